Context: an optimization exercise on an open-source flow, tuned for small area, a short achievable clock period and few clock cycles per item. The choices shown serve that exercise and are no tape-out recipe. In this exercise RTL edits were held to simulation tests only and were not proved equivalent to the original. Runs are listed by start time; runs that overlapped did not see each other's results, and the first one shown may already differ from the original design. The series may have gaps, and a smaller design here may also do less where the tests do not look.

[flow/design.v]
`timescale 1ns/1ns
module tile_writer
(
	input  logic clk,
	input  logic reset,
	input  logic [64-1:0] in_data,
	input  logic in_empty_n,
	output logic in_read,
	input  logic tile_valid,
	output logic wr_en,
	output logic [6-1:0] wr_addr,
	output logic [64-1:0] wr_data,
	output logic fill_done
);
	logic [6-1:0] word_cnt;
	logic xfer;
	logic tile_end;
	assign xfer = in_read & in_empty_n;
	assign tile_end = (word_cnt == 6'(64 - 1));
	always_ff @(posedge clk or posedge reset) begin
		if (reset) begin
			in_read <= 1'b0;
		end else if (xfer && tile_end) begin
			in_read <= 1'b0;
		end else begin
			in_read <= ~tile_valid;
		end
	end
	always_ff @(posedge clk or posedge reset) begin
		if (reset) begin
			word_cnt <= '0;
		end else if (xfer) begin
			if (tile_end) begin
				word_cnt <= '0;
			end else begin
				word_cnt <= word_cnt + 1'b1;
			end
		end
	end
	assign wr_en = xfer;
	assign wr_addr = word_cnt;
	assign wr_data = in_data;
	assign fill_done = xfer & tile_end;
endmodule
`timescale 1ns/1ns
module tile_buffer
(
	input  logic clk,
	input  logic reset,
	input  logic wr_en,
	input  logic [6-1:0] wr_addr,
	input  logic [64-1:0] wr_data,
	input  logic fill_done,
	input  logic [$clog2(4)-1:0] rd_col,
	input  logic [$clog2(2)-1:0] rd_group,
	output logic [8*64-1:0] rd_words,
	input  logic drain_done,
	output logic tile_valid
);
	localparam int LANE_W = $clog2(8);
	logic [64-1:0] mem [0:64-1];
	always_ff @(posedge clk) begin
		if (wr_en) begin
			mem[wr_addr] <= wr_data;
		end
	end
	always_comb begin
		for (int k = 0; k < 8; k++) begin
			rd_words[k*64 +: 64] = mem[{rd_group, LANE_W'(k), rd_col}];
		end
	end
	always_ff @(posedge clk or posedge reset) begin
		if (reset) begin
			tile_valid <= 1'b0;
		end else if (drain_done) begin
			tile_valid <= 1'b0;
		end else if (fill_done) begin
			tile_valid <= 1'b1;
		end
	end
endmodule
`timescale 1ns/1ns
module transpose_reader
(
	input  logic clk,
	input  logic reset,
	input  logic tile_valid,
	input  logic [8*64-1:0] rd_words,
	output logic [$clog2(4)-1:0] rd_col,
	output logic [$clog2(2)-1:0] rd_group,
	output logic drain_done,
	input  logic out_full_n,
	output logic [64-1:0] out_data,
	output logic out_last,
	output logic out_write
);
	localparam int PIX_W = $clog2(8);
	localparam int COL_W = $clog2(4);
	localparam int GRP_W = $clog2(2);
	logic [GRP_W-1:0] grp_cnt;
	logic [PIX_W-1:0] pix_cnt;
	logic [COL_W-1:0] col_cnt;
	logic grp_wrap;
	logic pix_wrap;
	logic col_wrap;
	logic last_pos;
	logic tile_loaded;
	logic load;
	logic out_xfer;
	logic [PIX_W-1:0] lane_sel;
	logic [64-1:0] packed_word;
	assign grp_wrap = (grp_cnt == GRP_W'(2 - 1));
	assign pix_wrap = (pix_cnt == PIX_W'(8 - 1));
	assign col_wrap = (col_cnt == COL_W'(4 - 1));
	assign last_pos = grp_wrap & pix_wrap & col_wrap;
	assign out_xfer = out_write & out_full_n;
	assign load = tile_valid & ~tile_loaded & (~out_write | out_full_n);
	assign drain_done = out_xfer & out_last;
	assign rd_col = col_cnt;
	assign rd_group = grp_cnt;
	assign lane_sel = PIX_W'(8 - 1) - pix_cnt;
	always_comb begin
		for (int k = 0; k < 8; k++) begin
			packed_word[(8-1-k)*8 +: 8] =
				rd_words[k*64 + lane_sel*8 +: 8];
		end
	end
	always_ff @(posedge clk or posedge reset) begin
		if (reset) begin
			grp_cnt <= '0;
			pix_cnt <= '0;
			col_cnt <= '0;
		end else if (load) begin
			grp_cnt <= grp_wrap ? '0 : grp_cnt + 1'b1;
			if (grp_wrap) begin
				pix_cnt <= pix_wrap ? '0 : pix_cnt + 1'b1;
				if (pix_wrap) begin
					col_cnt <= col_wrap ? '0 : col_cnt + 1'b1;
				end
			end
		end
	end
	always_ff @(posedge clk or posedge reset) begin
		if (reset) begin
			tile_loaded <= 1'b0;
		end else if (drain_done) begin
			tile_loaded <= 1'b0;
		end else if (load && last_pos) begin
			tile_loaded <= 1'b1;
		end
	end
	always_ff @(posedge clk or posedge reset) begin
		if (reset) begin
			out_write <= 1'b0;
			out_last <= 1'b0;
		end else if (load) begin
			out_write <= 1'b1;
			out_last <= last_pos;
		end else if (out_xfer) begin
			out_write <= 1'b0;
			out_last <= 1'b0;
		end
	end
	always_ff @(posedge clk) begin
		if (load) begin
			out_data <= packed_word;
		end
	end
endmodule
`timescale 1ns/1ns
module ifmap_converter
(
	input  logic clk,
	input  logic reset,
	input  logic [64-1:0] in_data,
	input  logic in_empty_n,
	output logic in_read,
	input  logic out_full_n,
	output logic [64-1:0] out_data,
	output logic out_last,
	output logic out_write
);
	logic wr_en;
	logic [6-1:0] wr_addr;
	logic [64-1:0] wr_data;
	logic fill_done;
	logic tile_valid;
	logic [$clog2(4)-1:0] rd_col;
	logic [$clog2(2)-1:0] rd_group;
	logic [8*64-1:0] rd_words;
	logic drain_done;
	tile_writer writer_i (
		.clk(clk),
		.reset(reset),
		.in_data(in_data),
		.in_empty_n(in_empty_n),
		.in_read(in_read),
		.tile_valid(tile_valid),
		.wr_en(wr_en),
		.wr_addr(wr_addr),
		.wr_data(wr_data),
		.fill_done(fill_done)
	);
	tile_buffer buffer_i (
		.clk(clk),
		.reset(reset),
		.wr_en(wr_en),
		.wr_addr(wr_addr),
		.wr_data(wr_data),
		.fill_done(fill_done),
		.rd_col(rd_col),
		.rd_group(rd_group),
		.rd_words(rd_words),
		.drain_done(drain_done),
		.tile_valid(tile_valid)
	);
	transpose_reader reader_i (
		.clk(clk),
		.reset(reset),
		.tile_valid(tile_valid),
		.rd_words(rd_words),
		.rd_col(rd_col),
		.rd_group(rd_group),
		.drain_done(drain_done),
		.out_full_n(out_full_n),
		.out_data(out_data),
		.out_last(out_last),
		.out_write(out_write)
	);
endmodule
[flow/run.sh]
#!/bin/bash
# synth_recipe.tcl (not shown) runs the flow's synth.tcl, then flattens the netlist and writes it again
# the make line also repeats each setting of config.mk as NAME=value (left out here)
make -C /OpenROAD-flow-scripts/flow DESIGN_CONFIG=/design/flow/config.mk WORK_HOME=/design/flow/orfs CLKGATE_MAP_FILE= SYNTH_SCRIPT=/design/flow/synth_recipe.tcl finish
[flow/config.mk]
export PLATFORM = sky130hd
export DESIGN_NAME = ifmap_converter
export DESIGN_NICKNAME = ifmap_converter
export VERILOG_FILES = /design/flow/design.v
export SDC_FILE = /design/flow/constraint.sdc
export NUM_CORES = 4
export LEC_CHECK = 0
export CAP_MARGIN = 20
export CORE_MARGIN = 2
export CORE_UTILIZATION = 45
export SLEW_MARGIN = 20
[flow/constraint.sdc]
create_clock -name core_clock -period 5.0 [get_ports {clk}]
set_input_delay 1.0000 -clock core_clock [delete_from_list [all_inputs] [get_ports {clk}]]
set_output_delay 1.0000 -clock core_clock [all_outputs]
set_load 0.01 [all_outputs]
==> results of run 1 <==
-- per-stage QoR --
| step | util [%] | instance area [um^2] | setup WS, ns | cells |
|---|---|---|---|---|
| after floorplan | - | 157000 | 0.264 | 6569 |
| after global placement | 47.8 | 167000 | 0.592 | 11300 |
| after detailed placement | 47.8 | 167000 | 0.676 | 11300 |
| after CTS | 51.6 | 180000 | 0.838 | 12000 |
| after global routing | 51.6 | 180000 | 0.891 | 12000 |
| final | 51.6 | 180000 | 0.836 | 12000 |
-- worst max-delay path, stage by stage (launching register included) --
cell      delay, ns
dfrtp_4        0.96
nor2b_4        0.58
buf_4          0.57
buf_4          0.34
a22oi_1        0.09
and3_1         0.22
a211oi_1       0.91
-- final cells by class --
class / count / area (um^2)
Clock buffer: 494 / 10700
Sequential cell: 4177 / 125000
Inverter: 5 / 18.8
Tap cell: 4599 / 5750
Clock inverter: 262 / 2560
Fill cell: 26800 / 169000
Multi-Input combinational cell: 2012 / 30600
Antenna cell: 23 / 57.6
Timing Repair Buffer: 469 / 4880
-- cells by family after synthesis --
logic type      count (synthesis)  share of synthesized area (%)
buf+inv                       380                           1.21
simple gates                  324                          0.928
xor+xnor                        5                         0.0279
compound gates                582                           2.92
flops                        4177                           79.7
mux                          1097                           15.1
fa+ha+maj                       4                         0.0318
-- layout by cell type, fill, tap and decap left out, types with 70 or more instances in the layout --
cell,Yosys,final
buf_12,0,105
buf_4,77,243
clkbuf_16,0,416
nand2_1,149,146
clkbuf_1,162,74
a22oi_1,320,320
mux4_2,1024,1024
clkinv_2,0,91
edfxtp_1,4160,4160
clkdlybuf4s50_1,0,70
clkinv_1,0,81
-- state kept, by name (all words and copies together) (netlist names), 2 cells and up --
name / flops
buffer_i.mem: 4096
writer_i.word_cnt: 6
reader_i.out_data: 64
reader_i.col_cnt: 2
reader_i.pix_cnt: 3
-- how the worst max path moves through the flow --
stage	from	cells after the start	slack (ns)	to
floorplan	in_empty_n	4	0.26	buffer_i.mem[22][0]
global placement	in_empty_n	6	0.59	buffer_i.mem[60][62]
detailed placement	in_empty_n	6	0.68	buffer_i.mem[60][7]
CTS	reader_i.grp_cnt	7	0.84	reader_i.out_data[55]
global route	reader_i.grp_cnt	7	0.89	reader_i.out_data[55]
finish	reader_i.grp_cnt	6	0.84	reader_i.out_data[46]
-- per-layer routing --
layer,up-vias,track usage (%),part of all wire [%]
met5,-,0,0.014
met3,560,3.95,8.7
met2,3618,39.6,49
met4,10,5.91,2.5
li1,29700,-,-
met1,41800,34.0,39
==> summary.md, run 1 <==
| Metric | Value |
|---|---|
| Post-CTS Setup Inserts | 0 |
| Antenna violations before repair | 34 |
| Final setup violation count | 0 |
| Type of the worst min-delay path | input port to flop |
| Yosys Warn Count | 3 |
| Mapped Cells | 6569 |
| Max-Cap Viols | 0 |
| Clk sinks | 4177 |
| Layout Nets | between 7000 and 8000 |
| Die height | 595 um |
| Post-synth EDFFs | 4160 |
| Clock transition at the registers of the reported paths | 0.06 ns |
| Syn nets | 6641 |
| Synth area leader | edfxtp_1 |
| R2R depth | 6 |
| Share of the synthesized area in the top cell type | 79.5% |
| Worst Path Required | 5.55 ns |
| Slew @ Worst Pin | about 1.1 ns |
| Area of the core | about 350000 um^2 |
| Post-cts resize count | 0 |
| Netlist cell types | 36 |
| Die W | 595 um |
| Crit path DAT | 4.71 ns |
| Max Fclk | 240 MHz |
| Gpl congestion | 0.794 |
| RSZ-0062 raised after global routing | false |
| Crit path max fanout | between 40 and 50 |
| CTS Buffer Depth | 4 |
| Routed len/inst | 35.7 um |
| #FFs+latches synth | 4177 |
| Element type at the critical path start | flop |
| Critical Path End Type | flop |
| Most common cell in the netlist | edfxtp_1 |
| Worst skew pair latency | 0.93 ns |
| Largest net degree at the start of global routing | 119 |
| Root Driver | clkbuf_16 |
| Initial Util | 45.1% |
| Status | finished clean |
| Tot GR Track Use | 24.1% |
| Starting DRT DRC Count | 10100 |
| Slew Limit Fails | 0 |
| Primary FF master, synth | edfxtp_1 |
| H-Tree Depth | 5 |
| Post-route ant nets | 0 |
| Slew margin rel. | 24.7% |
| Clock skew | around 0.062 ns |
| CTS tree | done |
| Grt total ovfl | 0 |
| Via density | 6.29 |
| I/O pins | around 140 |
| Hold path cells | 1 |
| # rows | 217 |
| FF-to-FF Start | reader_i.grp_cnt |
| Fin crit period | roughly 4.2 ns |
| DRC | 0 |
| Setup TNS | 0 ns |
| Syn avg cell area | 23.9 um^2 |
| Share of cells above drive strength 1 | 28.5% |
| Area contributors post-synth | edfxtp_1, mux4_2, a22oi_1, mux2i_1, clkbuf_1 |
| CP Class | flop to flop |
| Port bufs | about 130 |
| Vias in the first global route | 76700 |
| Hold WS | 0.430 ns |
| Reg2reg setup slack | around 0.84 ns |
| Post-synth top cells | edfxtp_1, mux4_2, a22oi_1, clkbuf_1, nand2_1 |
| WL final | between 400000 and 500000 um |
| Final worst-path cycle share | between 80% and 90% |
| Sequential-to-total area share from yosys stat | around 80% |
| WHS Endpoint | buffer_i.mem[44][17] |
| Async set or reset register ratio after synthesis | 0.407% |
| Die area | about 350000 um^2 |
| CTS buffer count | 410 |
| RR Endpoint | reader_i.out_data[46] |
| Dpl hpwl | 240000 um |
| Area Overhead vs Synth | 14.5% |
| DRT Pass-1 Iters | 5 |
| Final hold viol count | 0 |
| First-pass GRT wire length | 599000 um |
| Via Count | between 70000 and 80000 |
| Mapped Area | around 160000 um^2 |
| Hold buffer count at cts | 0 |
| Hold path start | in_data[17] |
Testbench counts, summed over its fixed seeds: cycles 16,640, tiles 128.
Power of run 1 is not shown: the default activity estimate is doubtful for this run.
==> run 2: changes to the inputs <==
==> flow/design.v (replaced) <==
`timescale 1ns/1ns
module tile_writer
(
	input  logic clk,
	input  logic reset,
	input  logic [64-1:0] in_data,
	input  logic in_empty_n,
	output logic in_read,
	input  logic wr_room,
	output logic wr_en,
	output logic [8*6-1:0] wr_addr,
	output logic [64-1:0] wr_data
);
	function automatic logic [5:0] cvt_q1(input logic [5:0] x);
		cvt_q1 = {x[0], x[3:1], x[5:4]};
	endfunction
	function automatic logic [5:0] cvt_qpow(input logic [5:0] x, input logic [3:0] t);
		logic [5:0] r;
		logic [3:0] t6;
		r = x;
		t6 = (t >= 4'd6) ? t - 4'd6 : t;
		for (int s = 0; s < 5; s++) begin
			if (4'(s) < t6) r = cvt_q1(r);
		end
		cvt_qpow = r;
	endfunction
	function automatic logic [5:0] cvt_mask(input logic [2:0] b, input logic [3:0] t);
		logic [5:0] acc;
		logic [5:0] v;
		acc = '0;
		v = {1'b0, b, 2'b00};
		for (int s = 0; s < 11; s++) begin
			if (4'(s) < t) acc = acc ^ v;
			v = cvt_q1(v);
		end
		cvt_mask = acc;
	endfunction
	function automatic logic [5:0] cvt_loc(input logic [2:0] b, input logic [3:0] t, input logic [5:0] n);
		cvt_loc = cvt_qpow(n, t) ^ cvt_mask(b, t);
	endfunction
	logic [6-1:0] wr_n;
	logic [3:0] wr_t;
	logic [6-1:0] nx_n;
	logic [3:0] nx_t;
	logic [2:0] wr_k;
	assign wr_en = in_read & in_empty_n;
	always_ff @(posedge clk or posedge reset) begin
		if (reset) begin
			in_read <= 1'b0;
		end else begin
			in_read <= wr_room;
		end
	end
	assign nx_n = wr_n + 1'b1;
	assign nx_t = (wr_n != '1) ? wr_t : (wr_t == 4'd11) ? 4'd0 : wr_t + 1'b1;
	always_ff @(posedge clk or posedge reset) begin
		if (reset) begin
			wr_n <= '0;
			wr_t <= '0;
		end else if (wr_en) begin
			wr_n <= nx_n;
			wr_t <= nx_t;
		end
	end
	for (genvar b = 0; b < 8; b++) begin : g_addr
		always_ff @(posedge clk or posedge reset) begin
			if (reset) begin
				wr_addr[b*6 +: 6] <= '0;
			end else if (wr_en) begin
				wr_addr[b*6 +: 6] <= cvt_loc(3'(b), nx_t, nx_n);
			end
		end
	end
	assign wr_k = wr_n[4:2];
	always_comb begin
		for (int b = 0; b < 8; b++) begin
			wr_data[b*8 +: 8] =
				in_data[(8-1-(b ^ wr_k))*8 +: 8];
		end
	end
endmodule
`timescale 1ns/1ns
module tile_buffer
(
	input  logic clk,
	input  logic wr_en,
	input  logic [8*6-1:0] wr_addr,
	input  logic [64-1:0] wr_data,
	input  logic [8*6-1:0] rd_addr,
	output logic [64-1:0] rd_data
);
	localparam int DEPTH = 64;
	logic [8-1:0] mem [0:8-1][0:DEPTH-1];
	for (genvar b = 0; b < 8; b++) begin : g_bank
		logic [6-1:0] wa;
		logic [6-1:0] ra;
		assign wa = wr_addr[b*6 +: 6];
		assign ra = rd_addr[b*6 +: 6];
		for (genvar a = 0; a < DEPTH; a++) begin : g_ent
			always_ff @(posedge clk) begin
				if (wr_en && wa == 6'(a)) begin
					mem[b][a] <= wr_data[b*8 +: 8];
				end
			end
		end
		always_comb begin
			rd_data[b*8 +: 8] = '0;
			for (int a = 0; a < DEPTH; a++) begin
				rd_data[b*8 +: 8] = rd_data[b*8 +: 8] |
					(mem[b][a] & {8{ra == 6'(a)}});
			end
		end
	end
endmodule
`timescale 1ns/1ns
module transpose_reader
(
	input  logic clk,
	input  logic reset,
	input  logic wr_en,
	output logic wr_room,
	input  logic [64-1:0] rd_data,
	output logic [8*6-1:0] rd_addr,
	input  logic out_full_n,
	output logic [64-1:0] out_data,
	output logic out_last,
	output logic out_write
);
	function automatic logic [5:0] cvt_q1(input logic [5:0] x);
		cvt_q1 = {x[0], x[3:1], x[5:4]};
	endfunction
	function automatic logic [5:0] cvt_qpow(input logic [5:0] x, input logic [3:0] t);
		logic [5:0] r;
		logic [3:0] t6;
		r = x;
		t6 = (t >= 4'd6) ? t - 4'd6 : t;
		for (int s = 0; s < 5; s++) begin
			if (4'(s) < t6) r = cvt_q1(r);
		end
		cvt_qpow = r;
	endfunction
	function automatic logic [5:0] cvt_mask(input logic [2:0] b, input logic [3:0] t);
		logic [5:0] acc;
		logic [5:0] v;
		acc = '0;
		v = {1'b0, b, 2'b00};
		for (int s = 0; s < 11; s++) begin
			if (4'(s) < t) acc = acc ^ v;
			v = cvt_q1(v);
		end
		cvt_mask = acc;
	endfunction
	function automatic logic [5:0] cvt_loc(input logic [2:0] b, input logic [3:0] t, input logic [5:0] n);
		cvt_loc = cvt_qpow(n, t) ^ cvt_mask(b, t);
	endfunction
	logic [6-1:0] rd_n;
	logic [3:0] rd_t1;
	logic [6-1:0] nx_n;
	logic [3:0] nx_t1;
	logic [6:0] occ;
	logic [6-1:0] need;
	logic rd_ok;
	logic adv;
	logic rd;
	logic [2:0] rd_p;
	logic [64-1:0] packed_word;
	function automatic logic [6-1:0] need_occ(input logic [6-1:0] n);
		logic [7:0] thr;
		thr = 8'd93 + (n[0] ? 8'd31 : 8'd0) - 8'(15 * n[5:4]) - 8'({n[3:1], 1'b0});
		need_occ = (thr > 8'd64) ? 6'(thr - 8'd64) : '0;
	endfunction
	assign rd_ok = {1'b0, occ} >= {2'b00, need};
	assign adv = ~out_write | out_full_n;
	assign rd = adv & rd_ok;
	always_ff @(posedge clk or posedge reset) begin
		if (reset) begin
			occ <= '0;
		end else if (wr_en != rd) begin
			occ <= wr_en ? occ + 1'b1 : occ - 1'b1;
		end
	end
	assign wr_room = ~(~rd & ((occ == 7'd64) | ((occ == 7'd63) & wr_en)));
	assign nx_n = rd_n + 1'b1;
	assign nx_t1 = (rd_n != '1) ? rd_t1 : (rd_t1 == 4'd11) ? 4'd0 : rd_t1 + 1'b1;
	always_ff @(posedge clk or posedge reset) begin
		if (reset) begin
			rd_n <= '0;
			rd_t1 <= 4'd1;
			need <= need_occ('0);
		end else if (rd) begin
			rd_n <= nx_n;
			rd_t1 <= nx_t1;
			need <= need_occ(nx_n);
		end
	end
	for (genvar b = 0; b < 8; b++) begin : g_addr
		always_ff @(posedge clk or posedge reset) begin
			if (reset) begin
				rd_addr[b*6 +: 6] <= cvt_loc(3'(b), 4'd1, '0);
			end else if (rd) begin
				rd_addr[b*6 +: 6] <= cvt_loc(3'(b), nx_t1, nx_n);
			end
		end
	end
	assign rd_p = rd_n[3:1];
	always_comb begin
		for (int k = 0; k < 8; k++) begin
			packed_word[(8-1-k)*8 +: 8] =
				rd_data[(3'(k) ^ rd_p)*8 +: 8];
		end
	end
	always_ff @(posedge clk or posedge reset) begin
		if (reset) begin
			out_write <= 1'b0;
			out_last <= 1'b0;
		end else if (adv) begin
			out_write <= rd_ok;
			out_last <= rd_ok & (rd_n == '1);
		end
	end
	always_ff @(posedge clk) begin
		if (rd) begin
			out_data <= packed_word;
		end
	end
endmodule
`timescale 1ns/1ns
module ifmap_converter
(
	input  logic clk,
	input  logic reset,
	input  logic [64-1:0] in_data,
	input  logic in_empty_n,
	output logic in_read,
	input  logic out_full_n,
	output logic [64-1:0] out_data,
	output logic out_last,
	output logic out_write
);
	logic wr_en;
	logic [8*6-1:0] wr_addr;
	logic [64-1:0] wr_data;
	logic wr_room;
	logic [8*6-1:0] rd_addr;
	logic [64-1:0] rd_data;
	tile_writer writer_i (
		.clk(clk),
		.reset(reset),
		.in_data(in_data),
		.in_empty_n(in_empty_n),
		.in_read(in_read),
		.wr_room(wr_room),
		.wr_en(wr_en),
		.wr_addr(wr_addr),
		.wr_data(wr_data)
	);
	tile_buffer buffer_i (
		.clk(clk),
		.wr_en(wr_en),
		.wr_addr(wr_addr),
		.wr_data(wr_data),
		.rd_addr(rd_addr),
		.rd_data(rd_data)
	);
	transpose_reader reader_i (
		.clk(clk),
		.reset(reset),
		.wr_en(wr_en),
		.wr_room(wr_room),
		.rd_data(rd_data),
		.rd_addr(rd_addr),
		.out_full_n(out_full_n),
		.out_data(out_data),
		.out_last(out_last),
		.out_write(out_write)
	);
endmodule
==> run 2 against run 1 <==
  * The layout now fails its checks (setup timing)
  * First-iteration DRC count is 95% higher
  * Synthesized cell count is 44% higher
  * Non-clock buffer count is 1133 higher
  * Highest routed layer unchanged
==> summary.md, run 2 <==
| Metric | Value |
|---|---|
| Async set or reset register ratio after synthesis | 3.08% (was 0.407%) |
| Worst slack, placed | -0.209 ns (was 0.676 ns) |
| #FFs+latches synth | 4292 (was 4177) |
| Final worst-path cycle share | 101% (was 83.3%) |
| Critical Path Max Stage Delay | 0.68 ns (was 0.96 ns) |
| Die W | 608 um (was 595 um) |
| CTS tree | done (unchanged) |
| Clock skew | 0.0981 ns (was 0.0620 ns) |
| Critical Path End Type | flop (unchanged) |
| H-Tree Depth | 5 (unchanged) |
| Most frequent cells in the layout | edfxtp_1, buf_4, a22o_1 (was edfxtp_1, mux4_2, clkbuf_16) |
| First-pass GRT wire length | 976000 um (was 599000 um) |
| Mapped Area | 164000 um^2 (was 157000 um^2) |
| Clk sinks | 4292 (was 4177) |
| Slew margin rel. | 9.59% (was 24.7%) |
| Final WS setup | -0.0296 ns (was 0.836 ns) |
| RSZ-0062 raised after global routing | false (unchanged) |
| Mapped Cells | 9480 (was 6569) |
| Share of cells above drive strength 1 | 21.6% (was 28.5%) |
| Max reg flops | 4096 (unchanged) |
| Crit path DAT | 5.77 ns (was 4.71 ns) |
| Setup TNS | -0.0582 ns (was 0 ns) |
| Most common cell in the netlist | edfxtp_1 (unchanged) |
| WL final | 744000 um (was 430000 um) |
| Post-synth top cells | edfxtp_1, nor2_1, a22o_1, a221oi_1, nand2_1 (was edfxtp_1, mux4_2, a22oi_1, clkbuf_1, nand2_1) |
| Worst Path Required | 5.74 ns (was 5.55 ns) |
| Post-synth EDFFs | 4160 (unchanged) |
| Via density | 6.84 (was 6.29) |
| Netlist cell types | 87 (was 36) |
| Element type at the critical path start | flop (unchanged) |
| Slew @ Worst Pin | 1.35 ns (was 1.12 ns) |
| Worst path cell trace | nor2b_1 -> nand2_1 -> nor2_1 -> a22o_1 -> a221oi_1 -> nand4_1 -> or4_1 -> buf_4 -> mux2i_1 -> buf_4 -> mux2i_1 -> mux2_2 (was nor2b_4 -> buf_4 -> buf_4 -> a22oi_1 -> and3_1 -> a211oi_1) |
| Grt total ovfl | 0 (unchanged) |
| Die area | 370000 um^2 (was 354000 um^2) |
| Final Instance Area | 197000 um^2 (was 180000 um^2) |
| Worst skew pair latency | 1.04 ns (was 0.93 ns) |
| CTS buffer count | 447 (was 410) |
| Layout Nets | 11400 (was 7147) |
| Dpl hpwl | 539000 um (was 240000 um) |
| Largest regs | buffer_i.mem x4096, reader_i.out_data x64 (was buffer_i.mem x4096, reader_i.out_data x64, writer_i.word_cnt x6) |
| DRC | 0 (unchanged) |
| Area of the core | 363000 um^2 (was 349000 um^2) |
| Port bufs | 134 (unchanged) |
| Share of the synthesized area in the top cell type | 76.0% (was 79.5%) |
| Sequential-to-total area share from yosys stat | 78.0% (was 79.7%) |
| Status | finished with violations (was finished clean) |
| Primary FF master, synth | edfxtp_1 (unchanged) |
| I/O pins | 135 (unchanged) |
| Syn nets | 9583 (was 6641) |
| Commonest non-fill, non-tap cell in the layout | edfxtp_1 (unchanged) |
| Max-Cap Viols | 0 (unchanged) |
| Initial Util | 45.3% (was 45.1%) |
| Root Driver | clkbuf_16 (unchanged) |
| Antenna violations before repair | 41 (was 34) |
| Final setup violation count | 5 (was 0) |
| # rows | 221 (was 217) |
| Type of the worst min-delay path | input port to async pin (was input port to flop) |
| Post-route ant nets | 0 (unchanged) |
| Placed instance area | 182000 um^2 (was 167000 um^2) |
| Hold WS | 0.433 ns (was 0.430 ns) |
| CP Class | flop to flop (unchanged) |
| Largest register by flop count | buffer_i.mem (unchanged) |
| Post-CTS Setup Inserts | 0 (unchanged) |
| DRT Pass-1 Iters | 6 (was 5) |
| Area Overhead vs Synth | 19.9% (was 14.5%) |
| Slowest stage cell, crit path | or4_1 (was dfrtp_4) |
| Largest net degree at the start of global routing | 67 (was 119) |
| Starting DRT DRC Count | 19600 (was 10100) |
| Area contributors post-synth | edfxtp_1, a22o_1, a221oi_1, nor2_1, dfrtp_1 (was edfxtp_1, mux4_2, a22oi_1, mux2i_1, clkbuf_1) |
| Vias in the first global route | 105000 (was 76700) |
| Hold buffer count at cts | 0 (unchanged) |
| Routed len/inst | 45.1 um (was 35.7 um) |
| Layout Check Fails | setup timing |
| CTS Buffer Depth | 4 (unchanged) |
| Via Count | 113000 (was 75700) |
| Final hold viol count | 0 (unchanged) |
| Max Fclk | 199 MHz (was 240 MHz) |
| Slew Limit Fails | 0 (unchanged) |
| Syn avg cell area | 17.3 um^2 (was 23.9 um^2) |
| Clock transition at the registers of the reported paths | 0.06 ns (about the same) |
| Fin crit period | 5.03 ns (was 4.16 ns) |
| Synth area leader | edfxtp_1 (unchanged) |
| Tot GR Track Use | 39.4% (was 24.1%) |
| Gpl congestion | 1.02 (was 0.794) |
| Crit path max fanout | 8 (was 41) |
| Yosys Warn Count | 4 (was 3) |
| Die height | 608 um (was 595 um) |
==> run 2: metal layers <==
metal	vias up	wire length, um	global-route usage, %	share of wire (%)
met5	-	194	0	0.026
met4	28	53800	22.9	7.2
met3	1769	84300	8.78	11
met2	8581	329000	59.4	44
met1	58700	277000	52.8	37
li1	43700	-	-	-
==> run 2: path summary, 6_finish.rpt <==
check,slack (ns),from,depth (start not counted),end
min in group core_clock,0.50,reader_i.need[0],2,reader_i.need[0]
max in group asynchronous,3.41,reset,3,writer_i.wr_addr[41]
setup reg to reg,-0.03,reader_i.rd_addr[27],12,reader_i.out_data[49]
hold reg to reg,0.50,reader_i.need[0],2,reader_i.need[0]
setup / recovery,-0.03,reader_i.rd_addr[27],12,reader_i.out_data[49]
hold / removal,0.43,reset,2,writer_i.wr_addr[29]
==> run 2: through the flow <==
step | utilization [%] | cells
finish | 54.3 | 16500
global route | 54.3 | 16500
CTS | 54.3 | 16500
detailed placement | 50.3 | 15700
global placement | 50.2 | 15700
floorplan | - | 9480
==> run 2: layout make-up <==
cell class	count	area, um^2
Antenna cell	12	30.0
Clock buffer	539	11600
Clock inverter	284	3000
Fill cell	29100	166000
Inverter	32	130
Multi-Input combinational cell	4948	35600
Sequential cell	4292	128000
Tap cell	4794	6000
Timing Repair Buffer	1602	12500
==> run 2: critical path: cells and delay by family, from the launching register on <==
family	cells	cell delay (ns)
buffers and inverters	2	0.45
and+or+nand+nor	5	2.01
muxes	3	0.77
DFF	1	0.66
AOI/OAI and AO/OA	2	0.86
==> run 2: cells by family after synthesis <==
family / after synthesis / share of synthesized area, %
xor gates and xnor gates: 104 / 0.554
buffers and inverters: 240 / 0.575
DFF: 4292 / 78.0
muxes: 344 / 2.69
AOI/OAI and AO/OA: 2351 / 12.0
and+or+nand+nor: 2114 / 5.83
adders and majority gates: 35 / 0.285
==> run 2: what timing repair did <==
item,CTS,global route
gates cloned,0,0
resized for setup,3,4
endpoints found under the setup margin,6,14
pin swaps,0,0
Testbench counts for the RTL of run 2, summed over its fixed seeds: cycles 8,688, tiles 128.
Power of run 2 is not shown: the default activity estimate is doubtful for this run.
==> run 3: changes to the inputs <==
==> flow/design.v (replaced) <==
`timescale 1ns/1ns
module tile_writer
(
	input  logic clk,
	input  logic reset,
	input  logic [64-1:0] in_data,
	input  logic in_empty_n,
	output logic in_read,
	input  logic wr_room,
	output logic take,
	output logic [8*8-1:0] wr_hi,
	output logic [8*8-1:0] wr_lo,
	output logic [64-1:0] wr_data
);
	function automatic logic [5:0] cvt_loc(input logic [2:0] b, input logic [11:0] t, input logic [5:0] n);
		logic [5:0] r;
		r = '0;
		if (t[0]) r = r | {n[5], n[4], n[3], n[2], n[1], n[0]};
		if (t[1]) r = r | {n[0], n[3] ^ b[2], n[2] ^ b[1], n[1] ^ b[0], n[5], n[4]};
		if (t[2]) r = r | {n[4], n[2] ^ b[1] ^ b[2], n[1] ^ b[0] ^ b[1], n[5] ^ b[0], n[0], n[3] ^ b[2]};
		if (t[3]) r = r | {n[3] ^ b[2], n[1] ^ b[0] ^ b[1] ^ b[2], n[5] ^ b[0] ^ b[1], n[0] ^ b[0], n[4], n[2] ^ b[1] ^ b[2]};
		if (t[4]) r = r | {n[2] ^ b[1] ^ b[2], n[5] ^ b[0] ^ b[1] ^ b[2], n[0] ^ b[0] ^ b[1], n[4] ^ b[0], n[3] ^ b[2], n[1] ^ b[0] ^ b[1] ^ b[2]};
		if (t[5]) r = r | {n[1] ^ b[0] ^ b[1] ^ b[2], n[0] ^ b[0] ^ b[1] ^ b[2], n[4] ^ b[0] ^ b[1], n[3] ^ b[0] ^ b[2], n[2] ^ b[1] ^ b[2], n[5] ^ b[0] ^ b[1] ^ b[2]};
		if (t[6]) r = r | {n[5] ^ b[0] ^ b[1] ^ b[2], n[4] ^ b[0] ^ b[1] ^ b[2], n[3] ^ b[0] ^ b[1] ^ b[2], n[2] ^ b[0] ^ b[1] ^ b[2], n[1] ^ b[0] ^ b[1] ^ b[2], n[0] ^ b[0] ^ b[1] ^ b[2]};
		if (t[7]) r = r | {n[0] ^ b[0] ^ b[1] ^ b[2], n[3] ^ b[0] ^ b[1], n[2] ^ b[0] ^ b[2], n[1] ^ b[1] ^ b[2], n[5] ^ b[0] ^ b[1] ^ b[2], n[4] ^ b[0] ^ b[1] ^ b[2]};
		if (t[8]) r = r | {n[4] ^ b[0] ^ b[1] ^ b[2], n[2] ^ b[0], n[1] ^ b[2], n[5] ^ b[1] ^ b[2], n[0] ^ b[0] ^ b[1] ^ b[2], n[3] ^ b[0] ^ b[1]};
		if (t[9]) r = r | {n[3] ^ b[0] ^ b[1], n[1], n[5] ^ b[2], n[0] ^ b[1] ^ b[2], n[4] ^ b[0] ^ b[1] ^ b[2], n[2] ^ b[0]};
		if (t[10]) r = r | {n[2] ^ b[0], n[5], n[0] ^ b[2], n[4] ^ b[1] ^ b[2], n[3] ^ b[0] ^ b[1], n[1]};
		if (t[11]) r = r | {n[1], n[0], n[4] ^ b[2], n[3] ^ b[1], n[2] ^ b[0], n[5]};
		cvt_loc = r;
	endfunction
	function automatic logic [8-1:0] dec3(input logic [2:0] x);
		dec3 = 8'(1) << x;
	endfunction
	logic [6-1:0] tk_n;
	logic [6-1:0] tk_n1;
	logic [11:0] tk_t;
	logic tk_wrap;
	logic [2:0] tk_k;
	assign take = in_read & in_empty_n;
	assign tk_wrap = (tk_n == '1);
	always_ff @(posedge clk or posedge reset) begin
		if (reset) begin
			in_read <= 1'b0;
			tk_n <= '0;
			tk_n1 <= 6'(1);
			tk_t <= 12'd1;
		end else begin
			in_read <= wr_room;
			if (take) begin
				if (tk_wrap) begin
					tk_n <= '0;
					tk_n1 <= 6'(1);
					tk_t <= {tk_t[10:0], tk_t[11]};
				end else begin
					tk_n <= tk_n1;
					tk_n1 <= tk_n1 + 1'b1;
				end
			end
		end
	end
	assign tk_k = tk_n[4:2];
	always_ff @(posedge clk) begin
		for (int b = 0; b < 8; b++) begin
			wr_data[b*8 +: 8] <=
				in_data[(8-1-(b ^ tk_k))*8 +: 8];
		end
	end
	for (genvar b = 0; b < 8; b++) begin : g_addr
		logic [6-1:0] wa;
		assign wa = cvt_loc(3'(b), tk_t, tk_n);
		always_ff @(posedge clk or posedge reset) begin
			if (reset) begin
				wr_hi[b*8 +: 8] <= '0;
			end else begin
				wr_hi[b*8 +: 8] <= take ? dec3(wa[5:3]) : '0;
			end
		end
		always_ff @(posedge clk) begin
			wr_lo[b*8 +: 8] <= dec3(wa[2:0]);
		end
	end
endmodule
`timescale 1ns/1ns
module tile_buffer
(
	input  logic clk,
	input  logic [8*8-1:0] wr_hi,
	input  logic [8*8-1:0] wr_lo,
	input  logic [64-1:0] wr_data,
	input  logic [8*8-1:0] rd_hi,
	input  logic [8*8-1:0] rd_lo,
	output logic [64-1:0] rd_data
);
	localparam int DEPTH = 64;
	logic [8-1:0] mem [0:8-1][0:DEPTH-1];
	for (genvar b = 0; b < 8; b++) begin : g_bank
		logic [8-1:0] whi;
		logic [8-1:0] wlo;
		logic [8-1:0] hi;
		logic [8-1:0] lo;
		logic [8-1:0] grp [0:8-1];
		assign whi = wr_hi[b*8 +: 8];
		assign wlo = wr_lo[b*8 +: 8];
		assign hi = rd_hi[b*8 +: 8];
		assign lo = rd_lo[b*8 +: 8];
		for (genvar a = 0; a < DEPTH; a++) begin : g_ent
			always_ff @(posedge clk) begin
				if (whi[a / 8] && wlo[a % 8]) begin
					mem[b][a] <= wr_data[b*8 +: 8];
				end
			end
		end
		always_comb begin
			for (int h = 0; h < 8; h++) begin
				grp[h] = '0;
				for (int l = 0; l < 8; l++) begin
					grp[h] = grp[h] | (mem[b][h*8 + l] & {8{lo[l]}});
				end
			end
			rd_data[b*8 +: 8] = '0;
			for (int h = 0; h < 8; h++) begin
				rd_data[b*8 +: 8] = rd_data[b*8 +: 8] |
					(grp[h] & {8{hi[h]}});
			end
		end
	end
endmodule
`timescale 1ns/1ns
module transpose_reader
(
	input  logic clk,
	input  logic reset,
	input  logic take,
	input  logic wr_en,
	output logic wr_room,
	input  logic [64-1:0] rd_data,
	output logic [8*8-1:0] rd_hi,
	output logic [8*8-1:0] rd_lo,
	input  logic out_full_n,
	output logic [64-1:0] out_data,
	output logic out_last,
	output logic out_write
);
	function automatic logic [5:0] cvt_loc(input logic [2:0] b, input logic [11:0] t, input logic [5:0] n);
		logic [5:0] r;
		r = '0;
		if (t[0]) r = r | {n[5], n[4], n[3], n[2], n[1], n[0]};
		if (t[1]) r = r | {n[0], n[3] ^ b[2], n[2] ^ b[1], n[1] ^ b[0], n[5], n[4]};
		if (t[2]) r = r | {n[4], n[2] ^ b[1] ^ b[2], n[1] ^ b[0] ^ b[1], n[5] ^ b[0], n[0], n[3] ^ b[2]};
		if (t[3]) r = r | {n[3] ^ b[2], n[1] ^ b[0] ^ b[1] ^ b[2], n[5] ^ b[0] ^ b[1], n[0] ^ b[0], n[4], n[2] ^ b[1] ^ b[2]};
		if (t[4]) r = r | {n[2] ^ b[1] ^ b[2], n[5] ^ b[0] ^ b[1] ^ b[2], n[0] ^ b[0] ^ b[1], n[4] ^ b[0], n[3] ^ b[2], n[1] ^ b[0] ^ b[1] ^ b[2]};
		if (t[5]) r = r | {n[1] ^ b[0] ^ b[1] ^ b[2], n[0] ^ b[0] ^ b[1] ^ b[2], n[4] ^ b[0] ^ b[1], n[3] ^ b[0] ^ b[2], n[2] ^ b[1] ^ b[2], n[5] ^ b[0] ^ b[1] ^ b[2]};
		if (t[6]) r = r | {n[5] ^ b[0] ^ b[1] ^ b[2], n[4] ^ b[0] ^ b[1] ^ b[2], n[3] ^ b[0] ^ b[1] ^ b[2], n[2] ^ b[0] ^ b[1] ^ b[2], n[1] ^ b[0] ^ b[1] ^ b[2], n[0] ^ b[0] ^ b[1] ^ b[2]};
		if (t[7]) r = r | {n[0] ^ b[0] ^ b[1] ^ b[2], n[3] ^ b[0] ^ b[1], n[2] ^ b[0] ^ b[2], n[1] ^ b[1] ^ b[2], n[5] ^ b[0] ^ b[1] ^ b[2], n[4] ^ b[0] ^ b[1] ^ b[2]};
		if (t[8]) r = r | {n[4] ^ b[0] ^ b[1] ^ b[2], n[2] ^ b[0], n[1] ^ b[2], n[5] ^ b[1] ^ b[2], n[0] ^ b[0] ^ b[1] ^ b[2], n[3] ^ b[0] ^ b[1]};
		if (t[9]) r = r | {n[3] ^ b[0] ^ b[1], n[1], n[5] ^ b[2], n[0] ^ b[1] ^ b[2], n[4] ^ b[0] ^ b[1] ^ b[2], n[2] ^ b[0]};
		if (t[10]) r = r | {n[2] ^ b[0], n[5], n[0] ^ b[2], n[4] ^ b[1] ^ b[2], n[3] ^ b[0] ^ b[1], n[1]};
		if (t[11]) r = r | {n[1], n[0], n[4] ^ b[2], n[3] ^ b[1], n[2] ^ b[0], n[5]};
		cvt_loc = r;
	endfunction
	function automatic logic [6-1:0] need_occ(input logic [6-1:0] n);
		case (n)
			6'd0: need_occ = 6'd29;
			6'd1: need_occ = 6'd60;
			6'd2: need_occ = 6'd27;
			6'd3: need_occ = 6'd58;
			6'd4: need_occ = 6'd25;
			6'd5: need_occ = 6'd56;
			6'd6: need_occ = 6'd23;
			6'd7: need_occ = 6'd54;
			6'd8: need_occ = 6'd21;
			6'd9: need_occ = 6'd52;
			6'd10: need_occ = 6'd19;
			6'd11: need_occ = 6'd50;
			6'd12: need_occ = 6'd17;
			6'd13: need_occ = 6'd48;
			6'd14: need_occ = 6'd15;
			6'd15: need_occ = 6'd46;
			6'd16: need_occ = 6'd14;
			6'd17: need_occ = 6'd45;
			6'd18: need_occ = 6'd12;
			6'd19: need_occ = 6'd43;
			6'd20: need_occ = 6'd10;
			6'd21: need_occ = 6'd41;
			6'd22: need_occ = 6'd8;
			6'd23: need_occ = 6'd39;
			6'd24: need_occ = 6'd6;
			6'd25: need_occ = 6'd37;
			6'd26: need_occ = 6'd4;
			6'd27: need_occ = 6'd35;
			6'd28: need_occ = 6'd2;
			6'd29: need_occ = 6'd33;
			6'd30: need_occ = 6'd0;
			6'd31: need_occ = 6'd31;
			6'd32: need_occ = 6'd0;
			6'd33: need_occ = 6'd30;
			6'd34: need_occ = 6'd0;
			6'd35: need_occ = 6'd28;
			6'd36: need_occ = 6'd0;
			6'd37: need_occ = 6'd26;
			6'd38: need_occ = 6'd0;
			6'd39: need_occ = 6'd24;
			6'd40: need_occ = 6'd0;
			6'd41: need_occ = 6'd22;
			6'd42: need_occ = 6'd0;
			6'd43: need_occ = 6'd20;
			6'd44: need_occ = 6'd0;
			6'd45: need_occ = 6'd18;
			6'd46: need_occ = 6'd0;
			6'd47: need_occ = 6'd16;
			6'd48: need_occ = 6'd0;
			6'd49: need_occ = 6'd15;
			6'd50: need_occ = 6'd0;
			6'd51: need_occ = 6'd13;
			6'd52: need_occ = 6'd0;
			6'd53: need_occ = 6'd11;
			6'd54: need_occ = 6'd0;
			6'd55: need_occ = 6'd9;
			6'd56: need_occ = 6'd0;
			6'd57: need_occ = 6'd7;
			6'd58: need_occ = 6'd0;
			6'd59: need_occ = 6'd5;
			6'd60: need_occ = 6'd0;
			6'd61: need_occ = 6'd3;
			6'd62: need_occ = 6'd0;
			6'd63: need_occ = 6'd1;
			default: need_occ = 6'd0;
		endcase
	endfunction
	function automatic logic [8-1:0] dec3(input logic [2:0] x);
		dec3 = 8'(1) << x;
	endfunction
	logic [6-1:0] rd_n;
	logic [6-1:0] rd_n1;
	logic [11:0] rd_t1;
	logic [11:0] rd_t1_nx;
	logic rd_wrap;
	logic [6:0] occ;
	logic [6:0] pend;
	logic [6-1:0] need;
	logic rd_ok;
	logic adv;
	logic rd;
	logic s1_valid;
	logic s1_last;
	logic [64-1:0] s1_data;
	logic [2:0] s1_p;
	logic [64-1:0] packed_word;
	assign rd_ok = {1'b0, occ} >= {2'b00, need};
	assign adv = ~out_write | out_full_n;
	assign rd = adv & rd_ok;
	always_ff @(posedge clk or posedge reset) begin
		if (reset) begin
			occ <= '0;
			pend <= '0;
		end else begin
			if (wr_en != rd) begin
				occ <= wr_en ? occ + 1'b1 : occ - 1'b1;
			end
			if (take != rd) begin
				pend <= take ? pend + 1'b1 : pend - 1'b1;
			end
		end
	end
	assign wr_room = ~(~rd & ((pend == 7'd64) | ((pend == 7'd63) & take)));
	assign rd_wrap = (rd_n == '1);
	assign rd_t1_nx = {rd_t1[10:0], rd_t1[11]};
	always_ff @(posedge clk or posedge reset) begin
		if (reset) begin
			rd_n <= '0;
			rd_n1 <= 6'(1);
			rd_t1 <= 12'd2;
			need <= need_occ('0);
		end else if (rd) begin
			if (rd_wrap) begin
				rd_n <= '0;
				rd_n1 <= 6'(1);
				rd_t1 <= rd_t1_nx;
				need <= need_occ('0);
			end else begin
				rd_n <= rd_n1;
				rd_n1 <= rd_n1 + 1'b1;
				need <= need_occ(rd_n1);
			end
		end
	end
	for (genvar b = 0; b < 8; b++) begin : g_addr
		logic [6-1:0] ra0;
		logic [6-1:0] ra_nx;
		assign ra0 = cvt_loc(3'(b), 12'd2, '0);
		assign ra_nx = rd_wrap ? cvt_loc(3'(b), rd_t1_nx, '0) : cvt_loc(3'(b), rd_t1, rd_n1);
		always_ff @(posedge clk or posedge reset) begin
			if (reset) begin
				rd_hi[b*8 +: 8] <= dec3(ra0[5:3]);
				rd_lo[b*8 +: 8] <= dec3(ra0[2:0]);
			end else if (rd) begin
				rd_hi[b*8 +: 8] <= dec3(ra_nx[5:3]);
				rd_lo[b*8 +: 8] <= dec3(ra_nx[2:0]);
			end
		end
	end
	always_ff @(posedge clk or posedge reset) begin
		if (reset) begin
			s1_valid <= 1'b0;
			s1_last <= 1'b0;
		end else if (adv) begin
			s1_valid <= rd_ok;
			s1_last <= rd_ok & rd_wrap;
		end
	end
	always_ff @(posedge clk) begin
		if (adv) begin
			s1_data <= rd_data;
			s1_p <= rd_n[3:1];
		end
	end
	always_comb begin
		for (int k = 0; k < 8; k++) begin
			packed_word[(8-1-k)*8 +: 8] =
				s1_data[(3'(k) ^ s1_p)*8 +: 8];
		end
	end
	always_ff @(posedge clk or posedge reset) begin
		if (reset) begin
			out_write <= 1'b0;
			out_last <= 1'b0;
		end else if (adv) begin
			out_write <= s1_valid;
			out_last <= s1_last;
		end
	end
	always_ff @(posedge clk or posedge reset) begin
		if (reset) begin
			out_data <= '0;
		end else if (adv) begin
			out_data <= packed_word;
		end
	end
endmodule
`timescale 1ns/1ns
module ifmap_converter
(
	input  logic clk,
	input  logic reset,
	input  logic [64-1:0] in_data,
	input  logic in_empty_n,
	output logic in_read,
	input  logic out_full_n,
	output logic [64-1:0] out_data,
	output logic out_last,
	output logic out_write
);
	logic take;
	logic wr_en;
	logic [8*8-1:0] wr_hi;
	logic [8*8-1:0] wr_lo;
	logic [64-1:0] wr_data;
	logic wr_room;
	logic [8*8-1:0] rd_hi;
	logic [8*8-1:0] rd_lo;
	logic [64-1:0] rd_data;
	tile_writer writer_i (
		.clk(clk),
		.reset(reset),
		.in_data(in_data),
		.in_empty_n(in_empty_n),
		.in_read(in_read),
		.wr_room(wr_room),
		.take(take),
		.wr_hi(wr_hi),
		.wr_lo(wr_lo),
		.wr_data(wr_data)
	);
	always_ff @(posedge clk or posedge reset) begin
		if (reset) begin
			wr_en <= 1'b0;
		end else begin
			wr_en <= take;
		end
	end
	tile_buffer buffer_i (
		.clk(clk),
		.wr_hi(wr_hi),
		.wr_lo(wr_lo),
		.wr_data(wr_data),
		.rd_hi(rd_hi),
		.rd_lo(rd_lo),
		.rd_data(rd_data)
	);
	transpose_reader reader_i (
		.clk(clk),
		.reset(reset),
		.take(take),
		.wr_en(wr_en),
		.wr_room(wr_room),
		.rd_data(rd_data),
		.rd_hi(rd_hi),
		.rd_lo(rd_lo),
		.out_full_n(out_full_n),
		.out_data(out_data),
		.out_last(out_last),
		.out_write(out_write)
	);
endmodule
--- a/flow/config.mk
+++ b/flow/config.mk
@@ -8,4 +8,7 @@
 export CAP_MARGIN = 20
 export CORE_MARGIN = 2
 export CORE_UTILIZATION = 45
+export CTS_CLUSTER_DIAMETER = 100
+export CTS_CLUSTER_SIZE = 20
+export SETUP_SLACK_MARGIN = 2.3
 export SLEW_MARGIN = 20
==> run 3 against run 2 <==
  * The run now finishes clean
  * Via count decreased by 11%
  * Worst hold slack better by 0.029 ns
  * Fmax up 82%
  * Synthesized cell count rose by 8.5%
  * Sequential share of layout area is 6.3 points higher
  * Setup slack improved by 2.3 ns
  * Global-route usage is 14 points lower
  * Final area shrank 3.2%
  * Non-clock buffer count down 1241
  * Critical path depth is 7 lower
  * Synthesized area up 6.2%
  * Register-to-register slack better by 2.3 ns
  * Critical path type unchanged
==> summary.md, run 3 <==
| Metric | Value |
|---|---|
| Via Count | 101000 (was 113000) |
| # rows | 228 (was 221) |
| Starting DRT DRC Count | 14000 (was 19600) |
| Die area | 393000 um^2 (was 370000 um^2) |
| Clock skew | 0.0662 ns (was 0.0981 ns) |
| Max Fclk | 362 MHz (was 199 MHz) |
| Primary FF master, synth | edfxtp_1 (unchanged) |
| CP Class | flop to flop (unchanged) |
| Die W | 627 um (was 608 um) |
| RSZ-0062 raised after global routing | true (was false) |
| Most frequent cells in the layout | edfxtp_1, a22oi_1, nand4_1 (was edfxtp_1, buf_4, a22o_1) |
| H-Tree Depth | 5 (unchanged) |
| Netlist cell types | 86 (was 87) |
| Post-synth top cells | edfxtp_1, a22oi_1, nand4_1, and2_1, clkbuf_1 (was edfxtp_1, nor2_1, a22o_1, a221oi_1, nand2_1) |
| Slowest stage cell, crit path | nand4_1 (was or4_1) |
| Dpl hpwl | 317000 um (was 539000 um) |
| Final WS setup | 2.24 ns (was -0.0296 ns) |
| Worst path cell trace | buf_12 -> a22oi_1 -> nand4_1 -> a22oi_2 -> nand4_1 (was nor2b_1 -> nand2_1 -> nor2_1 -> a22o_1 -> a221oi_1 -> nand4_1 -> or4_1 -> buf_4 -> mux2i_1 -> buf_4 -> mux2i_1 -> mux2_2) |
| Root Driver | clkbuf_16 (unchanged) |
| Routed len/inst | 33.1 um (was 45.1 um) |
| DRT Pass-1 Iters | 8 (was 6) |
| #FFs+latches synth | 4621 (was 4292) |
| Vias in the first global route | 96000 (was 105000) |
| Largest register by flop count | buffer_i.mem (unchanged) |
| Post-route ant nets | 0 (unchanged) |
| Commonest non-fill, non-tap cell in the layout | edfxtp_1 (unchanged) |
| Synth area leader | edfxtp_1 (unchanged) |
| Crit path max fanout | 29 (was 8) |
| First-pass GRT wire length | 724000 um (was 976000 um) |
| Worst Path Required | 5.51 ns (was 5.74 ns) |
| Worst slack, placed | 1.23 ns (was -0.209 ns) |
| Largest net degree at the start of global routing | 113 (was 67) |
| Port bufs | 134 (unchanged) |
| Antenna violations before repair | 41 (unchanged) |
| Crit path DAT | 3.27 ns (was 5.77 ns) |
| Status | finished clean (was finished with violations) |
| Yosys Warn Count | 13 (was 4) |
| Mapped Cells | 10300 (was 9480) |
| Initial Util | 45.2% (was 45.3%) |
| I/O pins | 135 (unchanged) |
| Gpl congestion | 0.903 (was 1.02) |
| Critical Path Max Stage Delay | 0.64 ns (was 0.68 ns) |
| CTS Buffer Depth | 4 (unchanged) |
| Tot GR Track Use | 25.6% (was 39.4%) |
| Critical Path End Type | flop (unchanged) |
| Grt total ovfl | 0 (unchanged) |
| Via density | 6.45 (was 6.84) |
| Max-Cap Viols | 0 (unchanged) |
| Max reg flops | 4096 (unchanged) |
| Type of the worst min-delay path | input port to async pin (unchanged) |
| Post-Layout Cell Count | 15600 (was 16500) |
| Final Instance Area | 191000 um^2 (was 197000 um^2) |
| Top delay family on crit path | simple AND/OR/NAND/NOR gates (unchanged) |
| Most common cell in the netlist | edfxtp_1 (unchanged) |
| Dpl cells | 15100 (was 15700) |
| DRC | 0 (unchanged) |
| Area of the core | 386000 um^2 (was 363000 um^2) |
| Placed instance area | 181000 um^2 (was 182000 um^2) |
| Syn avg cell area | 17.0 um^2 (was 17.3 um^2) |
| Element type at the critical path start | flop (unchanged) |
| Async set or reset register ratio after synthesis | 7.14% (was 3.08%) |
| Share of the synthesized area in the top cell type | 71.6% (was 76.0%) |
| Area Overhead vs Synth | 9.33% (was 19.9%) |
| WL final | 518000 um (was 744000 um) |
| Worst skew pair latency | 1.00 ns (was 1.04 ns) |
| Crit path buffers/inverters | 1 (was 2) |
| Fin crit period | 2.76 ns (was 5.03 ns) |
| Syn nets | 10400 (was 9583) |
| Sequential-to-total area share from yosys stat | 77.8% (was 78.0%) |
| Clock transition at the registers of the reported paths | 0.09 ns (was 0.06 ns) |
| Slew Limit Fails | 0 (unchanged) |
| CTS buffer count | 270 (was 447) |
| Area contributors post-synth | edfxtp_1, a22oi_1, dfrtp_1, nand4_1, and2_1 (was edfxtp_1, a22o_1, a221oi_1, nor2_1, dfrtp_1) |
| Hold WS | 0.462 ns (was 0.433 ns) |
| Clk sinks | 4621 (was 4292) |
| Post-synth EDFFs | 4163 (was 4160) |
| Layout Nets | 10400 (was 11400) |
| CTS tree | done (unchanged) |
| Layout fillers | 31400 (was 29100) |
| Final hold viol count | 0 (unchanged) |
| Slew margin rel. | 26.6% (was 9.59%) |
| Share of cells above drive strength 1 | 10.3% (was 21.6%) |
| Most frequent CP cell | nand4_1 |
| Mapped Area | 175000 um^2 (was 164000 um^2) |
| Slew @ Worst Pin | 1.07 ns (was 1.35 ns) |
| Final setup violation count | 0 (was 5) |
| Die height | 627 um (was 608 um) |
| Final worst-path cycle share | 55.2% (was 101%) |
run 3: changes by cell type after synthesis, moves of 101 or more:
cell / before / now
buf_1: 27 / 175
and2_1: 11 / 531
nor2_1: 1121 / 225
dfrtp_1: 115 / 306
a22oi_1: 82 / 2329
a22o_1: 990 / 52
nand4_1: 283 / 583
a221oi_1: 988 / 6
dfxtp_1: 0 / 128
clkbuf_1: 161 / 430
nand3_1: 130 / 29
run 3: layout make-up:
class	instances	area, um^2	area share [%]
multi-input combinational	4958	36400	19.1
sequential	4621	136000	71.4
clock buffer	379	7280	3.81
clock inverter	30	438	0.229
inverter	45	178	0.0931
timing repair buffer	361	3680	1.93
tap	5175	6470	3.39
antenna	73	183	0.0957
run 3: through the flow:
stage                     utilization [%]  setup TNS, ns
after floorplan                         -        -118.44
after global placement               47.0              0
after detailed placement             47.0              0
after global routing                 49.5              0
final                                49.5              0
after CTS                            49.2              0
run 3: worst paths after layout:
path	slack [ns]	start	cells after the start	end
setup reg to reg	2.24	reader_i.rd_lo[48]	5	reader_i.s1_data[48]
setup / recovery	2.24	reader_i.rd_lo[48]	5	reader_i.s1_data[48]
max in group asynchronous	3.39	reset	3	reader_i.rd_lo[49]
min in group core_clock	0.48	reader_i.s1_valid	1	reader_i.out_write
hold / removal	0.46	reset	2	reader_i.out_data[7]
hold reg to reg	0.48	reader_i.s1_valid	1	reader_i.out_write
run 3: metal layers:
layer | track usage, % | up-vias | wire (um)
met4 | 9.34 | 24 | 20800
met5 | 0 | - | 215
met1 | 35.9 | 52500 | 205000
met3 | 4.61 | 799 | 50500
met2 | 40.1 | 5455 | 241000
li1 | - | 42100 | -
run 3: kinds of logic (layout without fill, tap and decap cells):
group	count (synthesis)	in the layout	synth area share, %
AO/OA/AOI/OAI	2802	2802	11.9
XOR/XNOR	14	14	0.0745
adder cells (fa/ha/maj)	27	27	0.202
buffers and inverters	712	815	1.59
flip-flops	4621	4621	77.8
multiplexers	285	285	2.61
other	0	73	0
AND/OR/NAND/NOR	1829	1830	5.80
run 3: repair_timing:
action | 4_1_cts | 5_1_grt
setup buffers | 24 | 37
gates resized for setup | 337 | 89
hold endpoints to repair | 0 | 0
hold buffers | 0 | 0
endpoints found under the setup margin | 317 | 211
pin swaps | 28 | 29
cloned | 2 | 4
Testbench counts for the RTL of run 3, summed over its fixed seeds: cycles 8,704, tiles 128.
Power of run 3 is not shown: the default activity estimate is doubtful for this run.
==> run 4: changes to the inputs <==
--- a/flow/config.mk
+++ b/flow/config.mk
@@ -10,5 +10,4 @@
 export CORE_UTILIZATION = 45
 export CTS_CLUSTER_DIAMETER = 100
 export CTS_CLUSTER_SIZE = 20
-export SETUP_SLACK_MARGIN = 2.3
 export SLEW_MARGIN = 20
==> run 4 against run 3 <==
  * Register-to-register slack worse by 0.74 ns
  * Core utilization down 0.26 points
  * Sequential share of layout area up 0.30 points
  * Global-route usage down 0.065 points
  * Clock skew down 0.013 ns
  * Non-clock buffer count down 33
  * Wire length down 0.70%
  * Synthesized area unchanged
  * Sequential cell count unchanged
  * Still clean
  * Fmax down 21%
  * Clock-buffer cell count up 7
  * Critical path depth up 1
==> summary.md, run 4 <==
| Metric | Value |
|---|---|
| Die area | 393000 um^2 (unchanged) |
| Simple-gate portion of the synthesized area | 5.80% (unchanged) |
| Mapped Cells | 10300 (unchanged) |
| Largest family of logic cells by synthesized area | compound AO/OA/AOI/OAI gates (unchanged) |
| Dpl cells | 15100 (about the same) |
| Type of the worst min-delay path | flop to flop (was input port to async pin) |
| Initial Util | 45.2% (unchanged) |
| Die height | 627 um (unchanged) |
| Clk sinks | 4621 (unchanged) |
| Routed len/inst | 32.8 um (was 33.1 um) |
| Share of the synthesized area in the top cell type | 71.6% (unchanged) |
| #FFs+latches synth | 4621 (unchanged) |
| Layout fillers | 31700 (was 31400) |
| Synth area leader | edfxtp_1 (unchanged) |
| Crit path DAT | 4.32 ns (was 3.27 ns) |
| Sequential-to-total area share from yosys stat | 77.8% (unchanged) |
| Post-synth top cells | edfxtp_1, a22oi_1, nand4_1, and2_1, clkbuf_1 (unchanged) |
| Hold buffer count at cts | 0 (unchanged) |
| Worst Path Required | 5.81 ns (was 5.51 ns) |
| Antenna violations before repair | 57 (was 41) |
| Critical Path End Type | flop (unchanged) |
| Tot GR Track Use | 25.5% (was 25.6%) |
| Post-cts resize count | 0 (was 337) |
| Gpl congestion | 0.912 (was 0.903) |
| Slew margin rel. | 21.2% (was 26.6%) |
| Multi-input gate area | 36000 um^2 (was 36400 um^2) |
| Starting DRT DRC Count | 13800 (was 14000) |
| Syn nets | 10400 (unchanged) |
| Slowest stage cell, crit path | dfrtp_1 (was nand4_1) |
| Final Instance Area | 190000 um^2 (was 191000 um^2) |
| Largest net degree at the start of global routing | 89 (was 113) |
| Post-synth EDFFs | 4163 (unchanged) |
| CTS tree | done (unchanged) |
| Fin crit period | 3.50 ns (was 2.76 ns) |
| Crit path max fanout | 32 (was 29) |
| WL final | 514000 um (was 518000 um) |
| Most frequent cells in the layout | edfxtp_1, a22oi_1, nand4_1 (unchanged) |
| Root Driver | clkbuf_16 (unchanged) |
| CTS buffer count | 271 (was 270) |
| Final worst-path cycle share | 70.0% (was 55.2%) |
| Yosys Warn Count | 13 (unchanged) |
| Via Count | 101000 (about the same) |
| First-pass GRT wire length | 723000 um (was 724000 um) |
| Placed instance area | 182000 um^2 (was 181000 um^2) |
| Area contributors post-synth | edfxtp_1, a22oi_1, dfrtp_1, nand4_1, and2_1 (unchanged) |
| Most common cell in the netlist | edfxtp_1 (unchanged) |
| Clock skew | 0.0536 ns (was 0.0662 ns) |
| Grt total ovfl | 0 (unchanged) |
| Dpl hpwl | 321000 um (was 317000 um) |
| Storage cell area | 136000 um^2 (about the same) |
| DRT Pass-1 Iters | 8 (unchanged) |
| Layout Nets | 10300 (was 10400) |
| Crit path buffers/inverters | 0 (was 1) |
| Post-Layout Cell Count | 15700 (was 15600) |
| # rows | 228 (unchanged) |
| Adder-cell share of the synthesized area | 0.202% (unchanged) |
| Top delay family on crit path | compound AO/OA/AOI/OAI gates (was simple AND/OR/NAND/NOR gates) |
| DRC | 0 (unchanged) |
| Final setup violation count | 0 (unchanged) |
| Final hold viol count | 0 (unchanged) |
| Most frequent CP cell | nand2b_1 (was nand4_1) |
| Slew Limit Fails | 0 (unchanged) |
| I/O pins | 135 (unchanged) |
| Die W | 627 um (unchanged) |
| Largest register by flop count | buffer_i.mem (unchanged) |
| Util after Layout | 49.2% (was 49.5%) |
| Worst path cell trace | nand2b_1 -> o2111ai_1 -> or3_1 -> o21ai_0 -> nand2b_1 -> o31ai_1 (was buf_12 -> a22oi_1 -> nand4_1 -> a22oi_2 -> nand4_1) |
| Vias in the first global route | 95700 (was 96000) |
| Max reg flops | 4096 (unchanged) |
| Xor-xnor portion of the synthesized cell area | 0.0745% (unchanged) |
| Multiplexer area fraction after synthesis | 2.61% (unchanged) |
| Element type at the critical path start | flop (unchanged) |
| Critical Path Max Stage Delay | 1.09 ns (was 0.64 ns) |
| Mapped Area | 175000 um^2 (unchanged) |
| Via density | 6.41 (was 6.45) |
| Netlist cell types | 86 (unchanged) |
| RSZ-0062 raised after global routing | false (was true) |
| Worst skew pair latency | 0.97 ns (was 1.00 ns) |
| Primary FF master, synth | edfxtp_1 (unchanged) |
| Compound-cell area share of the yosys netlist | 11.9% (unchanged) |
| Clock transition at the registers of the reported paths | 0.09 ns (about the same) |
| Commonest non-fill, non-tap cell in the layout | edfxtp_1 (unchanged) |
| H-Tree Depth | 5 (unchanged) |
| Share of cells above drive strength 1 | 8.56% (was 10.3%) |
| Syn avg cell area | 17.0 um^2 (unchanged) |
| Area of the core | 386000 um^2 (unchanged) |
| Max-Cap Viols | 0 (unchanged) |
| Setup TNS | 0 ns (unchanged) |
| CP Class | flop to flop (unchanged) |
| Slew @ Worst Pin | 1.15 ns (was 1.07 ns) |
| Post-CTS Setup Inserts | 0 (was 24) |
| Port bufs | 134 (unchanged) |
| Async set or reset register ratio after synthesis | 7.14% (unchanged) |
| Status | finished clean (unchanged) |
| Area Overhead vs Synth | 8.75% (was 9.33%) |
| Max Fclk | 286 MHz (was 362 MHz) |
| Post-route ant nets | 0 (unchanged) |
| CTS Buffer Depth | 4 (unchanged) |
==> run 4: cell counts after synthesis <==
Identical to the previous run, type by type.
==> run 4: kinds of logic after synthesis <==
family,count (synthesis)
xor gates and xnor gates,14
AOI/OAI and AO/OA,2802
buffers and inverters,712
muxes,285
and+or+nand+nor,1829
adders and majority gates,27
DFF,4621
==> run 4: layer usage <==
metal  GRT usage [%]  wire length, um  up-vias
met4            9.75            21800       12
met3            4.94            49300      769
met2            39.4           238000     5313
met5               0               76        -
met1            35.9           205000    52300
li1                -                -    42100
==> run 4: area by class of cell <==
class                           instances  area share (%)
Clock buffer                          386            3.88
Sequential cell                      4621            71.7
Antenna cell                          152           0.200
Tap cell                             5175            3.41
Clock inverter                         25           0.181
Timing Repair Buffer                  328            1.58
Inverter                               45          0.0936
Multi-Input combinational cell       4957            19.0
==> run 4: worst register-to-register path, cell delays in order (launching register included) <==
cell	delay [ns]
dfrtp_1	1.09
nand2b_1	0.21
o2111ai_1	0.18
or3_1	0.38
o21ai_0	0.82
nand2b_1	0.27
o31ai_1	0.38
==> run 4: worst paths after layout <==
| path | depth (start not counted) | slack [ns] | end | startpoint |
|---|---|---|---|---|
| worst max-delay path | 6 | 1.50 | reader_i.rd_lo[27] | reader_i.rd_n1[5] |
| worst min register to register | 0 | 0.47 | reader_i.s1_p[2] | reader_i.rd_n[3] |
| min in group asynchronous | 2 | 0.61 | writer_i.wr_hi[16] | reset |
| max in group asynchronous | 4 | 3.33 | reader_i.rd_hi[51] | reset |
| worst max register to register | 6 | 1.50 | reader_i.rd_lo[27] | reader_i.rd_n1[5] |
| worst min-delay path | 0 | 0.47 | reader_i.s1_p[2] | reader_i.rd_n[3] |
==> run 4: through the flow <==
stage | worst slack, ns | hold WS (ns)
global route | 1.46 | 0.501
global placement | 1.32 | 0.463
CTS | 1.63 | 0.478
finish | 1.50 | 0.468
floorplan | -0.387 | 0.435
detailed placement | 1.34 | 0.470
Power of run 4 is not shown: the default activity estimate is doubtful for this run.
==> run 5: changes to the inputs <==
--- a/flow/config.mk
+++ b/flow/config.mk
@@ -10,4 +10,5 @@
 export CORE_UTILIZATION = 45
 export CTS_CLUSTER_DIAMETER = 100
 export CTS_CLUSTER_SIZE = 20
+export SETUP_SLACK_MARGIN = 2.6
 export SLEW_MARGIN = 20
==> run 5 against run 4 <==
  * Fmax up 32%
  * Core utilization up 1.9 points
  * Via count up 2.9%
  * Register-to-register slack better by 0.86 ns
  * Non-clock buffer count up 276
  * Sequential share of layout area down 2.6 points
  * Global-route usage up 0.89 points
  * Final area up 3.9%
  * Final cell count up 1.5%
  * Synthesized area unchanged
  * First-iteration DRC count up 6.6%
  * Clock skew up 0.0067 ns
  * Highest routed layer unchanged
==> summary.md, run 5 <==
| Metric | Value |
|---|---|
| Status | finished clean (unchanged) |
| Gpl congestion | 0.930 (was 0.912) |
| Yosys Warn Count | 13 (unchanged) |
| Mapped Cells | 10300 (unchanged) |
| Async set or reset register ratio after synthesis | 7.14% (unchanged) |
| Area contributors post-synth | edfxtp_1, a22oi_1, dfrtp_1, nand4_1, and2_1 (unchanged) |
| Routed len/inst | 33.9 um (was 32.8 um) |
| Layout Nets | 10600 (was 10300) |
| DRC | 0 (unchanged) |
| Synth area leader | edfxtp_1 (unchanged) |
| Most common cell in the netlist | edfxtp_1 (unchanged) |
| #FFs+latches synth | 4621 (unchanged) |
| Multi-input gate area | 38400 um^2 (was 36000 um^2) |
| Most frequent cells in the layout | edfxtp_1, a22oi_1, nand4_1 (unchanged) |
| Vias in the first global route | 97400 (was 95700) |
| CP Class | flop to primary output (was flop to flop) |
| Via density | 6.49 (was 6.41) |
| Root Driver | clkbuf_16 (unchanged) |
| Critical Path Max Stage Delay | 0.51 ns (was 1.09 ns) |
| First-pass GRT wire length | 743000 um (was 723000 um) |
| Hold buffer count at cts | 0 (unchanged) |
| I/O pins | 135 (unchanged) |
| Max Fclk | 377 MHz (was 286 MHz) |
| Largest register by flop count | buffer_i.mem (unchanged) |
| Die height | 627 um (unchanged) |
| Slowest stage cell, crit path | dfrtp_2 (was dfrtp_1) |
| Share of cells above drive strength 1 | 16.2% (was 8.56%) |
| Worst slack, placed | 1.34 ns (about the same) |
| Area Overhead vs Synth | 13.0% (was 8.75%) |
| Hold path cells | 2 (was 0) |
| Critical path depth | 1 (was 6) |
| Grt total ovfl | 0 (unchanged) |
| Initial Util | 45.2% (unchanged) |
| Util after Layout | 51.1% (was 49.2%) |
| Max-Cap Viols | 0 (unchanged) |
| Type of the worst min-delay path | flop to flop (unchanged) |
| Hold WS | 0.489 ns (was 0.468 ns) |
| Commonest non-fill, non-tap cell in the layout | edfxtp_1 (unchanged) |
| CTS tree | done (unchanged) |
| Max reg flops | 4096 (unchanged) |
| Slew Limit Fails | 0 (unchanged) |
| Starting DRT DRC Count | 14700 (was 13800) |
| Antenna violations before repair | 38 (was 57) |
| Final worst-path cycle share | 53.0% (was 70.0%) |
| Slew @ Worst Pin | 1.28 ns (was 1.15 ns) |
| Clock transition at the registers of the reported paths | 0.09 ns (about the same) |
| Sequential-to-total area share from yosys stat | 77.8% (unchanged) |
| Largest net degree at the start of global routing | 91 (was 89) |
| Worst skew pair latency | 0.96 ns (was 0.97 ns) |
| Crit path max fanout | 2 (was 32) |
| Final WS setup | 2.35 ns (was 1.50 ns) |
| Die area | 393000 um^2 (unchanged) |
| Area of the core | 386000 um^2 (unchanged) |
| Post-route ant nets | 0 (unchanged) |
| Syn nets | 10400 (unchanged) |
| Dpl hpwl | 318000 um (was 321000 um) |
| WL final | 539000 um (was 514000 um) |
| Crit path DAT | 1.65 ns (was 4.32 ns) |
| Clk sinks | 4621 (unchanged) |
| Share of the synthesized area in the top cell type | 71.6% (unchanged) |
| Port bufs | 134 (unchanged) |
| Layout fillers | 30900 (was 31700) |
| Mapped Area | 175000 um^2 (unchanged) |
| DRT Pass-1 Iters | 8 (unchanged) |
| Storage cell area | 136000 um^2 (about the same) |
| Via Count | 103000 (was 101000) |
| Slew margin rel. | 12.2% (was 21.2%) |
| Crit path buffers/inverters | 1 (was 0) |
| Final setup violation count | 0 (unchanged) |
| RSZ-0062 raised after global routing | true (was false) |
| H-Tree Depth | 5 (unchanged) |
| Worst path cell trace | buf_6 (was nand2b_1 -> o2111ai_1 -> or3_1 -> o21ai_0 -> nand2b_1 -> o31ai_1) |
| Final hold viol count | 0 (unchanged) |
| Primary FF master, synth | edfxtp_1 (unchanged) |
| Fin crit period | 2.65 ns (was 3.50 ns) |
| Clock skew | 0.0603 ns (was 0.0536 ns) |
| CTS buffer count | 272 (was 271) |
| Critical Path End Type | primary output (was flop) |
| # rows | 228 (unchanged) |
| Worst Path Required | 4.00 ns (was 5.81 ns) |
| CTS Buffer Depth | 4 (unchanged) |
| Top delay family on crit path | flip-flops (was compound AO/OA/AOI/OAI gates) |
| Post-synth top cells | edfxtp_1, a22oi_1, nand4_1, and2_1, clkbuf_1 (unchanged) |
| Syn avg cell area | 17.0 um^2 (unchanged) |
| R2R depth | 7 (was 6) |
| Element type at the critical path start | flop (unchanged) |
| Die W | 627 um (unchanged) |
| Post-synth EDFFs | 4163 (unchanged) |
| Netlist cell types | 86 (unchanged) |
| Tot GR Track Use | 26.4% (was 25.5%) |
==> run 5: changes by cell type in the layout (fill, tap and decap cells not counted), sizes merged <==
cell           before  now
bufbuf              0   11
inv                57   55
clkinv             11    8
or2                15   16
clkinvlp            2    7
clkdlybuf4s50     134   66
dlygate4sd2         0    1
diode             152  104
clkbuf            387  418
buf               193  505
==> run 5: final timing paths <==
| kind | from | end | slack (ns) |
|---|---|---|---|
| worst min-delay path | reader_i.need[1] | reader_i.need[1] | 0.49 |
| worst min register to register | reader_i.need[1] | reader_i.need[1] | 0.49 |
| worst max register to register | reader_i.rd_lo[52] | reader_i.s1_data[51] | 2.36 |
| max in group asynchronous | reset | reader_i.rd_lo[30] | 3.02 |
| min in group asynchronous | reset | reader_i.out_data[43] | 0.90 |
| worst max-delay path | reader_i.out_data[17] | out_data[17] | 2.35 |
==> run 5: area by class of cell <==
cell class / count / area share [%]
timing repair buffer: 604 / 3.90
clock buffer: 397 / 3.81
inverter: 45 / 0.0990
clock inverter: 24 / 0.158
multi-input combinational: 4958 / 19.5
sequential: 4621 / 69.1
tap: 5175 / 3.28
antenna: 104 / 0.132
timing repair inverter: 1 / 0.00254
==> run 5: stage by stage <==
stage          cells  cell area, um^2  TNS, ns
6_report       15900           197000        0
5_1_grt        15900           197000        0
4_1_cts        15700           194000        0
3_5_place_dp   15100           181000        0
3_3_place_gp   15100           181000        0
2_1_floorplan  10300           175000  -118.44
==> run 5: tightest hold or removal path, cell delays in order, from the launching register on <==
cell and delay (ns):
dfrtp_1 0.35, nand2_1 0.05, o31ai_1 0.05
==> run 5: per-layer routing <==
metal | vias to the layer above | part of all wire [%] | track usage, %
met4 | 16 | 4.7 | 10.7
met1 | 53900 | 39 | 36.9
li1 | 42700 | - | -
met2 | 5886 | 47 | 41.5
met3 | 902 | 9.4 | 4.11
met5 | - | 0.026 | 0
==> run 5: logic make-up (layout without fill, tap and decap cells) <==
| family | Yosys count | after routing | synth area share (%) |
|---|---|---|---|
| AOI/OAI and AO/OA | 2802 | 2802 | 11.9 |
| buffers and inverters | 712 | 1071 | 1.59 |
| and+or+nand+nor | 1829 | 1830 | 5.80 |
| adders and majority gates | 27 | 27 | 0.202 |
| DFF | 4621 | 4621 | 77.8 |
| xor gates and xnor gates | 14 | 14 | 0.0745 |
| other | 0 | 104 | 0 |
| muxes | 285 | 285 | 2.61 |
==> run 5: what timing repair did <==
action | CTS | global route
pin swaps | 146 | 235
resized for setup | 911 | 372
setup buffers | 175 | 80
gates cloned | 27 | 26
endpoints found under the setup margin | 545 | 365
Power of run 5 is not shown: the default activity estimate is doubtful for this run.
==> run 6: changes to the inputs <==
--- a/flow/design.v
+++ b/flow/design.v
@@ -8,8 +8,8 @@
 	output logic in_read,
 	input  logic wr_room,
 	output logic take,
-	output logic [8*8-1:0] wr_hi,
-	output logic [8*8-1:0] wr_lo,
+	output logic [8*8-1:0] wr_hi_n,
+	output logic [8*8-1:0] wr_lo_n,
 	output logic [64-1:0] wr_data
 );
 	function automatic logic [5:0] cvt_loc(input logic [2:0] b, input logic [11:0] t, input logic [5:0] n);
@@ -71,13 +71,13 @@
 		assign wa = cvt_loc(3'(b), tk_t, tk_n);
 		always_ff @(posedge clk or posedge reset) begin
 			if (reset) begin
-				wr_hi[b*8 +: 8] <= '0;
+				wr_hi_n[b*8 +: 8] <= '1;
 			end else begin
-				wr_hi[b*8 +: 8] <= take ? dec3(wa[5:3]) : '0;
+				wr_hi_n[b*8 +: 8] <= ~(take ? dec3(wa[5:3]) : '0);
 			end
 		end
 		always_ff @(posedge clk) begin
-			wr_lo[b*8 +: 8] <= dec3(wa[2:0]);
+			wr_lo_n[b*8 +: 8] <= ~dec3(wa[2:0]);
 		end
 	end
 endmodule
@@ -85,8 +85,8 @@
 module tile_buffer
 (
 	input  logic clk,
-	input  logic [8*8-1:0] wr_hi,
-	input  logic [8*8-1:0] wr_lo,
+	input  logic [8*8-1:0] wr_hi_n,
+	input  logic [8*8-1:0] wr_lo_n,
 	input  logic [64-1:0] wr_data,
 	input  logic [8*8-1:0] rd_hi,
 	input  logic [8*8-1:0] rd_lo,
@@ -95,18 +95,18 @@
 	localparam int DEPTH = 64;
 	logic [8-1:0] mem [0:8-1][0:DEPTH-1];
 	for (genvar b = 0; b < 8; b++) begin : g_bank
-		logic [8-1:0] whi;
-		logic [8-1:0] wlo;
+		logic [8-1:0] whi_n;
+		logic [8-1:0] wlo_n;
 		logic [8-1:0] hi;
 		logic [8-1:0] lo;
 		logic [8-1:0] grp [0:8-1];
-		assign whi = wr_hi[b*8 +: 8];
-		assign wlo = wr_lo[b*8 +: 8];
+		assign whi_n = wr_hi_n[b*8 +: 8];
+		assign wlo_n = wr_lo_n[b*8 +: 8];
 		assign hi = rd_hi[b*8 +: 8];
 		assign lo = rd_lo[b*8 +: 8];
 		for (genvar a = 0; a < DEPTH; a++) begin : g_ent
 			always_ff @(posedge clk) begin
-				if (whi[a / 8] && wlo[a % 8]) begin
+				if (!(whi_n[a / 8] || wlo_n[a % 8])) begin
 					mem[b][a] <= wr_data[b*8 +: 8];
 				end
 			end
@@ -353,8 +353,8 @@
 );
 	logic take;
 	logic wr_en;
-	logic [8*8-1:0] wr_hi;
-	logic [8*8-1:0] wr_lo;
+	logic [8*8-1:0] wr_hi_n;
+	logic [8*8-1:0] wr_lo_n;
 	logic [64-1:0] wr_data;
 	logic wr_room;
 	logic [8*8-1:0] rd_hi;
@@ -368,8 +368,8 @@
 		.in_read(in_read),
 		.wr_room(wr_room),
 		.take(take),
-		.wr_hi(wr_hi),
-		.wr_lo(wr_lo),
+		.wr_hi_n(wr_hi_n),
+		.wr_lo_n(wr_lo_n),
 		.wr_data(wr_data)
 	);
 	always_ff @(posedge clk or posedge reset) begin
@@ -381,8 +381,8 @@
 	end
 	tile_buffer buffer_i (
 		.clk(clk),
-		.wr_hi(wr_hi),
-		.wr_lo(wr_lo),
+		.wr_hi_n(wr_hi_n),
+		.wr_lo_n(wr_lo_n),
 		.wr_data(wr_data),
 		.rd_hi(rd_hi),
 		.rd_lo(rd_lo),
--- a/flow/config.mk
+++ b/flow/config.mk
@@ -10,5 +10,5 @@
 export CORE_UTILIZATION = 45
 export CTS_CLUSTER_DIAMETER = 100
 export CTS_CLUSTER_SIZE = 20
-export SETUP_SLACK_MARGIN = 2.6
+export SETUP_SLACK_MARGIN = 2.5
 export SLEW_MARGIN = 20
==> run 6 against run 5 <==
  * Still clean
  * Non-clock buffer count is 4 higher
  * Critical path type is now flop to flop
  * Largest cell class unchanged
  * Clock skew decreased by 0.013 ns
  * Final area shrank 0.96%
  * Via count is essentially flat
  * Critical path depth is 4 higher
  * Synthesized area fell by 0.41%
  * Clock-buffer cell count up 12
  * Sequential cell count did not move
  * Sequential share of layout area increased by 0.67 points
==> summary.md, run 6 <==
| Metric | Value |
|---|---|
| Final setup violation count | 0 (unchanged) |
| Dpl hpwl | 317000 um (was 318000 um) |
| Grt total ovfl | 0 (unchanged) |
| Gpl congestion | 0.902 (was 0.930) |
| Fin crit period | 2.77 ns (was 2.65 ns) |
| Util after Layout | 50.7% (was 51.1%) |
| Syn nets | 10500 (was 10400) |
| Post-synth top cells | edfxtp_1, a22oi_1, nor2_1, nand4_1, clkbuf_1 (was edfxtp_1, a22oi_1, nand4_1, and2_1, clkbuf_1) |
| Commonest non-fill, non-tap cell in the layout | edfxtp_1 (unchanged) |
| Die height | 626 um (was 627 um) |
| Primary FF master, synth | edfxtp_1 (unchanged) |
| CP endpoint | reader_i.s1_data[34] (was out_data[17]) |
| WL final | 537000 um (was 539000 um) |
| Yosys Warn Count | 13 (unchanged) |
| CTS tree | done (unchanged) |
| H-Tree Depth | 5 (unchanged) |
| Vias in the first global route | 98400 (was 97400) |
| CTS Buffer Depth | 4 (unchanged) |
| Status | finished clean (unchanged) |
| # rows | 228 (unchanged) |
| FF-to-FF Start | reader_i.rd_lo[37] (was reader_i.rd_lo[52]) |
| First-pass GRT wire length | 746000 um (was 743000 um) |
| Share of the synthesized area in the top cell type | 71.9% (was 71.6%) |
| Crit path DAT | 3.21 ns (was 1.65 ns) |
| RR Endpoint | reader_i.s1_data[34] (was reader_i.s1_data[51]) |
| Worst skew pair latency | 0.97 ns (was 0.96 ns) |
| Routed len/inst | 34.0 um (was 33.9 um) |
| Slew @ Worst Pin | 1.11 ns (was 1.28 ns) |
| Starting DRT DRC Count | 14700 (about the same) |
| DRC | 0 (unchanged) |
| Element type at the critical path start | flop (unchanged) |
| Max reg flops | 4096 (unchanged) |
| Post-route ant nets | 0 (unchanged) |
| I/O pins | 135 (unchanged) |
| Worst slack, placed | 1.10 ns (was 1.34 ns) |
| Area Overhead vs Synth | 12.3% (was 13.0%) |
| Most frequent cells in the layout | edfxtp_1, a22oi_1, nor2_1 (was edfxtp_1, a22oi_1, nand4_1) |
| Share of cells above drive strength 1 | 15.6% (was 16.2%) |
| Worst Path Required | 5.44 ns (was 4.00 ns) |
| Max Fclk | 361 MHz (was 377 MHz) |
| Die area | 391000 um^2 (was 393000 um^2) |
| Clock skew | 0.0475 ns (was 0.0603 ns) |
| Slew margin rel. | 26.2% (was 12.2%) |
| Final worst-path cycle share | 55.4% (was 53.0%) |
| Initial Util | 45.1% (was 45.2%) |
| Syn avg cell area | 16.7 um^2 (was 17.0 um^2) |
| Crit path max fanout | 18 (was 2) |
| Area contributors post-synth | edfxtp_1, a22oi_1, dfrtp_1, nand4_1, mux4_2 (was edfxtp_1, a22oi_1, dfrtp_1, nand4_1, and2_1) |
| Clk sinks | 4621 (unchanged) |
| Antenna violations before repair | 37 (was 38) |
| Mapped Area | 174000 um^2 (was 175000 um^2) |
| CP Class | flop to flop (was flop to primary output) |
| Max-Cap Viols | 0 (unchanged) |
| Most common cell in the netlist | edfxtp_1 (unchanged) |
| Layout Nets | 10600 (about the same) |
| CTS buffer count | 271 (was 272) |
| Tot GR Track Use | 26.6% (was 26.4%) |
| Synth area leader | edfxtp_1 (unchanged) |
| Slew Limit Fails | 0 (unchanged) |
| Async set or reset register ratio after synthesis | 7.14% (unchanged) |
| Clock transition at the registers of the reported paths | 0.09 ns (about the same) |
| Largest register by flop count | buffer_i.mem (unchanged) |
| #FFs+latches synth | 4621 (unchanged) |
| Root Driver | clkbuf_16 (unchanged) |
| Via Count | 103000 (about the same) |
| Crit path from | reader_i.rd_lo[37] (was reader_i.out_data[17]) |
| Via density | 6.55 (was 6.49) |
| Final WS setup | 2.23 ns (was 2.35 ns) |
| Critical Path End Type | flop (was primary output) |
| Post-synth EDFFs | 4163 (unchanged) |
| Sequential-to-total area share from yosys stat | 78.2% (was 77.8%) |
| Largest net degree at the start of global routing | 82 (was 91) |
| Mapped Cells | 10400 (was 10300) |
| Die W | 626 um (was 627 um) |
| Hold buffer count at cts | 0 (unchanged) |
| Final hold viol count | 0 (unchanged) |
| DRT Pass-1 Iters | 7 (was 8) |
| R2R depth | 5 (was 7) |
| Reg2reg setup slack | 2.23 ns (was 2.36 ns) |
| Netlist cell types | 76 (was 86) |
| RSZ-0062 raised after global routing | true (unchanged) |
| Port bufs | 134 (unchanged) |
| Area of the core | 385000 um^2 (was 386000 um^2) |
| Type of the worst min-delay path | flop to flop (unchanged) |
==> run 6: cell count changes in the layout (fill, tap and decap cells not counted), sizes merged, moves of 8 or more <==
cell,delta
a22oi,+10
and2,-509
buf,+11
dfrtp,-64
dfstp,+64
diode,-24
inv,-11
mux2,+8
nand2,+37
nand2b,-10
nor2,+455
nor2b,+20
o211ai,-10
o21ai,-32
==> run 6: through the flow <==
| stage | hold WS, ns | instances | setup TNS (ns) | instance area [um^2] |
|---|---|---|---|---|
| floorplan | 0.435 | 10400 | -81.03 | 174000 |
| CTS | 0.479 | 15600 | 0 | 193000 |
| detailed placement | 0.466 | 15000 | 0 | 180000 |
| global placement | 0.460 | 15000 | 0 | 180000 |
| finish | 0.486 | 15800 | 0 | 195000 |
| global route | 0.507 | 15800 | 0 | 195000 |
==> run 6: cell families (layout without fill, tap and decap cells) <==
logic type	count (synthesis)	in the layout	synth area share (%)
and+or+nand+nor	1837	1838	5.12
other	0	80	0
muxes	296	296	2.69
adders and majority gates	27	27	0.203
xor gates and xnor gates	16	16	0.0892
AOI/OAI and AO/OA	2772	2773	11.9
DFF	4621	4621	78.2
buffers and inverters	836	1079	1.85
==> run 6: final cells by class <==
| class | instances | area [um^2] |
|---|---|---|
| Fill cell | 30900 | 190000 |
| Sequential cell | 4621 | 136000 |
| Tap cell | 5060 | 6330 |
| Clock inverter | 23 | 264 |
| Multi-Input combinational cell | 4950 | 36700 |
| Timing Repair Buffer | 608 | 7840 |
| Inverter | 39 | 165 |
| Antenna cell | 80 | 200 |
| Clock buffer | 409 | 7460 |
==> run 6: critical path: stages, from the launching register on <==
cell     delay (ns)
dfrtp_4        0.54
buf_4          0.25
a22oi_1        0.24
nand4_1        0.19
a22oi_2        0.32
nand4_1        0.66
==> run 6: worst min path at each step <==
stage | startpoint | to | slack (ns) | cells after the start
6_report | reader_i.pend[6] | reader_i.pend[6] | 0.49 | 1
5_1_grt | reader_i.rd_n[2] | reader_i.s1_p[1] | 0.51 | 0
4_1_cts | reader_i.pend[6] | reader_i.pend[6] | 0.48 | 1
3_5_place_dp | reader_i.pend[6] | reader_i.pend[6] | 0.47 | 1
3_3_place_gp | reader_i.rd_n[5] | reader_i.rd_n[5] | 0.46 | 2
2_1_floorplan | reader_i.s1_valid | reader_i.out_write | 0.43 | 1
==> run 6: per-layer routing <==
layer	share of wire [%]	track usage [%]	vias up
met1	39	36.8	53700
met5	0.024	0	-
li1	-	-	42700
met3	11	5.71	966
met4	4.3	10.2	20
met2	46	41.3	6015
==> run 6: timing repair <==
| action | in CTS | in global routing |
|---|---|---|
| cloned | 42 | 11 |
| setup endpoints to repair | 496 | 281 |
| setup buffers | 176 | 64 |
| resized for setup | 819 | 192 |
| pin swaps | 154 | 125 |
Testbench counts for the RTL of run 6, summed over its fixed seeds: cycles 8,704, tiles 128.
Power of run 6 is not shown: the default activity estimate is doubtful for this run.
==> run 7: changes to the inputs <==
--- a/flow/design.v
+++ b/flow/design.v
@@ -247,6 +247,9 @@
 	logic [64-1:0] s1_data;
 	logic [2:0] s1_p;
 	logic [64-1:0] packed_word;
+	logic s2_valid;
+	logic s2_last;
+	logic [64-1:0] s2_data;
 	assign rd_ok = {1'b0, occ} >= {2'b00, need};
 	assign adv = ~out_write | out_full_n;
 	assign rd = adv & rd_ok;
@@ -323,18 +326,32 @@
 	end
 	always_ff @(posedge clk or posedge reset) begin
 		if (reset) begin
+			s2_valid <= 1'b0;
+			s2_last <= 1'b0;
+		end else if (adv) begin
+			s2_valid <= s1_valid;
+			s2_last <= s1_last;
+		end
+	end
+	always_ff @(posedge clk) begin
+		if (adv) begin
+			s2_data <= packed_word;
+		end
+	end
+	always_ff @(posedge clk or posedge reset) begin
+		if (reset) begin
 			out_write <= 1'b0;
 			out_last <= 1'b0;
 		end else if (adv) begin
-			out_write <= s1_valid;
-			out_last <= s1_last;
+			out_write <= s2_valid;
+			out_last <= s2_last;
 		end
 	end
 	always_ff @(posedge clk or posedge reset) begin
 		if (reset) begin
 			out_data <= '0;
 		end else if (adv) begin
-			out_data <= packed_word;
+			out_data <= s2_data;
 		end
 	end
 endmodule
==> run 7 against run 6 <==
  * Register-to-register slack gained 0.06 ns
  * Synthesized area grew 1.4%
  * Final area grew 0.72%
  * Critical endpoint is now reader_i.s1_data[56]
  * Critical path type unchanged
  * Core utilization shrank 0.20 points
  * Global-route usage shrank 0.70 points
  * Still clean
  * Non-clock buffer count shrank 68
  * Worst hold slack lost 0.037 ns
  * Critical path depth grew 1
  * Final cell count grew 1.7%
  * Fmax grew 2.3%
==> summary.md, run 7 <==
| Metric | Value |
|---|---|
| Antenna violations before repair | 37 (unchanged) |
| CTS tree | done (unchanged) |
| Slew Limit Fails | 0 (unchanged) |
| CTS buffer count | 275 (was 271) |
| Critical Path End Type | flop (unchanged) |
| Hold path start | reader_i.s2_data[51] (was reader_i.pend[6]) |
| DRC | 0 (unchanged) |
| Area Overhead vs Synth | 11.6% (was 12.3%) |
| Area contributors post-synth | edfxtp_1, a22oi_1, dfrtp_1, nand4_1, mux4_2 (unchanged) |
| Reg2reg setup slack | 2.29 ns (was 2.23 ns) |
| Post-route ant nets | 0 (unchanged) |
| Hold buffer count at cts | 0 (unchanged) |
| Mapped Cells | 10600 (was 10400) |
| Die W | 630 um (was 626 um) |
| Storage cell area | 138000 um^2 (was 136000 um^2) |
| Die height | 630 um (was 626 um) |
| Clk sinks | 4687 (was 4621) |
| Sequential-to-total area share from yosys stat | 78.2% (about the same) |
| Max-Cap Viols | 0 (unchanged) |
| Syn nets | 10700 (was 10500) |
| Grt peak-use layer | met2 (unchanged) |
| # rows | 229 (was 228) |
| Post-synth top cells | edfxtp_1, a22oi_1, nor2_1, nand4_1, clkbuf_1 (unchanged) |
| Crit path max fanout | 6 (was 18) |
| Initial Util | 45.3% (was 45.1%) |
| I/O pins | 135 (unchanged) |
| Met1 Resource Use GR | 35.8% (was 36.8%) |
| Met2 Track Usage GR | 39.5% (was 41.3%) |
| First-pass GRT wire length | 742000 um (was 746000 um) |
| Final hold viol count | 0 (unchanged) |
| Area of the core | 389000 um^2 (was 385000 um^2) |
| Dpl hpwl | 320000 um (was 317000 um) |
| Largest register by flop count | buffer_i.mem (unchanged) |
| DRT Pass-1 Iters | 7 (unchanged) |
| Placed instance area | 183000 um^2 (was 180000 um^2) |
| Starting DRT DRC Count | 14400 (was 14700) |
| Share of the synthesized area in the top cell type | 72.0% (was 71.9%) |
| Port bufs | 134 (unchanged) |
| Die area | 397000 um^2 (was 391000 um^2) |
| Layout Nets | 10700 (was 10600) |
| Share of cells above drive strength 1 | 15.3% (was 15.6%) |
| Status | finished clean (unchanged) |
| Async set or reset register ratio after synthesis | 7.08% (was 7.14%) |
| Worst slack, placed | 0.827 ns (was 1.10 ns) |
| Grt total ovfl | 0 (unchanged) |
| Root Driver | clkbuf_16 (unchanged) |
| WL final | 540000 um (was 537000 um) |
| Most frequent cells in the layout | edfxtp_1, a22oi_1, nor2_1 (unchanged) |
| RR Endpoint | reader_i.s1_data[56] (was reader_i.s1_data[34]) |
| Netlist cell types | 92 (was 76) |
| Setup TNS | 0 ns (unchanged) |
| Yosys Warn Count | 13 (unchanged) |
| Worst skew pair latency | 0.97 ns (about the same) |
| Crit path DAT | 3.19 ns (was 3.21 ns) |
| R2R depth | 6 (was 5) |
| Layout fillers | 31400 (was 30900) |
| #FFs+latches synth | 4687 (was 4621) |
| Element type at the critical path start | flop (unchanged) |
| Routed len/inst | 33.6 um (was 34.0 um) |
| Hold WS | 0.449 ns (was 0.486 ns) |
| Largest net degree at the start of global routing | 100 (was 82) |
| M3 GR Usage | 5.49% (was 5.71%) |
| Fin crit period | 2.71 ns (was 2.77 ns) |
| Slew @ Worst Pin | 1.09 ns (was 1.11 ns) |
| Mapped Area | 176000 um^2 (was 174000 um^2) |
| Type of the worst min-delay path | flop to flop (unchanged) |
| Multi-input gate area | 36600 um^2 (was 36700 um^2) |
| Post-synth EDFFs | 4227 (was 4163) |
| Hold path cells | 2 (was 1) |
| Final worst-path cycle share | 54.2% (was 55.4%) |
| Max reg flops | 4096 (unchanged) |
| Final WS setup | 2.29 ns (was 2.23 ns) |
| Final setup violation count | 0 (unchanged) |
| Vias in the first global route | 98300 (was 98400) |
| Max Fclk | 369 MHz (was 361 MHz) |
| Synth area leader | edfxtp_1 (unchanged) |
| Commonest non-fill, non-tap cell in the layout | edfxtp_1 (unchanged) |
| Gpl congestion | 0.891 (was 0.902) |
| Slew margin rel. | 27.2% (was 26.2%) |
| Syn avg cell area | 16.7 um^2 (about the same) |
| Worst Path Required | 5.48 ns (was 5.44 ns) |
| WHS Endpoint | reader_i.out_data[51] (was reader_i.pend[6]) |
| FF-to-FF Start | reader_i.rd_lo[57] (was reader_i.rd_lo[37]) |
| Clock transition at the registers of the reported paths | 0.09 ns (about the same) |
| Tot GR Track Use | 25.9% (was 26.6%) |
| Primary FF master, synth | edfxtp_1 (unchanged) |
| CP Class | flop to flop (unchanged) |
| H-Tree Depth | 5 (unchanged) |
| RSZ-0062 raised after global routing | true (unchanged) |
| Most common cell in the netlist | edfxtp_1 (unchanged) |
| Via density | 6.50 (was 6.55) |
| Via Count | 104000 (was 103000) |
| Final Instance Area | 197000 um^2 (was 195000 um^2) |
| CTS Buffer Depth | 4 (unchanged) |
| Clock skew | 0.0665 ns (was 0.0475 ns) |
==> run 7: cell count changes in the layout (fill, tap and decap cells not counted), sizes merged, moves of 13 or more <==
cell / before / now
mux2: 84 / 140
diode: 80 / 131
nand2: 339 / 512
edfxtp: 4163 / 4227
a22o: 51 / 22
o21ai: 154 / 113
nor2b: 39 / 20
buf: 516 / 433
bufbuf: 14 / 1
clkbuf: 420 / 436
mux2i: 83 / 26
==> run 7: worst max-delay path by stage <==
| stage | startpoint | to | slack, ns | cells past startpoint |
|---|---|---|---|---|
| after global placement | out_full_n | reader_i.pend[6] | 0.93 | 9 |
| final | reader_i.rd_lo[57] | reader_i.s1_data[56] | 2.29 | 6 |
| after detailed placement | out_full_n | reader_i.rd_lo[21] | 0.83 | 8 |
| after floorplan | reset | reader_i.need[1] | -0.36 | 1 |
| after global routing | reader_i.rd_lo[57] | reader_i.s1_data[59] | 2.29 | 6 |
| after CTS | reader_i.out_data[2] | out_data[2] | 2.29 | 1 |
==> run 7: cells by family after synthesis <==
kind of cell             after synthesis  share of synthesized area (%)
adder cells (fa/ha/maj)               27                          0.200
AND/OR/NAND/NOR                     1973                           5.33
flip-flops                          4687                           78.2
multiplexers                         295                           2.69
buffers and inverters                843                           1.86
AO/OA/AOI/OAI                       2722                           11.6
XOR/XNOR                              16                         0.0880
==> run 7: final cells by class <==
type	count	share of cell area, %
Multi-Input combinational cell	5036	18.6
Timing Repair Buffer	540	3.50
Tap cell	5197	3.31
Clock inverter	24	0.172
Clock buffer	397	3.82
Sequential cell	4687	70.4
Antenna cell	131	0.167
Inverter	42	0.0884
==> run 7: routing by layer <==
metal,wire [um],vias to the layer above
met4,26900,14
li1,-,43000
met3,57700,964
met2,246000,6139
met1,209000,54200
met5,100,-
==> run 7: what timing repair did <==
item | 4_1_cts | 5_1_grt
gates cloned | 7 | 40
resized for setup | 719 | 239
setup buffers | 95 | 106
pin swaps | 95 | 145
endpoints found under the setup margin | 451 | 284
==> run 7: metrics by stage <==
step / cells / utilization (%)
floorplan: 10600 / -
global placement: 15300 / 46.9
detailed placement: 15300 / 46.9
CTS: 15800 / 49.6
global route: 16000 / 50.5
finish: 16100 / 50.5
==> run 7: worst max-delay path, stage by stage (launching register included) <==
cell     delay (ns)
dfrtp_4        0.60
buf_4          0.18
buf_6          0.13
a22oi_2        0.15
nand4_1        0.15
a22oi_2        0.37
nand4_1        0.66
Testbench counts for the RTL of run 7, summed over its fixed seeds: cycles 8,712, tiles 128.
Power of run 7 is not shown: the default activity estimate is doubtful for this run.
==> run 8: changes to the inputs <==
--- a/flow/design.v
+++ b/flow/design.v
@@ -36,17 +36,20 @@
 	logic [6-1:0] tk_n1;
 	logic [11:0] tk_t;
 	logic tk_wrap;
+	logic in_hold;
 	logic [2:0] tk_k;
-	assign take = in_read & in_empty_n;
+	assign take = ~in_hold & in_empty_n;
 	assign tk_wrap = (tk_n == '1);
 	always_ff @(posedge clk or posedge reset) begin
 		if (reset) begin
 			in_read <= 1'b0;
+			in_hold <= 1'b1;
 			tk_n <= '0;
 			tk_n1 <= 6'(1);
 			tk_t <= 12'd1;
 		end else begin
 			in_read <= wr_room;
+			in_hold <= ~wr_room;
 			if (take) begin
 				if (tk_wrap) begin
 					tk_n <= '0;
@@ -248,10 +251,11 @@
 	logic [2:0] s1_p;
 	logic [64-1:0] packed_word;
 	logic s2_valid;
+	logic out_idle;
 	logic s2_last;
 	logic [64-1:0] s2_data;
 	assign rd_ok = {1'b0, occ} >= {2'b00, need};
-	assign adv = ~out_write | out_full_n;
+	assign adv = out_idle | out_full_n;
 	assign rd = adv & rd_ok;
 	always_ff @(posedge clk or posedge reset) begin
 		if (reset) begin
@@ -341,9 +345,11 @@
 	always_ff @(posedge clk or posedge reset) begin
 		if (reset) begin
 			out_write <= 1'b0;
+			out_idle <= 1'b1;
 			out_last <= 1'b0;
 		end else if (adv) begin
 			out_write <= s2_valid;
+			out_idle <= ~s2_valid;
 			out_last <= s2_last;
 		end
 	end
--- a/flow/config.mk
+++ b/flow/config.mk
@@ -10,5 +10,5 @@
 export CORE_UTILIZATION = 45
 export CTS_CLUSTER_DIAMETER = 100
 export CTS_CLUSTER_SIZE = 20
-export SETUP_SLACK_MARGIN = 2.5
+export SETUP_SLACK_MARGIN = 2.3
 export SLEW_MARGIN = 20
==> run 8 against run 7 <==
  * Register-to-register slack lost 0.18 ns
  * Worst hold slack gained 0.037 ns
  * Clock-buffer cell count shrank 8
  * Setup slack lost 0.18 ns
  * Wire length shrank 1.9%
  * Still clean
  * Non-clock buffer count shrank 75
  * Die area is essentially flat
==> summary.md, run 8 <==
| Metric | Value |
|---|---|
| Status | finished clean (unchanged) |
| H-Tree Depth | 5 (unchanged) |
| Starting DRT DRC Count | 14400 (about the same) |
| Commonest non-fill, non-tap cell in the layout | edfxtp_1 (unchanged) |
| Yosys Warn Count | 13 (unchanged) |
| CTS buffer count | 275 (unchanged) |
| Worst skew pair latency | 0.96 ns (was 0.97 ns) |
| Slew @ Worst Pin | 1.22 ns (was 1.09 ns) |
| Initial Util | 45.2% (was 45.3%) |
| Area Overhead vs Synth | 10.0% (was 11.6%) |
| Type of the worst min-delay path | flop to flop (unchanged) |
| Crit path DAT | 3.29 ns (was 3.19 ns) |
| Clock skew | 0.0457 ns (was 0.0665 ns) |
| Via Count | 103000 (was 104000) |
| # rows | 229 (unchanged) |
| Max reg flops | 4096 (unchanged) |
| DRT Pass-1 Iters | 6 (was 7) |
| Via density | 6.47 (was 6.50) |
| Tot GR Track Use | 25.8% (was 25.9%) |
| Max Fclk | 346 MHz (was 369 MHz) |
| Mapped Area | 176000 um^2 (about the same) |
| Antenna violations before repair | 38 (was 37) |
| Slew margin rel. | 18.2% (was 27.2%) |
| CTS tree | done (unchanged) |
| Mapped Cells | 10500 (was 10600) |
| Final hold viol count | 0 (unchanged) |
| Critical Path End Type | flop (unchanged) |
| Fin crit period | 2.89 ns (was 2.71 ns) |
| #FFs+latches synth | 4689 (was 4687) |
| Area of the core | 389000 um^2 (unchanged) |
| Worst Path Required | 5.40 ns (was 5.48 ns) |
| Grt total ovfl | 0 (unchanged) |
| Layout Nets | 10500 (was 10700) |
| Util after Layout | 49.8% (was 50.5%) |
| RSZ-0062 raised after global routing | true (unchanged) |
| Gpl congestion | 0.907 (was 0.891) |
| Largest net degree at the start of global routing | 123 (was 100) |
| Die height | 630 um (about the same) |
| Synth area leader | edfxtp_1 (unchanged) |
| Routed len/inst | 33.4 um (was 33.6 um) |
| Dpl hpwl | 324000 um (was 320000 um) |
| Async set or reset register ratio after synthesis | 7.12% (was 7.08%) |
| Primary FF master, synth | edfxtp_1 (unchanged) |
| Sequential-to-total area share from yosys stat | 78.3% (was 78.2%) |
| Hold buffer count at cts | 0 (unchanged) |
| Post-route ant nets | 0 (unchanged) |
| WL final | 530000 um (was 540000 um) |
| Slew Limit Fails | 0 (unchanged) |
| Area contributors post-synth | edfxtp_1, a22oi_1, dfrtp_1, nand4_1, mux4_2 (unchanged) |
| Root Driver | clkbuf_16 (unchanged) |
| Most common cell in the netlist | edfxtp_1 (unchanged) |
| I/O pins | 135 (unchanged) |
| Syn nets | 10600 (was 10700) |
| Post-synth top cells | edfxtp_1, a22oi_1, nor2_1, nand4_1, clkbuf_1 (unchanged) |
| Crit path max fanout | 10 (was 6) |
| First-pass GRT wire length | 740000 um (was 742000 um) |
| Die area | 396000 um^2 (was 397000 um^2) |
| CTS Buffer Depth | 4 (unchanged) |
| Port bufs | 134 (unchanged) |
| Final setup violation count | 0 (unchanged) |
| Share of cells above drive strength 1 | 13.8% (was 15.3%) |
| Post-synth EDFFs | 4227 (unchanged) |
| Share of the synthesized area in the top cell type | 72.1% (was 72.0%) |
| Final worst-path cycle share | 57.9% (was 54.2%) |
| Vias in the first global route | 97800 (was 98300) |
| Clock transition at the registers of the reported paths | 0.09 ns (about the same) |
| Layout fillers | 31800 (was 31400) |
| Element type at the critical path start | flop (unchanged) |
| Syn avg cell area | 16.8 um^2 (was 16.7 um^2) |
| Clk sinks | 4689 (was 4687) |
| Die W | 630 um (about the same) |
| Netlist cell types | 81 (was 92) |
| Max-Cap Viols | 0 (unchanged) |
| DRC | 0 (unchanged) |
| Most frequent cells in the layout | edfxtp_1, a22oi_1, nor2_1 (unchanged) |
| Largest register by flop count | buffer_i.mem (unchanged) |
| CP Class | flop to flop (unchanged) |
## run 8: worst max-delay path: stages (launching register included)
cell,delay [ns]
dfrtp_4,0.59
buf_12,0.18
buf_4,0.18
a22oi_1,0.18
nand4_1,0.18
a22oi_2,0.24
nand4_1,0.79
## run 8: repair_timing
| item | in CTS | in global routing |
|---|---|---|
| endpoints found under the setup margin | 402 | 149 |
| gates resized for setup | 328 | 103 |
| cloned | 7 | 0 |
| pin swaps | 38 | 53 |
| setup buffers | 76 | 45 |
## run 8: per-layer routing
| metal | wire length, um | track usage (%) | up-vias |
|---|---|---|---|
| met2 | 245000 | 40.1 | 5731 |
| li1 | - | - | 42600 |
| met1 | 209000 | 35.9 | 53400 |
| met4 | 24700 | 10.7 | 22 |
| met5 | 176 | 0 | - |
| met3 | 50500 | 4.83 | 897 |
## run 8: path summary, 6_finish.rpt
check | slack [ns] | cells past startpoint | from | end
min in group asynchronous | 0.74 | 2 | reset | writer_i.tk_n[0]
max in group asynchronous | 3.07 | 3 | reset | reader_i.out_data[62]
setup / recovery | 2.11 | 6 | reader_i.rd_lo[61] | reader_i.s1_data[63]
hold reg to reg | 0.49 | 1 | reader_i.s2_data[45] | reader_i.out_data[45]
hold / removal | 0.49 | 1 | reader_i.s2_data[45] | reader_i.out_data[45]
setup reg to reg | 2.11 | 6 | reader_i.rd_lo[61] | reader_i.s1_data[63]
## run 8: logic make-up after synthesis
group | Yosys count | synth area share, %
xor gates and xnor gates | 16 | 0.0795
adders and majority gates | 27 | 0.200
DFF | 4689 | 78.3
muxes | 358 | 3.10
and+or+nand+nor | 1817 | 4.99
buffers and inverters | 832 | 1.81
AOI/OAI and AO/OA | 2726 | 11.5
## run 8: stage by stage
stage / area (um^2) / hold slack [ns] / TNS [ns] / instances / worst slack [ns]
floorplan: 177000 / 0.383 / -94.95 / 10500 / -0.389
global placement: 183000 / 0.454 / 0 / 15200 / 1.14
detailed placement: 183000 / 0.464 / 0 / 15200 / 1.10
CTS: 193000 / 0.479 / 0 / 15700 / 2.27
global route: 194000 / 0.498 / 0 / 15800 / 2.11
finish: 194000 / 0.486 / 0 / 15900 / 2.11
## run 8: layout make-up
type / instances / area [um^2] / share of cell area, %
Inverter: 47 / 186 / 0.0962
Sequential cell: 4689 / 138000 / 71.4
Clock buffer: 389 / 7400 / 3.82
Clock inverter: 33 / 514 / 0.265
Antenna cell: 87 / 218 / 0.112
Multi-Input combinational cell: 4946 / 35900 / 18.5
Tap cell: 5197 / 6500 / 3.36
Timing Repair Buffer: 465 / 4660 / 2.41
Testbench counts for the RTL of run 8, summed over its fixed seeds: cycles 8,712, tiles 128.
Power of run 8 is not shown: the default activity estimate is doubtful for this run.
==> run 9: changes to the inputs <==
--- a/flow/design.v
+++ b/flow/design.v
@@ -316,9 +316,15 @@
 			s1_last <= rd_ok & rd_wrap;
 		end
 	end
+	always_ff @(posedge clk or posedge reset) begin
+		if (reset) begin
+			s1_data <= '0;
+		end else if (adv) begin
+			s1_data <= rd_data;
+		end
+	end
 	always_ff @(posedge clk) begin
 		if (adv) begin
-			s1_data <= rd_data;
 			s1_p <= rd_n[3:1];
 		end
 	end
==> run 9 against run 8 <==
  * Sequential share of layout area increased by 0.27 points
  * Die area about the same
  * Core utilization decreased by 0.33 points
  * Sequential cell count unchanged
  * First-iteration DRC count decreased by 5.0%
  * Via count decreased by 0.28%
  * Still clean on timing, DRC and antenna
  * Clock-buffer cell count increased by 30
==> summary.md, run 9 <==
| Metric | Value |
|---|---|
| Vias in the first global route | 98300 (was 97800) |
| DRT Pass-1 Iters | 6 (unchanged) |
| Area contributors post-synth | edfxtp_1, a22oi_1, dfrtp_1, nand4_1, mux4_2 (unchanged) |
| RSZ-0062 raised after global routing | true (unchanged) |
| Primary FF master, synth | edfxtp_1 (unchanged) |
| Final worst-path cycle share | 55.1% (was 57.9%) |
| Port bufs | 134 (unchanged) |
| Mapped Area | 176000 um^2 (about the same) |
| Worst Path Required | 5.76 ns (was 5.40 ns) |
| Slew @ Worst Pin | 1.22 ns (about the same) |
| Netlist cell types | 73 (was 81) |
| Via Count | 102000 (was 103000) |
| Layout fillers | 31900 (was 31800) |
| Fin crit period | 2.76 ns (was 2.89 ns) |
| Element type at the critical path start | flop (unchanged) |
| Syn nets | 10600 (about the same) |
| Sequential-to-total area share from yosys stat | 78.1% (was 78.3%) |
| Worst skew pair latency | 0.96 ns (about the same) |
| Mapped Cells | 10500 (about the same) |
| Post-synth EDFFs | 4163 (was 4227) |
| CTS buffer count | 275 (unchanged) |
| Type of the worst min-delay path | flop to flop (unchanged) |
| Routed len/inst | 33.3 um (was 33.4 um) |
| First-pass GRT wire length | 742000 um (was 740000 um) |
| H-Tree Depth | 5 (unchanged) |
| Die W | 630 um (about the same) |
| Most common cell in the netlist | edfxtp_1 (unchanged) |
| Status | finished clean (unchanged) |
| Dpl hpwl | 327000 um (was 324000 um) |
| Max Fclk | 363 MHz (was 346 MHz) |
| Clock skew | 0.0545 ns (was 0.0457 ns) |
| Clk sinks | 4689 (unchanged) |
| Most frequent cells in the layout | edfxtp_1, a22oi_1, nor2_1 (unchanged) |
| Via density | 6.46 (was 6.47) |
| CP Class | flop to flop (unchanged) |
| Layout Nets | 10400 (was 10500) |
| Commonest non-fill, non-tap cell in the layout | edfxtp_1 (unchanged) |
| I/O pins | 135 (unchanged) |
| Post-route ant nets | 0 (unchanged) |
| Gpl congestion | 0.915 (was 0.907) |
| Slew margin rel. | 18.4% (was 18.2%) |
| Clock transition at the registers of the reported paths | 0.09 ns (about the same) |
| Antenna violations before repair | 35 (was 38) |
| Largest register by flop count | buffer_i.mem (unchanged) |
| Initial Util | 45.3% (was 45.2%) |
| Syn avg cell area | 16.8 um^2 (about the same) |
| Final setup violation count | 0 (unchanged) |
| # rows | 229 (unchanged) |
| Area of the core | 389000 um^2 (unchanged) |
| Async set or reset register ratio after synthesis | 8.49% (was 7.12%) |
| Grt total ovfl | 0 (unchanged) |
| Root Driver | clkbuf_16 (unchanged) |
| Slew Limit Fails | 0 (unchanged) |
| Largest net degree at the start of global routing | 166 (was 123) |
| CTS tree | done (unchanged) |
| Area Overhead vs Synth | 9.23% (was 10.0%) |
| WL final | 528000 um (was 530000 um) |
| Critical Path End Type | flop (unchanged) |
| #FFs+latches synth | 4689 (unchanged) |
| Starting DRT DRC Count | 13700 (was 14400) |
| Die height | 630 um (about the same) |
| Die area | 397000 um^2 (was 396000 um^2) |
| Crit path DAT | 3.52 ns (was 3.29 ns) |
| Max reg flops | 4096 (unchanged) |
| Max-Cap Viols | 0 (unchanged) |
| DRC | 0 (unchanged) |
| Tot GR Track Use | 25.8% (about the same) |
| CTS Buffer Depth | 4 (unchanged) |
| Share of the synthesized area in the top cell type | 70.9% (was 72.1%) |
| Synth area leader | edfxtp_1 (unchanged) |
| Share of cells above drive strength 1 | 12.1% (was 13.8%) |
| Post-synth top cells | edfxtp_1, a22oi_1, nor2_1, clkbuf_1, nand4_1 (was edfxtp_1, a22oi_1, nor2_1, nand4_1, clkbuf_1) |
| Final hold viol count | 0 (unchanged) |
| Util after Layout | 49.4% (was 49.8%) |
| Crit path max fanout | 26 (was 10) |
| Yosys Warn Count | 13 (unchanged) |
==> run 9: worst paths after layout <==
check	start	end	cells after the start	slack, ns
worst max-delay path	reader_i.rd_lo[22]	reader_i.s1_data[23]	6	2.24
max in group asynchronous	reset	reader_i.rd_lo[52]	3	3.08
worst min-delay path	reader_i.rd_n[3]	reader_i.s1_p[2]	0	0.48
min in group asynchronous	reset	reader_i.rd_hi[4]	2	0.76
worst max register to register	reader_i.rd_lo[22]	reader_i.s1_data[23]	6	2.24
worst min register to register	reader_i.rd_n[3]	reader_i.s1_p[2]	0	0.48
==> run 9: cell families after synthesis <==
group / after synthesis / share of synthesized area (%)
muxes: 358 / 3.10
adders and majority gates: 27 / 0.200
DFF: 4689 / 78.1
buffers and inverters: 843 / 1.82
xor gates and xnor gates: 17 / 0.0930
AOI/OAI and AO/OA: 2798 / 12.0
and+or+nand+nor: 1742 / 4.70
==> run 9: layout make-up <==
class                   instances  area [um^2]  area share (%)
diodes                        157          393           0.204
clock buffers                 419         7550            3.92
clock inverters                29          415           0.216
inverters                      49          203           0.105
multi-input cells            4944        35900            18.6
flip-flops and latches       4689       138000            71.7
well taps                    5197         6500            3.38
repair buffers                373         3620            1.88
==> run 9: per-stage QoR <==
step / hold slack [ns] / worst slack, ns / cells / instance area [um^2] / TNS (ns)
5_1_grt: 0.502 / 2.23 / 15800 / 192000 / 0
4_1_cts: 0.481 / 2.29 / 15700 / 192000 / 0
3_3_place_gp: 0.460 / 1.10 / 15200 / 183000 / 0
6_report: 0.479 / 2.24 / 15900 / 193000 / 0
3_5_place_dp: 0.465 / 1.09 / 15200 / 183000 / 0
2_1_floorplan: 0.383 / -1.28 / 10500 / 176000 / -395.57
==> run 9: worst max-delay path, cell delays in order, from the launching register on <==
cell and delay, ns:
dfrtp_2 0.68, buf_4 0.40, a22oi_1 0.21, nand4_1 0.32, a22o_1 0.29, a221oi_1 0.48, a31oi_1 0.16
==> run 9: repair_timing <==
| item | CTS | global route |
|---|---|---|
| hold buffers | 0 | 0 |
| resized for setup | 299 | 57 |
| cloned | 1 | 2 |
| endpoints found under the setup margin | 393 | 185 |
| pin swaps | 6 | 14 |
| setup buffers | 19 | 24 |
==> run 9: layer usage <==
layer / wire length (um) / GRT usage (%) / up-vias
met5: 57 / 0 / -
met4: 24000 / 10.5 / 8
met3: 50700 / 4.84 / 870
met2: 244000 / 40.3 / 5526
met1: 209000 / 35.8 / 53400
li1: - / - / 42600
Testbench counts for the RTL of run 9, summed over its fixed seeds: cycles 8,712, tiles 128.
Power of run 9 is not shown: the default activity estimate is doubtful for this run.
==> run 10: changes to the inputs <==
--- a/flow/design.v
+++ b/flow/design.v
@@ -316,15 +316,9 @@
 			s1_last <= rd_ok & rd_wrap;
 		end
 	end
-	always_ff @(posedge clk or posedge reset) begin
-		if (reset) begin
-			s1_data <= '0;
-		end else if (adv) begin
-			s1_data <= rd_data;
-		end
-	end
 	always_ff @(posedge clk) begin
 		if (adv) begin
+			s1_data <= rd_data;
 			s1_p <= rd_n[3:1];
 		end
 	end
--- a/flow/config.mk
+++ b/flow/config.mk
@@ -10,5 +10,5 @@
 export CORE_UTILIZATION = 45
 export CTS_CLUSTER_DIAMETER = 100
 export CTS_CLUSTER_SIZE = 20
-export SETUP_SLACK_MARGIN = 2.3
+export SETUP_SLACK_MARGIN = 2.5
 export SLEW_MARGIN = 20
==> run 10 against run 9 <==
  * Worst hold slack got worse by 0.0058 ns
  * Synthesized area barely moved
  * Wire length rose by 2.7%
  * Synthesized cell count barely moved
  * Core utilization rose by 1.4 points
  * Die area barely moved
  * Highest routed layer unchanged
==> summary.md, run 10 <==
| Metric | Value |
|---|---|
| Grt total ovfl | 0 (unchanged) |
| Worst Path Required | 5.40 ns (was 5.76 ns) |
| Synth area leader | edfxtp_1 (unchanged) |
| Final WS setup | 2.09 ns (was 2.24 ns) |
| Final Instance Area | 198000 um^2 (was 193000 um^2) |
| #FFs+latches synth | 4689 (unchanged) |
| Max reg flops | 4096 (unchanged) |
| Worst slack, placed | 1.10 ns (was 1.09 ns) |
| Routed len/inst | 33.7 um (was 33.3 um) |
| Grt peak-use layer | met2 (unchanged) |
| Most common cell in the netlist | edfxtp_1 (unchanged) |
| Gpl congestion | 0.907 (was 0.915) |
| Crit path DAT | 3.31 ns (was 3.52 ns) |
| Port bufs | 134 (unchanged) |
| Area contributors post-synth | edfxtp_1, a22oi_1, dfrtp_1, nand4_1, mux4_2 (unchanged) |
| Most frequent cells in the layout | edfxtp_1, a22oi_1, nor2_1 (unchanged) |
| I/O pins | 135 (unchanged) |
| Starting DRT DRC Count | 14800 (was 13700) |
| Antenna violations before repair | 46 (was 35) |
| Placed instance area | 183000 um^2 (about the same) |
| Die height | 630 um (about the same) |
| Layout fillers | 31300 (was 31900) |
| Initial Util | 45.2% (was 45.3%) |
| Status | finished clean (unchanged) |
| Die area | 396000 um^2 (was 397000 um^2) |
| Final setup violation count | 0 (unchanged) |
| Post-synth top cells | edfxtp_1, a22oi_1, nor2_1, nand4_1, clkbuf_1 (was edfxtp_1, a22oi_1, nor2_1, clkbuf_1, nand4_1) |
| RSZ-0062 raised after global routing | true (unchanged) |
| Slowest stage cell, crit path | nand4_1 (was dfrtp_2) |
| Crit path max fanout | 10 (was 26) |
| Slew Limit Fails | 0 (unchanged) |
| Critical Path Max Stage Delay | 0.80 ns (was 0.68 ns) |
| CTS Buffer Depth | 4 (unchanged) |
| First-pass GRT wire length | 754000 um (was 742000 um) |
| Max-Cap Viols | 0 (unchanged) |
| CTS tree | done (unchanged) |
| DRT Pass-1 Iters | 8 (was 6) |
| Vias in the first global route | 99100 (was 98300) |
| Tot GR Track Use | 26.4% (was 25.8%) |
| Primary FF master, synth | edfxtp_1 (unchanged) |
| Final worst-path cycle share | 58.3% (was 55.1%) |
| Post-synth EDFFs | 4227 (was 4163) |
| H-Tree Depth | 5 (unchanged) |
| Via Count | 104000 (was 102000) |
| Async set or reset register ratio after synthesis | 7.12% (was 8.49%) |
| Setup TNS | 0 ns (unchanged) |
| Max Fclk | 343 MHz (was 363 MHz) |
| Mapped Area | 176000 um^2 (about the same) |
| CP Class | flop to flop (unchanged) |
| Clk sinks | 4689 (unchanged) |
| Slew @ Worst Pin | 1.15 ns (was 1.22 ns) |
| Post-route ant nets | 0 (unchanged) |
| Slew margin rel. | 23.0% (was 18.4%) |
| Largest net degree at the start of global routing | 123 (was 166) |
| CTS buffer count | 275 (unchanged) |
| M3 GR Usage | 4.88% (was 4.84%) |
| WL final | 542000 um (was 528000 um) |
| Element type at the critical path start | flop (unchanged) |
| Via density | 6.48 (was 6.46) |
| Yosys Warn Count | 13 (unchanged) |
| Syn nets | 10600 (about the same) |
| Share of cells above drive strength 1 | 17.5% (was 12.1%) |
| Storage cell area | 138000 um^2 (about the same) |
| Met1 Resource Use GR | 36.6% (was 35.8%) |
| Type of the worst min-delay path | flop to flop (unchanged) |
| Final hold viol count | 0 (unchanged) |
| Hold buffer count at cts | 0 (unchanged) |
| Mapped Cells | 10500 (about the same) |
| Clock skew | 0.0471 ns (was 0.0545 ns) |
| Area of the core | 389000 um^2 (unchanged) |
| Crit path buffers/inverters | 2 (was 1) |
| Worst path cell trace | buf_6 -> buf_4 -> a22oi_1 -> nand4_1 -> a22oi_2 -> nand4_1 (was buf_4 -> a22oi_1 -> nand4_1 -> a22o_1 -> a221oi_1 -> a31oi_1) |
| Commonest non-fill, non-tap cell in the layout | edfxtp_1 (unchanged) |
| Largest register by flop count | buffer_i.mem (unchanged) |
| Syn avg cell area | 16.8 um^2 (about the same) |
| Worst skew pair latency | 0.96 ns (about the same) |
| Die W | 630 um (about the same) |
| Top delay family on crit path | simple AND/OR/NAND/NOR gates (was compound AO/OA/AOI/OAI gates) |
| Util after Layout | 50.8% (was 49.4%) |
| Most frequent CP cell | nand4_1 |
| Area Overhead vs Synth | 12.4% (was 9.23%) |
| Clock transition at the registers of the reported paths | 0.09 ns (about the same) |
| Netlist cell types | 81 (was 73) |
| Sequential-to-total area share from yosys stat | 78.3% (was 78.1%) |
| Multi-input gate area | 37100 um^2 (was 35900 um^2) |
| Dpl hpwl | 324000 um (was 327000 um) |
| Met2 Track Usage GR | 40.9% (was 40.3%) |
| DRC | 0 (unchanged) |
| Critical Path End Type | flop (unchanged) |
| Share of the synthesized area in the top cell type | 72.1% (was 70.9%) |
| # rows | 229 (unchanged) |
| Root Driver | clkbuf_16 (unchanged) |
| Fin crit period | 2.91 ns (was 2.76 ns) |
| Layout Nets | 10700 (was 10400) |
run 10: cells by family (layout without fill, tap and decap cells):
| group | count (synthesis) | after routing | synth area share, % |
|---|---|---|---|
| compound gates | 2726 | 2727 | 11.5 |
| xor+xnor | 16 | 16 | 0.0795 |
| simple gates | 1817 | 1818 | 4.99 |
| flops | 4689 | 4689 | 78.3 |
| other cells | 0 | 109 | 0 |
| buf+inv | 832 | 1114 | 1.81 |
| mux | 358 | 358 | 3.10 |
| fa+ha+maj | 27 | 27 | 0.200 |
run 10: final timing paths:
path / cells past startpoint / to / start / slack, ns
min: 1 / reader_i.out_idle / reader_i.s2_valid / 0.47
min in group asynchronous: 2 / writer_i.tk_n[0] / reset / 0.76
min reg2reg: 1 / reader_i.out_idle / reader_i.s2_valid / 0.47
max in group asynchronous: 3 / reader_i.out_data[62] / reset / 3.06
max reg2reg: 6 / reader_i.s1_data[63] / reader_i.rd_lo[61] / 2.09
max: 6 / reader_i.s1_data[63] / reader_i.rd_lo[61] / 2.09
run 10: repair_timing:
item | 4_1_cts | 5_1_grt
cloned | 28 | 4
pin swaps | 160 | 145
setup endpoints to repair | 526 | 345
resized for setup | 784 | 225
setup buffers | 203 | 73
hold endpoints to repair | 0 | 0
run 10: area by class of cell:
cell class              instances  share of cell area (%)
flip-flops and latches       4689                    69.9
multi-input cells            4946                    18.7
repair buffers                645                    3.81
clock buffers                 389                    3.74
well taps                    5197                    3.28
clock inverters                33                   0.260
diodes                        109                   0.138
inverters                      47                  0.0980
run 10: per-stage QoR:
stage          hold WS (ns)  cells
2_1_floorplan         0.383  10500
3_3_place_gp          0.454  15200
3_5_place_dp          0.464  15200
4_1_cts               0.479  15900
5_1_grt               0.497  16000
6_report              0.473  16100
run 10: per-layer routing:
metal  up-vias  part of all wire, %
met4        20                  5.1
met3       973                   10
met2      6048                   46
met1     54000                   39
li1      43000                    -
met5         -                0.022
Testbench counts for the RTL of run 10, summed over its fixed seeds: cycles 8,712, tiles 128.
Power of run 10 is not shown: the default activity estimate is doubtful for this run.
==> run 11: changes to the inputs <==
--- a/flow/design.v
+++ b/flow/design.v
@@ -93,7 +93,8 @@
 	input  logic [64-1:0] wr_data,
 	input  logic [8*8-1:0] rd_hi,
 	input  logic [8*8-1:0] rd_lo,
-	output logic [64-1:0] rd_data
+	output logic [64-1:0] rd_data_lo,
+	output logic [64-1:0] rd_data_hi
 );
 	localparam int DEPTH = 64;
 	logic [8-1:0] mem [0:8-1][0:DEPTH-1];
@@ -121,10 +122,13 @@
 					grp[h] = grp[h] | (mem[b][h*8 + l] & {8{lo[l]}});
 				end
 			end
-			rd_data[b*8 +: 8] = '0;
-			for (int h = 0; h < 8; h++) begin
-				rd_data[b*8 +: 8] = rd_data[b*8 +: 8] |
+			rd_data_lo[b*8 +: 8] = '0;
+			rd_data_hi[b*8 +: 8] = '0;
+			for (int h = 0; h < 8 / 2; h++) begin
+				rd_data_lo[b*8 +: 8] = rd_data_lo[b*8 +: 8] |
 					(grp[h] & {8{hi[h]}});
+				rd_data_hi[b*8 +: 8] = rd_data_hi[b*8 +: 8] |
+					(grp[h + 8 / 2] & {8{hi[h + 8 / 2]}});
 			end
 		end
 	end
@@ -137,7 +141,8 @@
 	input  logic take,
 	input  logic wr_en,
 	output logic wr_room,
-	input  logic [64-1:0] rd_data,
+	input  logic [64-1:0] rd_data_lo,
+	input  logic [64-1:0] rd_data_hi,
 	output logic [8*8-1:0] rd_hi,
 	output logic [8*8-1:0] rd_lo,
 	input  logic out_full_n,
@@ -247,6 +252,8 @@
 	logic rd;
 	logic s1_valid;
 	logic s1_last;
+	logic [64-1:0] s1_lo;
+	logic [64-1:0] s1_hi;
 	logic [64-1:0] s1_data;
 	logic [2:0] s1_p;
 	logic [64-1:0] packed_word;
@@ -316,12 +323,21 @@
 			s1_last <= rd_ok & rd_wrap;
 		end
 	end
+	always_ff @(posedge clk or posedge reset) begin
+		if (reset) begin
+			s1_lo <= '0;
+			s1_hi <= '0;
+		end else if (adv) begin
+			s1_lo <= rd_data_lo;
+			s1_hi <= rd_data_hi;
+		end
+	end
 	always_ff @(posedge clk) begin
 		if (adv) begin
-			s1_data <= rd_data;
 			s1_p <= rd_n[3:1];
 		end
 	end
+	assign s1_data = s1_lo | s1_hi;
 	always_comb begin
 		for (int k = 0; k < 8; k++) begin
 			packed_word[(8-1-k)*8 +: 8] =
@@ -382,7 +398,8 @@
 	logic wr_room;
 	logic [8*8-1:0] rd_hi;
 	logic [8*8-1:0] rd_lo;
-	logic [64-1:0] rd_data;
+	logic [64-1:0] rd_data_lo;
+	logic [64-1:0] rd_data_hi;
 	tile_writer writer_i (
 		.clk(clk),
 		.reset(reset),
@@ -409,7 +426,8 @@
 		.wr_data(wr_data),
 		.rd_hi(rd_hi),
 		.rd_lo(rd_lo),
-		.rd_data(rd_data)
+		.rd_data_lo(rd_data_lo),
+		.rd_data_hi(rd_data_hi)
 	);
 	transpose_reader reader_i (
 		.clk(clk),
@@ -417,7 +435,8 @@
 		.take(take),
 		.wr_en(wr_en),
 		.wr_room(wr_room),
-		.rd_data(rd_data),
+		.rd_data_lo(rd_data_lo),
+		.rd_data_hi(rd_data_hi),
 		.rd_hi(rd_hi),
 		.rd_lo(rd_lo),
 		.out_full_n(out_full_n),
--- a/flow/config.mk
+++ b/flow/config.mk
@@ -10,5 +10,5 @@
 export CORE_UTILIZATION = 45
 export CTS_CLUSTER_DIAMETER = 100
 export CTS_CLUSTER_SIZE = 20
-export SETUP_SLACK_MARGIN = 2.5
+export SETUP_SLACK_MARGIN = 2.4
 export SLEW_MARGIN = 20
==> run 11 against run 10 <==
  * Still clean on timing, DRC and antenna
  * Critical path depth is the same
  * Core utilization fell by 1.7 points
  * Final cell count rose by 1.7%
  * Synthesized area grew 1.4%
  * Clock skew grew 0.017 ns
  * Worst hold slack worse by 0.029 ns
  * Synthesized cell count up 5.8%
  * Global-route usage shrank 0.39 points
==> summary.md, run 11 <==
| Metric | Value |
|---|---|
| Status | finished clean (unchanged) |
| Clk sinks | 4753 (was 4689) |
| Largest register by flop count | buffer_i.mem (unchanged) |
| WL final | 537000 um (was 542000 um) |
| Final setup violation count | 0 (unchanged) |
| Crit path from | reader_i.s1_p[0] (was reader_i.rd_lo[61]) |
| Crit path max fanout | 20 (was 10) |
| Port bufs | 134 (unchanged) |
| Worst path cell trace | buf_4 -> buf_4 -> nor3_1 -> a21oi_1 -> mux2i_1 -> mux2i_1 (was buf_6 -> buf_4 -> a22oi_1 -> nand4_1 -> a22oi_2 -> nand4_1) |
| Grt total ovfl | 0 (unchanged) |
| Slowest stage cell, crit path | nor3_1 (was nand4_1) |
| CTS Buffer Depth | 4 (unchanged) |
| Met1 Resource Use GR | 35.8% (was 36.6%) |
| Post-synth top cells | edfxtp_1, a22oi_1, nor2_1, clkbuf_1, nand4_1 (was edfxtp_1, a22oi_1, nor2_1, nand4_1, clkbuf_1) |
| Worst Path Required | 5.69 ns (was 5.40 ns) |
| Placed instance area | 185000 um^2 (was 183000 um^2) |
| DRC | 0 (unchanged) |
| Max Fclk | 366 MHz (was 343 MHz) |
| Area Overhead vs Synth | 8.87% (was 12.4%) |
| CTS tree | done (unchanged) |
| Die area | 402000 um^2 (was 396000 um^2) |
| Post-synth EDFFs | 4163 (was 4227) |
| Vias in the first global route | 101000 (was 99100) |
| # rows | 231 (was 229) |
| Tot GR Track Use | 26.0% (was 26.4%) |
| DRT Pass-1 Iters | 8 (unchanged) |
| First-pass GRT wire length | 752000 um (was 754000 um) |
| Crit path buffers/inverters | 2 (unchanged) |
| Slew Limit Fails | 0 (unchanged) |
| Critical Path Max Stage Delay | 1.05 ns (was 0.80 ns) |
| Mapped Cells | 11100 (was 10500) |
| Commonest non-fill, non-tap cell in the layout | edfxtp_1 (unchanged) |
| Netlist cell types | 81 (unchanged) |
| Setup TNS | 0 ns (unchanged) |
| Final hold viol count | 0 (unchanged) |
| M3 GR Usage | 5.74% (was 4.88%) |
| Util after Layout | 49.2% (was 50.8%) |
| Starting DRT DRC Count | 14700 (was 14800) |
| Most common cell in the netlist | edfxtp_1 (unchanged) |
| Die height | 634 um (was 630 um) |
| Fin crit period | 2.74 ns (was 2.91 ns) |
| Layout fillers | 32600 (was 31300) |
| Clock skew | 0.0640 ns (was 0.0471 ns) |
| Most frequent cells in the layout | edfxtp_1, a22oi_1, nor2_1 (unchanged) |
| Top delay family on crit path | simple AND/OR/NAND/NOR gates (unchanged) |
| Area of the core | 396000 um^2 (was 389000 um^2) |
| Via density | 6.45 (was 6.48) |
| Initial Util | 45.2% (about the same) |
| Post-Layout Cell Count | 16300 (was 16100) |
| Element type at the critical path start | flop (unchanged) |
| Dpl cells | 15800 (was 15200) |
| RSZ-0062 raised after global routing | true (unchanged) |
| Max reg flops | 4096 (unchanged) |
| Critical Path End Type | flop (unchanged) |
| Mapped Area | 179000 um^2 (was 176000 um^2) |
| #FFs+latches synth | 4753 (was 4689) |
| CTS buffer count | 277 (was 275) |
| Largest net degree at the start of global routing | 173 (was 123) |
| Yosys Warn Count | 13 (unchanged) |
| Type of the worst min-delay path | flop to flop (unchanged) |
| Slew margin rel. | 13.6% (was 23.0%) |
| I/O pins | 135 (unchanged) |
| H-Tree Depth | 5 (unchanged) |
| Met2 Track Usage GR | 39.9% (was 40.9%) |
| Crit path DAT | 3.42 ns (was 3.31 ns) |
| Gpl congestion | 0.924 (was 0.907) |
| Area contributors post-synth | edfxtp_1, a22oi_1, dfrtp_1, nor2_1, nand4_1 (was edfxtp_1, a22oi_1, dfrtp_1, nand4_1, mux4_2) |
| Die W | 634 um (was 630 um) |
| FF-to-FF Start | reader_i.s1_p[0] (was reader_i.rd_lo[61]) |
| Routed len/inst | 32.9 um (was 33.7 um) |
| Layout Nets | 11000 (was 10700) |
| Storage cell area | 140000 um^2 (was 138000 um^2) |
| Hold path start | reader_i.s2_valid (unchanged) |
| Final Instance Area | 195000 um^2 (was 198000 um^2) |
| Share of cells above drive strength 1 | 10.2% (was 17.5%) |
| Post-route ant nets | 0 (unchanged) |
| Max-Cap Viols | 0 (unchanged) |
| CP Class | flop to flop (unchanged) |
| Synth area leader | edfxtp_1 (unchanged) |
| Syn nets | 11200 (was 10600) |
| Sequential-to-total area share from yosys stat | 77.9% (was 78.3%) |
| Worst skew pair latency | 0.98 ns (was 0.96 ns) |
| Grt peak-use layer | met2 (unchanged) |
| Syn avg cell area | 16.1 um^2 (was 16.8 um^2) |
| Via Count | 105000 (was 104000) |
| Async set or reset register ratio after synthesis | 9.72% (was 7.12%) |
| Slew @ Worst Pin | 1.29 ns (was 1.15 ns) |
| Multi-input gate area | 36600 um^2 (was 37100 um^2) |
| Dpl hpwl | 335000 um (was 324000 um) |
| Final worst-path cycle share | 54.7% (was 58.3%) |
| Clock transition at the registers of the reported paths | 0.09 ns (about the same) |
| Root Driver | clkbuf_16 (unchanged) |
| Share of the synthesized area in the top cell type | 70.0% (was 72.1%) |
| Primary FF master, synth | edfxtp_1 (unchanged) |
| Antenna violations before repair | 36 (was 46) |
[run 11: cell types whose count changed after synthesis, moves of 128 or more]
cell     before  now
a31oi_1      11  140
mux2_2      212   79
dfrtp_1     244  372
mux2i_1      17  146
nand2_1     327  497
nor2_1      693  886
[run 11: worst register-to-register path, delay by kind of cell, from the launching register on]
family                 cells  cell delay [ns]
AOI/OAI and AO/OA          1             0.23
DFF                        1             0.40
buffers and inverters      2             0.44
muxes                      2             0.37
and+or+nand+nor            1             1.05
[run 11: path summary, 6_finish.rpt]
check	to	slack, ns	cells past startpoint
min in group asynchronous	reader_i.s1_hi[47]	0.57	2
min	reader_i.out_idle	0.44	1
max in group asynchronous	writer_i.wr_hi_n[4]	3.29	4
max	reader_i.s2_data[15]	2.26	6
min reg2reg	reader_i.out_idle	0.44	1
max reg2reg	reader_i.s2_data[15]	2.26	6
[run 11: repair_timing]
| action | CTS | global route |
|---|---|---|
| gates cloned | 3 | 4 |
| resized for setup | 378 | 74 |
| hold buffers | 0 | 0 |
| setup endpoints to repair | 502 | 216 |
| setup buffers | 36 | 14 |
| pin swaps | 8 | 7 |
[run 11: area by class of cell]
cell class                      instances  share of cell area, %
Clock buffer                          437                   3.92
Antenna cell                           23                 0.0296
Multi-Input combinational cell       5444                   18.8
Clock inverter                         32                  0.270
Timing Repair Buffer                  362                   1.73
Inverter                               42                 0.0920
Tap cell                             5242                   3.37
Sequential cell                      4753                   71.8
[run 11: layer usage]
metal / routed length, um / vias up
li1: - / 44100
met1: 209000 / 54300
met2: 244000 / 5998
met3: 55800 / 1029
met4: 27600 / 34
met5: 219 / -
[run 11: cell families after synthesis]
family / count (synthesis) / share of synthesized area [%]
simple gates: 2201 / 5.76
mux: 289 / 2.12
xor+xnor: 16 / 0.0868
buf+inv: 880 / 1.91
flops: 4753 / 77.9
fa+ha+maj: 27 / 0.197
compound gates: 2909 / 12.0
[run 11: stage by stage]
step	worst slack [ns]	hold WS [ns]
finish	2.26	0.444
global route	2.33	0.470
CTS	2.30	0.442
detailed placement	0.908	0.426
global placement	0.916	0.424
floorplan	-2.18	0.391
Testbench counts for the RTL of run 11, summed over its fixed seeds: cycles 8,712, tiles 128.
Power of run 11 is not shown: the default activity estimate is doubtful for this run.
==> run 12: changes to the inputs <==
--- a/flow/design.v
+++ b/flow/design.v
@@ -93,8 +93,7 @@
 	input  logic [64-1:0] wr_data,
 	input  logic [8*8-1:0] rd_hi,
 	input  logic [8*8-1:0] rd_lo,
-	output logic [64-1:0] rd_data_lo,
-	output logic [64-1:0] rd_data_hi
+	output logic [64-1:0] rd_data
 );
 	localparam int DEPTH = 64;
 	logic [8-1:0] mem [0:8-1][0:DEPTH-1];
@@ -122,13 +121,10 @@
 					grp[h] = grp[h] | (mem[b][h*8 + l] & {8{lo[l]}});
 				end
 			end
-			rd_data_lo[b*8 +: 8] = '0;
-			rd_data_hi[b*8 +: 8] = '0;
-			for (int h = 0; h < 8 / 2; h++) begin
-				rd_data_lo[b*8 +: 8] = rd_data_lo[b*8 +: 8] |
+			rd_data[b*8 +: 8] = '0;
+			for (int h = 0; h < 8; h++) begin
+				rd_data[b*8 +: 8] = rd_data[b*8 +: 8] |
 					(grp[h] & {8{hi[h]}});
-				rd_data_hi[b*8 +: 8] = rd_data_hi[b*8 +: 8] |
-					(grp[h + 8 / 2] & {8{hi[h + 8 / 2]}});
 			end
 		end
 	end
@@ -141,8 +137,7 @@
 	input  logic take,
 	input  logic wr_en,
 	output logic wr_room,
-	input  logic [64-1:0] rd_data_lo,
-	input  logic [64-1:0] rd_data_hi,
+	input  logic [64-1:0] rd_data,
 	output logic [8*8-1:0] rd_hi,
 	output logic [8*8-1:0] rd_lo,
 	input  logic out_full_n,
@@ -252,8 +247,6 @@
 	logic rd;
 	logic s1_valid;
 	logic s1_last;
-	logic [64-1:0] s1_lo;
-	logic [64-1:0] s1_hi;
 	logic [64-1:0] s1_data;
 	logic [2:0] s1_p;
 	logic [64-1:0] packed_word;
@@ -325,11 +318,9 @@
 	end
 	always_ff @(posedge clk or posedge reset) begin
 		if (reset) begin
-			s1_lo <= '0;
-			s1_hi <= '0;
+			s1_data <= '0;
 		end else if (adv) begin
-			s1_lo <= rd_data_lo;
-			s1_hi <= rd_data_hi;
+			s1_data <= rd_data;
 		end
 	end
 	always_ff @(posedge clk) begin
@@ -337,7 +328,6 @@
 			s1_p <= rd_n[3:1];
 		end
 	end
-	assign s1_data = s1_lo | s1_hi;
 	always_comb begin
 		for (int k = 0; k < 8; k++) begin
 			packed_word[(8-1-k)*8 +: 8] =
@@ -398,8 +388,7 @@
 	logic wr_room;
 	logic [8*8-1:0] rd_hi;
 	logic [8*8-1:0] rd_lo;
-	logic [64-1:0] rd_data_lo;
-	logic [64-1:0] rd_data_hi;
+	logic [64-1:0] rd_data;
 	tile_writer writer_i (
 		.clk(clk),
 		.reset(reset),
@@ -426,8 +415,7 @@
 		.wr_data(wr_data),
 		.rd_hi(rd_hi),
 		.rd_lo(rd_lo),
-		.rd_data_lo(rd_data_lo),
-		.rd_data_hi(rd_data_hi)
+		.rd_data(rd_data)
 	);
 	transpose_reader reader_i (
 		.clk(clk),
@@ -435,8 +423,7 @@
 		.take(take),
 		.wr_en(wr_en),
 		.wr_room(wr_room),
-		.rd_data_lo(rd_data_lo),
-		.rd_data_hi(rd_data_hi),
+		.rd_data(rd_data),
 		.rd_hi(rd_hi),
 		.rd_lo(rd_lo),
 		.out_full_n(out_full_n),
--- a/flow/config.mk
+++ b/flow/config.mk
@@ -10,5 +10,5 @@
 export CORE_UTILIZATION = 45
 export CTS_CLUSTER_DIAMETER = 100
 export CTS_CLUSTER_SIZE = 20
-export SETUP_SLACK_MARGIN = 2.4
+export SETUP_SLACK_MARGIN = 2.5
 export SLEW_MARGIN = 20
==> run 12 against run 11 <==
  * Still clean on timing, DRC and antenna
  * Setup slack gained 0.12 ns
  * Core utilization rose by 0.52 points
  * Synthesized cell count down 5.4%
  * Sequential share of layout area is 0.39 points lower
  * Clock-buffer cell count up 6
  * Register-to-register slack gained 0.23 ns
  * Global-route usage down 0.22 points
  * Fmax up 4.7%
  * Die area is 1.3% lower
  * Critical path depth shrank 5
  * Final cell count decreased by 2.8%
  * Critical endpoint is now out_last
  * Largest cell class unchanged
==> summary.md, run 12 <==
| Metric | Value |
|---|---|
| Slew margin rel. | 23.3% (was 13.6%) |
| Share of cells above drive strength 1 | 13.3% (was 10.2%) |
| Routed len/inst | 33.2 um (was 32.9 um) |
| Final worst-path cycle share | 52.3% (was 54.7%) |
| Commonest non-fill, non-tap cell in the layout | edfxtp_1 (unchanged) |
| H-Tree Depth | 5 (unchanged) |
| WL final | 528000 um (was 537000 um) |
| Starting DRT DRC Count | 13200 (was 14700) |
| Sequential-to-total area share from yosys stat | 78.1% (was 77.9%) |
| Area of the core | 389000 um^2 (was 396000 um^2) |
| Post-synth EDFFs | 4163 (unchanged) |
| Max Fclk | 383 MHz (was 366 MHz) |
| Vias in the first global route | 97800 (was 101000) |
| Element type at the critical path start | flop (unchanged) |
| Primary FF master, synth | edfxtp_1 (unchanged) |
| DRT Pass-1 Iters | 6 (was 8) |
| Largest register by flop count | buffer_i.mem (unchanged) |
| Type of the worst min-delay path | flop to flop (unchanged) |
| Hold path cells | 1 (unchanged) |
| Worst Path Required | 4.00 ns (was 5.69 ns) |
| #FFs+latches synth | 4689 (was 4753) |
| First-pass GRT wire length | 738000 um (was 752000 um) |
| Root Driver | clkbuf_16 (unchanged) |
| Max reg flops | 4096 (unchanged) |
| Slowest stage cell, crit path | dfrtp_2 (was nor3_1) |
| Post-synth top cells | edfxtp_1, a22oi_1, nor2_1, clkbuf_1, nand4_1 (unchanged) |
| Share of the synthesized area in the top cell type | 70.9% (was 70.0%) |
| Layout fillers | 31600 (was 32600) |
| Area Overhead vs Synth | 9.75% (was 8.87%) |
| FF-to-FF Start | writer_i.tk_n[2] (was reader_i.s1_p[0]) |
| WHS Endpoint | reader_i.out_data[40] (was reader_i.out_idle) |
| Critical Path End Type | primary output (was flop) |
| Crit path DAT | 1.61 ns (was 3.42 ns) |
| Worst path cell trace | buf_6 (was buf_4 -> buf_4 -> nor3_1 -> a21oi_1 -> mux2i_1 -> mux2i_1) |
| Max-Cap Viols | 0 (unchanged) |
| Status | finished clean (unchanged) |
| CP Class | flop to primary output (was flop to flop) |
| DRC | 0 (unchanged) |
| Antenna violations before repair | 46 (was 36) |
| Top delay family on crit path | flip-flops (was simple AND/OR/NAND/NOR gates) |
| Post-route ant nets | 0 (unchanged) |
| Slew Limit Fails | 0 (unchanged) |
| Slew @ Worst Pin | 1.15 ns (was 1.29 ns) |
| Grt total ovfl | 0 (unchanged) |
| Clock skew | 0.0520 ns (was 0.0640 ns) |
| Via density | 6.45 (about the same) |
| CTS tree | done (unchanged) |
| Die height | 630 um (was 634 um) |
| Die W | 630 um (was 634 um) |
| Critical Path Max Stage Delay | 0.51 ns (was 1.05 ns) |
| Die area | 397000 um^2 (was 402000 um^2) |
| Most frequent cells in the layout | edfxtp_1, a22oi_1, nor2_1 (unchanged) |
| Yosys Warn Count | 13 (unchanged) |
| Hold WS | 0.479 ns (was 0.444 ns) |
| Largest net degree at the start of global routing | 90 (was 173) |
| Port bufs | 134 (unchanged) |
| Reg2reg setup slack | 2.49 ns (was 2.26 ns) |
| CTS buffer count | 273 (was 277) |
| Gpl congestion | 0.934 (was 0.924) |
| # rows | 229 (was 231) |
| RR Endpoint | writer_i.wr_data[5] (was reader_i.s2_data[15]) |
| Crit path max fanout | 2 (was 20) |
| Area contributors post-synth | edfxtp_1, a22oi_1, dfrtp_1, nand4_1, mux4_2 (was edfxtp_1, a22oi_1, dfrtp_1, nor2_1, nand4_1) |
| I/O pins | 135 (unchanged) |
| Mapped Cells | 10500 (was 11100) |
| Mapped Area | 176000 um^2 (was 179000 um^2) |
| RSZ-0062 raised after global routing | true (unchanged) |
| Final hold viol count | 0 (unchanged) |
| CTS Buffer Depth | 4 (unchanged) |
| Netlist cell types | 73 (was 81) |
| Synth area leader | edfxtp_1 (unchanged) |
| Syn avg cell area | 16.8 um^2 (was 16.1 um^2) |
| Most common cell in the netlist | edfxtp_1 (unchanged) |
| Async set or reset register ratio after synthesis | 8.49% (was 9.72%) |
| Initial Util | 45.3% (was 45.2%) |
| Hold path start | reader_i.s2_data[40] (was reader_i.s2_valid) |
| Util after Layout | 49.7% (was 49.2%) |
| R2R depth | 3 (was 6) |
| Clk sinks | 4689 (was 4753) |
| Worst skew pair latency | 0.96 ns (was 0.98 ns) |
| Crit path buffers/inverters | 1 (was 2) |
| Layout Nets | 10500 (was 11000) |
| Via Count | 103000 (was 105000) |
| Fin crit period | 2.61 ns (was 2.74 ns) |
| Syn nets | 10600 (was 11200) |
| Tot GR Track Use | 25.8% (was 26.0%) |
| Dpl hpwl | 328000 um (was 335000 um) |
| Final setup violation count | 0 (unchanged) |
| Clock transition at the registers of the reported paths | 0.08 ns (was 0.09 ns) |
run 12: cell types whose count changed after synthesis, sizes merged, moves of 56 or more:
| cell | previous run | this run |
|---|---|---|
| a22oi | 2331 | 2075 |
| nand2 | 499 | 289 |
| nor2 | 886 | 741 |
| a22o | 46 | 177 |
| mux2 | 79 | 207 |
| mux2i | 146 | 22 |
| a221oi | 8 | 125 |
| a31oi | 140 | 61 |
| nor3 | 92 | 24 |
| mux4 | 64 | 129 |
| dfrtp | 372 | 308 |
| a21oi | 121 | 65 |
run 12: cell type report:
type	instances	area [um^2]	area share (%)
sequential	4689	138000	71.4
clock buffer	443	7580	3.92
timing repair buffer	433	4090	2.12
clock inverter	27	383	0.198
multi-input combinational	4944	36400	18.8
antenna	103	258	0.133
tap	5197	6500	3.36
inverter	49	206	0.107
run 12: cells by family (layout without fill, tap and decap cells):
kind of cell	after synthesis	in the layout	synth area share (%)
AOI/OAI and AO/OA	2798	2798	12.0
xor gates and xnor gates	17	18	0.0930
adders and majority gates	27	27	0.200
buffers and inverters	843	952	1.82
DFF	4689	4689	78.1
muxes	358	358	3.10
other	0	103	0
and+or+nand+nor	1742	1743	4.70
run 12: metrics by stage:
step	setup WS, ns	cell area [um^2]	setup TNS [ns]	instances
2_1_floorplan	-1.28	176000	-395.57	10500
3_3_place_gp	1.31	183000	0	15200
3_5_place_dp	1.31	183000	0	15200
4_1_cts	2.34	192000	0	15700
5_1_grt	2.38	193000	0	15900
6_report	2.39	193000	0	15900
run 12: worst max path at each step:
stage,startpoint,to,slack [ns],cells past startpoint
after global placement,out_full_n,reader_i.occ[1],1.31,8
after CTS,reader_i.out_last,out_last,2.34,1
after global routing,reader_i.out_data[22],out_data[22],2.38,1
after detailed placement,out_full_n,reader_i.occ[1],1.31,8
final,reader_i.out_last,out_last,2.39,1
after floorplan,reset,reader_i.need[1],-1.28,1
run 12: timing repair:
| item | CTS | global route |
|---|---|---|
| setup endpoints to repair | 457 | 287 |
| setup buffers | 54 | 31 |
| pin swaps | 19 | 18 |
| cloned | 4 | 1 |
| gates resized for setup | 429 | 109 |
| hold buffers | 0 | 0 |
run 12: metal layers:
metal  GRT usage, %  routed length, um  part of all wire (%)
met4           9.67              21100                   4.0
met5              0                153                 0.029
met2           40.3             247000                    47
met3           4.87              51400                   9.7
met1           36.0             209000                    40
Testbench counts for the RTL of run 12, summed over its fixed seeds: cycles 8,712, tiles 128.
Power of run 12 is not shown: the default activity estimate is doubtful for this run.
==> run 13: changes to the inputs <==
--- a/flow/config.mk
+++ b/flow/config.mk
@@ -8,7 +8,7 @@
 export CAP_MARGIN = 20
 export CORE_MARGIN = 2
 export CORE_UTILIZATION = 45
-export CTS_CLUSTER_DIAMETER = 100
-export CTS_CLUSTER_SIZE = 20
+export CTS_CLUSTER_DIAMETER = 80
+export CTS_CLUSTER_SIZE = 25
 export SETUP_SLACK_MARGIN = 2.5
 export SLEW_MARGIN = 20
==> run 13 against run 12 <==
  * Core utilization is 0.27 points lower
  * Critical path depth unchanged
  * Largest cell class unchanged
  * Die area stayed put
  * Fmax fell by 1.7%
  * Still clean on timing, DRC and antenna
  * Clock-buffer cell count fell by 76
  * Global-route usage down 0.070 points
==> summary.md, run 13 <==
| Metric | Value |
|---|---|
| Area of the core | 389000 um^2 (unchanged) |
| Final WS setup | 2.34 ns (was 2.39 ns) |
| Crit path buffers/inverters | 1 (unchanged) |
| Largest register by flop count | buffer_i.mem (unchanged) |
| Slew Limit Fails | 0 (unchanged) |
| Final worst-path cycle share | 53.2% (was 52.3%) |
| Port bufs | 134 (unchanged) |
| Crit path max fanout | 2 (unchanged) |
| Primary FF master, synth | edfxtp_1 (unchanged) |
| Crit path DAT | 1.66 ns (was 1.61 ns) |
| DRC | 0 (unchanged) |
| Top delay family on crit path | flip-flops (unchanged) |
| Worst skew pair latency | 1.00 ns (was 0.96 ns) |
| Post-synth top cells | edfxtp_1, a22oi_1, nor2_1, clkbuf_1, nand4_1 (unchanged) |
| Clock transition at the registers of the reported paths | 0.10 ns (was 0.08 ns) |
| Storage cell area | 138000 um^2 (about the same) |
| Max Fclk | 376 MHz (was 383 MHz) |
| Status | finished clean (unchanged) |
| Hold buffer count at cts | 0 (unchanged) |
| Layout Nets | 10400 (was 10500) |
| Tot GR Track Use | 25.7% (was 25.8%) |
| Max-Cap Viols | 0 (unchanged) |
| CP Class | flop to primary output (unchanged) |
| Final setup violation count | 0 (unchanged) |
| Sequential-to-total area share from yosys stat | 78.1% (unchanged) |
| Slew @ Worst Pin | 1.10 ns (was 1.15 ns) |
| Worst Path Required | 4.00 ns (about the same) |
| Area contributors post-synth | edfxtp_1, a22oi_1, dfrtp_1, nand4_1, mux4_2 (unchanged) |
| Gpl congestion | 0.934 (unchanged) |
| Critical Path End Type | primary output (unchanged) |
| Syn avg cell area | 16.8 um^2 (unchanged) |
| CTS buffer count | 218 (was 273) |
| Worst path cell trace | buf_6 (unchanged) |
| Layout fillers | 31700 (was 31600) |
| Slew margin rel. | 26.1% (was 23.3%) |
| Largest net degree at the start of global routing | 90 (unchanged) |
| Root Driver | clkbuf_16 (unchanged) |
| I/O pins | 135 (unchanged) |
| Most frequent cells in the layout | edfxtp_1, a22oi_1, nor2_1 (unchanged) |
| Antenna violations before repair | 41 (was 46) |
| Slowest stage cell, crit path | dfrtp_2 (unchanged) |
| Final Instance Area | 192000 um^2 (was 193000 um^2) |
| Max reg flops | 4096 (unchanged) |
| Starting DRT DRC Count | 13600 (was 13200) |
| Die W | 630 um (unchanged) |
| Syn nets | 10600 (unchanged) |
| Via density | 6.45 (about the same) |
| CTS tree | done (unchanged) |
| Placed instance area | 183000 um^2 (unchanged) |
| WL final | 527000 um (was 528000 um) |
| Element type at the critical path start | flop (unchanged) |
| Mapped Cells | 10500 (unchanged) |
| Worst slack, placed | 1.31 ns (unchanged) |
| Reg2reg setup slack | 2.50 ns (was 2.49 ns) |
| CTS Buffer Depth | 4 (unchanged) |
| Die height | 630 um (unchanged) |
| Mapped Area | 176000 um^2 (unchanged) |
| Grt total ovfl | 0 (unchanged) |
| Post-route ant nets | 0 (unchanged) |
| H-Tree Depth | 4 (was 5) |
| Multi-input gate area | 36400 um^2 (about the same) |
| Synth area leader | edfxtp_1 (unchanged) |
| Critical Path Max Stage Delay | 0.51 ns (about the same) |
| Commonest non-fill, non-tap cell in the layout | edfxtp_1 (unchanged) |
| #FFs+latches synth | 4689 (unchanged) |
| Initial Util | 45.3% (unchanged) |
| Die area | 397000 um^2 (unchanged) |
| Dpl hpwl | 328000 um (unchanged) |
| Fin crit period | 2.66 ns (was 2.61 ns) |
| Vias in the first global route | 97100 (was 97800) |
| Area Overhead vs Synth | 9.14% (was 9.75%) |
| Share of cells above drive strength 1 | 13.1% (was 13.3%) |
| Most common cell in the netlist | edfxtp_1 (unchanged) |
| Netlist cell types | 73 (unchanged) |
| Async set or reset register ratio after synthesis | 8.49% (unchanged) |
| Type of the worst min-delay path | flop to flop (unchanged) |
| Final hold viol count | 0 (unchanged) |
| Clk sinks | 4689 (unchanged) |
| Clock skew | 0.0714 ns (was 0.0520 ns) |
| Util after Layout | 49.4% (was 49.7%) |
| DRT Pass-1 Iters | 8 (was 6) |
| Routed len/inst | 33.3 um (was 33.2 um) |
| Yosys Warn Count | 13 (unchanged) |
| RSZ-0062 raised after global routing | true (unchanged) |
| Via Count | 102000 (was 103000) |
| # rows | 229 (unchanged) |
| Post-synth EDFFs | 4163 (unchanged) |
| Share of the synthesized area in the top cell type | 70.9% (unchanged) |
| First-pass GRT wire length | 736000 um (was 738000 um) |
[run 13: cell types whose count changed in the layout (fill, tap and decap cells not counted), sizes merged]
cell	previous run	this run
inv	61	63
diode	103	117
clkinv	12	15
clkinvlp	2	6
buf	364	374
clkbuf	444	370
bufinv	1	7
bufbuf	1	0
[run 13: path summary, 6_finish.rpt]
check	from	to	cells after the start
worst min-delay path	reader_i.rd_n[3]	reader_i.s1_p[2]	0
worst max-delay path	reader_i.out_data[22]	out_data[22]	1
worst min register to register	reader_i.rd_n[3]	reader_i.s1_p[2]	0
max in group asynchronous	reset	writer_i.tk_n[3]	3
worst max register to register	reader_i.rd_n1[0]	reader_i.rd_hi[38]	9
min in group asynchronous	reset	reader_i.s1_data[3]	2
[run 13: per-stage QoR]
step	hold slack [ns]	setup TNS (ns)	std cells
finish	0.463	0	15800
global route	0.492	0	15800
CTS	0.463	0	15700
detailed placement	0.463	0	15200
global placement	0.463	0	15200
floorplan	0.383	-395.57	10500
[run 13: logic make-up after synthesis]
logic type      synth area share, %
buf+inv                        1.82
compound gates                 12.0
fa+ha+maj                     0.200
flops                          78.1
xor+xnor                     0.0930
simple gates                   4.70
mux                            3.10
[run 13: what timing repair did]
action,CTS,global route
setup endpoints to repair,455,308
pin swaps,18,18
setup buffers,58,39
gates resized for setup,430,120
cloned,3,2
[run 13: layout make-up]
| cell class | instances | area share [%] |
|---|---|---|
| well taps | 5197 | 3.38 |
| clock buffers | 367 | 3.15 |
| clock inverters | 42 | 0.321 |
| multi-input cells | 4944 | 18.9 |
| diodes | 117 | 0.152 |
| repair buffers | 444 | 2.20 |
| inverters | 49 | 0.110 |
| flip-flops and latches | 4689 | 71.8 |
[run 13: layer usage]
| layer | vias to the layer above | global-route usage, % | wire length [um] |
|---|---|---|---|
| met3 | 812 | 4.86 | 51300 |
| met1 | 53300 | 35.9 | 209000 |
| li1 | 42600 | - | - |
| met2 | 5468 | 40.0 | 245000 |
| met5 | - | 0 | 126 |
| met4 | 20 | 9.98 | 21900 |
Power of run 13 is not shown: the default activity estimate is doubtful for this run.
==> run 14: changes to the inputs <==
--- a/flow/config.mk
+++ b/flow/config.mk
@@ -8,7 +8,7 @@
 export CAP_MARGIN = 20
 export CORE_MARGIN = 2
 export CORE_UTILIZATION = 45
-export CTS_CLUSTER_DIAMETER = 80
-export CTS_CLUSTER_SIZE = 25
-export SETUP_SLACK_MARGIN = 2.5
+export CTS_CLUSTER_DIAMETER = 100
+export CTS_CLUSTER_SIZE = 20
+export SETUP_SLACK_MARGIN = 2.65
 export SLEW_MARGIN = 20
==> run 14 against run 13 <==
  * Highest routed layer unchanged
  * Setup slack better by 0.015 ns
  * Die area unchanged
  * Clock-buffer cell count up 66
  * Via count up 2.2%
  * Critical path depth unchanged
  * Sequential cell count unchanged
==> summary.md, run 14 <==
| Metric | Value |
|---|---|
| Post-synth EDFFs | 4163 (unchanged) |
| Fin crit period | 2.64 ns (was 2.66 ns) |
| Tot GR Track Use | 26.6% (was 25.7%) |
| First-pass GRT wire length | 759000 um (was 736000 um) |
| Antenna violations before repair | 30 (was 41) |
| Top delay family on crit path | flip-flops (unchanged) |
| Slew margin rel. | 24.4% (was 26.1%) |
| Most frequent cells in the layout | edfxtp_1, a22oi_1, nor2_1 (unchanged) |
| RSZ-0062 raised after global routing | true (unchanged) |
| Area Overhead vs Synth | 12.3% (was 9.14%) |
| Final hold viol count | 0 (unchanged) |
| Syn nets | 10600 (unchanged) |
| CTS Buffer Depth | 4 (unchanged) |
| Routed len/inst | 34.0 um (was 33.3 um) |
| Worst path cell trace | buf_6 (unchanged) |
| Starting DRT DRC Count | 13700 (was 13600) |
| Element type at the critical path start | flop (unchanged) |
| Layout Nets | 10700 (was 10400) |
| Area of the core | 389000 um^2 (unchanged) |
| Post-synth top cells | edfxtp_1, a22oi_1, nor2_1, clkbuf_1, nand4_1 (unchanged) |
| Crit path buffers/inverters | 1 (unchanged) |
| Largest net degree at the start of global routing | 120 (was 90) |
| DRC | 0 (unchanged) |
| Die area | 397000 um^2 (unchanged) |
| WL final | 549000 um (was 527000 um) |
| Die height | 630 um (unchanged) |
| Root Driver | clkbuf_16 (unchanged) |
| Clk sinks | 4689 (unchanged) |
| Largest register by flop count | buffer_i.mem (unchanged) |
| Max-Cap Viols | 0 (unchanged) |
| Final worst-path cycle share | 52.9% (was 53.2%) |
| Dpl hpwl | 331000 um (was 328000 um) |
| Critical Path Max Stage Delay | 0.51 ns (about the same) |
| H-Tree Depth | 5 (was 4) |
| Mapped Area | 176000 um^2 (unchanged) |
| Crit path DAT | 1.64 ns (was 1.66 ns) |
| Via Count | 104000 (was 102000) |
| Commonest non-fill, non-tap cell in the layout | edfxtp_1 (unchanged) |
| Clock skew | 0.0450 ns (was 0.0714 ns) |
| Die W | 630 um (unchanged) |
| CTS tree | done (unchanged) |
| Initial Util | 45.3% (unchanged) |
| Async set or reset register ratio after synthesis | 8.49% (unchanged) |
| Syn avg cell area | 16.8 um^2 (unchanged) |
| CTS buffer count | 277 (was 218) |
| Yosys Warn Count | 13 (unchanged) |
| Netlist cell types | 73 (unchanged) |
| CP Class | flop to primary output (unchanged) |
| Slew @ Worst Pin | 1.13 ns (was 1.10 ns) |
| Final setup violation count | 0 (unchanged) |
| Max reg flops | 4096 (unchanged) |
| Worst Path Required | 4.00 ns (about the same) |
| Mapped Cells | 10500 (unchanged) |
| Via density | 6.48 (was 6.45) |
| Crit path max fanout | 2 (unchanged) |
| Post-route ant nets | 0 (unchanged) |
| Primary FF master, synth | edfxtp_1 (unchanged) |
| Critical Path End Type | primary output (unchanged) |
| Synth area leader | edfxtp_1 (unchanged) |
| Most common cell in the netlist | edfxtp_1 (unchanged) |
| Worst skew pair latency | 0.96 ns (was 1.00 ns) |
| Max Fclk | 378 MHz (was 376 MHz) |
| Grt total ovfl | 0 (unchanged) |
| Hold buffer count at cts | 0 (unchanged) |
| # rows | 229 (unchanged) |
| #FFs+latches synth | 4689 (unchanged) |
| Sequential-to-total area share from yosys stat | 78.1% (unchanged) |
| Share of the synthesized area in the top cell type | 70.9% (unchanged) |
| Clock transition at the registers of the reported paths | 0.09 ns (was 0.10 ns) |
| Setup TNS | 0 ns (unchanged) |
| Port bufs | 134 (unchanged) |
| Vias in the first global route | 99300 (was 97100) |
| Area contributors post-synth | edfxtp_1, a22oi_1, dfrtp_1, nand4_1, mux4_2 (unchanged) |
| Share of cells above drive strength 1 | 16.7% (was 13.1%) |
| Slowest stage cell, crit path | dfrtp_2 (unchanged) |
| I/O pins | 135 (unchanged) |
| Status | finished clean (unchanged) |
| Slew Limit Fails | 0 (unchanged) |
| Gpl congestion | 0.934 (about the same) |
| Type of the worst min-delay path | flop to flop (unchanged) |
| DRT Pass-1 Iters | 6 (was 8) |
[run 14: cell counts after synthesis]
No cell type changed its count.
[run 14: area by class of cell]
type	instances	area [um^2]
Antenna cell	166	415
Clock buffer	433	7710
Clock inverter	27	422
Fill cell	31200	191000
Inverter	49	225
Multi-Input combinational cell	4945	37800
Sequential cell	4689	138000
Tap cell	5197	6500
Timing Repair Buffer	618	6710
Timing Repair inverter	1	8.76
[run 14: cell families after synthesis]
family          count (synthesis)  share of synthesized area (%)
flops                        4689                           78.1
fa+ha+maj                      27                          0.200
xor+xnor                       17                         0.0930
mux                           358                           3.10
buf+inv                       843                           1.82
simple gates                 1742                           4.70
compound gates               2798                           12.0
[run 14: through the flow]
| step | cells | area (um^2) | worst slack (ns) | hold WS (ns) | util, % |
|---|---|---|---|---|---|
| final | 16100 | 198000 | 2.36 | 0.480 | 50.8 |
| after global routing | 16100 | 198000 | 2.32 | 0.496 | 50.8 |
| after CTS | 15800 | 195000 | 2.30 | 0.460 | 50.0 |
| after detailed placement | 15200 | 183000 | 0.590 | 0.468 | 47.1 |
| after global placement | 15200 | 183000 | 0.717 | 0.467 | 47.0 |
| after floorplan | 10500 | 176000 | -1.28 | 0.383 | - |
[run 14: path summary, 6_finish.rpt]
path                                            start  cells after the start  slack, ns               endpoint
worst max-delay path            reader_i.out_data[53]                      1       2.36           out_data[53]
worst min-delay path             reader_i.s2_data[58]                      1       0.48  reader_i.out_data[58]
worst max register to register      reader_i.rd_n1[4]                      9       2.48     reader_i.rd_hi[38]
worst min register to register   reader_i.s2_data[58]                      1       0.48  reader_i.out_data[58]
max in group asynchronous                       reset                      3       3.33  reader_i.out_data[57]
min in group asynchronous                       reset                      2       0.50                  wr_en
[run 14: routing by layer]
metal  wire length, um  vias to the layer above  track usage [%]  part of all wire, %
met5                42                        -                0               0.0077
met4             25400                        6             11.1                  4.6
met3             51600                      907             5.08                  9.4
met2            254000                     5674             41.1                   46
met1            217000                    54700             37.1                   40
li1                  -                    43100                -                    -
[run 14: what timing repair did]
action,CTS,global route
gates resized for setup,724,289
gates cloned,8,11
endpoints found under the setup margin,603,365
pin swaps,46,115
setup buffers,136,137
Power of run 14 is not shown: the default activity estimate is doubtful for this run.
==> run 15: changes to the inputs <==
--- a/flow/config.mk
+++ b/flow/config.mk
@@ -7,8 +7,8 @@
 export LEC_CHECK = 0
 export CAP_MARGIN = 20
 export CORE_MARGIN = 2
-export CORE_UTILIZATION = 45
+export CORE_UTILIZATION = 50
 export CTS_CLUSTER_DIAMETER = 100
 export CTS_CLUSTER_SIZE = 20
-export SETUP_SLACK_MARGIN = 2.65
+export SETUP_SLACK_MARGIN = 2.5
 export SLEW_MARGIN = 20
==> run 15 against run 14 <==
  * Worst hold slack lost 0.0075 ns
  * Fmax grew 0.40%
  * Sequential share of layout area grew 1.7 points
  * Final cell count shrank 5.1%
  * First-iteration DRC count grew 1.1%
  * Sequential cell count is the same
  * Core utilization grew 4.1 points
==> summary.md, run 15 <==
| Metric | Value |
|---|---|
| Routed len/inst | 34.8 um (was 34.0 um) |
| Die W | 598 um (was 630 um) |
| Met2 Track Usage GR | 45.2% (was 41.1%) |
| Root Driver | clkbuf_16 (unchanged) |
| Vias in the first global route | 97800 (was 99300) |
| H-Tree Depth | 5 (unchanged) |
| # rows | 218 (was 229) |
| Max-Cap Viols | 0 (unchanged) |
| CTS Buffer Depth | 4 (unchanged) |
| Critical Path Max Stage Delay | 0.52 ns (was 0.51 ns) |
| Grt total ovfl | 0 (unchanged) |
| Post-synth EDFFs | 4163 (unchanged) |
| Slowest stage cell, crit path | dfrtp_2 (unchanged) |
| Synth area leader | edfxtp_1 (unchanged) |
| Port bufs | 134 (unchanged) |
| Layout Nets | 10500 (was 10700) |
| Mapped Area | 176000 um^2 (unchanged) |
| Crit path max fanout | 2 (unchanged) |
| RSZ-0062 raised after global routing | true (unchanged) |
| Post-Layout Cell Count | 15300 (was 16100) |
| Most frequent cells in the layout | edfxtp_1, a22oi_1, nor2_1 (unchanged) |
| Top delay family on crit path | flip-flops (unchanged) |
| Commonest non-fill, non-tap cell in the layout | edfxtp_1 (unchanged) |
| Worst path cell trace | buf_6 (unchanged) |
| Post-synth top cells | edfxtp_1, a22oi_1, nor2_1, clkbuf_1, nand4_1 (unchanged) |
| Tot GR Track Use | 29.0% (was 26.6%) |
| Share of cells above drive strength 1 | 13.8% (was 16.7%) |
| DRT Pass-1 Iters | 7 (was 6) |
| Share of the synthesized area in the top cell type | 70.9% (unchanged) |
| Clk sinks | 4689 (unchanged) |
| Slew margin rel. | 25.1% (was 24.4%) |
| Max Fclk | 380 MHz (was 378 MHz) |
| Via Count | 103000 (was 104000) |
| Syn nets | 10600 (unchanged) |
| CTS tree | done (unchanged) |
| Largest register by flop count | buffer_i.mem (unchanged) |
| Netlist cell types | 73 (unchanged) |
| Met1 Resource Use GR | 41.0% (was 37.1%) |
| Layout fillers | 27300 (was 31200) |
| Via density | 6.72 (was 6.48) |
| Clock transition at the registers of the reported paths | 0.09 ns (about the same) |
| Critical Path End Type | primary output (unchanged) |
| Fin crit period | 2.63 ns (was 2.64 ns) |
| WL final | 533000 um (was 549000 um) |
| Starting DRT DRC Count | 13900 (was 13700) |
| Antenna violations before repair | 31 (was 30) |
| Area of the core | 352000 um^2 (was 389000 um^2) |
| Die height | 598 um (was 630 um) |
| Mapped Cells | 10500 (unchanged) |
| Dpl hpwl | 332000 um (was 331000 um) |
| Largest net degree at the start of global routing | 132 (was 120) |
| Syn avg cell area | 16.8 um^2 (unchanged) |
| M3 GR Usage | 5.24% (was 5.08%) |
| Type of the worst min-delay path | flop to flop (unchanged) |
| Worst Path Required | 4.00 ns (about the same) |
| Slew @ Worst Pin | 1.12 ns (was 1.13 ns) |
| Primary FF master, synth | edfxtp_1 (unchanged) |
| Final worst-path cycle share | 52.7% (was 52.9%) |
| Crit path DAT | 1.63 ns (was 1.64 ns) |
| Final setup violation count | 0 (unchanged) |
| Crit path buffers/inverters | 1 (unchanged) |
| Gpl congestion | 0.931 (was 0.934) |
| Max reg flops | 4096 (unchanged) |
| Area contributors post-synth | edfxtp_1, a22oi_1, dfrtp_1, nand4_1, mux4_2 (unchanged) |
| Most common cell in the netlist | edfxtp_1 (unchanged) |
| Worst skew pair latency | 0.96 ns (about the same) |
| Setup TNS | 0 ns (unchanged) |
| Async set or reset register ratio after synthesis | 8.49% (unchanged) |
| I/O pins | 135 (unchanged) |
| Slew Limit Fails | 0 (unchanged) |
| Clock skew | 0.0554 ns (was 0.0450 ns) |
| Initial Util | 50.1% (was 45.3%) |
| Area Overhead vs Synth | 9.63% (was 12.3%) |
| First-pass GRT wire length | 742000 um (was 759000 um) |
| Final hold viol count | 0 (unchanged) |
| Post-route ant nets | 0 (unchanged) |
| Status | finished clean (unchanged) |
| CP Class | flop to primary output (unchanged) |
| Grt peak-use layer | met2 (unchanged) |
| Die area | 357000 um^2 (was 397000 um^2) |
| #FFs+latches synth | 4689 (unchanged) |
| Element type at the critical path start | flop (unchanged) |
| Yosys Warn Count | 13 (unchanged) |
| Sequential-to-total area share from yosys stat | 78.1% (unchanged) |
| Dpl cells | 14600 (was 15200) |
| CTS buffer count | 274 (was 277) |
| DRC | 0 (unchanged) |
-- run 15: final cells by class --
type / count / area, um^2 / share of cell area, %
Sequential cell: 4689 / 138000 / 71.5
Clock buffer: 424 / 7620 / 3.94
Inverter: 49 / 210 / 0.109
Tap cell: 4620 / 5780 / 2.99
Clock inverter: 25 / 320 / 0.166
Multi-Input combinational cell: 4944 / 36400 / 18.8
Timing Repair Buffer: 461 / 4590 / 2.38
Antenna cell: 88 / 220 / 0.114
-- run 15: path summary, 6_finish.rpt --
kind,startpoint,to,slack (ns),cells past startpoint
worst max-delay path,reader_i.out_data[22],out_data[22],2.37,1
worst min-delay path,reader_i.s2_valid,reader_i.out_idle,0.47,1
worst max register to register,reader_i.rd_t1[1],reader_i.rd_lo[50],2.46,7
worst min register to register,reader_i.s2_valid,reader_i.out_idle,0.47,1
max in group asynchronous,reset,reader_i.rd_lo[33],3.13,3
min in group asynchronous,reset,reader_i.rd_hi[4],0.72,2
-- run 15: per-stage QoR --
stage | worst slack, ns | area, um^2 | hold WS [ns] | util, %
2_1_floorplan | -1.28 | 176000 | 0.383 | -
3_3_place_gp | 1.12 | 183000 | 0.442 | 51.9
3_5_place_dp | 1.09 | 183000 | 0.462 | 51.9
4_1_cts | 2.29 | 192000 | 0.478 | 54.5
5_1_grt | 2.32 | 193000 | 0.493 | 54.9
6_report | 2.37 | 193000 | 0.473 | 54.9
-- run 15: cells by family after synthesis --
logic type / after synthesis / share of synthesized area (%)
AO/OA/AOI/OAI: 2798 / 12.0
XOR/XNOR: 17 / 0.0930
adder cells (fa/ha/maj): 27 / 0.200
buffers and inverters: 843 / 1.82
flip-flops: 4689 / 78.1
multiplexers: 358 / 3.10
AND/OR/NAND/NOR: 1742 / 4.70
-- run 15: routing by layer --
metal,part of all wire [%],vias up
li1,-,42700
met1,40,53900
met2,46,5509
met3,9.5,809
met4,4.4,10
met5,0.013,-
-- run 15: timing repair --
action / 4_1_cts / 5_1_grt
hold buffers: 0 / 0
pin swaps: 10 / 19
cloned: 2 / 4
setup buffers: 43 / 65
endpoints found under the setup margin: 503 / 275
resized for setup: 511 / 125
hold endpoints to repair: 0 / 0
Power of run 15 is not shown: the default activity estimate is doubtful for this run.
==> run 16: changes to the inputs <==
--- a/flow/design.v
+++ b/flow/design.v
@@ -93,7 +93,8 @@
 	input  logic [64-1:0] wr_data,
 	input  logic [8*8-1:0] rd_hi,
 	input  logic [8*8-1:0] rd_lo,
-	output logic [64-1:0] rd_data
+	output logic [64-1:0] rd_data_lo,
+	output logic [64-1:0] rd_data_hi
 );
 	localparam int DEPTH = 64;
 	logic [8-1:0] mem [0:8-1][0:DEPTH-1];
@@ -121,10 +122,13 @@
 					grp[h] = grp[h] | (mem[b][h*8 + l] & {8{lo[l]}});
 				end
 			end
-			rd_data[b*8 +: 8] = '0;
-			for (int h = 0; h < 8; h++) begin
-				rd_data[b*8 +: 8] = rd_data[b*8 +: 8] |
+			rd_data_lo[b*8 +: 8] = '0;
+			rd_data_hi[b*8 +: 8] = '0;
+			for (int h = 0; h < 8 / 2; h++) begin
+				rd_data_lo[b*8 +: 8] = rd_data_lo[b*8 +: 8] |
 					(grp[h] & {8{hi[h]}});
+				rd_data_hi[b*8 +: 8] = rd_data_hi[b*8 +: 8] |
+					(grp[h + 8 / 2] & {8{hi[h + 8 / 2]}});
 			end
 		end
 	end
@@ -137,7 +141,8 @@
 	input  logic take,
 	input  logic wr_en,
 	output logic wr_room,
-	input  logic [64-1:0] rd_data,
+	input  logic [64-1:0] rd_data_lo,
+	input  logic [64-1:0] rd_data_hi,
 	output logic [8*8-1:0] rd_hi,
 	output logic [8*8-1:0] rd_lo,
 	input  logic out_full_n,
@@ -247,6 +252,8 @@
 	logic rd;
 	logic s1_valid;
 	logic s1_last;
+	logic [64-1:0] s1_lo;
+	logic [64-1:0] s1_hi;
 	logic [64-1:0] s1_data;
 	logic [2:0] s1_p;
 	logic [64-1:0] packed_word;
@@ -318,9 +325,11 @@
 	end
 	always_ff @(posedge clk or posedge reset) begin
 		if (reset) begin
-			s1_data <= '0;
+			s1_lo <= '0;
+			s1_hi <= '0;
 		end else if (adv) begin
-			s1_data <= rd_data;
+			s1_lo <= rd_data_lo;
+			s1_hi <= rd_data_hi;
 		end
 	end
 	always_ff @(posedge clk) begin
@@ -328,6 +337,7 @@
 			s1_p <= rd_n[3:1];
 		end
 	end
+	assign s1_data = s1_lo | s1_hi;
 	always_comb begin
 		for (int k = 0; k < 8; k++) begin
 			packed_word[(8-1-k)*8 +: 8] =
@@ -388,7 +398,8 @@
 	logic wr_room;
 	logic [8*8-1:0] rd_hi;
 	logic [8*8-1:0] rd_lo;
-	logic [64-1:0] rd_data;
+	logic [64-1:0] rd_data_lo;
+	logic [64-1:0] rd_data_hi;
 	tile_writer writer_i (
 		.clk(clk),
 		.reset(reset),
@@ -415,7 +426,8 @@
 		.wr_data(wr_data),
 		.rd_hi(rd_hi),
 		.rd_lo(rd_lo),
-		.rd_data(rd_data)
+		.rd_data_lo(rd_data_lo),
+		.rd_data_hi(rd_data_hi)
 	);
 	transpose_reader reader_i (
 		.clk(clk),
@@ -423,7 +435,8 @@
 		.take(take),
 		.wr_en(wr_en),
 		.wr_room(wr_room),
-		.rd_data(rd_data),
+		.rd_data_lo(rd_data_lo),
+		.rd_data_hi(rd_data_hi),
 		.rd_hi(rd_hi),
 		.rd_lo(rd_lo),
 		.out_full_n(out_full_n),
--- a/flow/config.mk
+++ b/flow/config.mk
@@ -7,7 +7,7 @@
 export LEC_CHECK = 0
 export CAP_MARGIN = 20
 export CORE_MARGIN = 2
-export CORE_UTILIZATION = 50
+export CORE_UTILIZATION = 45
 export CTS_CLUSTER_DIAMETER = 100
 export CTS_CLUSTER_SIZE = 20
 export SETUP_SLACK_MARGIN = 2.5
==> run 16 against run 15 <==
  * Sequential cell count up 64
  * Wire length shrank 0.35%
  * Core utilization fell by 5.6 points
  * Critical path depth unchanged
  * Setup slack lost 0.010 ns
  * Highest routed layer unchanged
  * Final area increased by 1.0%
  * Die area rose by 13%
  * Largest cell class unchanged
  * Fmax decreased by 0.39%
  * Global-route usage is 3.3 points lower
  * Clock skew is 0.0062 ns lower
==> summary.md, run 16 <==
| Metric | Value |
|---|---|
| Grt total ovfl | 0 (unchanged) |
| Most frequent cells in the layout | edfxtp_1, a22oi_1, nor2_1 (unchanged) |
| Met2 Track Usage GR | 39.4% (was 45.2%) |
| Async set or reset register ratio after synthesis | 9.72% (was 8.49%) |
| Tot GR Track Use | 25.7% (was 29.0%) |
| Post-Layout Cell Count | 16400 (was 15300) |
| Commonest non-fill, non-tap cell in the layout | edfxtp_1 (unchanged) |
| Yosys Warn Count | 13 (unchanged) |
| Vias in the first global route | 101000 (was 97800) |
| Crit path max fanout | 2 (unchanged) |
| Die W | 634 um (was 598 um) |
| Syn avg cell area | 16.1 um^2 (was 16.8 um^2) |
| Post-synth top cells | edfxtp_1, a22oi_1, nor2_1, clkbuf_1, nand4_1 (unchanged) |
| Port bufs | 134 (unchanged) |
| Worst path cell trace | buf_6 (unchanged) |
| Crit path from | reader_i.out_last (was reader_i.out_data[22]) |
| Element type at the critical path start | flop (unchanged) |
| Met1 Resource Use GR | 35.7% (was 41.0%) |
| Synth area leader | edfxtp_1 (unchanged) |
| # rows | 231 (was 218) |
| Post-route ant nets | 0 (unchanged) |
| Area Overhead vs Synth | 9.28% (was 9.63%) |
| DRC | 0 (unchanged) |
| Area contributors post-synth | edfxtp_1, a22oi_1, dfrtp_1, nor2_1, nand4_1 (was edfxtp_1, a22oi_1, dfrtp_1, nand4_1, mux4_2) |
| Clk sinks | 4753 (was 4689) |
| Crit path DAT | 1.64 ns (was 1.63 ns) |
| Xor-xnor portion of the synthesized cell area | 0.0868% (was 0.0930%) |
| Final hold viol count | 0 (unchanged) |
| Final worst-path cycle share | 52.9% (was 52.7%) |
| Via density | 6.39 (was 6.72) |
| H-Tree Depth | 5 (unchanged) |
| Worst Path Required | 4.00 ns (about the same) |
| Largest family of logic cells by synthesized area | compound AO/OA/AOI/OAI gates (unchanged) |
| RSZ-0062 raised after global routing | true (unchanged) |
| Top delay family on crit path | flip-flops (unchanged) |
| Critical Path End Type | primary output (unchanged) |
| Mapped Area | 179000 um^2 (was 176000 um^2) |
| First-pass GRT wire length | 746000 um (was 742000 um) |
| Max-Cap Viols | 0 (unchanged) |
| CTS buffer count | 277 (was 274) |
| Compound-cell area share of the yosys netlist | 12.0% (about the same) |
| FF-to-FF Start | writer_i.tk_t[9] (was reader_i.rd_t1[1]) |
| Simple-gate portion of the synthesized area | 5.76% (was 4.70%) |
| Grt peak-use layer | met2 (unchanged) |
| CTS tree | done (unchanged) |
| Final setup violation count | 0 (unchanged) |
| Hold buffer count at cts | 0 (unchanged) |
| Die height | 634 um (was 598 um) |
| CP Class | flop to primary output (unchanged) |
| DRT Pass-1 Iters | 9 (was 7) |
| Multiplexer area fraction after synthesis | 2.12% (was 3.10%) |
| Area of the core | 396000 um^2 (was 352000 um^2) |
| Worst skew pair latency | 0.97 ns (was 0.96 ns) |
| Fin crit period | 2.64 ns (was 2.63 ns) |
| Largest net degree at the start of global routing | 160 (was 132) |
| Critical Path Max Stage Delay | 0.53 ns (was 0.52 ns) |
| Slew Limit Fails | 0 (unchanged) |
| Root Driver | clkbuf_16 (unchanged) |
| Initial Util | 45.2% (was 50.1%) |
| Routed len/inst | 32.3 um (was 34.8 um) |
| Starting DRT DRC Count | 14600 (was 13900) |
| Most common cell in the netlist | edfxtp_1 (unchanged) |
| Dpl hpwl | 332000 um (about the same) |
| Adder-cell share of the synthesized area | 0.197% (was 0.200%) |
| Sequential-to-total area share from yosys stat | 77.9% (was 78.1%) |
| Clock transition at the registers of the reported paths | 0.09 ns (about the same) |
| Primary FF master, synth | edfxtp_1 (unchanged) |
| Largest register by flop count | buffer_i.mem (unchanged) |
| M3 GR Usage | 5.31% (was 5.24%) |
| Slew margin rel. | 23.9% (was 25.1%) |
| WL final | 531000 um (was 533000 um) |
| I/O pins | 135 (unchanged) |
| Netlist cell types | 81 (was 73) |
| Hold path start | reader_i.s2_valid (unchanged) |
| Crit path buffers/inverters | 1 (unchanged) |
| Layout Nets | 11000 (was 10500) |
| Type of the worst min-delay path | flop to flop (unchanged) |
| CTS Buffer Depth | 4 (unchanged) |
| Slowest stage cell, crit path | dfrtp_2 (unchanged) |
| Share of the synthesized area in the top cell type | 70.0% (was 70.9%) |
| Dpl cells | 15800 (was 14600) |
| Max reg flops | 4096 (unchanged) |
| Clock skew | 0.0493 ns (was 0.0554 ns) |
| Status | finished clean (unchanged) |
| Via Count | 105000 (was 103000) |
| Post-synth EDFFs | 4163 (unchanged) |
| Slew @ Worst Pin | 1.14 ns (was 1.12 ns) |
| Antenna violations before repair | 33 (was 31) |
| Gpl congestion | 0.941 (was 0.931) |
| Syn nets | 11200 (was 10600) |
| Mapped Cells | 11100 (was 10500) |
| #FFs+latches synth | 4753 (was 4689) |
| Die area | 402000 um^2 (was 357000 um^2) |
| Share of cells above drive strength 1 | 10.9% (was 13.8%) |
| Max Fclk | 378 MHz (was 380 MHz) |
## run 16: cell count changes after synthesis, sizes merged, moves of 56 or more
cell and delta:
a21oi +56, a221oi -117, a22o -131, a22oi +256, a31oi +79, dfrtp +64
mux2 -128, mux2i +124, mux4 -65, nand2 +210, nor2 +145, nor3 +68
## run 16: logic make-up after synthesis
| kind of cell | count (synthesis) |
|---|---|
| mux | 289 |
| compound gates | 2909 |
| xor+xnor | 16 |
| buf+inv | 880 |
| simple gates | 2201 |
| flops | 4753 |
| fa+ha+maj | 27 |
## run 16: per-layer routing
metal / routed length [um] / part of all wire (%)
met4: 27000 / 5.1
met1: 209000 / 39
met2: 242000 / 46
met5: 240 / 0.045
met3: 52900 / 9.9
## run 16: final timing paths
path / endpoint / slack (ns) / cells past startpoint
max: out_last / 2.36 / 1
min: reader_i.out_idle / 0.44 / 1
max reg2reg: writer_i.wr_hi_n[45] / 2.45 / 6
min reg2reg: reader_i.out_idle / 0.44 / 1
max in group asynchronous: reader_i.rd_lo[0] / 3.32 / 4
min in group asynchronous: reader_i.s1_hi[36] / 0.51 / 2
## run 16: per-stage QoR
step	hold slack [ns]	setup TNS (ns)	setup slack (ns)	util, %	area, um^2
after floorplan	0.391	-852.55	-2.18	-	179000
after global placement	0.418	0	0.671	46.8	185000
after detailed placement	0.420	0	0.683	46.8	185000
after CTS	0.434	0	2.25	49.0	194000
after global routing	0.455	0	2.34	49.3	195000
final	0.437	0	2.36	49.3	195000
## run 16: cell type report
type	count	area (um^2)
clock inverter	28	390
antenna	67	168
fill	32500	200000
timing repair buffer	398	3740
multi-input combinational	5444	36800
tap	5242	6560
inverter	42	186
clock buffer	466	7750
sequential	4753	140000
## run 16: timing repair
item | 4_1_cts | 5_1_grt
pin swaps | 11 | 16
gates resized for setup | 419 | 116
setup endpoints to repair | 442 | 283
cloned | 4 | 4
setup buffers | 46 | 34
Testbench counts for the RTL of run 16, summed over its fixed seeds: cycles 8,712, tiles 128.
Power of run 16 is not shown: the default activity estimate is doubtful for this run.

-- what the ideal ports hide --
In the flow no input, the clock included, has a driving cell. The finished layouts below were timed again as built, in two steps. Step 1: set_driving_cell puts a clkbuf_16 on clk and a buf_2 on each other input, an assumption about the parent block. Step 2 moves the port delays by t, midway between the first and last clock arrival at a register: inputs arrive t later, outputs are due t later. That takes back most of the time a late clock gives input paths. Slacks: no drivers / after step 1 / after step 2; pairs: no drivers / after step 1.
| run | shift t [ns] | setup WS [ns] | worst hold slack (ns) | worst data-port slew with drivers (ns) | cell pins on the clock port's net |
|---|---|---|---|---|---|
| run 1 | 1.019 | 0.836 / 0.836 / 0.614 | 0.430 / 0.391 / 0.494 | 0.28 | 1 |
| run 2 | 1.098 | -0.030 / -0.030 / -0.030 | 0.433 / 0.351 / 0.497 | 0.07 | 1 |
| run 3 | 1.061 | 2.238 / 2.194 / 1.444 | 0.462 / 0.396 / 0.477 | 0.05 | 1 |
| run 4 | 1.059 | 1.500 / 1.500 / 1.267 | 0.468 / 0.468 / 0.468 | 0.04 | 1 |
| run 5 | 1.047 | 2.349 / 2.239 / 1.638 | 0.489 / 0.489 / 0.489 | 0.07 | 1 |
| run 6 | 1.063 | 2.228 / 2.227 / 1.481 | 0.486 / 0.486 / 0.486 | 0.05 | 1 |
| run 7 | 1.046 | 2.291 / 2.250 / 1.634 | 0.449 / 0.449 / 0.449 | 0.05 | 1 |
| run 8 | 1.058 | 2.106 / 2.106 / 1.233 | 0.486 / 0.486 / 0.486 | 0.25 | 1 |
| run 9 | 1.057 | 2.244 / 2.215 / 1.367 | 0.479 / 0.479 / 0.479 | 0.19 | 1 |
| run 10 | 1.056 | 2.087 / 2.087 / 1.466 | 0.473 / 0.473 / 0.473 | 0.26 | 1 |
| run 11 | 1.076 | 2.265 / 2.234 / 1.327 | 0.444 / 0.444 / 0.444 | 0.23 | 1 |
| run 12 | 1.055 | 2.387 / 2.267 / 1.643 | 0.479 / 0.479 / 0.479 | 0.24 | 1 |
| run 13 | 1.083 | 2.341 / 2.221 / 1.620 | 0.463 / 0.463 / 0.463 | 0.25 | 1 |
| run 14 | 1.055 | 2.356 / 2.247 / 1.727 | 0.480 / 0.412 / 0.480 | 0.04 | 1 |
| run 15 | 1.046 | 2.366 / 2.258 / 1.599 | 0.473 / 0.473 / 0.473 | 0.05 | 1 |
| run 16 | 1.051 | 2.356 / 2.245 / 1.534 | 0.437 / 0.422 / 0.437 | 0.24 | 1 |
The setup slack of run 11, which loses most, moves by -0.031 ns with the drivers and by -0.938 ns with both steps.
